This is an optimization exercise on Yosys and OpenROAD, whose aim is small area, not a production implementation. RTL that was checked went through simulation tests only; none was proved equivalent to the original. Order is by start time. A run may have started before the one above it ended, and the first run may already hold edits. Not every run is shown, and edits may drop behaviour that the tests do not exercise. Only the layout flow was run in runs 3 to 5, 9 and 10; the RTL was not checked for function there. Power and IR drop assume default switching activity.

File: design/flow/config.mk
export PLATFORM = sky130hd
export DESIGN_NAME = tdc_click_top
export DESIGN_NICKNAME = tdc_click_top
export VERILOG_FILES = /design/flow/design.v
export SDC_FILE = /design/flow/constraint.sdc
export NUM_CORES = 4
export LEC_CHECK = 0
export CAP_MARGIN = 20
export CORE_MARGIN = 2
export CORE_UTILIZATION = 40
export SLEW_MARGIN = 20
File: design/flow/constraint.sdc
create_clock -name core_clock -period 11.0 [get_ports {clk200_i}]
set_input_delay 2.2000 -clock core_clock [delete_from_list [all_inputs] [get_ports {clk200_i}]]
set_output_delay 2.2000 -clock core_clock [all_outputs]
set_load 0.01 [all_outputs]
File: design/flow/design.v
`timescale 1ns/1ps
module apb_cfg_regs (
	input  logic        clk200_i,
	input  logic        gc_rst,
	input  logic        apb_psel_i,
	input  logic        apb_penable_i,
	input  logic        apb_pwrite_i,
	input  logic [7:0]  apb_paddr_i,
	input  logic [31:0] apb_pwdata_i,
	output logic [31:0] apb_prdata_o,
	output logic        apb_pready_o,
	output logic        apb_pslverr_o,
	output logic        cfg_enable,
	output logic        cfg_start,
	output logic [2:0]  cfg_mode,
	output logic [5:0]  cfg_index_bits,
	output logic [5:0]  cfg_stop_bits,
	output logic [13:0] cfg_tdc_shift,
	output logic [31:0] cfg_gate0_lo,
	output logic [31:0] cfg_gate0_hi,
	output logic [31:0] cfg_gate1_lo,
	output logic [31:0] cfg_gate1_hi,
	input  logic [31:0] cnt_total,
	input  logic [31:0] cnt_click0,
	input  logic [31:0] cnt_click1,
	input  logic        cnt_latched
);
	localparam int TDC_W  = 32;
	localparam int TIME_W = 14;
	localparam logic [7:0] REG_CTRL   = 8'h00;
	localparam logic [7:0] REG_FRAME  = 8'h04;
	localparam logic [7:0] REG_SHIFT  = 8'h08;
	localparam logic [7:0] REG_GATE0  = 8'h0C;
	localparam logic [7:0] REG_GATE1  = 8'h10;
	localparam logic [7:0] REG_TOTAL  = 8'h14;
	localparam logic [7:0] REG_CLICK0 = 8'h18;
	localparam logic [7:0] REG_CLICK1 = 8'h1C;
	localparam logic [2:0] MODE_OFF = 3'd0;
	logic [31:0]      gate0_r;
	logic [31:0]      gate1_r;
	logic [TDC_W-1:0] gate0_lo;
	logic [TDC_W-1:0] gate1_lo;
	logic             addr_hit;
	logic             wr_en;
	always_comb begin
		case (apb_paddr_i)
			REG_CTRL, REG_FRAME, REG_SHIFT, REG_GATE0,
			REG_GATE1, REG_TOTAL, REG_CLICK0, REG_CLICK1: addr_hit = 1'b1;
			default: addr_hit = 1'b0;
		endcase
	end
	assign apb_pready_o  = 1'b1;
	assign apb_pslverr_o = apb_psel_i & apb_penable_i & ~addr_hit;
	assign wr_en         = apb_psel_i & apb_penable_i & apb_pwrite_i & addr_hit;
	always_ff @(posedge clk200_i or posedge gc_rst) begin
		if (gc_rst) begin
			cfg_enable     <= 1'b0;
			cfg_start      <= 1'b0;
			cfg_mode       <= MODE_OFF;
			cfg_index_bits <= '0;
			cfg_stop_bits  <= '0;
			cfg_tdc_shift  <= '0;
			gate0_r        <= '0;
			gate1_r        <= '0;
		end else if (wr_en) begin
			case (apb_paddr_i)
				REG_CTRL: begin
					cfg_enable <= apb_pwdata_i[0];
					cfg_start  <= apb_pwdata_i[1];
					cfg_mode   <= apb_pwdata_i[4:2];
				end
				REG_FRAME: begin
					cfg_index_bits <= apb_pwdata_i[5:0];
					cfg_stop_bits  <= apb_pwdata_i[13:8];
				end
				REG_SHIFT: cfg_tdc_shift <= apb_pwdata_i[TIME_W-1:0];
				REG_GATE0: gate0_r <= apb_pwdata_i;
				REG_GATE1: gate1_r <= apb_pwdata_i;
				default: ;
			endcase
		end
	end
	assign gate0_lo     = {8'd0, gate0_r[23:0]};
	assign gate1_lo     = {8'd0, gate1_r[23:0]};
	assign cfg_gate0_lo = gate0_lo;
	assign cfg_gate1_lo = gate1_lo;
	assign cfg_gate0_hi = gate0_lo + {24'd0, gate0_r[31:24]};
	assign cfg_gate1_hi = gate1_lo + {24'd0, gate1_r[31:24]};
	always_comb begin
		case (apb_paddr_i)
			REG_CTRL:   apb_prdata_o = {23'd0, cnt_latched, 3'd0, cfg_mode, cfg_start, cfg_enable};
			REG_FRAME:  apb_prdata_o = {16'd0, 2'd0, cfg_stop_bits, 2'd0, cfg_index_bits};
			REG_SHIFT:  apb_prdata_o = {18'd0, cfg_tdc_shift};
			REG_GATE0:  apb_prdata_o = gate0_r;
			REG_GATE1:  apb_prdata_o = gate1_r;
			REG_TOTAL:  apb_prdata_o = cnt_total;
			REG_CLICK0: apb_prdata_o = cnt_click0;
			REG_CLICK1: apb_prdata_o = cnt_click1;
			default:    apb_prdata_o = '0;
		endcase
	end
endmodule
`timescale 1ns/1ps
module stop_frame_rx (
	input  logic        clk200_i,
	input  logic        gc_rst,
	input  logic        frame_i,
	input  logic        sdi_i,
	input  logic        cfg_enable,
	input  logic [5:0]  cfg_index_bits,
	input  logic [5:0]  cfg_stop_bits,
	output logic        stop_valid_o,
	output logic [31:0] stop_word_o
);
	localparam int TDC_W = 32;
	localparam int STRETCH_CYCLES = 4;
	localparam logic [2:0] IDLE       = 3'd0;
	localparam logic [2:0] WAIT_FRAME = 3'd1;
	localparam logic [2:0] SKIP_INDEX = 3'd2;
	localparam logic [2:0] SHIFT_STOP = 3'd3;
	localparam logic [2:0] HOLD       = 3'd4;
	logic [2:0]       state;
	logic [6:0]       bit_cnt;
	logic             sdi_r;
	logic             sdi_2r;
	logic [TDC_W-1:0] shreg;
	logic [TDC_W-1:0] shreg_next;
	logic             last_bit;
	assign shreg_next = {shreg[TDC_W-2:0], sdi_2r};
	assign last_bit   = (state == SHIFT_STOP) && (bit_cnt == '0);
	always_ff @(posedge clk200_i or posedge gc_rst) begin
		if (gc_rst) begin
			state        <= IDLE;
			bit_cnt      <= '0;
			stop_valid_o <= 1'b0;
		end else begin
			stop_valid_o <= 1'b0;
			case (state)
				IDLE: begin
					if (cfg_enable)
						state <= WAIT_FRAME;
				end
				WAIT_FRAME: begin
					if (!cfg_enable) begin
						state <= IDLE;
					end else if (frame_i) begin
						state   <= SKIP_INDEX;
						bit_cnt <= {1'b0, cfg_index_bits} + 7'd1;
					end
				end
				SKIP_INDEX: begin
					if (bit_cnt == '0) begin
						state   <= SHIFT_STOP;
						bit_cnt <= {1'b0, cfg_stop_bits} - 7'd1;
					end else begin
						bit_cnt <= bit_cnt - 7'd1;
					end
				end
				SHIFT_STOP: begin
					if (bit_cnt == '0) begin
						state        <= HOLD;
						stop_valid_o <= 1'b1;
						bit_cnt      <= 7'(STRETCH_CYCLES - 1);
					end else begin
						bit_cnt <= bit_cnt - 7'd1;
					end
				end
				HOLD: begin
					if (bit_cnt == '0)
						state <= WAIT_FRAME;
					else
						bit_cnt <= bit_cnt - 7'd1;
				end
				default: state <= IDLE;
			endcase
		end
	end
	always_ff @(posedge clk200_i) begin
		sdi_r  <= sdi_i;
		sdi_2r <= sdi_r;
		if (state == WAIT_FRAME)
			shreg <= '0;
		else if (state == SHIFT_STOP)
			shreg <= shreg_next;
		if (last_bit)
			stop_word_o <= shreg_next;
	end
endmodule
`timescale 1ns/1ps
module click_timestamp (
	input  logic        clk200_i,
	input  logic        gc_rst,
	input  logic        pps_i,
	input  logic        cfg_start,
	input  logic [2:0]  cfg_mode,
	input  logic [13:0] cfg_tdc_shift,
	input  logic [31:0] cfg_gate0_lo,
	input  logic [31:0] cfg_gate0_hi,
	input  logic [31:0] cfg_gate1_lo,
	input  logic [31:0] cfg_gate1_hi,
	input  logic        stop_valid_i,
	input  logic [31:0] stop_word_i,
	output logic        click_pulse_o,
	output logic        in_gate0_o,
	output logic        in_gate1_o,
	output logic        gc_running_o,
	output logic        rec_valid_o,
	output logic [1:0]  rec_click_o,
	output logic [47:0] rec_gc_o,
	output logic [31:0] rec_tdc_o
);
	localparam int GC_W   = 48;
	localparam int TDC_W  = 32;
	localparam int TIME_W = 14;
	localparam int GATE_PERIOD  = 625;
	localparam int PHASE_PERIOD = 1250;
	localparam int GC_PER_SLOT = 8;
	localparam int GC_LATENCY  = 12;
	localparam logic [2:0] MODE_NO_GATE = 3'd1;
	localparam logic [2:0] MODE_GATED   = 3'd2;
	localparam logic [1:0] IDLE       = 2'd0;
	localparam logic [1:0] WAIT_START = 2'd1;
	localparam logic [1:0] DETECT_PPS = 2'd2;
	localparam logic [1:0] RUN        = 2'd3;
	logic [1:0]        state;
	logic              pps_r;
	logic [GC_W-1:0]   gc;
	logic [TDC_W-1:0]  t_sum;
	logic [TIME_W-1:0] fine;
	logic [TDC_W-1:0]  gate_mod;
	logic [TDC_W-1:0]  phase_mod;
	logic [TDC_W-1:0]  bucket_q;
	logic [2:0]        slot;
	logic [3:0]        bucket;
	logic [GC_W-1:0]   gc_base;
	logic [GC_W-1:0]   gc_stamp;
	logic              hit_g0;
	logic              hit_g1;
	logic              phase_hi;
	logic              phase_zero;
	logic              stop_run;
	logic              rec_take;
	logic [1:0]        rec_code;
	assign t_sum     = stop_word_i + TDC_W'(cfg_tdc_shift);
	assign fine      = t_sum[TIME_W-1:0];
	assign gate_mod  = TDC_W'(fine) % TDC_W'(GATE_PERIOD);
	assign phase_mod = TDC_W'(fine) % TDC_W'(PHASE_PERIOD);
	assign slot     = t_sum[TIME_W+2:TIME_W] + 3'd1;
	assign bucket_q = TDC_W'(fine) / TDC_W'(PHASE_PERIOD);
	assign bucket   = (bucket_q >= 8) ? 4'd9 : bucket_q[3:0] + 4'd1;
	assign gc_base  = gc - GC_W'(GC_LATENCY);
	assign gc_stamp = {gc_base[GC_W-1:6], 6'd0} + GC_W'(GC_PER_SLOT) * GC_W'(slot)
		+ GC_W'(bucket);
	assign hit_g0     = (gate_mod >= cfg_gate0_lo) && (gate_mod < cfg_gate0_hi);
	assign hit_g1     = (gate_mod >= cfg_gate1_lo) && (gate_mod < cfg_gate1_hi);
	assign phase_hi   = phase_mod >= TDC_W'(PHASE_PERIOD / 2);
	assign phase_zero = phase_mod == '0;
	assign stop_run     = stop_valid_i && (state == RUN);
	assign gc_running_o = state == RUN;
	always_comb begin
		rec_take = 1'b0;
		rec_code = 2'b11;
		case (cfg_mode)
			MODE_NO_GATE: rec_take = 1'b1;
			MODE_GATED: begin
				rec_take = (hit_g0 | hit_g1) & ~phase_zero;
				rec_code = {~hit_g0, phase_hi};
			end
			default: rec_take = 1'b0;
		endcase
	end
	always_ff @(posedge clk200_i or posedge gc_rst) begin
		if (gc_rst) begin
			state         <= IDLE;
			pps_r         <= 1'b0;
			gc            <= '0;
			rec_valid_o   <= 1'b0;
			click_pulse_o <= 1'b0;
			in_gate0_o    <= 1'b0;
			in_gate1_o    <= 1'b0;
		end else begin
			pps_r <= pps_i;
			case (state)
				IDLE: state <= WAIT_START;
				WAIT_START: begin
					if (cfg_start && !pps_i)
						state <= DETECT_PPS;
				end
				DETECT_PPS: begin
					if (!cfg_start) begin
						state <= WAIT_START;
					end else if (pps_i && !pps_r) begin
						state <= RUN;
						gc    <= '0;
					end
				end
				RUN: gc <= gc + 1'b1;
				default: state <= IDLE;
			endcase
			rec_valid_o   <= stop_run & rec_take;
			click_pulse_o <= stop_run;
			in_gate0_o    <= stop_run & hit_g0;
			in_gate1_o    <= stop_run & hit_g1;
		end
	end
	always_ff @(posedge clk200_i) begin
		if (stop_run) begin
			rec_click_o <= rec_code;
			rec_gc_o    <= gc_stamp;
			rec_tdc_o   <= t_sum;
		end
	end
endmodule
`timescale 1ns/1ps
module click_rate_counters #(
	parameter int WINDOW_CYCLES = 1000
) (
	input  logic        clk200_i,
	input  logic        gc_rst,
	input  logic        click_pulse_i,
	input  logic        in_gate0_i,
	input  logic        in_gate1_i,
	input  logic        gc_running_i,
	output logic [31:0] cnt_total,
	output logic [31:0] cnt_click0,
	output logic [31:0] cnt_click1,
	output logic        cnt_latched,
	output logic        count_valid_o
);
	localparam int CNT_W = 32;
	localparam int WIN_W = $clog2(WINDOW_CYCLES);
	logic [WIN_W-1:0] win_cnt;
	logic             win_end;
	logic [CNT_W-1:0] total_cnt;
	logic [CNT_W-1:0] click0_cnt;
	logic [CNT_W-1:0] click1_cnt;
	logic [CNT_W-1:0] total_next;
	logic [CNT_W-1:0] click0_next;
	logic [CNT_W-1:0] click1_next;
	assign win_end = gc_running_i && (win_cnt == WIN_W'(WINDOW_CYCLES - 1));
	assign total_next  = total_cnt + CNT_W'(click_pulse_i);
	assign click0_next = click0_cnt + CNT_W'(click_pulse_i & in_gate0_i);
	assign click1_next = click1_cnt + CNT_W'(click_pulse_i & in_gate1_i);
	always_ff @(posedge clk200_i or posedge gc_rst) begin
		if (gc_rst) begin
			win_cnt       <= '0;
			total_cnt     <= '0;
			click0_cnt    <= '0;
			click1_cnt    <= '0;
			count_valid_o <= 1'b0;
			cnt_total     <= '0;
			cnt_click0    <= '0;
			cnt_click1    <= '0;
			cnt_latched   <= 1'b0;
		end else begin
			count_valid_o <= win_end;
			if (!gc_running_i) begin
				win_cnt    <= '0;
				total_cnt  <= '0;
				click0_cnt <= '0;
				click1_cnt <= '0;
			end else if (win_end) begin
				win_cnt     <= '0;
				total_cnt   <= '0;
				click0_cnt  <= '0;
				click1_cnt  <= '0;
				cnt_total   <= total_next;
				cnt_click0  <= click0_next;
				cnt_click1  <= click1_next;
				cnt_latched <= 1'b1;
			end else begin
				win_cnt    <= win_cnt + 1'b1;
				total_cnt  <= total_next;
				click0_cnt <= click0_next;
				click1_cnt <= click1_next;
			end
		end
	end
endmodule
`timescale 1ns/1ps
module tdc_click_top #(
	parameter int WINDOW_CYCLES = 1000
) (
	input  logic        clk200_i,
	input  logic        gc_rst,
	input  logic        apb_psel_i,
	input  logic        apb_penable_i,
	input  logic        apb_pwrite_i,
	input  logic [7:0]  apb_paddr_i,
	input  logic [31:0] apb_pwdata_i,
	output logic [31:0] apb_prdata_o,
	output logic        apb_pready_o,
	output logic        apb_pslverr_o,
	input  logic        frame_i,
	input  logic        sdi_i,
	input  logic        pps_i,
	output logic        rec_valid_o,
	output logic [1:0]  rec_click_o,
	output logic [47:0] rec_gc_o,
	output logic [31:0] rec_tdc_o,
	output logic        count_valid_o
);
	logic        cfg_enable;
	logic        cfg_start;
	logic [2:0]  cfg_mode;
	logic [5:0]  cfg_index_bits;
	logic [5:0]  cfg_stop_bits;
	logic [13:0] cfg_tdc_shift;
	logic [31:0] cfg_gate0_lo;
	logic [31:0] cfg_gate0_hi;
	logic [31:0] cfg_gate1_lo;
	logic [31:0] cfg_gate1_hi;
	logic [31:0] cnt_total;
	logic [31:0] cnt_click0;
	logic [31:0] cnt_click1;
	logic        cnt_latched;
	logic        stop_valid;
	logic [31:0] stop_word;
	logic        click_pulse;
	logic        in_gate0;
	logic        in_gate1;
	logic        gc_running;
	apb_cfg_regs i_apb_regs (
		.clk200_i       (clk200_i),
		.gc_rst         (gc_rst),
		.apb_psel_i     (apb_psel_i),
		.apb_penable_i  (apb_penable_i),
		.apb_pwrite_i   (apb_pwrite_i),
		.apb_paddr_i    (apb_paddr_i),
		.apb_pwdata_i   (apb_pwdata_i),
		.apb_prdata_o   (apb_prdata_o),
		.apb_pready_o   (apb_pready_o),
		.apb_pslverr_o  (apb_pslverr_o),
		.cfg_enable     (cfg_enable),
		.cfg_start      (cfg_start),
		.cfg_mode       (cfg_mode),
		.cfg_index_bits (cfg_index_bits),
		.cfg_stop_bits  (cfg_stop_bits),
		.cfg_tdc_shift  (cfg_tdc_shift),
		.cfg_gate0_lo   (cfg_gate0_lo),
		.cfg_gate0_hi   (cfg_gate0_hi),
		.cfg_gate1_lo   (cfg_gate1_lo),
		.cfg_gate1_hi   (cfg_gate1_hi),
		.cnt_total      (cnt_total),
		.cnt_click0     (cnt_click0),
		.cnt_click1     (cnt_click1),
		.cnt_latched    (cnt_latched)
	);
	stop_frame_rx i_frame_rx (
		.clk200_i       (clk200_i),
		.gc_rst         (gc_rst),
		.frame_i        (frame_i),
		.sdi_i          (sdi_i),
		.cfg_enable     (cfg_enable),
		.cfg_index_bits (cfg_index_bits),
		.cfg_stop_bits  (cfg_stop_bits),
		.stop_valid_o   (stop_valid),
		.stop_word_o    (stop_word)
	);
	click_timestamp i_timestamp (
		.clk200_i      (clk200_i),
		.gc_rst        (gc_rst),
		.pps_i         (pps_i),
		.cfg_start     (cfg_start),
		.cfg_mode      (cfg_mode),
		.cfg_tdc_shift (cfg_tdc_shift),
		.cfg_gate0_lo  (cfg_gate0_lo),
		.cfg_gate0_hi  (cfg_gate0_hi),
		.cfg_gate1_lo  (cfg_gate1_lo),
		.cfg_gate1_hi  (cfg_gate1_hi),
		.stop_valid_i  (stop_valid),
		.stop_word_i   (stop_word),
		.click_pulse_o (click_pulse),
		.in_gate0_o    (in_gate0),
		.in_gate1_o    (in_gate1),
		.gc_running_o  (gc_running),
		.rec_valid_o   (rec_valid_o),
		.rec_click_o   (rec_click_o),
		.rec_gc_o      (rec_gc_o),
		.rec_tdc_o     (rec_tdc_o)
	);
	click_rate_counters #(
		.WINDOW_CYCLES (WINDOW_CYCLES)
	) i_rate_cnt (
		.clk200_i      (clk200_i),
		.gc_rst        (gc_rst),
		.click_pulse_i (click_pulse),
		.in_gate0_i    (in_gate0),
		.in_gate1_i    (in_gate1),
		.gc_running_i  (gc_running),
		.cnt_total     (cnt_total),
		.cnt_click0    (cnt_click0),
		.cnt_click1    (cnt_click1),
		.cnt_latched   (cnt_latched),
		.count_valid_o (count_valid_o)
	);
endmodule
File: design/flow/run.sh
#!/bin/bash
# synth_recipe.tcl (not shown) runs the flow's synth.tcl, then flattens the netlist and writes it again
# the make line also repeats each setting of config.mk as NAME=value (left out here)
make -C /OpenROAD-flow-scripts/flow DESIGN_CONFIG=/design/flow/config.mk WORK_HOME=/design/flow/orfs CLKGATE_MAP_FILE= SYNTH_SCRIPT=/design/flow/synth_recipe.tcl finish
==> flow_metrics.env, run 1 <==
export IMPL_outcome="complete, no violations"
export IMPL_fmax_mhz=96.91
export IMPL_critPathMaxFanout=16
export IMPL_muxShareOfSynthArea=0.04285
export IMPL_drt_total_wl_um=83110
export IMPL_crit_type="reg -> reg"
export IMPL_grt_max_degree=171
export IMPL_p_int_uw=3104
export IMPL_setup_viol=0
export IMPL_p_leak_uw=0.01482
export IMPL_critPathBufInv=3
export IMPL_postSynthAreaPerCell_um2=9.549
export IMPL_endpoint_kind="flop"
export IMPL_syn_area_um2=30310
export IMPL_cts_sinks=512
export IMPL_synth_top_area_share=0.3014
export IMPL_final_setup_tns_ns=0
export IMPL_synth_fa_ha_area_frac=0.06489
export IMPL_grt_overflow=0
export IMPL_initial_utilization=0.4058
export IMPL_synth_xor_area_frac=0.08805
export IMPL_max_stage_delay_ns=0.66
export IMPL_place_hpwl_um=61560
export IMPL_worst_pin_slew_ns=1.045
export IMPL_finClkSkew_ns=0.02463
export IMPL_diodes=0
export IMPL_cp_arrival_ns=10.86
export IMPL_yosys_cell_types_count=117
export IMPL_clkTransAtPathRegs_ns=0.07
export IMPL_place_area_um2=33100
export IMPL_synth_edf_count=114
export IMPL_fin_crit_sh=0.9381
export IMPL_ys_ff_latch=512
export IMPL_clk_root_buffer_cell="clkbuf_16"
export IMPL_synth_simple_area_share=0.1861
export IMPL_cts_hold_buffers=0
export IMPL_p_clk_frac=0.465
export IMPL_finalHoldViolations=0
export IMPL_antenna_found_initial=0
export IMPL_cts_tree="built"
export IMPL_synth_flop_cell="dfrtp_1"
export IMPL_clk_path_buf_depth=3
export IMPL_ant_nets=0
export IMPL_yosysSeqAreaShare=0.4361
export IMPL_startpoint_type="flop"
export IMPL_pin_count=166
export IMPL_portBuffers=164
export IMPL_p_sw_frac=0.2356
export IMPL_rows=100
export IMPL_ys_warn_count=4
export IMPL_die_area_um2=77990
export IMPL_final_common_cell="nor2_1"
export IMPL_fin_nets=3525
export IMPL_synth_area_leaders="dfrtp_1 30%, edfxtp_1 11%, ha_1 6.2%"
export IMPL_worstPathRequired_ns=11.54
export IMPL_dr_pass1_iters=5
export IMPL_die_x_um=279.3
export IMPL_synthToLayoutAreaGrowth_pct=15.79
export IMPL_wl_per_cell_um=19.15
export IMPL_vias=23998
export IMPL_critPathTopFamily="compound AO/OA/AOI/OAI gates"
export IMPL_netlist_instances=3174
export IMPL_crit_path_frequent_cell="a211oi_1"
export IMPL_cts_made_buffers=55
export IMPL_p_comb_frac=0.052
export IMPL_cp_slowest_cell="or4b_2"
export IMPL_relSlewSlack=0.3033
export IMPL_synth_comb_area_leader="simple AND/OR/NAND/NOR gates"
export IMPL_holdCritPathClass="reg -> reg"
export IMPL_vias_per_cell=5.531
export IMPL_drive_gt1_frac=0.1030
export IMPL_synth_compound_area_frac=0.1501
export IMPL_grt_first_pass_wirelength_um=132100
export IMPL_power_density_nw_per_um2=115.7
export IMPL_drv_cap=0
export IMPL_gp_routability_congestion=0.9218
export IMPL_fill_cells=7107
export IMPL_finalCriticalPeriod_ns=10.32
export IMPL_finalMaxSlewViolations=0
export IMPL_die_h_um=279.3
export IMPL_ys_async_sr_fraction=0.7129
export IMPL_power_switching_uw=956.8
export IMPL_clk_latency_ns=0.62
export IMPL_seq_power_share=0.482
export IMPL_synth_net_count=3375
export IMPL_final_area_um2=35090
export IMPL_ff2ff_setup_slack_ns=0.68
export IMPL_drtIter0Drc=1774
export IMPL_reg_top3="i_timestamp.gc x48, i_timestamp.rec_gc_o x48"
export IMPL_first_global_vias=23346
export IMPL_coreArea_um2=74700
export IMPL_yosys_area_top_type="dfrtp_1"
export IMPL_htreeDepth=2
export IMPL_drc_errors=0
export IMPL_vdd_drop_max_v=0.0001184
export IMPL_grt_usage=0.2125
export IMPL_final_cell_mix="390 x nor2_1, 365 x dfrtp_1, 262 x nand2_1, 181 x a21oi_1, 168 x xnor2_1"
==> per-layer routing <==
metal	routed length [um]	track usage	vias to the layer above
li1	-	-	11683
met1	38880	0.2996	11614
met2	38210	0.3456	579
met3	3852	0.02385	122
met4	2168	0.05873	0
met5	0	0	-
==> power groups by stage <==
stage          clock, uW  sequential (uW)  combinational [uW]
3_5_place_dp           0             1990                 217
3_3_place_gp           0             1990                 216
2_1_floorplan          0             1990                 135
6_report            1890             1960                 213
5_1_grt             2020             1960                 237
4_1_cts             1940             1960                 217
==> Yosys cell counts (all sizes together) (10+ instances only) <==
cell type	count
nor3	74
nand2b	36
xnor2	171
o211ai	22
and2	28
dfxtp	33
o21ai	125
o21bai	10
buf	29
nor4	29
dfrtp	365
nand4	68
xor2	132
nor2b	33
o221ai	11
a21o	29
or2	18
clkbuf	99
a211oi	23
a31oi	30
nand3	131
mux2	102
o22ai	13
a221oi	17
a22oi	74
mux2i	15
inv	118
nor2	394
nand2	264
edfxtp	114
o21a	20
o31ai	14
a21oi	182
ha	150
and3	36
or3	22
==> path summary, 6_finish.rpt <==
path                                       endpoint                         from  cells past startpoint
setup / recovery            i_timestamp.rec_valid_o  i_apb_regs.cfg_tdc_shift[6]                     39
hold / removal                    i_frame_rx.sdi_2r             i_frame_rx.sdi_r                      0
setup reg to reg            i_timestamp.rec_valid_o  i_apb_regs.cfg_tdc_shift[6]                     39
hold reg to reg                   i_frame_rx.sdi_2r             i_frame_rx.sdi_r                      0
max in group asynchronous  i_rate_cnt.cnt_total[15]                       gc_rst                      4
min in group asynchronous       i_frame_rx.state[2]                       gc_rst                      2
==> logic make-up after synthesis <==
group / count (synthesis)
and+or+nand+nor: 1172
AOI/OAI and AO/OA: 666
DFF: 512
xor gates and xnor gates: 303
buffers and inverters: 247
adders and majority gates: 156
muxes: 117
other: 1
==> through the flow <==
stage,hold WS [ns],cells,setup WS [ns],total power (uW),utilization
3_5_place_dp,0.3189,4230,0.3631,2212,0.4431
6_report,0.3289,4339,0.6813,4061,0.4698
2_1_floorplan,0.3096,3174,1.073,2126,-
4_1_cts,0.3279,4333,0.3079,4115,0.4680
3_3_place_gp,0.3150,4230,0.5529,2210,0.4431
5_1_grt,0.3445,4339,-0.09064,4211,0.4698
==> what timing repair did <==
item | 4_1_cts | 5_1_grt
setup buffers | 0 | 6
setup endpoints to repair | 0 | 4
resized for setup | 0 | 18
==> final cells by class <==
type,instances,area (um2),share of cell area
clock buffers,83,1634,0.04656
clock inverters,20,220.2,0.006275
well taps,969,1212,0.03455
flip-flops and latches,512,13220,0.3766
inverters,119,452.9,0.01291
repair buffers,221,2082,0.05933
multi-input cells,2415,16270,0.4637
==> inputs of run 2 (changes only) <==
==> design/flow/design.v (replaced) <==
`timescale 1ns/1ps
module apb_cfg_regs #(
	parameter int CNT_W = 7
) (
	input  logic             clk200_i,
	input  logic             gc_rst,
	input  logic             apb_psel_i,
	input  logic             apb_penable_i,
	input  logic             apb_pwrite_i,
	input  logic [7:0]       apb_paddr_i,
	input  logic [31:0]      apb_pwdata_i,
	output logic [31:0]      apb_prdata_o,
	output logic             apb_pready_o,
	output logic             apb_pslverr_o,
	output logic             cfg_enable,
	output logic             cfg_start,
	output logic [2:0]       cfg_mode,
	output logic [5:0]       cfg_index_bits,
	output logic [5:0]       cfg_stop_bits,
	output logic [13:0]      cfg_tdc_shift,
	output logic [31:0]      cfg_gate0,
	output logic [31:0]      cfg_gate1,
	input  logic [CNT_W-1:0] cnt_total,
	input  logic [CNT_W-1:0] cnt_click0,
	input  logic [CNT_W-1:0] cnt_click1,
	input  logic             cnt_latched
);
	localparam int TIME_W = 14;
	localparam logic [2:0] MODE_OFF = 3'd0;
	logic addr_hit;
	logic wr_en;
	assign addr_hit = (apb_paddr_i[7:5] == 3'd0) && (apb_paddr_i[1:0] == 2'd0);
	assign apb_pready_o  = 1'b1;
	assign apb_pslverr_o = apb_psel_i & apb_penable_i & ~addr_hit;
	assign wr_en         = apb_psel_i & apb_penable_i & apb_pwrite_i & addr_hit;
	always_ff @(posedge clk200_i or posedge gc_rst) begin
		if (gc_rst) begin
			cfg_enable     <= 1'b0;
			cfg_start      <= 1'b0;
			cfg_mode       <= MODE_OFF;
			cfg_index_bits <= '0;
			cfg_stop_bits  <= '0;
			cfg_tdc_shift  <= '0;
			cfg_gate0      <= '0;
			cfg_gate1      <= '0;
		end else if (wr_en) begin
			case (apb_paddr_i[4:2])
				3'd0: begin
					cfg_enable <= apb_pwdata_i[0];
					cfg_start  <= apb_pwdata_i[1];
					cfg_mode   <= apb_pwdata_i[4:2];
				end
				3'd1: begin
					cfg_index_bits <= apb_pwdata_i[5:0];
					cfg_stop_bits  <= apb_pwdata_i[13:8];
				end
				3'd2: cfg_tdc_shift <= apb_pwdata_i[TIME_W-1:0];
				3'd3: cfg_gate0 <= apb_pwdata_i;
				3'd4: cfg_gate1 <= apb_pwdata_i;
				default: ;
			endcase
		end
	end
	always_comb begin
		apb_prdata_o = '0;
		if (addr_hit) begin
			case (apb_paddr_i[4:2])
				3'd0: apb_prdata_o = {23'd0, cnt_latched, 3'd0, cfg_mode, cfg_start, cfg_enable};
				3'd1: apb_prdata_o = {16'd0, 2'd0, cfg_stop_bits, 2'd0, cfg_index_bits};
				3'd2: apb_prdata_o = {18'd0, cfg_tdc_shift};
				3'd3: apb_prdata_o = cfg_gate0;
				3'd4: apb_prdata_o = cfg_gate1;
				3'd5: apb_prdata_o = 32'(cnt_total);
				3'd6: apb_prdata_o = 32'(cnt_click0);
				default: apb_prdata_o = 32'(cnt_click1);
			endcase
		end
	end
endmodule
`timescale 1ns/1ps
module stop_frame_rx (
	input  logic        clk200_i,
	input  logic        gc_rst,
	input  logic        frame_i,
	input  logic        sdi_i,
	input  logic        cfg_enable,
	input  logic [5:0]  cfg_index_bits,
	input  logic [5:0]  cfg_stop_bits,
	input  logic [13:0] cfg_tdc_shift,
	output logic        stop_valid_o,
	output logic [31:0] t_sum_o,
	output logic [31:0] rec_tdc_o
);
	localparam int TDC_W = 32;
	localparam int STRETCH_CYCLES = 4;
	localparam logic [2:0] IDLE       = 3'd0;
	localparam logic [2:0] WAIT_FRAME = 3'd1;
	localparam logic [2:0] SKIP_INDEX = 3'd2;
	localparam logic [2:0] SHIFT_STOP = 3'd3;
	localparam logic [2:0] HOLD       = 3'd4;
	logic [2:0]       state;
	logic [6:0]       bit_cnt;
	logic             sdi_r;
	logic             sdi_2r;
	logic [TDC_W-1:0] shreg;
	assign t_sum_o   = shreg + TDC_W'(cfg_tdc_shift);
	assign rec_tdc_o = shreg;
	always_ff @(posedge clk200_i or posedge gc_rst) begin
		if (gc_rst) begin
			state <= IDLE;
		end else begin
			case (state)
				IDLE: begin
					if (cfg_enable)
						state <= WAIT_FRAME;
				end
				WAIT_FRAME: begin
					if (!cfg_enable)
						state <= IDLE;
					else if (frame_i)
						state <= SKIP_INDEX;
				end
				SKIP_INDEX: begin
					if (bit_cnt == '0)
						state <= SHIFT_STOP;
				end
				SHIFT_STOP: begin
					if (bit_cnt == '0)
						state <= HOLD;
				end
				HOLD: begin
					if (bit_cnt == '0)
						state <= WAIT_FRAME;
				end
				default: state <= IDLE;
			endcase
		end
	end
	always_ff @(posedge clk200_i) begin
		stop_valid_o <= (state == SHIFT_STOP) && (bit_cnt == '0);
		case (state)
			WAIT_FRAME: bit_cnt <= {1'b0, cfg_index_bits} + 7'd1;
			SKIP_INDEX: bit_cnt <= (bit_cnt == '0) ? {1'b0, cfg_stop_bits} - 7'd1
				: bit_cnt - 7'd1;
			SHIFT_STOP: bit_cnt <= (bit_cnt == '0) ? 7'(STRETCH_CYCLES - 1)
				: bit_cnt - 7'd1;
			default: bit_cnt <= bit_cnt - 7'd1;
		endcase
	end
	always_ff @(posedge clk200_i) begin
		sdi_r  <= sdi_i;
		sdi_2r <= sdi_r;
		if (state == WAIT_FRAME)
			shreg <= '0;
		else if (state == SHIFT_STOP)
			shreg <= {shreg[TDC_W-2:0], sdi_2r};
		else if (stop_valid_o)
			shreg <= t_sum_o;
	end
endmodule
`timescale 1ns/1ps
module click_timestamp (
	input  logic        clk200_i,
	input  logic        gc_rst,
	input  logic        pps_i,
	input  logic        cfg_start,
	input  logic [2:0]  cfg_mode,
	input  logic [31:0] cfg_gate0,
	input  logic [31:0] cfg_gate1,
	input  logic        stop_valid_i,
	input  logic [31:0] t_sum_i,
	input  logic [31:0] rec_tdc_i,
	output logic        click_pulse_o,
	output logic        in_gate0_o,
	output logic        in_gate1_o,
	output logic        gc_running_o,
	output logic        rec_valid_o,
	output logic [1:0]  rec_click_o,
	output logic [47:0] rec_gc_o
);
	localparam int GC_W   = 48;
	localparam int TIME_W = 14;
	localparam int GC_LATENCY = 12;
	localparam logic [2:0] MODE_NO_GATE = 3'd1;
	localparam logic [2:0] MODE_GATED   = 3'd2;
	localparam logic [1:0] IDLE       = 2'd0;
	localparam logic [1:0] WAIT_START = 2'd1;
	localparam logic [1:0] DETECT_PPS = 2'd2;
	localparam logic [1:0] RUN        = 2'd3;
	logic [1:0]        state;
	logic              pps_r;
	logic [GC_W-1:0]   gcb;
	logic [TIME_W-1:0] fine;
	logic [4:0]        q625;
	logic [9:0]        gate_mod;
	logic [3:0]        bucket;
	logic [3:0]        bucket_r;
	logic [2:0]        slot;
	logic [6:0]        stamp_lo;
	logic              hit_g0;
	logic              hit_g1;
	logic              phase_hi;
	logic              phase_zero;
	logic              stop_run;
	logic              rec_take;
	logic [1:0]        rec_code;
	assign fine = t_sum_i[TIME_W-1:0];
	tdc_div625 i_div (
		.fine_i (fine),
		.q_o    (q625),
		.r_o    (gate_mod)
	);
	assign bucket     = (q625 >= 5'd16) ? 4'd9 : {1'b0, q625[3:1]} + 4'd1;
	assign phase_hi   = q625[0];
	assign phase_zero = (gate_mod == '0) && !q625[0];
	assign hit_g0 = gate_hit(gate_mod, cfg_gate0);
	assign hit_g1 = gate_hit(gate_mod, cfg_gate1);
	assign stop_run     = stop_valid_i && (state == RUN);
	assign gc_running_o = state == RUN;
	always_comb begin
		rec_take = 1'b0;
		rec_code = 2'b11;
		case (cfg_mode)
			MODE_NO_GATE: rec_take = 1'b1;
			MODE_GATED: begin
				rec_take = (hit_g0 | hit_g1) & ~phase_zero;
				rec_code = {~hit_g0, phase_hi};
			end
			default: rec_take = 1'b0;
		endcase
	end
	always_ff @(posedge clk200_i or posedge gc_rst) begin
		if (gc_rst) begin
			state       <= IDLE;
			rec_valid_o <= 1'b0;
		end else begin
			case (state)
				IDLE: state <= WAIT_START;
				WAIT_START: begin
					if (cfg_start && !pps_i)
						state <= DETECT_PPS;
				end
				DETECT_PPS: begin
					if (!cfg_start)
						state <= WAIT_START;
					else if (pps_i && !pps_r)
						state <= RUN;
				end
				default: ;
			endcase
			rec_valid_o <= stop_run & rec_take;
		end
	end
	always_ff @(posedge clk200_i) begin
		pps_r         <= pps_i;
		gcb           <= (state == RUN) ? gcb + 1'b1 : GC_W'(-(GC_LATENCY + 1));
		click_pulse_o <= stop_run;
		in_gate0_o    <= stop_run & hit_g0;
		in_gate1_o    <= stop_run & hit_g1;
		rec_click_o   <= rec_code;
		bucket_r      <= bucket;
	end
	assign slot     = rec_tdc_i[TIME_W+2:TIME_W] + 3'd1;
	assign stamp_lo = {1'b0, slot, 3'd0} + {3'd0, bucket_r};
	assign rec_gc_o = {gcb[GC_W-1:6] + (GC_W-6)'(stamp_lo[6]), stamp_lo[5:0]};
	function automatic logic gate_hit(input logic [9:0] gm, input logic [31:0] gate);
		logic [10:0] d;
		d = {1'b0, gm} - {1'b0, gate[9:0]};
		gate_hit = (gate[23:10] == '0) && !d[10] && (d[9:8] == 2'd0) && (d[7:0] < gate[31:24]);
	endfunction
endmodule
module tdc_div625 (
	input  logic [13:0] fine_i,
	output logic [4:0]  q_o,
	output logic [9:0]  r_o
);
	assign q_o = 5'(fine_i / 14'd625);
	assign r_o = 10'(fine_i - 14'(q_o) * 14'd625);
endmodule
`timescale 1ns/1ps
module click_rate_counters #(
	parameter int WINDOW_CYCLES = 1000,
	parameter int CNT_W = 7
) (
	input  logic             clk200_i,
	input  logic             gc_rst,
	input  logic             click_pulse_i,
	input  logic             in_gate0_i,
	input  logic             in_gate1_i,
	input  logic             gc_running_i,
	output logic [CNT_W-1:0] cnt_total,
	output logic [CNT_W-1:0] cnt_click0,
	output logic [CNT_W-1:0] cnt_click1,
	output logic             cnt_latched,
	output logic             count_valid_o
);
	localparam int WIN_W = $clog2(WINDOW_CYCLES);
	logic [WIN_W-1:0] win_cnt;
	logic             win_end;
	logic             win_clr;
	logic [CNT_W-1:0] total_cnt;
	logic [CNT_W-1:0] click0_cnt;
	logic [CNT_W-1:0] click1_cnt;
	logic [CNT_W-1:0] total_next;
	logic [CNT_W-1:0] click0_next;
	logic [CNT_W-1:0] click1_next;
	assign win_end = gc_running_i && (win_cnt == WIN_W'(WINDOW_CYCLES - 1));
	assign win_clr = !gc_running_i || win_end;
	assign total_next  = total_cnt + CNT_W'(click_pulse_i);
	assign click0_next = click0_cnt + CNT_W'(in_gate0_i);
	assign click1_next = click1_cnt + CNT_W'(in_gate1_i);
	always_ff @(posedge clk200_i) begin
		if (win_clr) begin
			win_cnt    <= '0;
			total_cnt  <= '0;
			click0_cnt <= '0;
			click1_cnt <= '0;
		end else begin
			win_cnt    <= win_cnt + 1'b1;
			total_cnt  <= total_next;
			click0_cnt <= click0_next;
			click1_cnt <= click1_next;
		end
	end
	always_ff @(posedge clk200_i or posedge gc_rst) begin
		if (gc_rst) begin
			count_valid_o <= 1'b0;
			cnt_total     <= '0;
			cnt_click0    <= '0;
			cnt_click1    <= '0;
			cnt_latched   <= 1'b0;
		end else begin
			count_valid_o <= win_end;
			if (win_end) begin
				cnt_total   <= total_next;
				cnt_click0  <= click0_next;
				cnt_click1  <= click1_next;
				cnt_latched <= 1'b1;
			end
		end
	end
endmodule
`timescale 1ns/1ps
module tdc_click_top #(
	parameter int WINDOW_CYCLES = 1000
) (
	input  logic        clk200_i,
	input  logic        gc_rst,
	input  logic        apb_psel_i,
	input  logic        apb_penable_i,
	input  logic        apb_pwrite_i,
	input  logic [7:0]  apb_paddr_i,
	input  logic [31:0] apb_pwdata_i,
	output logic [31:0] apb_prdata_o,
	output logic        apb_pready_o,
	output logic        apb_pslverr_o,
	input  logic        frame_i,
	input  logic        sdi_i,
	input  logic        pps_i,
	output logic        rec_valid_o,
	output logic [1:0]  rec_click_o,
	output logic [47:0] rec_gc_o,
	output logic [31:0] rec_tdc_o,
	output logic        count_valid_o
);
	localparam int CNT_W = $clog2(WINDOW_CYCLES / 8 + 2);
	logic        cfg_enable;
	logic        cfg_start;
	logic [2:0]  cfg_mode;
	logic [5:0]  cfg_index_bits;
	logic [5:0]  cfg_stop_bits;
	logic [13:0] cfg_tdc_shift;
	logic [31:0] cfg_gate0;
	logic [31:0] cfg_gate1;
	logic [CNT_W-1:0] cnt_total;
	logic [CNT_W-1:0] cnt_click0;
	logic [CNT_W-1:0] cnt_click1;
	logic             cnt_latched;
	logic        stop_valid;
	logic [31:0] t_sum;
	logic        click_pulse;
	logic        in_gate0;
	logic        in_gate1;
	logic        gc_running;
	apb_cfg_regs #(
		.CNT_W (CNT_W)
	) i_apb_regs (
		.clk200_i       (clk200_i),
		.gc_rst         (gc_rst),
		.apb_psel_i     (apb_psel_i),
		.apb_penable_i  (apb_penable_i),
		.apb_pwrite_i   (apb_pwrite_i),
		.apb_paddr_i    (apb_paddr_i),
		.apb_pwdata_i   (apb_pwdata_i),
		.apb_prdata_o   (apb_prdata_o),
		.apb_pready_o   (apb_pready_o),
		.apb_pslverr_o  (apb_pslverr_o),
		.cfg_enable     (cfg_enable),
		.cfg_start      (cfg_start),
		.cfg_mode       (cfg_mode),
		.cfg_index_bits (cfg_index_bits),
		.cfg_stop_bits  (cfg_stop_bits),
		.cfg_tdc_shift  (cfg_tdc_shift),
		.cfg_gate0      (cfg_gate0),
		.cfg_gate1      (cfg_gate1),
		.cnt_total      (cnt_total),
		.cnt_click0     (cnt_click0),
		.cnt_click1     (cnt_click1),
		.cnt_latched    (cnt_latched)
	);
	stop_frame_rx i_frame_rx (
		.clk200_i       (clk200_i),
		.gc_rst         (gc_rst),
		.frame_i        (frame_i),
		.sdi_i          (sdi_i),
		.cfg_enable     (cfg_enable),
		.cfg_index_bits (cfg_index_bits),
		.cfg_stop_bits  (cfg_stop_bits),
		.cfg_tdc_shift  (cfg_tdc_shift),
		.stop_valid_o   (stop_valid),
		.t_sum_o        (t_sum),
		.rec_tdc_o      (rec_tdc_o)
	);
	click_timestamp i_timestamp (
		.clk200_i      (clk200_i),
		.gc_rst        (gc_rst),
		.pps_i         (pps_i),
		.cfg_start     (cfg_start),
		.cfg_mode      (cfg_mode),
		.cfg_gate0     (cfg_gate0),
		.cfg_gate1     (cfg_gate1),
		.stop_valid_i  (stop_valid),
		.t_sum_i       (t_sum),
		.rec_tdc_i     (rec_tdc_o),
		.click_pulse_o (click_pulse),
		.in_gate0_o    (in_gate0),
		.in_gate1_o    (in_gate1),
		.gc_running_o  (gc_running),
		.rec_valid_o   (rec_valid_o),
		.rec_click_o   (rec_click_o),
		.rec_gc_o      (rec_gc_o)
	);
	click_rate_counters #(
		.WINDOW_CYCLES (WINDOW_CYCLES),
		.CNT_W         (CNT_W)
	) i_rate_cnt (
		.clk200_i      (clk200_i),
		.gc_rst        (gc_rst),
		.click_pulse_i (click_pulse),
		.in_gate0_i    (in_gate0),
		.in_gate1_i    (in_gate1),
		.gc_running_i  (gc_running),
		.cnt_total     (cnt_total),
		.cnt_click0    (cnt_click0),
		.cnt_click1    (cnt_click1),
		.cnt_latched   (cnt_latched),
		.count_valid_o (count_valid_o)
	);
endmodule
==> run 2 against run 1 <==
  * Still clean
  * Synthesized area fell by 45%
  * Highest routed layer is now met5
  * Clock-buffer cell count fell by 40
  * Power fell by 35%
  * Worst setup slack got worse by 0.52 ns
==> flow_metrics.env, run 2 <==
export IMPL_whs_ns=0.3326
export IMPL_p_leak_uw=0.009087
export IMPL_hold_path_depth=0
export IMPL_wl_per_cell_um=18.43
export IMPL_yosysMostFrequentCell="nand2_1"
export IMPL_crit_path_frequent_cell="ha_4"
export IMPL_clk_root_buffer_cell="clkbuf_16"
export IMPL_synth_net_count=2077
export IMPL_final_area_um2=21170
export IMPL_synth_top_area_share=0.1859
export IMPL_setup_viol=0
export IMPL_grt_usage=0.2235
export IMPL_initial_utilization=0.4070
export IMPL_cts_tree="built"
export IMPL_startpoint_type="flop"
export IMPL_drc_errors=0
export IMPL_final_setup_tns_ns=0
export IMPL_fin_crit_sh=0.9853
export IMPL_finalHoldViolations=0
export IMPL_synth_flop_cell="dfxtp_1"
export IMPL_grt_max_degree=61
export IMPL_rsz0062_at_grt="yes"
export IMPL_rows=74
export IMPL_finalMaxSlewViolations=0
export IMPL_die_x_um=208.3
export IMPL_coreArea_um2=41020
export IMPL_dr_pass1_iters=6
export IMPL_drv_cap=0
export IMPL_worst_pin_slew_ns=1.116
export IMPL_htreeDepth=1
export IMPL_drt_total_wl_um=50120
export IMPL_clk_latency_ns=0.60
export IMPL_fin_nets=2315
export IMPL_critPathMaxFanout=7
export IMPL_clk_path_buf_depth=3
export IMPL_synth_edf_count=0
export IMPL_final_common_cell="nand2_1"
export IMPL_antenna_found_initial=1
export IMPL_portBuffers=164
export IMPL_diodes=0
export IMPL_ant_nets=0
export IMPL_cp_slowest_cell="or3_4"
export IMPL_finalCriticalPeriod_ns=10.84
export IMPL_grt_first_pass_wirelength_um=78650
export IMPL_syn_area_um2=16690
export IMPL_clkTransAtPathRegs_ns=0.06
export IMPL_netlist_instances=1925
export IMPL_finClkSkew_ns=0.01854
export IMPL_ys_ff_latch=255
export IMPL_top_register="i_timestamp.gcb"
export IMPL_ys_async_sr_fraction=0.4863
export IMPL_postSynthAreaPerCell_um2=8.672
export IMPL_place_area_um2=19450
export IMPL_crit_type="reg -> reg"
export IMPL_cts_hold_buffers=0
export IMPL_final_cell_mix="214 x nand2_1, 164 x clkdlybuf4s50_1, 141 x o21ai_0, 140 x nor2_1, 131 x dfxtp_1"
export IMPL_die_area_um2=43380
export IMPL_cts_sinks=255
export IMPL_reg2regPathDepth=56
export IMPL_endpoint_kind="flop"
export IMPL_drtIter0Drc=880
export IMPL_worstPathRequired_ns=11.50
export IMPL_relSlewSlack=0.2561
export IMPL_vias_per_cell=5.447
export IMPL_die_h_um=208.3
export IMPL_fmax_mhz=92.26
export IMPL_synthToLayoutAreaGrowth_pct=26.82
export IMPL_vdd_drop_max_v=0.00009419
export IMPL_cp_arrival_ns=11.34
export IMPL_power_total_uw=2619
export IMPL_synth_area_leaders="dfrtp_1 19%, dfxtp_1 16%, ha_1 7.0%"
export IMPL_holdCritPathClass="reg -> reg"
export IMPL_ys_top_cells_by_count="217 x nand2_1, 147 x o21ai_0, 146 x nor2_1"
export IMPL_first_global_vias=14440
export IMPL_largest_reg_flops=48
export IMPL_vias=14811
export IMPL_yosys_area_top_type="dfrtp_1"
export IMPL_outcome="complete, no violations"
export IMPL_power_density_nw_per_um2=123.7
export IMPL_yosys_cell_types_count=105
export IMPL_gp_routability_congestion=0.9064
export IMPL_place_hpwl_um=37410
export IMPL_yosysSeqAreaShare=0.3430
export IMPL_cts_made_buffers=30
export IMPL_ys_warn_count=4
export IMPL_pin_count=166
export IMPL_max_stage_delay_ns=0.40
export IMPL_grt_overflow=0
export IMPL_drive_gt1_frac=0.1756
-- run 2: cell count changes after synthesis, sizes merged, moves of 53 or more --
cell,before,now
nor2,394,147
dfrtp,365,124
edfxtp,114,0
a21oi,182,76
dfxtp,33,131
xnor2,171,87
ha,150,93
xor2,132,79
-- run 2: critical path: cells and delay by family, from the launching register on --
kind	cells	cell delay [ns]
buffers and inverters	7	0.56
and+or+nand+nor	16	2.96
AOI/OAI and AO/OA	21	4.44
xor gates and xnor gates	3	0.45
adders and majority gates	9	1.98
DFF	1	0.35
-- run 2: metrics by stage --
step / setup slack [ns] / std cells / utilization
2_1_floorplan: 0.04225 / 1925 / -
3_3_place_gp: 0.1610 / 2638 / 0.4742
3_5_place_dp: -0.06998 / 2638 / 0.4743
4_1_cts: 0.04454 / 2696 / 0.4998
5_1_grt: -0.3761 / 2719 / 0.5161
6_report: 0.1614 / 2719 / 0.5161
-- run 2: logic make-up (layout without fill, tap and decap cells) --
kind of cell / count (synthesis) / count (layout) / synth area share
compound gates: 415 / 415 / 0.1698
xor+xnor: 166 / 166 / 0.09182
fa+ha+maj: 106 / 106 / 0.08410
buf+inv: 184 / 446 / 0.04362
flops: 255 / 255 / 0.3430
mux: 91 / 91 / 0.06108
other cells: 1 / 1 / 0.0002246
simple gates: 707 / 707 / 0.2063
-- run 2: report_power, final --
group | internal, uW | switching, uW | total [uW]
sequential | 949 | 16.0 | 965
combinational | 330 | 345 | 676
clock | 557 | 421 | 978
total | 1840 | 782 | 2620
-- run 2: final timing paths --
kind | start | end | slack, ns
max | i_apb_regs.cfg_tdc_shift[0] | i_timestamp.rec_valid_o | 0.16
min | i_frame_rx.sdi_r | i_frame_rx.sdi_2r | 0.33
max reg2reg | i_apb_regs.cfg_tdc_shift[0] | i_timestamp.rec_valid_o | 0.16
min reg2reg | i_frame_rx.sdi_r | i_frame_rx.sdi_2r | 0.33
max in group asynchronous | gc_rst | i_apb_regs.cfg_gate0[14] | 7.99
min in group asynchronous | gc_rst | i_apb_regs.cfg_gate0[0] | 2.03
-- run 2: layout make-up --
cell class / count / area [um2]
clock buffer: 43 / 880.8
clock inverter: 13 / 92.59
fill: 3899 / 19850
inverter: 102 / 392.9
multi-input combinational: 1486 / 10820
sequential: 255 / 5725
tap: 532 / 665.6
timing repair buffer: 288 / 2589
-- run 2: layer usage --
| layer | wire, um | vias up | global-route usage | part of all wire |
|---|---|---|---|---|
| met5 | 13 | - | 0 | 0.00026 |
| li1 | - | 7289 | - | - |
| met4 | 1372 | 2 | 0.05954 | 0.027 |
| met2 | 24930 | 352 | 0.3928 | 0.50 |
| met1 | 21460 | 7097 | 0.2862 | 0.43 |
| met3 | 2347 | 71 | 0.03260 | 0.047 |
-- run 2: repair_timing --
| action | in CTS | in global routing |
|---|---|---|
| resized for setup | 12 | 94 |
| pin swaps | 2 | 64 |
| setup buffers | 2 | 23 |
| setup endpoints to repair | 1 | 4 |
==> inputs of run 3 (changes only) <==
--- a/design/flow/design.v
+++ b/design/flow/design.v
@@ -21,4 +21,6 @@
 	output logic [31:0]      cfg_gate0,
 	output logic [31:0]      cfg_gate1,
+	output logic             gate0_set,
+	output logic             gate1_set,
 	input  logic [CNT_W-1:0] cnt_total,
 	input  logic [CNT_W-1:0] cnt_click0,
@@ -42,6 +44,6 @@
 			cfg_stop_bits  <= '0;
 			cfg_tdc_shift  <= '0;
-			cfg_gate0      <= '0;
-			cfg_gate1      <= '0;
+			gate0_set      <= 1'b0;
+			gate1_set      <= 1'b0;
 		end else if (wr_en) begin
 			case (apb_paddr_i[4:2])
@@ -56,10 +58,16 @@
 				end
 				3'd2: cfg_tdc_shift <= apb_pwdata_i[TIME_W-1:0];
-				3'd3: cfg_gate0 <= apb_pwdata_i;
-				3'd4: cfg_gate1 <= apb_pwdata_i;
+				3'd3: gate0_set <= 1'b1;
+				3'd4: gate1_set <= 1'b1;
 				default: ;
 			endcase
 		end
 	end
+	always_ff @(posedge clk200_i) begin
+		if (wr_en && (apb_paddr_i[4:2] == 3'd3))
+			cfg_gate0 <= apb_pwdata_i;
+		if (wr_en && (apb_paddr_i[4:2] == 3'd4))
+			cfg_gate1 <= apb_pwdata_i;
+	end
 	always_comb begin
 		apb_prdata_o = '0;
@@ -69,9 +77,9 @@
 				3'd1: apb_prdata_o = {16'd0, 2'd0, cfg_stop_bits, 2'd0, cfg_index_bits};
 				3'd2: apb_prdata_o = {18'd0, cfg_tdc_shift};
-				3'd3: apb_prdata_o = cfg_gate0;
-				3'd4: apb_prdata_o = cfg_gate1;
-				3'd5: apb_prdata_o = 32'(cnt_total);
-				3'd6: apb_prdata_o = 32'(cnt_click0);
-				default: apb_prdata_o = 32'(cnt_click1);
+				3'd3: apb_prdata_o = gate0_set ? cfg_gate0 : '0;
+				3'd4: apb_prdata_o = gate1_set ? cfg_gate1 : '0;
+				3'd5: apb_prdata_o = cnt_latched ? 32'(cnt_total) : '0;
+				3'd6: apb_prdata_o = cnt_latched ? 32'(cnt_click0) : '0;
+				default: apb_prdata_o = cnt_latched ? 32'(cnt_click1) : '0;
 			endcase
 		end
@@ -104,4 +112,6 @@
 	logic             sdi_2r;
 	logic [TDC_W-1:0] shreg;
+	logic             cnt_one;
+	logic             cnt_end;
 	assign t_sum_o   = shreg + TDC_W'(cfg_tdc_shift);
 	assign rec_tdc_o = shreg;
@@ -122,13 +132,13 @@
 				end
 				SKIP_INDEX: begin
-					if (bit_cnt == '0)
+					if (cnt_end)
 						state <= SHIFT_STOP;
 				end
 				SHIFT_STOP: begin
-					if (bit_cnt == '0)
+					if (cnt_end)
 						state <= HOLD;
 				end
 				HOLD: begin
-					if (bit_cnt == '0)
+					if (cnt_end)
 						state <= WAIT_FRAME;
 				end
@@ -137,24 +147,24 @@
 		end
 	end
+	assign cnt_one = bit_cnt == 7'd1;
+	assign cnt_end = (state == SKIP_INDEX) ? (bit_cnt == 7'h7F) : cnt_one;
 	always_ff @(posedge clk200_i) begin
-		stop_valid_o <= (state == SHIFT_STOP) && (bit_cnt == '0);
-		case (state)
-			WAIT_FRAME: bit_cnt <= {1'b0, cfg_index_bits} + 7'd1;
-			SKIP_INDEX: bit_cnt <= (bit_cnt == '0) ? {1'b0, cfg_stop_bits} - 7'd1
-				: bit_cnt - 7'd1;
-			SHIFT_STOP: bit_cnt <= (bit_cnt == '0) ? 7'(STRETCH_CYCLES - 1)
-				: bit_cnt - 7'd1;
-			default: bit_cnt <= bit_cnt - 7'd1;
-		endcase
+		stop_valid_o <= (state == SHIFT_STOP) && cnt_one;
+		if (state == WAIT_FRAME)
+			bit_cnt <= {1'b0, cfg_index_bits};
+		else if (cnt_end)
+			bit_cnt <= (state == SKIP_INDEX) ? {1'b0, cfg_stop_bits} : 7'(STRETCH_CYCLES);
+		else
+			bit_cnt <= bit_cnt - 7'd1;
 	end
 	always_ff @(posedge clk200_i) begin
 		sdi_r  <= sdi_i;
 		sdi_2r <= sdi_r;
-		if (state == WAIT_FRAME)
-			shreg <= '0;
-		else if (state == SHIFT_STOP)
+		if (state == SHIFT_STOP)
 			shreg <= {shreg[TDC_W-2:0], sdi_2r};
-		else if (stop_valid_o)
+		else if (state == HOLD)
 			shreg <= t_sum_o;
+		else
+			shreg <= '0;
 	end
 endmodule
@@ -171,7 +181,9 @@
 	input  logic [31:0] t_sum_i,
 	input  logic [31:0] rec_tdc_i,
-	output logic        click_pulse_o,
-	output logic        in_gate0_o,
-	output logic        in_gate1_o,
+	input  logic        gate0_set,
+	input  logic        gate1_set,
+	output logic        stop_run_o,
+	output logic        hit_g0_o,
+	output logic        hit_g1_o,
 	output logic        gc_running_o,
 	output logic        rec_valid_o,
@@ -214,6 +226,9 @@
 	assign phase_hi   = q625[0];
 	assign phase_zero = (gate_mod == '0) && !q625[0];
-	assign hit_g0 = gate_hit(gate_mod, cfg_gate0);
-	assign hit_g1 = gate_hit(gate_mod, cfg_gate1);
+	assign hit_g0 = gate0_set && gate_hit(gate_mod, cfg_gate0);
+	assign hit_g1 = gate1_set && gate_hit(gate_mod, cfg_gate1);
+	assign hit_g0_o = hit_g0;
+	assign hit_g1_o = hit_g1;
+	assign stop_run_o = stop_run;
 	assign stop_run     = stop_valid_i && (state == RUN);
 	assign gc_running_o = state == RUN;
@@ -255,7 +270,4 @@
 		pps_r         <= pps_i;
 		gcb           <= (state == RUN) ? gcb + 1'b1 : GC_W'(-(GC_LATENCY + 1));
-		click_pulse_o <= stop_run;
-		in_gate0_o    <= stop_run & hit_g0;
-		in_gate1_o    <= stop_run & hit_g1;
 		rec_click_o   <= rec_code;
 		bucket_r      <= bucket;
@@ -285,7 +297,7 @@
 	input  logic             clk200_i,
 	input  logic             gc_rst,
-	input  logic             click_pulse_i,
-	input  logic             in_gate0_i,
-	input  logic             in_gate1_i,
+	input  logic             stop_run_i,
+	input  logic             hit_g0_i,
+	input  logic             hit_g1_i,
 	input  logic             gc_running_i,
 	output logic [CNT_W-1:0] cnt_total,
@@ -302,40 +314,49 @@
 	logic [CNT_W-1:0] click0_cnt;
 	logic [CNT_W-1:0] click1_cnt;
-	logic [CNT_W-1:0] total_next;
-	logic [CNT_W-1:0] click0_next;
-	logic [CNT_W-1:0] click1_next;
-	assign win_end = gc_running_i && (win_cnt == WIN_W'(WINDOW_CYCLES - 1));
+	logic [CNT_W-1:0] total_r;
+	logic [CNT_W-1:0] click0_r;
+	logic [CNT_W-1:0] click1_r;
+	assign win_end = gc_running_i && ((win_cnt & WIN_W'(WINDOW_CYCLES - 1))
+		== WIN_W'(WINDOW_CYCLES - 1));
 	assign win_clr = !gc_running_i || win_end;
-	assign total_next  = total_cnt + CNT_W'(click_pulse_i);
-	assign click0_next = click0_cnt + CNT_W'(in_gate0_i);
-	assign click1_next = click1_cnt + CNT_W'(in_gate1_i);
 	always_ff @(posedge clk200_i) begin
-		if (win_clr) begin
-			win_cnt    <= '0;
+		if (win_clr)
+			win_cnt <= '0;
+		else
+			win_cnt <= win_cnt + 1'b1;
+	end
+	always_ff @(posedge clk200_i) begin
+		if (!gc_running_i) begin
 			total_cnt  <= '0;
 			click0_cnt <= '0;
 			click1_cnt <= '0;
+		end else if (win_end) begin
+			total_cnt  <= CNT_W'(stop_run_i);
+			click0_cnt <= CNT_W'(stop_run_i & hit_g0_i);
+			click1_cnt <= CNT_W'(stop_run_i & hit_g1_i);
 		end else begin
-			win_cnt    <= win_cnt + 1'b1;
-			total_cnt  <= total_next;
-			click0_cnt <= click0_next;
-			click1_cnt <= click1_next;
+			total_cnt  <= total_cnt + CNT_W'(stop_run_i);
+			click0_cnt <= click0_cnt + CNT_W'(stop_run_i & hit_g0_i);
+			click1_cnt <= click1_cnt + CNT_W'(stop_run_i & hit_g1_i);
+		end
+	end
+	always_ff @(posedge clk200_i) begin
+		if (win_end) begin
+			total_r  <= total_cnt;
+			click0_r <= click0_cnt;
+			click1_r <= click1_cnt;
 		end
 	end
+	assign cnt_total  = total_r;
+	assign cnt_click0 = click0_r;
+	assign cnt_click1 = click1_r;
 	always_ff @(posedge clk200_i or posedge gc_rst) begin
 		if (gc_rst) begin
 			count_valid_o <= 1'b0;
-			cnt_total     <= '0;
-			cnt_click0    <= '0;
-			cnt_click1    <= '0;
 			cnt_latched   <= 1'b0;
 		end else begin
 			count_valid_o <= win_end;
-			if (win_end) begin
-				cnt_total   <= total_next;
-				cnt_click0  <= click0_next;
-				cnt_click1  <= click1_next;
+			if (win_end)
 				cnt_latched <= 1'b1;
-			end
 		end
 	end
@@ -373,4 +394,6 @@
 	logic [31:0] cfg_gate0;
 	logic [31:0] cfg_gate1;
+	logic        gate0_set;
+	logic        gate1_set;
 	logic [CNT_W-1:0] cnt_total;
 	logic [CNT_W-1:0] cnt_click0;
@@ -379,7 +402,7 @@
 	logic        stop_valid;
 	logic [31:0] t_sum;
-	logic        click_pulse;
-	logic        in_gate0;
-	logic        in_gate1;
+	logic        stop_run;
+	logic        hit_g0;
+	logic        hit_g1;
 	logic        gc_running;
 	apb_cfg_regs #(
@@ -404,4 +427,6 @@
 		.cfg_gate0      (cfg_gate0),
 		.cfg_gate1      (cfg_gate1),
+		.gate0_set      (gate0_set),
+		.gate1_set      (gate1_set),
 		.cnt_total      (cnt_total),
 		.cnt_click0     (cnt_click0),
@@ -430,10 +455,12 @@
 		.cfg_gate0     (cfg_gate0),
 		.cfg_gate1     (cfg_gate1),
+		.gate0_set     (gate0_set),
+		.gate1_set     (gate1_set),
 		.stop_valid_i  (stop_valid),
 		.t_sum_i       (t_sum),
 		.rec_tdc_i     (rec_tdc_o),
-		.click_pulse_o (click_pulse),
-		.in_gate0_o    (in_gate0),
-		.in_gate1_o    (in_gate1),
+		.stop_run_o    (stop_run),
+		.hit_g0_o      (hit_g0),
+		.hit_g1_o      (hit_g1),
 		.gc_running_o  (gc_running),
 		.rec_valid_o   (rec_valid_o),
@@ -447,7 +474,7 @@
 		.clk200_i      (clk200_i),
 		.gc_rst        (gc_rst),
-		.click_pulse_i (click_pulse),
-		.in_gate0_i    (in_gate0),
-		.in_gate1_i    (in_gate1),
+		.stop_run_i    (stop_run),
+		.hit_g0_i      (hit_g0),
+		.hit_g1_i      (hit_g1),
 		.gc_running_i  (gc_running),
 		.cnt_total     (cnt_total),
==> run 3 against run 2 <==
  * Still clean
  * Final cell count is 7.1% lower
  * Critical path depth is 6 lower
  * Sequential power increased by 5%
  * Die area fell by 4.4%
  * Register-to-register slack improved by 0.18 ns
  * Synthesized area fell by 4.5%
  * Sequential cell count is 1 lower
  * Power decreased by 0.85%
  * Final area decreased by 4.4%
  * First-iteration DRC count is 16% lower
  * Sequential share of layout area rose by 3.3 points
  * Clock-buffer cell count fell by 1
  * Largest power group is now registers
==> flow_metrics.env, run 3 <==
export IMPL_outcome="complete, no violations"
export IMPL_largest_reg_flops=48
export IMPL_worstPathRequired_ns=11.45
export IMPL_cts_sinks=254
export IMPL_fmax_mhz=93.86
export IMPL_die_area_um2=41460
export IMPL_wl_per_cell_um=18.40
export IMPL_use_met2=0.3663
export IMPL_antenna_found_initial=2
export IMPL_grt_max_degree=60
export IMPL_cts_made_buffers=30
export IMPL_first_global_vias=13274
export IMPL_power_switching_uw=768.6
export IMPL_ant_nets=0
export IMPL_grt_overflow=0
export IMPL_fin_ws_ns=0.3459
export IMPL_power_density_nw_per_um2=128.4
export IMPL_worstReg2RegStart="i_apb_regs.cfg_tdc_shift[0]"
export IMPL_top_usage_layer="met2"
export IMPL_critPathMaxFanout=7
export IMPL_crit_type="reg -> reg"
export IMPL_max_stage_delay_ns=0.62
export IMPL_synth_flop_cell="dfxtp_1"
export IMPL_vias=13889
export IMPL_ys_async_sr_fraction=0.1614
export IMPL_finalHoldViolations=0
export IMPL_p_comb_frac=0.223
export IMPL_p_int_uw=1828
export IMPL_initial_utilization=0.4030
export IMPL_drive_gt1_frac=0.1581
export IMPL_utilization=0.5115
export IMPL_rows=73
export IMPL_syn_area_um2=15940
export IMPL_die_h_um=203.6
export IMPL_grt_first_pass_wirelength_um=72070
export IMPL_p_clk_frac=0.386
export IMPL_clk_path_buf_depth=3
export IMPL_synth_area_leaders="dfxtp_1 16%, edfxtp_1 16%, ha_1 7.2%"
export IMPL_p_sw_frac=0.2959
export IMPL_clk_latency_ns=0.59
export IMPL_finalMaxSlewViolations=0
export IMPL_crit_path_frequent_cell="buf_4"
export IMPL_htreeDepth=1
export IMPL_place_ws_ns=-0.03766
export IMPL_yosysMostFrequentCell="nand2_1"
export IMPL_fin_nets=2126
export IMPL_setup_viol=0
export IMPL_synth_edf_count=85
export IMPL_die_x_um=203.6
export IMPL_startpoint_type="flop"
export IMPL_ys_ff_latch=254
export IMPL_worst_pin_slew_ns=1.020
export IMPL_coreArea_um2=39550
export IMPL_cts_tree="built"
export IMPL_finalCriticalPeriod_ns=10.65
export IMPL_ys_top_cells_by_count="166 x nand2_1, 150 x nor2_1, 128 x dfxtp_1"
export IMPL_cp_slowest_cell="or4_4"
export IMPL_met3_usage=0.02940
export IMPL_min_from="i_frame_rx.sdi_r"
export IMPL_yosys_area_top_type="dfxtp_1"
export IMPL_drtIter0Drc=739
export IMPL_clkTransAtPathRegs_ns=0.06
export IMPL_synthToLayoutAreaGrowth_pct=26.93
export IMPL_final_cell_mix="165 x nand2_1, 164 x clkdlybuf4s50_1, 141 x nor2_1, 128 x dfxtp_1, 107 x buf_4"
export IMPL_synth_net_count=1892
export IMPL_drt_total_wl_um=46460
export IMPL_dr_pass1_iters=5
export IMPL_synth_top_area_share=0.1608
export IMPL_relSlewSlack=0.3181
export IMPL_hold_path_depth=0
export IMPL_pin_count=166
export IMPL_p_leak_uw=0.008217
export IMPL_cp_arrival_ns=11.11
export IMPL_place_hpwl_um=34720
export IMPL_fin_crit_sh=0.9686
export IMPL_netlist_instances=1741
export IMPL_top_register="i_timestamp.gcb"
export IMPL_reg2regPathDepth=50
export IMPL_yosys_cell_types_count=100
export IMPL_vdd_drop_max_v=0.0001284
export IMPL_portBuffers=164
export IMPL_vias_per_cell=5.501
export IMPL_crit_start="i_apb_regs.cfg_tdc_shift[0]"
export IMPL_final_common_cell="nand2_1"
export IMPL_grt_usage=0.2170
export IMPL_finClkSkew_ns=0.01929
export IMPL_holdCritPathClass="reg -> reg"
export IMPL_met1_usage=0.2889
export IMPL_ys_warn_count=4
export IMPL_seq_power_share=0.391
export IMPL_postSynthAreaPerCell_um2=9.154
export IMPL_gp_routability_congestion=0.9043
export IMPL_drv_cap=0
export IMPL_drc_errors=0
export IMPL_yosysSeqAreaShare=0.3853
export IMPL_clk_root_buffer_cell="clkbuf_16"
export IMPL_endpoint_kind="flop"
## run 3: path summary, 6_finish.rpt
check,slack [ns],to
max in group asynchronous,8.17,i_apb_regs.gate0_set
worst max-delay path,0.35,i_rate_cnt.click0_cnt[6]
worst min-delay path,0.35,i_frame_rx.sdi_2r
worst max register to register,0.35,i_rate_cnt.click0_cnt[6]
worst min register to register,0.35,i_frame_rx.sdi_2r
min in group asynchronous,2.22,i_frame_rx.state[1]
## run 3: metrics by stage
stage	setup TNS [ns]	instances	cell area (um2)	power, uW	hold slack, ns
3_5_place_dp	-0.03766	2435	18530	1572	0.3317
4_1_cts	0	2496	19600	2582	0.3539
6_report	0	2525	20230	2597	0.3502
3_3_place_gp	0	2435	18520	1564	0.3189
2_1_floorplan	0	1741	15940	1406	0.3096
5_1_grt	-0.2868	2525	20230	2726	0.3622
## run 3: layout make-up
type | count | area (um2)
antenna | 1 | 2.502
clock buffer | 42 | 835.8
clock inverter | 14 | 163.9
fill | 3582 | 19320
inverter | 92 | 347.8
multi-input combinational | 1326 | 9637
sequential | 254 | 6141
tap | 525 | 656.9
timing repair buffer | 271 | 2445
## run 3: cells by family (layout without fill, tap and decap cells)
logic type	count (synthesis)	count (layout)	synth area share
adder cells (fa/ha/maj)	103	103	0.08604
AO/OA/AOI/OAI	374	374	0.1700
buffers and inverters	161	419	0.03941
flip-flops	254	254	0.3853
AND/OR/NAND/NOR	646	646	0.1995
XOR/XNOR	156	156	0.08761
multiplexers	46	46	0.03195
other	1	2	0.0002353
## run 3: worst max-delay path, delay by kind of cell (launching register included)
family | cells | cell delay, ns
buf+inv | 7 | 1.02
fa+ha+maj | 10 | 2.97
flops | 1 | 0.41
compound gates | 12 | 2.89
xor+xnor | 3 | 0.35
simple gates | 18 | 2.85
## run 3: repair_timing
item                       4_1_cts  5_1_grt
pin swaps                        2       40
hold buffers                     0        0
setup endpoints to repair        1       16
hold endpoints to repair         0        0
gates resized for setup          4       86
setup buffers                    5       28
## run 3: metal layers
| metal | vias up | part of all wire |
|---|---|---|
| met5 | - | 0 |
| met4 | 0 | 0.029 |
| met3 | 83 | 0.051 |
| met2 | 399 | 0.48 |
| met1 | 6641 | 0.44 |
| li1 | 6766 | - |
## run 3: power groups by stage
| stage | sequential [uW] | clock, uW | combinational [uW] |
|---|---|---|---|
| 6_report | 1010 | 1000 | 579 |
| 5_1_grt | 1020 | 1050 | 654 |
| 4_1_cts | 1010 | 1020 | 544 |
| 3_5_place_dp | 1030 | 0 | 538 |
| 3_3_place_gp | 1030 | 0 | 531 |
| 2_1_floorplan | 1030 | 0 | 381 |
==> inputs of run 4 (changes only) <==
--- a/design/flow/design.v
+++ b/design/flow/design.v
@@ -114,5 +114,18 @@
 	logic             cnt_one;
 	logic             cnt_end;
-	assign t_sum_o   = shreg + TDC_W'(cfg_tdc_shift);
+	logic [6:0]       cnt_dec;
+	always_comb begin : tsum_add
+		logic c;
+		c = 1'b0;
+		for (int i = 0; i < TDC_W; i++) begin
+			if (i < 14) begin
+				t_sum_o[i] = shreg[i] ^ cfg_tdc_shift[i] ^ c;
+				c = (shreg[i] & cfg_tdc_shift[i]) | (c & (shreg[i] ^ cfg_tdc_shift[i]));
+			end else begin
+				t_sum_o[i] = shreg[i] ^ c;
+				c = c & shreg[i];
+			end
+		end
+	end
 	assign rec_tdc_o = shreg;
 	always_ff @(posedge clk200_i or posedge gc_rst) begin
@@ -148,4 +161,12 @@
 	end
 	assign cnt_one = bit_cnt == 7'd1;
+	always_comb begin : cnt_sub
+		logic b;
+		b = 1'b1;
+		for (int i = 0; i < 7; i++) begin
+			cnt_dec[i] = bit_cnt[i] ^ b;
+			b = b & ~bit_cnt[i];
+		end
+	end
 	assign cnt_end = (state == SKIP_INDEX) ? (bit_cnt == 7'h7F) : cnt_one;
 	always_ff @(posedge clk200_i) begin
@@ -156,5 +177,5 @@
 			bit_cnt <= (state == SKIP_INDEX) ? {1'b0, cfg_stop_bits} : 7'(STRETCH_CYCLES);
 		else
-			bit_cnt <= bit_cnt - 7'd1;
+			bit_cnt <= cnt_dec;
 	end
 	always_ff @(posedge clk200_i) begin
@@ -203,4 +224,5 @@
 	logic              pps_r;
 	logic [GC_W-1:0]   gcb;
+	logic [GC_W-1:0]   gcb_inc;
 	logic [TIME_W-1:0] fine;
 	logic [4:0]        q625;
@@ -208,5 +230,5 @@
 	logic [3:0]        bucket;
 	logic [3:0]        bucket_r;
-	logic [2:0]        slot;
+	logic [3:0]        stamp_hi;
 	logic [6:0]        stamp_lo;
 	logic              hit_g0;
@@ -223,5 +245,17 @@
 		.r_o    (gate_mod)
 	);
-	assign bucket     = (q625 >= 5'd16) ? 4'd9 : {1'b0, q625[3:1]} + 4'd1;
+	always_comb begin
+		case ({q625[4], q625[3:1]})
+			4'b0000: bucket = 4'd1;
+			4'b0001: bucket = 4'd2;
+			4'b0010: bucket = 4'd3;
+			4'b0011: bucket = 4'd4;
+			4'b0100: bucket = 4'd5;
+			4'b0101: bucket = 4'd6;
+			4'b0110: bucket = 4'd7;
+			4'b0111: bucket = 4'd8;
+			default: bucket = 4'd9;
+		endcase
+	end
 	assign phase_hi   = q625[0];
 	assign phase_zero = (gate_mod == '0) && !q625[0];
@@ -269,15 +303,62 @@
 	always_ff @(posedge clk200_i) begin
 		pps_r         <= pps_i;
-		gcb           <= (state == RUN) ? gcb + 1'b1 : GC_W'(-(GC_LATENCY + 1));
+		gcb           <= (state == RUN) ? gcb_inc : GC_W'(-(GC_LATENCY + 1));
 		rec_click_o   <= rec_code;
 		bucket_r      <= bucket;
 	end
-	assign slot     = rec_tdc_i[TIME_W+2:TIME_W] + 3'd1;
-	assign stamp_lo = {1'b0, slot, 3'd0} + {3'd0, bucket_r};
-	assign rec_gc_o = {gcb[GC_W-1:6] + (GC_W-6)'(stamp_lo[6]), stamp_lo[5:0]};
+	always_comb begin
+		case ({bucket_r[3], rec_tdc_i[TIME_W+2:TIME_W]})
+			4'd0: stamp_hi = 4'd1;
+			4'd1: stamp_hi = 4'd2;
+			4'd2: stamp_hi = 4'd3;
+			4'd3: stamp_hi = 4'd4;
+			4'd4: stamp_hi = 4'd5;
+			4'd5: stamp_hi = 4'd6;
+			4'd6: stamp_hi = 4'd7;
+			4'd7: stamp_hi = 4'd0;
+			4'd8: stamp_hi = 4'd2;
+			4'd9: stamp_hi = 4'd3;
+			4'd10: stamp_hi = 4'd4;
+			4'd11: stamp_hi = 4'd5;
+			4'd12: stamp_hi = 4'd6;
+			4'd13: stamp_hi = 4'd7;
+			4'd14: stamp_hi = 4'd8;
+			4'd15: stamp_hi = 4'd1;
+			default: stamp_hi = 4'd0;
+		endcase
+	end
+	assign stamp_lo = {stamp_hi, bucket_r[2:0]};
+	always_comb begin : gc_chain
+		logic c;
+		logic p;
+		c = 1'b1;
+		for (int i = 0; i < 6; i++) begin
+			gcb_inc[i] = gcb[i] ^ c;
+			c = c & gcb[i];
+		end
+		p = 1'b1;
+		for (int i = 6; i < GC_W; i++) begin
+			gcb_inc[i]  = gcb[i] ^ (c & p);
+			rec_gc_o[i] = gcb[i] ^ (stamp_lo[6] & p);
+			p = p & gcb[i];
+		end
+		rec_gc_o[5:0] = stamp_lo[5:0];
+	end
 	function automatic logic gate_hit(input logic [9:0] gm, input logic [31:0] gate);
 		logic [10:0] d;
-		d = {1'b0, gm} - {1'b0, gate[9:0]};
-		gate_hit = (gate[23:10] == '0) && !d[10] && (d[9:8] == 2'd0) && (d[7:0] < gate[31:24]);
+		logic        b;
+		logic        lt;
+		b = 1'b0;
+		for (int i = 0; i < 11; i++) begin
+			logic a, k;
+			a = (i < 10) ? gm[i] : 1'b0;
+			k = (i < 10) ? gate[i] : 1'b0;
+			d[i] = a ^ k ^ b;
+			b = (~a & k) | (~(a ^ k) & b);
+		end
+		lt = 1'b0;
+		for (int i = 0; i < 8; i++)
+			lt = (~d[i] & gate[24+i]) | (~(d[i] ^ gate[24+i]) & lt);
+		gate_hit = (gate[23:10] == '0) && (d[10:8] == 3'd0) && lt;
 	endfunction
 endmodule
@@ -287,6 +368,65 @@
 	output logic [9:0]  r_o
 );
-	assign q_o = 5'(fine_i / 14'd625);
-	assign r_o = 10'(fine_i - 14'(q_o) * 14'd625);
+	logic [4:0]  tq;
+	logic [9:0]  tr;
+	logic [10:0] s;
+	logic [10:0] s1;
+	logic [10:0] s2;
+	logic        ge2;
+	logic        ge1;
+	always_comb begin
+		case (fine_i[13:10])
+			4'd0: begin tq = 5'd0; tr = 10'd0; end
+			4'd1: begin tq = 5'd1; tr = 10'd399; end
+			4'd2: begin tq = 5'd3; tr = 10'd173; end
+			4'd3: begin tq = 5'd4; tr = 10'd572; end
+			4'd4: begin tq = 5'd6; tr = 10'd346; end
+			4'd5: begin tq = 5'd8; tr = 10'd120; end
+			4'd6: begin tq = 5'd9; tr = 10'd519; end
+			4'd7: begin tq = 5'd11; tr = 10'd293; end
+			4'd8: begin tq = 5'd13; tr = 10'd67; end
+			4'd9: begin tq = 5'd14; tr = 10'd466; end
+			4'd10: begin tq = 5'd16; tr = 10'd240; end
+			4'd11: begin tq = 5'd18; tr = 10'd14; end
+			4'd12: begin tq = 5'd19; tr = 10'd413; end
+			4'd13: begin tq = 5'd21; tr = 10'd187; end
+			4'd14: begin tq = 5'd22; tr = 10'd586; end
+			4'd15: begin tq = 5'd24; tr = 10'd360; end
+			default: begin tq = 5'd0; tr = 10'd0; end
+		endcase
+	end
+	function automatic logic [11:0] csub(input logic [10:0] a, input logic [10:0] k);
+		logic [10:0] d;
+		logic        b;
+		b = 1'b0;
+		for (int i = 0; i < 11; i++) begin
+			d[i] = a[i] ^ k[i] ^ b;
+			b = (~a[i] & k[i]) | (~(a[i] ^ k[i]) & b);
+		end
+		csub = {~b, b ? a : d};
+	endfunction
+	always_comb begin : s_add
+		logic c;
+		c = 1'b0;
+		for (int i = 0; i < 10; i++) begin
+			s[i] = fine_i[i] ^ tr[i] ^ c;
+			c = (fine_i[i] & tr[i]) | (c & (fine_i[i] ^ tr[i]));
+		end
+		s[10] = c;
+	end
+	assign {ge2, s1} = csub(s, 11'd1250);
+	assign {ge1, s2} = csub(s1, 11'd625);
+	assign r_o = s2[9:0];
+	always_comb begin : q_add
+		logic c;
+		q_o[0] = tq[0] ^ ge1;
+		c = tq[0] & ge1;
+		q_o[1] = tq[1] ^ ge2 ^ c;
+		c = (tq[1] & ge2) | (c & (tq[1] ^ ge2));
+		for (int i = 2; i < 5; i++) begin
+			q_o[i] = tq[i] ^ c;
+			c = c & tq[i];
+		end
+	end
 endmodule
 `timescale 1ns/1ps
@@ -317,4 +457,20 @@
 	logic [CNT_W-1:0] click0_r;
 	logic [CNT_W-1:0] click1_r;
+	function automatic logic [WIN_W-1:0] inc_w(input logic [WIN_W-1:0] a, input logic ci);
+		logic c;
+		c = ci;
+		for (int i = 0; i < WIN_W; i++) begin
+			inc_w[i] = a[i] ^ c;
+			c = c & a[i];
+		end
+	endfunction
+	function automatic logic [CNT_W-1:0] inc_c(input logic [CNT_W-1:0] a, input logic ci);
+		logic c;
+		c = ci;
+		for (int i = 0; i < CNT_W; i++) begin
+			inc_c[i] = a[i] ^ c;
+			c = c & a[i];
+		end
+	endfunction
 	assign win_end = gc_running_i && ((win_cnt & WIN_W'(WINDOW_CYCLES - 1))
 		== WIN_W'(WINDOW_CYCLES - 1));
@@ -324,5 +480,5 @@
 			win_cnt <= '0;
 		else
-			win_cnt <= win_cnt + 1'b1;
+			win_cnt <= inc_w(win_cnt, 1'b1);
 	end
 	always_ff @(posedge clk200_i) begin
@@ -336,7 +492,7 @@
 			click1_cnt <= CNT_W'(stop_run_i & hit_g1_i);
 		end else begin
-			total_cnt  <= total_cnt + CNT_W'(stop_run_i);
-			click0_cnt <= click0_cnt + CNT_W'(stop_run_i & hit_g0_i);
-			click1_cnt <= click1_cnt + CNT_W'(stop_run_i & hit_g1_i);
+			total_cnt  <= inc_c(total_cnt, stop_run_i);
+			click0_cnt <= inc_c(click0_cnt, stop_run_i & hit_g0_i);
+			click1_cnt <= inc_c(click1_cnt, stop_run_i & hit_g1_i);
 		end
 	end
==> run 4 against run 3 <==
  * The layout now fails its checks (setup timing)
  * Synthesized cell count decreased by 26%
  * Clock-buffer cell count unchanged
  * Register-to-register slack got worse by 5.7 ns
  * Clock skew decreased by 0.0020 ns
  * Non-clock buffer count increased by 16
  * Synthesized area decreased by 15%
  * Largest cell class unchanged
  * Highest routed layer unchanged
==> flow_metrics.env, run 4 <==
export IMPL_cp_slowest_cell="fa_1"
export IMPL_clk_path_buf_depth=3
export IMPL_cts_tree="built"
export IMPL_coreArea_um2=33530
export IMPL_final_common_cell="clkdlybuf4s50_1"
export IMPL_synthToLayoutAreaGrowth_pct=33.09
export IMPL_wl_per_cell_um=18.11
export IMPL_relSlewSlack=0.3288
export IMPL_fin_cells=2014
export IMPL_endpoint_kind="flop"
export IMPL_finClkSkew_ns=0.01726
export IMPL_holdCritPathClass="reg -> reg"
export IMPL_power_total_uw=2418
export IMPL_utilization=0.5407
export IMPL_fin_ws_ns=-5.340
export IMPL_finalHoldViolations=0
export IMPL_postSynthAreaPerCell_um2=10.57
export IMPL_max_stage_delay_ns=0.55
export IMPL_cts_sinks=254
export IMPL_seq_power_share=0.429
export IMPL_vdd_drop_max_v=0.0001166
export IMPL_yosysMostFrequentCell="dfxtp_1"
export IMPL_ant_nets=0
export IMPL_p_sw_frac=0.2613
export IMPL_synth_edf_count=85
export IMPL_first_global_vias=10409
export IMPL_yosys_cell_types_count=69
export IMPL_die_h_um=188.5
export IMPL_worstReg2RegStart="i_apb_regs.cfg_tdc_shift[0]"
export IMPL_reg2regPathDepth=76
export IMPL_fmax_mhz=61.20
export IMPL_r2r_end="i_rate_cnt.click1_cnt[5]"
export IMPL_cp_arrival_ns=16.79
export IMPL_clkTransAtPathRegs_ns=0.06
export IMPL_die_x_um=188.5
export IMPL_worst_pin_slew_ns=1.007
export IMPL_ys_ff_latch=254
export IMPL_drtIter0Drc=693
export IMPL_dr_pass1_iters=5
export IMPL_synth_net_count=1489
export IMPL_ys_top_cells_by_count="128 x dfxtp_1, 113 x ha_1, 108 x nand2_1"
export IMPL_ys_warn_count=5
export IMPL_clk_root_buffer_cell="clkbuf_16"
export IMPL_outcome="failed layout checks"
export IMPL_vias=10471
export IMPL_synth_top_area_share=0.1881
export IMPL_p_clk_frac=0.422
export IMPL_dp_cells=1948
export IMPL_finalCriticalPeriod_ns=16.34
export IMPL_rsz0062_at_grt="yes"
export IMPL_so_faults="setup timing"
export IMPL_finalMaxSlewViolations=0
export IMPL_largest_reg_flops=48
export IMPL_initial_utilization=0.4062
export IMPL_fill_cells=2992
export IMPL_synth_area_leaders="dfxtp_1 19%, edfxtp_1 19%, ha_1 10%"
export IMPL_rows=67
export IMPL_portBuffers=164
export IMPL_p_leak_uw=0.007285
export IMPL_grt_max_degree=77
export IMPL_drv_cap=0
export IMPL_cts_made_buffers=30
export IMPL_grt_first_pass_wirelength_um=57500
export IMPL_critPathMaxFanout=6
export IMPL_netlist_instances=1289
export IMPL_die_area_um2=35550
export IMPL_startpoint_type="flop"
export IMPL_place_hpwl_um=27510
export IMPL_fin_crit_sh=1.485
export IMPL_ff2ff_setup_slack_ns=-5.34
export IMPL_pin_count=166
export IMPL_htreeDepth=1
export IMPL_drt_total_wl_um=36470
export IMPL_min_from="i_frame_rx.sdi_r"
export IMPL_crit_type="reg -> reg"
export IMPL_crit_path_frequent_cell="fa_2"
export IMPL_fin_nets=1742
export IMPL_clk_latency_ns=0.56
export IMPL_ys_async_sr_fraction=0.1614
export IMPL_vias_per_cell=5.199
export IMPL_gp_routability_congestion=0.9013
export IMPL_setup_viol=21
export IMPL_final_cell_mix="164 x clkdlybuf4s50_1, 127 x dfxtp_1, 120 x buf_4, 105 x nand2_1, 85 x edfxtp_1"
export IMPL_drc_errors=0
export IMPL_syn_area_um2=13620
export IMPL_p_comb_frac=0.149
export IMPL_grt_usage=0.2037
export IMPL_diodes=0
export IMPL_antenna_found_initial=0
export IMPL_synth_flop_cell="dfxtp_1"
export IMPL_p_int_uw=1786
export IMPL_hold_end="i_frame_rx.sdi_2r"
export IMPL_cts_hold_buffers=0
export IMPL_worstPathRequired_ns=11.45
export IMPL_yosys_area_top_type="dfxtp_1"
export IMPL_power_density_nw_per_um2=133.4
export IMPL_yosysSeqAreaShare=0.4508
export IMPL_grt_overflow=0
export IMPL_hold_path_depth=0
export IMPL_power_switching_uw=631.9
export IMPL_top_register="i_timestamp.gcb"
export IMPL_drive_gt1_frac=0.2229
run 4: changes by cell type in the layout (fill, tap and decap cells not counted), sizes merged, moves of 21 or more:
cell,delta
fa,+28
ha,+21
nand2,-57
nand3,-41
nor2,-60
nor3,-21
o21ai,-55
xnor2,-35
xor2,-44
run 4: metal layers:
layer	GRT usage	share of wire	up-vias
li1	-	-	5111
met1	0.2799	0.45	5060
met2	0.3377	0.48	253
met3	0.03092	0.053	47
met4	0.05018	0.022	0
met5	0	0	-
run 4: power groups by stage:
stage | combinational, uW | clock, uW | sequential [uW]
final | 361 | 1020 | 1040
after global routing | 409 | 1080 | 1040
after CTS | 362 | 1040 | 1040
after detailed placement | 356 | 0 | 1060
after global placement | 350 | 0 | 1050
after floorplan | 243 | 0 | 1050
run 4: layout make-up:
cell class,count,area (um2),share of cell area
Clock buffer,42,835.8,0.04610
Sequential cell,254,6142,0.3388
Tap cell,448,560.5,0.03092
Timing Repair Buffer,287,2570,0.1418
Inverter,72,277.8,0.01532
Clock inverter,14,182.7,0.01008
Multi-Input combinational cell,897,7561,0.4170
run 4: what timing repair did:
| action | in CTS | in global routing |
|---|---|---|
| setup endpoints to repair | 21 | 21 |
| setup buffers | 7 | 1 |
| resized for setup | 21 | 16 |
| pin swaps | 6 | 11 |
| hold endpoints to repair | 0 | 0 |
run 4: cell families (layout without fill, tap and decap cells):
kind of cell,after synthesis,after routing,synth area share
adders and majority gates,152,152,0.1611
muxes,44,44,0.03546
and+or+nand+nor,413,413,0.1542
other,1,1,0.0002753
xor gates and xnor gates,77,77,0.04951
DFF,254,254,0.4508
buffers and inverters,138,415,0.04170
AOI/OAI and AO/OA,210,210,0.1069
run 4: worst max-delay path: cells and delay by family (launching register included):
kind | cells | cell delay (ns)
xor+xnor | 2 | 0.32
fa+ha+maj | 50 | 12.86
buf+inv | 14 | 0.79
simple gates | 7 | 1.46
compound gates | 3 | 0.47
flops | 1 | 0.35
run 4: worst max path at each step:
stage | cells past startpoint | endpoint | slack [ns] | startpoint
floorplan | 80 | i_rate_cnt.click1_cnt[5] | -5.43 | i_frame_rx.shreg[0]
global placement | 77 | i_rate_cnt.click1_cnt[5] | -5.41 | i_apb_regs.cfg_tdc_shift[0]
detailed placement | 78 | i_rate_cnt.click0_cnt[5] | -5.66 | i_apb_regs.cfg_tdc_shift[0]
CTS | 77 | i_rate_cnt.click1_cnt[5] | -5.45 | i_apb_regs.cfg_tdc_shift[0]
global route | 79 | i_rate_cnt.click0_cnt[5] | -5.86 | i_apb_regs.cfg_tdc_shift[0]
finish | 76 | i_rate_cnt.click1_cnt[5] | -5.34 | i_apb_regs.cfg_tdc_shift[0]
run 4: metrics by stage:
step                cell area (um2)  setup TNS [ns]  worst slack (ns)  hold slack (ns)
finish                        18130          -85.99            -5.340           0.3290
floorplan                     14120          -87.27            -5.430           0.3096
CTS                           18030          -87.92            -5.446           0.3299
global route                  18130          -96.27            -5.865           0.3422
detailed placement            16830          -92.28            -5.658           0.3150
global placement              16830          -87.35            -5.405           0.3151
==> inputs of run 5 (changes only) <==
--- a/design/flow/config.mk
+++ b/design/flow/config.mk
@@ -6,6 +6,8 @@
 export NUM_CORES = 4
 export LEC_CHECK = 0
-export CAP_MARGIN = 20
+export CAP_MARGIN = 5
 export CORE_MARGIN = 2
-export CORE_UTILIZATION = 40
-export SLEW_MARGIN = 20
+export CORE_UTILIZATION = 60
+export CTS_BUF_LIST = sky130_fd_sc_hd__clkbuf_4
+export GPL_TIMING_DRIVEN = 0
+export SLEW_MARGIN = 5
==> run 5 against run 4 <==
  * Via count grew 3.7%
  * Critical endpoint unchanged
  * Still fails the layout checks on setup timing
  * Power shrank 5.4%
  * Maximum frequency shrank 4.1%
  * Final area shrank 3.5%
  * Wire length fell by 3.2%
  * Largest power group unchanged
  * Global-route usage rose by 9.0 points
==> flow_metrics.env, run 5 <==
export IMPL_seq_power_share=0.452
export IMPL_setup_viol=21
export IMPL_grt_overflow=0
export IMPL_ys_warn_count=5
export IMPL_power_switching_uw=649.5
export IMPL_multiInputGateArea_um2=7604
export IMPL_critPathBufInv=16
export IMPL_holdCritPathClass="reg -> reg"
export IMPL_pin_count=166
export IMPL_antenna_found_initial=1
export IMPL_rows=55
export IMPL_power_density_nw_per_um2=130.7
export IMPL_ant_nets=0
export IMPL_yosysSeqAreaShare=0.4508
export IMPL_crit_type="reg -> reg"
export IMPL_coreArea_um2=22430
export IMPL_yosysMostFrequentCell="dfxtp_1"
export IMPL_clk_path_buf_depth=3
export IMPL_cts_hold_buffers=0
export IMPL_fin_crit_sh=1.549
export IMPL_postSynthAreaPerCell_um2=10.57
export IMPL_p_int_uw=1638
export IMPL_p_clk_frac=0.388
export IMPL_drive_gt1_frac=0.2179
export IMPL_drtIter0Drc=891
export IMPL_critPathTopFamily="adder cells"
export IMPL_cts_made_buffers=69
export IMPL_min_from="i_frame_rx.sdi_r"
export IMPL_worst_pin_slew_ns=1.079
export IMPL_die_area_um2=23920
export IMPL_grt_first_pass_wirelength_um=55430
export IMPL_vias=10859
export IMPL_outcome="failed layout checks"
export IMPL_syn_area_um2=13620
export IMPL_critPathMaxFanout=10
export IMPL_crit_path_frequent_cell="fa_2"
export IMPL_cts_sinks=254
export IMPL_startpoint_type="flop"
export IMPL_yosys_cell_types_count=69
export IMPL_drv_cap=0
export IMPL_rsz0062_at_grt="yes"
export IMPL_hold_end="i_frame_rx.sdi_2r"
export IMPL_gp_routability_congestion=0.9658
export IMPL_ys_async_sr_fraction=0.1614
export IMPL_cp_arrival_ns=17.63
export IMPL_synth_net_count=1489
export IMPL_fmax_mhz=58.68
export IMPL_grt_max_degree=41
export IMPL_synthToLayoutAreaGrowth_pct=28.49
export IMPL_final_cell_mix="163 x clkdlybuf4s50_1, 127 x dfxtp_1, 109 x clkbuf_4, 104 x nand2_1, 85 x edfxtp_1"
export IMPL_die_x_um=154.7
export IMPL_dr_pass1_iters=6
export IMPL_ys_ff_latch=254
export IMPL_finalHoldViolations=0
export IMPL_portBuffers=163
export IMPL_fill_cells=1502
export IMPL_initial_utilization=0.6072
export IMPL_synth_flop_cell="dfxtp_1"
export IMPL_vias_per_cell=5.752
export IMPL_cts_tree="built"
export IMPL_p_sw_frac=0.2839
export IMPL_drt_total_wl_um=35280
export IMPL_worstPathRequired_ns=11.59
export IMPL_endpoint_kind="flop"
export IMPL_fin_ws_ns=-6.041
export IMPL_ff2ff_setup_slack_ns=-6.04
export IMPL_top_register="i_timestamp.gcb"
export IMPL_vdd_drop_max_v=0.0001088
export IMPL_die_h_um=154.7
export IMPL_cp_slowest_cell="fa_1"
export IMPL_first_global_vias=10988
export IMPL_clkTransAtPathRegs_ns=0.06
export IMPL_drc_errors=0
export IMPL_synth_area_leaders="dfxtp_1 19%, edfxtp_1 19%, ha_1 10%"
export IMPL_r2r_end="i_rate_cnt.click1_cnt[5]"
export IMPL_reg2regPathDepth=79
export IMPL_worstReg2RegStart="i_apb_regs.cfg_tdc_shift[0]"
export IMPL_fin_nets=1747
export IMPL_place_ws_ns=-6.802
export IMPL_wl_per_cell_um=18.69
export IMPL_max_stage_delay_ns=0.56
export IMPL_place_hpwl_um=26290
export IMPL_finalMaxSlewViolations=0
export IMPL_seq_area_um2=6142
export IMPL_so_faults="setup timing"
export IMPL_relSlewSlack=0.2792
export IMPL_p_leak_uw=0.007037
export IMPL_utilization=0.7802
export IMPL_ys_top_cells_by_count="128 x dfxtp_1, 113 x ha_1, 108 x nand2_1"
export IMPL_synth_top_area_share=0.1881
export IMPL_synth_edf_count=85
export IMPL_clk_latency_ns=0.70
export IMPL_yosys_area_top_type="dfxtp_1"
export IMPL_htreeDepth=3
export IMPL_p_comb_frac=0.160
export IMPL_final_setup_tns_ns=-98.03
export IMPL_grt_usage=0.2932
export IMPL_largest_reg_flops=48
export IMPL_hold_path_depth=0
export IMPL_finClkSkew_ns=0.06708
export IMPL_final_common_cell="clkdlybuf4s50_1"
export IMPL_netlist_instances=1289
export IMPL_finalCriticalPeriod_ns=17.04
export IMPL_clk_root_buffer_cell="clkbuf_4"
==> run 5: stage by stage <==
step                      power (uW)  cell area, um2  hold WS, ns  cells
final                           2288           17500       0.3287   1888
after detailed placement        1411           16150       0.3146   1739
after global placement          1395           16110       0.3264   1737
after global routing            2400           17500       0.3476   1888
after CTS                       2303           17370       0.3290   1884
after floorplan                 1289           14120       0.3096   1289
==> run 5: cells by family after synthesis <==
family | synth area share
simple gates | 0.1542
flops | 0.4508
compound gates | 0.1069
fa+ha+maj | 0.1611
buf+inv | 0.04170
xor+xnor | 0.04951
mux | 0.03546
other cells | 0.0002753
==> run 5: worst max-delay path by stage <==
| stage | startpoint | to | slack (ns) | depth (start not counted) |
|---|---|---|---|---|
| finish | i_apb_regs.cfg_tdc_shift[0] | i_rate_cnt.click1_cnt[5] | -6.04 | 79 |
| CTS | i_apb_regs.cfg_tdc_shift[0] | i_rate_cnt.click1_cnt[5] | -5.98 | 78 |
| global route | i_apb_regs.cfg_tdc_shift[0] | i_rate_cnt.click1_cnt[5] | -6.40 | 79 |
| floorplan | i_frame_rx.shreg[0] | i_rate_cnt.click1_cnt[5] | -5.43 | 80 |
| global placement | i_apb_regs.cfg_tdc_shift[0] | i_rate_cnt.click1_cnt[5] | -6.58 | 80 |
| detailed placement | i_apb_regs.cfg_tdc_shift[0] | i_rate_cnt.click1_cnt[5] | -6.80 | 81 |
==> run 5: power groups by stage <==
stage / Sequential [uW] / Clock, uW / Combinational [uW]
after floorplan: 1050 / 0 / 243
after global placement: 1050 / 0 / 343
after detailed placement: 1050 / 0 / 357
after CTS: 1030 / 904 / 365
after global routing: 1040 / 950 / 411
final: 1030 / 887 / 367
==> run 5: final cells by class <==
cell class | instances | area share
Multi-Input combinational cell | 897 | 0.4344
Sequential cell | 254 | 0.3509
Timing Repair Buffer | 189 | 0.1058
Clock buffer | 109 | 0.04675
Tap cell | 285 | 0.02037
Buffer | 64 | 0.01916
Inverter | 72 | 0.01587
Clock inverter | 17 | 0.006577
Antenna cell | 1 | 0.0001430
==> run 5: metal layers <==
metal | wire [um] | share of wire | track usage | vias up
met5 | 0 | 0 | 0 | -
met4 | 992 | 0.028 | 0.1023 | 0
met3 | 2774 | 0.079 | 0.08490 | 101
met2 | 17040 | 0.48 | 0.4892 | 405
met1 | 14480 | 0.41 | 0.3663 | 5181
li1 | - | - | - | 5172
==> run 5: timing repair <==
item	CTS	global route
setup endpoints to repair	21	21
pin swaps	22	20
gates resized for setup	26	25
setup buffers	21	7
==> inputs of run 6 (changes only) <==
--- a/design/flow/design.v
+++ b/design/flow/design.v
@@ -116,14 +116,12 @@
 	logic [6:0]       cnt_dec;
 	always_comb begin : tsum_add
-		logic c;
-		c = 1'b0;
-		for (int i = 0; i < TDC_W; i++) begin
-			if (i < 14) begin
-				t_sum_o[i] = shreg[i] ^ cfg_tdc_shift[i] ^ c;
-				c = (shreg[i] & cfg_tdc_shift[i]) | (c & (shreg[i] ^ cfg_tdc_shift[i]));
-			end else begin
-				t_sum_o[i] = shreg[i] ^ c;
-				c = c & shreg[i];
-			end
+		logic [14:0] lo;
+		logic        c;
+		lo = {1'b0, shreg[13:0]} + {1'b0, cfg_tdc_shift};
+		t_sum_o[13:0] = lo[13:0];
+		c = lo[14];
+		for (int i = 14; i < TDC_W; i++) begin
+			t_sum_o[i] = shreg[i] ^ c;
+			c = c & shreg[i];
 		end
 	end
@@ -347,18 +345,6 @@
 	function automatic logic gate_hit(input logic [9:0] gm, input logic [31:0] gate);
 		logic [10:0] d;
-		logic        b;
-		logic        lt;
-		b = 1'b0;
-		for (int i = 0; i < 11; i++) begin
-			logic a, k;
-			a = (i < 10) ? gm[i] : 1'b0;
-			k = (i < 10) ? gate[i] : 1'b0;
-			d[i] = a ^ k ^ b;
-			b = (~a & k) | (~(a ^ k) & b);
-		end
-		lt = 1'b0;
-		for (int i = 0; i < 8; i++)
-			lt = (~d[i] & gate[24+i]) | (~(d[i] ^ gate[24+i]) & lt);
-		gate_hit = (gate[23:10] == '0) && (d[10:8] == 3'd0) && lt;
+		d = {1'b0, gm} - {1'b0, gate[9:0]};
+		gate_hit = (gate[23:10] == '0) && (d[10:8] == 3'd0) && (d[7:0] < gate[31:24]);
 	endfunction
 endmodule
@@ -371,6 +357,4 @@
 	logic [9:0]  tr;
 	logic [10:0] s;
-	logic [10:0] s1;
-	logic [10:0] s2;
 	logic        ge2;
 	logic        ge1;
@@ -396,26 +380,15 @@
 		endcase
 	end
-	function automatic logic [11:0] csub(input logic [10:0] a, input logic [10:0] k);
-		logic [10:0] d;
-		logic        b;
-		b = 1'b0;
-		for (int i = 0; i < 11; i++) begin
-			d[i] = a[i] ^ k[i] ^ b;
-			b = (~a[i] & k[i]) | (~(a[i] ^ k[i]) & b);
-		end
-		csub = {~b, b ? a : d};
-	endfunction
-	always_comb begin : s_add
-		logic c;
-		c = 1'b0;
-		for (int i = 0; i < 10; i++) begin
-			s[i] = fine_i[i] ^ tr[i] ^ c;
-			c = (fine_i[i] & tr[i]) | (c & (fine_i[i] ^ tr[i]));
-		end
-		s[10] = c;
+	assign s   = {1'b0, fine_i[9:0]} + {1'b0, tr};
+	assign ge2 = s >= 11'd1250;
+	assign ge1 = !ge2 && (s >= 11'd625);
+	always_comb begin
+		if (ge2)
+			r_o = 10'(s - 11'd1250);
+		else if (ge1)
+			r_o = 10'(s - 11'd625);
+		else
+			r_o = s[9:0];
 	end
-	assign {ge2, s1} = csub(s, 11'd1250);
-	assign {ge1, s2} = csub(s1, 11'd625);
-	assign r_o = s2[9:0];
 	always_comb begin : q_add
 		logic c;
@@ -492,7 +465,10 @@
 			click1_cnt <= CNT_W'(stop_run_i & hit_g1_i);
 		end else begin
-			total_cnt  <= inc_c(total_cnt, stop_run_i);
-			click0_cnt <= inc_c(click0_cnt, stop_run_i & hit_g0_i);
-			click1_cnt <= inc_c(click1_cnt, stop_run_i & hit_g1_i);
+			if (stop_run_i)
+				total_cnt <= inc_c(total_cnt, 1'b1);
+			if (stop_run_i & hit_g0_i)
+				click0_cnt <= inc_c(click0_cnt, 1'b1);
+			if (stop_run_i & hit_g1_i)
+				click1_cnt <= inc_c(click1_cnt, 1'b1);
 		end
 	end
==> design/flow/config.mk (replaced) <==
export PLATFORM = sky130hd
export DESIGN_NAME = tdc_click_top
export DESIGN_NICKNAME = tdc_click_top
export VERILOG_FILES = /design/flow/design.v
export SDC_FILE = /design/flow/constraint.sdc
export NUM_CORES = 4
export LEC_CHECK = 0
export CAP_MARGIN = 20
export CORE_MARGIN = 2
export CORE_UTILIZATION = 40
export SLEW_MARGIN = 20
==> run 6 against run 5 <==
  * Now clean on timing, DRC and antenna
  * Worst setup slack gained 6.9 ns
  * Synthesized area is 6.7% higher
  * Power is 30% higher
  * Synthesized cell count grew 15%
  * Wire length grew 5.9%
  * Maximum frequency rose by 69%
  * Global-route usage shrank 9.8 points
  * Worst hold slack improved by 0.0023 ns
  * Die area grew 58%
  * Sequential share of layout area shrank 0.17 points
  * First-iteration DRC count shrank 30%
  * Via count is 4.3% higher
  * Largest cell class unchanged
  * Largest power group unchanged
==> flow_metrics.env, run 6 <==
export IMPL_outcome="complete, no violations"
export IMPL_fill_cells=3285
export IMPL_portBuffers=164
export IMPL_grt_first_pass_wirelength_um=59540
export IMPL_use_met2=0.3279
export IMPL_vias=11322
export IMPL_drtIter0Drc=623
export IMPL_vias_per_cell=5.381
export IMPL_power_total_uw=2966
export IMPL_cp_arrival_ns=10.63
export IMPL_synth_flop_cell="dfxtp_1"
export IMPL_cts_setup_buffers=0
export IMPL_crit_type="reg -> reg"
export IMPL_pin_count=166
export IMPL_antenna_found_initial=0
export IMPL_yosys_area_top_type="dfxtp_1"
export IMPL_first_global_vias=10884
export IMPL_grt_max_degree=61
export IMPL_grt_usage=0.1954
export IMPL_die_area_um2=37880
export IMPL_ys_ff_latch=254
export IMPL_cts_tree="built"
export IMPL_top_usage_layer="met2"
export IMPL_synth_compound_area_frac=0.1481
export IMPL_diodes=0
export IMPL_synth_edf_count=85
export IMPL_crit_path_frequent_cell="ha_1"
export IMPL_fmax_mhz=98.90
export IMPL_yosysMostFrequentCell="ha_1"
export IMPL_met1_usage=0.2639
export IMPL_relSlewSlack=0.3083
export IMPL_gp_routability_congestion=0.8802
export IMPL_grt_overflow=0
export IMPL_die_h_um=194.6
export IMPL_fin_ws_ns=0.8891
export IMPL_finalMaxSlewViolations=0
export IMPL_final_common_cell="clkdlybuf4s50_1"
export IMPL_synth_simple_area_share=0.1503
export IMPL_worstPathRequired_ns=11.52
export IMPL_ys_top_cells_by_count="138 x ha_1, 134 x nand2_1, 128 x dfxtp_1"
export IMPL_vdd_drop_max_v=0.0001109
export IMPL_multiInputGateArea_um2=7814
export IMPL_synth_xor_area_frac=0.06507
export IMPL_final_cell_mix="164 x clkdlybuf4s50_1, 137 x ha_1, 134 x nand2_1, 128 x dfxtp_1, 111 x nor2_1"
export IMPL_yosys_cell_types_count=79
export IMPL_place_hpwl_um=27900
export IMPL_synth_area_leaders="dfxtp_1 18%, edfxtp_1 18%, ha_1 12%"
export IMPL_postSynthAreaPerCell_um2=9.829
export IMPL_endpoint_kind="flop"
export IMPL_rows=69
export IMPL_p_leak_uw=0.007479
export IMPL_cts_made_buffers=29
export IMPL_max_stage_delay_ns=0.54
export IMPL_initial_utilization=0.4077
export IMPL_drv_cap=0
export IMPL_ant_nets=0
export IMPL_drc_errors=0
export IMPL_fin_nets=1811
export IMPL_drt_total_wl_um=37380
export IMPL_die_x_um=194.6
export IMPL_startpoint_type="flop"
export IMPL_wl_per_cell_um=17.77
export IMPL_finClkSkew_ns=0.01415
export IMPL_finalCriticalPeriod_ns=10.11
export IMPL_power_density_nw_per_um2=168.7
export IMPL_syn_area_um2=14540
export IMPL_netlist_instances=1479
export IMPL_finalHoldViolations=0
export IMPL_final_setup_tns_ns=0
export IMPL_clkTransAtPathRegs_ns=0.06
export IMPL_clk_path_buf_depth=3
export IMPL_synth_top_area_share=0.1763
export IMPL_setup_viol=0
export IMPL_ys_async_sr_fraction=0.1614
export IMPL_yosysSeqAreaShare=0.4224
export IMPL_clk_root_buffer_cell="clkbuf_16"
export IMPL_largest_reg_flops=48
export IMPL_synth_fa_ha_area_frac=0.1257
export IMPL_htreeDepth=1
export IMPL_fin_crit_sh=0.9192
export IMPL_seq_area_um2=6141
export IMPL_critPathMaxFanout=8
export IMPL_cts_sinks=254
export IMPL_synthToLayoutAreaGrowth_pct=20.96
export IMPL_holdCritPathClass="reg -> reg"
export IMPL_dr_pass1_iters=5
export IMPL_met3_usage=0.03314
export IMPL_drive_gt1_frac=0.08156
export IMPL_synth_comb_area_leader="simple AND/OR/NAND/NOR gates"
export IMPL_worst_pin_slew_ns=1.028
export IMPL_coreArea_um2=35660
export IMPL_cp_slowest_cell="a2111oi_0"
export IMPL_synth_net_count=1670
export IMPL_ys_warn_count=5
export IMPL_muxShareOfSynthArea=0.04510
export IMPL_top_register="i_timestamp.gcb"
export IMPL_clk_latency_ns=0.58
export IMPL_place_ws_ns=0.8512
==> run 6: cell type report <==
class,instances,share of cell area
clock buffer,35,0.04255
clock inverter,19,0.01260
inverter,92,0.01992
multi-input combinational,1067,0.4444
sequential,254,0.3492
tap,461,0.03280
timing repair buffer,176,0.09848
==> run 6: per-stage QoR <==
step,cell area (um2),cells,hold WS [ns],utilization
floorplan,14540,1479,0.3096,-
global placement,16590,2050,0.3182,0.4652
finish,17580,2104,0.3310,0.4931
CTS,17560,2104,0.3364,0.4924
global route,17580,2104,0.3455,0.4931
detailed placement,16590,2050,0.3161,0.4652
==> run 6: worst paths after layout <==
kind                                             start                           end  slack, ns  cells after the start
max                        i_apb_regs.cfg_tdc_shift[0]      i_rate_cnt.click0_cnt[6]       0.89                     45
min                                   i_frame_rx.sdi_r             i_frame_rx.sdi_2r       0.33                      0
max reg2reg                i_apb_regs.cfg_tdc_shift[0]      i_rate_cnt.click0_cnt[6]       0.89                     45
min reg2reg                           i_frame_rx.sdi_r             i_frame_rx.sdi_2r       0.33                      0
max in group asynchronous                       gc_rst          i_timestamp.state[1]       8.27                      2
min in group asynchronous                       gc_rst  i_apb_regs.cfg_index_bits[5]       2.16                      2
==> run 6: kinds of logic after synthesis <==
logic type	after synthesis
AND/OR/NAND/NOR	449
XOR/XNOR	108
buffers and inverters	158
multiplexers	58
AO/OA/AOI/OAI	308
other	1
flip-flops	254
adder cells (fa/ha/maj)	143
==> run 6: timing repair <==
action / 4_1_cts / 5_1_grt
resized for setup: 0 / 3
hold buffers: 0 / 0
endpoints found under the setup margin: 0 / 8
==> run 6: where the power goes <==
part / leakage [uW] / total (uW) / internal [uW] / switching [uW]
sequential: 0.00242 / 1030 / 1000 / 27.9
clock: 0.000474 / 992 / 582 / 409
combinational: 0.00458 / 944 / 416 / 528
==> run 6: worst max-delay path, delay by kind of cell (launching register included) <==
family | cells | cell delay, ns
simple gates | 13 | 2.37
fa+ha+maj | 6 | 1.34
buf+inv | 6 | 0.90
xor+xnor | 2 | 0.43
flops | 1 | 0.39
mux | 1 | 0.50
compound gates | 17 | 4.09
==> run 6: per-layer routing <==
| metal | up-vias | share of wire |
|---|---|---|
| li1 | 5586 | - |
| met1 | 5435 | 0.46 |
| met4 | 0 | 0.020 |
| met2 | 252 | 0.47 |
| met5 | - | 0 |
| met3 | 49 | 0.049 |
==> inputs of run 7 (changes only) <==
==> design/flow/flow/run.sh (new file) <==
#!/bin/bash
# Own layout flow: the standard ORFS flow, with the port buffers made
# from the smallest buffer cell instead of the default pick.
set -euo pipefail
export BUFFER_PORTS_ARGS="-buffer_cell sky130_fd_sc_hd__buf_1"
bash standard.sh finish > standard_flow.log 2>&1
==> design/flow/standard.sh (new file) <==
#!/bin/bash
# synth_recipe.tcl (not shown) runs the flow's synth.tcl, then flattens the netlist and writes it again
# the make line also repeats each setting of config.mk as NAME=value (left out here)
make -C /OpenROAD-flow-scripts/flow DESIGN_CONFIG=/design/flow/config.mk WORK_HOME=/design/flow/orfs CLKGATE_MAP_FILE= SYNTH_SCRIPT=/design/flow/synth_recipe.tcl "${@:-finish}"
removed: design/flow/run.sh
==> run 7 against run 6 <==
  * Combinational power is 5.4% lower
  * Wire length shrank 4.4%
  * Synthesized area stayed put
  * Sequential power is essentially flat
  * Synthesized cell count did not move
  * Worst setup slack better by 0.10 ns
  * Power shrank 1.5%
  * Via count down 0.97%
  * Critical path type unchanged
==> flow_metrics.env, run 7 <==
export IMPL_outcome="complete, no violations"
export IMPL_drv_cap=0
export IMPL_final_common_cell="buf_1"
export IMPL_grt_usage=0.1863
export IMPL_place_area_um2=15560
export IMPL_clkTransAtPathRegs_ns=0.06
export IMPL_coreArea_um2=35660
export IMPL_grt_first_pass_wirelength_um=57170
export IMPL_startpoint_type="flop"
export IMPL_ys_top_cells_by_count="138 x ha_1, 134 x nand2_1, 128 x dfxtp_1"
export IMPL_die_area_um2=37880
export IMPL_whs_ns=0.3436
export IMPL_synth_area_leaders="dfxtp_1 18%, edfxtp_1 18%, ha_1 12%"
export IMPL_ys_async_sr_fraction=0.1614
export IMPL_die_h_um=194.6
export IMPL_yosys_area_top_type="dfxtp_1"
export IMPL_htreeDepth=1
export IMPL_clk_path_buf_depth=3
export IMPL_wl_per_cell_um=16.99
export IMPL_ff2ff_setup_slack_ns=0.99
export IMPL_hold_end="i_frame_rx.sdi_2r"
export IMPL_synth_net_count=1670
export IMPL_seq_area_um2=6141
export IMPL_setup_viol=0
export IMPL_p_leak_uw=0.007048
export IMPL_vias_per_cell=5.329
export IMPL_power_density_nw_per_um2=176.3
export IMPL_top_register="i_timestamp.gcb"
export IMPL_first_global_vias=10881
export IMPL_yosysSeqAreaShare=0.4224
export IMPL_multiInputGateArea_um2=7806
export IMPL_grt_max_degree=42
export IMPL_finalMaxSlewViolations=0
export IMPL_pin_count=166
export IMPL_worstReg2RegStart="i_apb_regs.cfg_tdc_shift[1]"
export IMPL_portBuffers=164
export IMPL_r2r_end="i_rate_cnt.click0_cnt[6]"
export IMPL_clk_latency_ns=0.58
export IMPL_finClkSkew_ns=0.01552
export IMPL_cp_arrival_ns=10.52
export IMPL_fill_cells=3433
export IMPL_place_ws_ns=0.8370
export IMPL_finalHoldViolations=0
export IMPL_final_setup_tns_ns=0
export IMPL_rsz0062_at_grt="no"
export IMPL_cts_tree="built"
export IMPL_crit_path_frequent_cell="ha_1"
export IMPL_grt_overflow=0
export IMPL_cp_slowest_cell="xnor2_1"
export IMPL_ant_nets=0
export IMPL_fin_ws_ns=0.9934
export IMPL_synth_flop_cell="dfxtp_1"
export IMPL_die_x_um=194.6
export IMPL_worstPathRequired_ns=11.51
export IMPL_hold_path_depth=0
export IMPL_postSynthAreaPerCell_um2=9.829
export IMPL_relSlewSlack=0.3428
export IMPL_cts_resized=0
export IMPL_cts_made_buffers=29
export IMPL_fin_nets=1811
export IMPL_crit_type="reg -> reg"
export IMPL_place_hpwl_um=26750
export IMPL_diodes=0
export IMPL_drive_gt1_frac=0.08278
export IMPL_yosys_cell_types_count=79
export IMPL_vias=11212
export IMPL_gp_routability_congestion=0.8738
export IMPL_drt_total_wl_um=35750
export IMPL_vdd_drop_max_v=0.0001186
export IMPL_worst_pin_slew_ns=0.9768
export IMPL_final_cell_mix="164 x buf_1, 137 x ha_1, 134 x nand2_1, 128 x dfxtp_1, 111 x nor2_1"
export IMPL_final_area_um2=16580
export IMPL_drtIter0Drc=549
export IMPL_reg2regPathDepth=42
export IMPL_cts_setup_buffers=0
export IMPL_critPathMaxFanout=9
export IMPL_min_from="i_frame_rx.sdi_r"
export IMPL_holdCritPathClass="reg -> reg"
export IMPL_synth_top_area_share=0.1763
export IMPL_largest_reg_flops=48
export IMPL_yosysMostFrequentCell="ha_1"
export IMPL_fmax_mhz=99.93
export IMPL_cts_sinks=254
export IMPL_dr_pass1_iters=4
export IMPL_syn_area_um2=14540
export IMPL_ys_warn_count=5
export IMPL_clk_root_buffer_cell="clkbuf_16"
export IMPL_antenna_found_initial=0
export IMPL_ys_ff_latch=254
export IMPL_cts_hold_buffers=0
export IMPL_fin_crit_sh=0.9097
export IMPL_max_stage_delay_ns=0.61
export IMPL_drc_errors=0
export IMPL_initial_utilization=0.4077
export IMPL_netlist_instances=1479
export IMPL_synth_edf_count=85
export IMPL_endpoint_kind="flop"
export IMPL_synthToLayoutAreaGrowth_pct=14.06
export IMPL_rows=69
export IMPL_finalCriticalPeriod_ns=10.01
[run 7: cell counts after synthesis]
Identical to the previous run, type by type.
[run 7: cells by family after synthesis]
logic type      after synthesis  synth area share
simple gates                449            0.1503
flops                       254            0.4224
other cells                   1         0.0002580
compound gates              308            0.1481
fa+ha+maj                   143            0.1257
xor+xnor                    108           0.06507
mux                          58           0.04510
buf+inv                     158           0.04304
[run 7: worst max path at each step]
stage | start | to | cells past startpoint
floorplan | i_apb_regs.cfg_tdc_shift[0] | i_rate_cnt.click0_cnt[6] | 42
global placement | i_apb_regs.cfg_tdc_shift[1] | i_rate_cnt.click0_cnt[6] | 42
detailed placement | i_apb_regs.cfg_tdc_shift[1] | i_rate_cnt.click0_cnt[6] | 42
CTS | i_apb_regs.cfg_tdc_shift[1] | i_rate_cnt.click0_cnt[6] | 42
global route | i_apb_regs.cfg_tdc_shift[0] | i_rate_cnt.click0_cnt[6] | 44
finish | i_apb_regs.cfg_tdc_shift[1] | i_rate_cnt.click0_cnt[6] | 42
[run 7: power breakdown]
group          switching (uW)  internal, uW
sequential               28.1          1000
clock                     405           595
combinational             529           364
[run 7: per-stage QoR]
stage | total power (uW) | utilization | instances
floorplan | 1724 | - | 1479
global placement | 1931 | 0.4364 | 2050
detailed placement | 1934 | 0.4365 | 2050
CTS | 2956 | 0.4645 | 2104
global route | 3118 | 0.4650 | 2104
finish | 2923 | 0.4650 | 2104
[run 7: metal layers]
metal,wire length [um],vias to the layer above,global-route usage
met5,0,-,0
met4,1115,0,0.05840
met3,2011,63,0.03332
met2,16400,264,0.3068
met1,16230,5286,0.2488
li1,-,5599,-
[run 7: cell type report]
type,count,share of cell area
Sequential cell,254,0.3704
Clock inverter,17,0.01170
Inverter,92,0.02113
Clock buffer,37,0.04867
Multi-Input combinational cell,1067,0.4708
Timing Repair Buffer,176,0.04256
Tap cell,461,0.03479
[run 7: critical path: cells and delay by family, from the launching register on]
family                     cells  cell delay [ns]
AOI/OAI and AO/OA             17             3.76
xor gates and xnor gates       2             0.70
DFF                            1             0.42
adders and majority gates      5             1.34
muxes                          1             0.30
and+or+nand+nor               13             2.85
buffers and inverters          4             0.59
==> inputs of run 8 (changes only) <==
==> design/flow/flow/run.sh (replaced) <==
#!/bin/bash
# Own layout flow: the standard ORFS flow with three changes
#  - synthesis maps the logic with an area-oriented ABC script (abc_lean.script)
#    at the real clock period, and without the full/half adder cell extraction;
#    registers, their names and cell types are as in the standard synthesis
#  - the port buffers use the smallest buffer cell
# Every tool's output goes to a log file in this folder.
set -euo pipefail
WORK=$(pwd)
FLOWDIR=$WORK/flow
# synthesis script: the standard flow's, with ABC's mapping script swapped
{
  head -n 1 synth_recipe.tcl
  cat <<TCL
proc abc {args} {
  set i [lsearch -exact \$args -script]
  if { \$i >= 0 } { set args [lreplace \$args [expr {\$i + 1}] [expr {\$i + 1}] $FLOWDIR/abc_lean.script] }
  set i [lsearch -exact \$args -D]
  if { \$i >= 0 } { set args [lreplace \$args [expr {\$i + 1}] [expr {\$i + 1}] [expr {int(\$::env(FLOW_PERIOD_NS) * 1000)}]] }
  puts "lean abc: \$args"
  yosys abc {*}\$args
}
TCL
  tail -n +2 synth_recipe.tcl
} > lean_synth.tcl
sed "s#$WORK/synth_recipe.tcl#$WORK/lean_synth.tcl#" standard.sh > lean_standard.sh
grep -q lean_synth.tcl lean_standard.sh
export BUFFER_PORTS_ARGS="-buffer_cell sky130_fd_sc_hd__buf_1"
bash lean_standard.sh "ADDER_MAP_FILE=" finish > flow_make.log 2>&1
==> design/flow/flow/abc_lean.script (new file) <==
strash
&get -n
&fraig -x
&put
dc2
strash
&get -n
&dch -f
&nf {D}
&put
==> run 8 against run 7 <==
  * Still clean on timing, DRC and antenna
  * Final area decreased by 9.9%
  * Sequential share of layout area up 4.1 points
  * Wire length is 8.4% lower
  * Power fell by 16%
  * Clock skew grew 0.0026 ns
  * Worst setup slack got worse by 0.59 ns
  * Sequential power increased by 4%
  * Register-to-register slack lost 0.59 ns
  * Synthesized area shrank 14%
  * Critical path type unchanged
  * Highest routed layer unchanged
==> flow_metrics.env, run 8 <==
export IMPL_cp_slowest_cell="maj3_1"
export IMPL_setup_viol=0
export IMPL_ys_warn_count=5
export IMPL_synth_fa_ha_area_frac=0.01681
export IMPL_finClkSkew_ns=0.01811
export IMPL_place_hpwl_um=23390
export IMPL_largest_reg_flops=48
export IMPL_ys_top_cells_by_count="131 x nor2_1, 130 x nand2_1, 128 x dfxtp_1"
export IMPL_ant_nets=0
export IMPL_synthToLayoutAreaGrowth_pct=19.54
export IMPL_reg2regPathDepth=38
export IMPL_synth_edf_count=85
export IMPL_startpoint_type="flop"
export IMPL_crit_type="reg -> reg"
export IMPL_netlist_instances=1287
export IMPL_ys_ff_latch=254
export IMPL_drv_cap=0
export IMPL_holdCritPathClass="reg -> reg"
export IMPL_ys_async_sr_fraction=0.1614
export IMPL_htreeDepth=1
export IMPL_muxShareOfSynthArea=0.02952
export IMPL_dr_pass1_iters=7
export IMPL_fin_nets=1553
export IMPL_syn_area_um2=12500
export IMPL_outcome="complete, no violations"
export IMPL_fin_ws_ns=0.4044
export IMPL_relSlewSlack=0.3929
export IMPL_die_h_um=180.8
export IMPL_drt_total_wl_um=32750
export IMPL_critPathMaxFanout=6
export IMPL_wl_per_cell_um=17.01
export IMPL_yosys_cell_types_count=60
export IMPL_fmax_mhz=94.38
export IMPL_final_cell_mix="164 x buf_1, 131 x nor2_1, 130 x nand2_1, 128 x dfxtp_1, 100 x xnor2_1"
export IMPL_worstReg2RegStart="i_apb_regs.cfg_tdc_shift[0]"
export IMPL_clk_latency_ns=0.57
export IMPL_clk_path_buf_depth=3
export IMPL_yosys_area_top_type="dfxtp_1"
export IMPL_endpoint_kind="flop"
export IMPL_grt_overflow=0
export IMPL_clk_root_buffer_cell="clkbuf_16"
export IMPL_finalCriticalPeriod_ns=10.60
export IMPL_drtIter0Drc=617
export IMPL_die_area_um2=32690
export IMPL_synth_compound_area_frac=0.1533
export IMPL_postSynthAreaPerCell_um2=9.714
export IMPL_vias=10345
export IMPL_coreArea_um2=30670
export IMPL_hold_path_depth=0
export IMPL_finalMaxSlewViolations=0
export IMPL_final_setup_tns_ns=0
export IMPL_pin_count=166
export IMPL_max_stage_delay_ns=0.44
export IMPL_vdd_drop_max_v=0.0001177
export IMPL_yosysSeqAreaShare=0.4912
export IMPL_grt_max_degree=47
export IMPL_power_density_nw_per_um2=164.7
export IMPL_synth_top_area_share=0.2050
export IMPL_wl_met1_um=14550
export IMPL_antenna_found_initial=1
export IMPL_ff2ff_setup_slack_ns=0.40
export IMPL_die_x_um=180.8
export IMPL_fin_crit_sh=0.9632
export IMPL_gp_routability_congestion=0.8901
export IMPL_worst_pin_slew_ns=0.9106
export IMPL_drc_errors=0
export IMPL_synth_simple_area_share=0.1977
export IMPL_utilization=0.4873
export IMPL_top_register="i_timestamp.gcb"
export IMPL_cp_arrival_ns=11.01
export IMPL_yosysMostFrequentCell="nor2_1"
export IMPL_hold_end="i_frame_rx.sdi_2r"
export IMPL_initial_utilization=0.4076
export IMPL_crit_path_frequent_cell="maj3_1"
export IMPL_cts_tree="built"
export IMPL_wl_met2_um=15650
export IMPL_clkTransAtPathRegs_ns=0.06
export IMPL_drive_gt1_frac=0.06414
export IMPL_rsz0062_at_grt="no"
export IMPL_cts_sinks=254
export IMPL_synth_net_count=1335
export IMPL_synth_area_leaders="dfxtp_1 20%, edfxtp_1 20%, dfrtp_1 8.2%"
export IMPL_r2r_end="i_rate_cnt.click0_cnt[1]"
export IMPL_vias_per_cell=5.374
export IMPL_p_leak_uw=0.005444
export IMPL_synth_flop_cell="dfxtp_1"
export IMPL_synth_comb_area_leader="simple AND/OR/NAND/NOR gates"
export IMPL_place_ws_ns=0.01595
export IMPL_first_global_vias=9595
export IMPL_portBuffers=164
export IMPL_top_layer="met4"
export IMPL_min_from="i_frame_rx.sdi_r"
export IMPL_grt_usage=0.1926
export IMPL_grt_first_pass_wirelength_um=51640
export IMPL_finalHoldViolations=0
export IMPL_cts_made_buffers=29
export IMPL_worstPathRequired_ns=11.41
export IMPL_synth_xor_area_frac=0.09858
export IMPL_final_common_cell="buf_1"
export IMPL_rows=64
export IMPL_dr_wl_met3_um=1622
-- run 8: cell count changes in the layout (fill, tap and decap cells not counted), moves of 22 or more --
cell	delta
o21ai_0	+22
and2_0	+39
mux2_1	+31
a22o_1	-27
ha_1	-137
clkinv_1	+32
mux2_2	-40
inv_1	-89
xnor2_1	+37
-- run 8: cell families after synthesis --
family	after synthesis
AOI/OAI and AO/OA	303
xor gates and xnor gates	134
adders and majority gates	21
buffers and inverters	38
DFF	254
muxes	33
other	1
and+or+nand+nor	503
-- run 8: worst max path at each step --
| stage | cells after the start | start | slack, ns | endpoint |
|---|---|---|---|---|
| floorplan | 35 | i_apb_regs.cfg_tdc_shift[0] | 0.26 | i_rate_cnt.click0_cnt[1] |
| global placement | 35 | i_apb_regs.cfg_tdc_shift[0] | 0.33 | i_rate_cnt.click0_cnt[6] |
| detailed placement | 37 | i_apb_regs.cfg_tdc_shift[0] | 0.02 | i_rate_cnt.click0_cnt[1] |
| CTS | 38 | i_apb_regs.cfg_tdc_shift[0] | 0.03 | i_rate_cnt.click0_cnt[1] |
| global route | 38 | i_apb_regs.cfg_tdc_shift[0] | 0.006 | i_rate_cnt.click0_cnt[6] |
| finish | 38 | i_apb_regs.cfg_tdc_shift[0] | 0.40 | i_rate_cnt.click0_cnt[1] |
-- run 8: per-stage QoR --
step	hold WS (ns)	instance area, um2	power (uW)	instances
4_1_cts	0.3329	14750	2478	1915
2_1_floorplan	0.3096	12500	1357	1287
5_1_grt	0.3425	14940	2576	1924
6_report	0.3274	14940	2461	1925
3_5_place_dp	0.3193	13740	1468	1861
3_3_place_gp	0.3137	13740	1461	1861
-- run 8: area by class of cell --
cell class,instances,area [um2]
fillers,2856,15730
multi-input cells,995,6351
flip-flops and latches,254,6141
repair buffers,191,822.0
clock buffers,37,795.8
well taps,396,495.5
clock inverters,17,209.0
inverters,34,127.6
diodes,1,2.502
-- run 8: report_power, final --
part	leakage, uW	switching, uW	internal (uW)	total (uW)
Sequential	0.00240	50.7	1010	1070
Clock	0.000498	398	607	1010
Combinational	0.00255	247	144	390
Total	0.00544	696	1770	2460
-- run 8: worst max-delay path, delay by kind of cell, from the launching register on --
kind            cells  cell delay (ns)
fa+ha+maj          13             5.09
compound gates     12             2.80
simple gates        7             0.88
xor+xnor            3             0.67
buf+inv             3             0.60
flops               1             0.42
-- run 8: repair_timing --
item	4_1_cts	5_1_grt
gates resized for setup	1	26
hold buffers	0	0
gates cloned	0	1
endpoints found under the setup margin	3	16
pin swaps	0	7
setup buffers	0	8
-- run 8: metal layers --
metal	vias to the layer above	track usage
li1	5174	-
met1	4881	0.2543
met2	231	0.3243
met3	59	0.03205
met4	0	0.05742
met5	-	0
==> inputs of run 9 (changes only) <==
--- a/design/flow/design.v
+++ b/design/flow/design.v
@@ -159,4 +159,5 @@
 	end
 	assign cnt_one = bit_cnt == 7'd1;
+	assign stop_valid_o = (state == HOLD) && (bit_cnt == 7'(STRETCH_CYCLES));
 	always_comb begin : cnt_sub
 		logic b;
@@ -169,5 +170,4 @@
 	assign cnt_end = (state == SKIP_INDEX) ? (bit_cnt == 7'h7F) : cnt_one;
 	always_ff @(posedge clk200_i) begin
-		stop_valid_o <= (state == SHIFT_STOP) && cnt_one;
 		if (state == WAIT_FRAME)
 			bit_cnt <= {1'b0, cfg_index_bits};
@@ -473,4 +473,5 @@
 		end
 	end
+	assign count_valid_o = gc_running_i && (win_cnt == '0) && cnt_latched;
 	always_ff @(posedge clk200_i) begin
 		if (win_end) begin
@@ -485,8 +486,6 @@
 	always_ff @(posedge clk200_i or posedge gc_rst) begin
 		if (gc_rst) begin
-			count_valid_o <= 1'b0;
 			cnt_latched   <= 1'b0;
 		end else begin
-			count_valid_o <= win_end;
 			if (win_end)
 				cnt_latched <= 1'b1;
--- a/design/flow/config.mk
+++ b/design/flow/config.mk
@@ -9,3 +9,6 @@
 export CORE_MARGIN = 2
 export CORE_UTILIZATION = 40
+export CTS_BUF_LIST = sky130_fd_sc_hd__clkbuf_16
+export CTS_CLUSTER_DIAMETER = 60
+export CTS_CLUSTER_SIZE = 25
 export SLEW_MARGIN = 20
==> run 9 against run 8 <==
  * Still clean on timing, DRC and antenna
  * Clock-buffer cell count shrank 11
  * Sequential power is essentially flat
  * Final cell count grew 1.7%
  * Wire length grew 2.0%
  * Via count grew 2.6%
  * Largest cell class unchanged
  * Highest routed layer unchanged
==> flow_metrics.env, run 9 <==
export IMPL_ys_warn_count=5
export IMPL_first_global_vias=9893
export IMPL_synth_top_area_share=0.2013
export IMPL_antenna_found_initial=1
export IMPL_grt_overflow=0
export IMPL_portBuffers=164
export IMPL_outcome="complete, no violations"
export IMPL_final_cell_mix="164 x buf_1, 142 x nand2_1, 129 x nor2_1, 127 x dfxtp_1, 102 x xnor2_1"
export IMPL_postSynthAreaPerCell_um2=9.628
export IMPL_p_leak_uw=0.005514
export IMPL_clk_path_buf_depth=3
export IMPL_vias_per_cell=5.423
export IMPL_grt_max_degree=50
export IMPL_netlist_instances=1317
export IMPL_critPathMaxFanout=9
export IMPL_clk_root_buffer_cell="clkbuf_16"
export IMPL_power_total_uw=2351
export IMPL_grt_first_pass_wirelength_um=52450
export IMPL_rows=65
export IMPL_finalCriticalPeriod_ns=10.52
export IMPL_power_density_nw_per_um2=156.4
export IMPL_rsz0062_at_grt="no"
export IMPL_worstPathRequired_ns=11.44
export IMPL_yosysSeqAreaShare=0.4808
export IMPL_r2r_end="i_rate_cnt.click0_cnt[6]"
export IMPL_initial_utilization=0.4039
export IMPL_ys_async_sr_fraction=0.1587
export IMPL_yosys_cell_types_count=63
export IMPL_vdd_drop_max_v=0.0001104
export IMPL_holdCritPathClass="reg -> reg"
export IMPL_drive_gt1_frac=0.06306
export IMPL_largest_reg_flops=48
export IMPL_synthToLayoutAreaGrowth_pct=18.55
export IMPL_place_hpwl_um=24210
export IMPL_ys_top_cells_by_count="142 x nand2_1, 131 x nor2_1, 127 x dfxtp_1"
export IMPL_yosysMostFrequentCell="nand2_1"
export IMPL_endpoint="i_rate_cnt.click0_cnt[6]"
export IMPL_worst_pin_slew_ns=1.128
export IMPL_clkTransAtPathRegs_ns=0.08
export IMPL_cts_hold_buffers=0
export IMPL_drtIter0Drc=785
export IMPL_final_common_cell="buf_1"
export IMPL_wl_per_cell_um=17.06
export IMPL_final_area_um2=15030
export IMPL_die_h_um=182.0
export IMPL_finClkSkew_ns=0.01828
export IMPL_synth_flop_cell="dfxtp_1"
export IMPL_relSlewSlack=0.2424
export IMPL_syn_area_um2=12680
export IMPL_die_x_um=182.0
export IMPL_drc_errors=0
export IMPL_ff2ff_setup_slack_ns=0.48
export IMPL_pin_count=166
export IMPL_htreeDepth=1
export IMPL_endpoint_kind="flop"
export IMPL_crit_start="i_apb_regs.cfg_tdc_shift[0]"
export IMPL_clk_latency_ns=0.54
export IMPL_drt_total_wl_um=33390
export IMPL_setup_viol=0
export IMPL_vias=10612
export IMPL_dr_pass1_iters=5
export IMPL_coreArea_um2=31390
export IMPL_cts_made_buffers=24
export IMPL_fin_nets=1584
export IMPL_top_register="i_timestamp.gcb"
export IMPL_yosys_area_top_type="edfxtp_1"
export IMPL_max_stage_delay_ns=0.42
export IMPL_synth_area_leaders="edfxtp_1 20%, dfxtp_1 20%, dfrtp_1 7.9%"
export IMPL_place_area_um2=13990
export IMPL_finalMaxSlewViolations=0
export IMPL_grt_usage=0.1956
export IMPL_die_area_um2=33140
export IMPL_cts_sinks=252
export IMPL_finalHoldViolations=0
export IMPL_gp_routability_congestion=0.8805
export IMPL_ant_nets=0
export IMPL_crit_type="reg -> reg"
export IMPL_synth_edf_count=85
export IMPL_fin_crit_sh=0.9566
export IMPL_crit_path_frequent_cell="maj3_1"
export IMPL_drv_cap=0
export IMPL_cp_arrival_ns=10.97
export IMPL_cts_tree="built"
export IMPL_reg2regPathDepth=37
export IMPL_synth_net_count=1365
export IMPL_worstReg2RegStart="i_apb_regs.cfg_tdc_shift[0]"
export IMPL_startpoint_type="flop"
export IMPL_cp_slowest_cell="dfrtp_1"
export IMPL_fmax_mhz=95.03
export IMPL_ys_ff_latch=252
[run 9: cell types whose count changed in the layout (fill, tap and decap cells not counted), sizes merged, moves of 5 or more]
cell / previous run / this run
nand2: 130 / 142
a31oi: 19 / 14
nand2b: 7 / 12
buf: 190 / 197
a211oi: 5 / 10
clkbuf: 37 / 26
inv: 2 / 13
or2: 18 / 12
[run 9: power breakdown]
| group | total [uW] | internal [uW] | switching, uW |
|---|---|---|---|
| Combinational | 409 | 149 | 260 |
| Clock | 888 | 477 | 412 |
| Sequential | 1050 | 1000 | 50.9 |
| Total | 2350 | 1630 | 722 |
[run 9: layout make-up]
| class | count | area, um2 |
|---|---|---|
| antenna | 1 | 2.502 |
| clock buffer | 26 | 650.6 |
| clock inverter | 18 | 202.7 |
| fill | 2982 | 16360 |
| inverter | 39 | 146.4 |
| multi-input combinational | 1022 | 6568 |
| sequential | 252 | 6096 |
| tap | 402 | 503.0 |
| timing repair buffer | 197 | 863.3 |
[run 9: kinds of logic after synthesis]
| kind of cell | share of synthesized area |
|---|---|
| simple gates | 0.1971 |
| compound gates | 0.1621 |
| flops | 0.4808 |
| xor+xnor | 0.1034 |
| buf+inv | 0.01391 |
| mux | 0.02822 |
| fa+ha+maj | 0.01421 |
| other cells | 0.0002957 |
[run 9: per-stage QoR]
stage / worst slack, ns / instances / setup TNS [ns] / utilization / hold WS [ns]
after global placement: -0.05312 / 1907 / -0.1084 / 0.4457 / 0.3170
after detailed placement: -0.3618 / 1907 / -2.006 / 0.4457 / 0.3191
after floorplan: 0.2930 / 1317 / 0 / - / 0.3096
final: 0.4769 / 1957 / 0 / 0.4788 / 0.3424
after global routing: 0.003071 / 1956 / 0 / 0.4788 / 0.3545
after CTS: 0.03812 / 1951 / 0 / 0.4735 / 0.3424
[run 9: repair_timing]
action	4_1_cts	5_1_grt
gates cloned	0	0
pin swaps	0	9
setup endpoints to repair	10	16
resized for setup	6	23
setup buffers	0	5
[run 9: how the worst min path moves through the flow]
| stage | start | slack (ns) | to | cells after the start |
|---|---|---|---|---|
| after floorplan | i_frame_rx.sdi_r | 0.31 | i_frame_rx.sdi_2r | 0 |
| after detailed placement | i_frame_rx.sdi_r | 0.32 | i_frame_rx.sdi_2r | 0 |
| after global placement | i_frame_rx.sdi_r | 0.32 | i_frame_rx.sdi_2r | 0 |
| final | i_frame_rx.sdi_r | 0.34 | i_frame_rx.sdi_2r | 0 |
| after CTS | i_frame_rx.sdi_r | 0.34 | i_frame_rx.sdi_2r | 0 |
| after global routing | i_frame_rx.sdi_r | 0.35 | i_frame_rx.sdi_2r | 0 |
[run 9: layer usage]
layer  wire [um]  GRT usage
met1       15170     0.2615
met2       15530     0.3237
met3        1686    0.03008
met4        1008    0.06742
met5           0          0
[run 9: critical path: cells and delay by family, from the launching register on]
kind	cells	cell delay, ns
fa+ha+maj	14	5.41
compound gates	13	3.08
simple gates	5	0.69
xor+xnor	3	0.49
flops	1	0.42
buf+inv	2	0.34
==> inputs of run 10 (changes only) <==
--- a/design/flow/config.mk
+++ b/design/flow/config.mk
@@ -9,6 +9,5 @@
 export CORE_MARGIN = 2
 export CORE_UTILIZATION = 40
-export CTS_BUF_LIST = sky130_fd_sc_hd__clkbuf_16
-export CTS_CLUSTER_DIAMETER = 60
-export CTS_CLUSTER_SIZE = 25
+export CTS_BUF_LIST = sky130_fd_sc_hd__clkbuf_8
+export CTS_CLUSTER_SIZE = 20
 export SLEW_MARGIN = 20
==> run 10 against run 9 <==
  * Sequential cell count stayed put
  * Largest power group unchanged
  * First-iteration DRC count grew 4.1%
  * Largest cell class unchanged
  * Power up 1.8%
  * Via count is 1.4% higher
  * Still clean on timing, DRC and antenna
  * Critical path depth unchanged
  * Final cell count up 1.9%
  * Register-to-register slack about the same
==> flow_metrics.env, run 10 <==
export IMPL_cts_hold_buffers=0
export IMPL_finalHoldViolations=0
export IMPL_initial_utilization=0.4039
export IMPL_cts_sinks=252
export IMPL_crit_type="reg -> reg"
export IMPL_vias_per_cell=5.393
export IMPL_syn_area_um2=12680
export IMPL_fin_crit_sh=0.9573
export IMPL_endpoint_kind="flop"
export IMPL_yosys_cell_types_count=63
export IMPL_finalMaxSlewViolations=0
export IMPL_drc_errors=0
export IMPL_rows=65
export IMPL_whs_ns=0.3277
export IMPL_startpoint_type="flop"
export IMPL_gp_routability_congestion=0.8805
export IMPL_die_area_um2=33140
export IMPL_setup_viol=0
export IMPL_first_global_vias=10173
export IMPL_finClkSkew_ns=0.02194
export IMPL_final_common_cell="buf_1"
export IMPL_crit_path_frequent_cell="maj3_1"
export IMPL_place_ws_ns=-0.3618
export IMPL_postSynthAreaPerCell_um2=9.628
export IMPL_fmax_mhz=94.96
export IMPL_top_register="i_timestamp.gcb"
export IMPL_yosysMostFrequentCell="nand2_1"
export IMPL_fin_ws_ns=0.4697
export IMPL_worstReg2RegStart="i_apb_regs.cfg_tdc_shift[0]"
export IMPL_wl_per_cell_um=16.93
export IMPL_htreeDepth=2
export IMPL_yosys_area_top_type="edfxtp_1"
export IMPL_synth_area_leaders="edfxtp_1 20%, dfxtp_1 20%, dfrtp_1 7.9%"
export IMPL_largest_reg_flops=48
export IMPL_antenna_found_initial=1
export IMPL_p_comb_frac=0.171
export IMPL_pin_count=166
export IMPL_ant_nets=0
export IMPL_p_clk_frac=0.389
export IMPL_p_sw_frac=0.2954
export IMPL_max_stage_delay_ns=0.41
export IMPL_ys_warn_count=5
export IMPL_portBuffers=164
export IMPL_power_switching_uw=707.1
export IMPL_vias=10760
export IMPL_drtIter0Drc=817
export IMPL_worst_pin_slew_ns=1.180
export IMPL_vdd_drop_max_v=0.00007618
export IMPL_fin_nets=1604
export IMPL_netlist_instances=1317
export IMPL_synth_flop_cell="dfxtp_1"
export IMPL_relSlewSlack=0.2073
export IMPL_outcome="complete, no violations"
export IMPL_yosysSeqAreaShare=0.4808
export IMPL_finalCriticalPeriod_ns=10.53
export IMPL_worstPathRequired_ns=11.44
export IMPL_ys_async_sr_fraction=0.1587
export IMPL_synth_net_count=1365
export IMPL_drv_cap=0
export IMPL_grt_usage=0.1994
export IMPL_coreArea_um2=31390
export IMPL_clk_latency_ns=0.55
export IMPL_drt_total_wl_um=33780
export IMPL_crit_start="i_apb_regs.cfg_tdc_shift[0]"
export IMPL_clk_path_buf_depth=3
export IMPL_clk_root_buffer_cell="clkbuf_8"
export IMPL_holdCritPathClass="reg -> reg"
export IMPL_die_x_um=182.0
export IMPL_dr_pass1_iters=6
export IMPL_synth_top_area_share=0.2013
export IMPL_cts_tree="built"
export IMPL_grt_first_pass_wirelength_um=53250
export IMPL_place_hpwl_um=24210
export IMPL_cts_made_buffers=44
export IMPL_cp_arrival_ns=10.97
export IMPL_synthToLayoutAreaGrowth_pct=19.62
export IMPL_clkTransAtPathRegs_ns=0.06
export IMPL_seq_power_share=0.441
export IMPL_p_leak_uw=0.005636
export IMPL_grt_overflow=0
export IMPL_cp_slowest_cell="dfrtp_1"
export IMPL_grt_max_degree=50
export IMPL_synth_edf_count=85
export IMPL_final_cell_mix="164 x buf_1, 142 x nand2_1, 129 x nor2_1, 127 x dfxtp_1, 102 x xnor2_1"
export IMPL_drive_gt1_frac=0.07915
export IMPL_ys_top_cells_by_count="142 x nand2_1, 131 x nor2_1, 127 x dfxtp_1"
export IMPL_p_int_uw=1687
export IMPL_min_from="i_frame_rx.sdi_r"
export IMPL_power_density_nw_per_um2=157.8
export IMPL_critPathMaxFanout=9
export IMPL_ys_ff_latch=252
export IMPL_die_h_um=182.0
==> run 10: cell counts after synthesis <==
Identical to the previous run, type by type.
==> run 10: repair_timing <==
action | in CTS | in global routing
pin swaps | 0 | 8
setup endpoints to repair | 10 | 16
setup buffers | 0 | 5
gates resized for setup | 7 | 24
==> run 10: critical path: cells and delay by family, from the launching register on <==
kind,cells,cell delay (ns)
and+or+nand+nor,5,0.68
DFF,1,0.41
buffers and inverters,2,0.35
AOI/OAI and AO/OA,13,3.05
adders and majority gates,14,5.43
xor gates and xnor gates,3,0.48
==> run 10: power groups by stage <==
| stage | Sequential (uW) | Clock [uW] | Combinational [uW] |
|---|---|---|---|
| 5_1_grt | 1060 | 1010 | 459 |
| 4_1_cts | 1050 | 958 | 408 |
| 2_1_floorplan | 1060 | 0 | 297 |
| 3_3_place_gp | 1070 | 0 | 397 |
| 6_report | 1050 | 931 | 408 |
| 3_5_place_dp | 1070 | 0 | 405 |
==> run 10: stage by stage <==
stage,setup TNS [ns],total power [uW],cell area [um2],utilization,cells
after global routing,-0.006777,2526,15160,0.4831,1994
after CTS,0,2419,15000,0.4777,1989
after floorplan,0,1357,12680,-,1317
after global placement,-0.1084,1468,13990,0.4457,1907
after detailed placement,-2.006,1477,13990,0.4457,1907
final,0,2394,15170,0.4831,1995
==> run 10: cell families (layout without fill, tap and decap cells) <==
group	after synthesis	in the layout	share of synthesized area
multiplexers	32	32	0.02822
AND/OR/NAND/NOR	513	513	0.1971
other	1	2	0.0002957
AO/OA/AOI/OAI	318	318	0.1621
flip-flops	252	252	0.4808
adder cells (fa/ha/maj)	18	18	0.01421
buffers and inverters	43	318	0.01391
XOR/XNOR	140	140	0.1034
==> run 10: per-layer routing <==
layer,vias up,wire length (um),GRT usage
li1,5338,-,-
met2,283,15480,0.3246
met4,0,1299,0.08419
met1,5067,15110,0.2587
met5,-,0,0
met3,72,1886,0.04031
==> run 10: final timing paths <==
check	endpoint	slack (ns)	cells after the start
setup / recovery	i_rate_cnt.click0_cnt[6]	0.47	37
setup reg to reg	i_rate_cnt.click0_cnt[6]	0.47	37
min in group asynchronous	i_timestamp.state[0]	1.75	3
hold / removal	i_frame_rx.sdi_2r	0.33	0
max in group asynchronous	i_apb_regs.cfg_stop_bits[4]	8.87	3
hold reg to reg	i_frame_rx.sdi_2r	0.33	0
==> run 10: final cells by class <==
type	instances	area (um2)
tap	402	503.0
clock buffer	56	770.7
sequential	252	6096
multi-input combinational	1022	6583
inverter	39	146.4
clock inverter	26	202.7
timing repair buffer	197	863.3
antenna	1	2.502
fill	2990	16230
==> inputs of run 11 (changes only) <==
--- a/design/flow/design.v
+++ b/design/flow/design.v
@@ -159,5 +159,4 @@
 	end
 	assign cnt_one = bit_cnt == 7'd1;
-	assign stop_valid_o = (state == HOLD) && (bit_cnt == 7'(STRETCH_CYCLES));
 	always_comb begin : cnt_sub
 		logic b;
@@ -170,4 +169,5 @@
 	assign cnt_end = (state == SKIP_INDEX) ? (bit_cnt == 7'h7F) : cnt_one;
 	always_ff @(posedge clk200_i) begin
+		stop_valid_o <= (state == SHIFT_STOP) && cnt_one;
 		if (state == WAIT_FRAME)
 			bit_cnt <= {1'b0, cfg_index_bits};
@@ -473,5 +473,4 @@
 		end
 	end
-	assign count_valid_o = gc_running_i && (win_cnt == '0) && cnt_latched;
 	always_ff @(posedge clk200_i) begin
 		if (win_end) begin
@@ -486,6 +485,8 @@
 	always_ff @(posedge clk200_i or posedge gc_rst) begin
 		if (gc_rst) begin
+			count_valid_o <= 1'b0;
 			cnt_latched   <= 1'b0;
 		end else begin
+			count_valid_o <= win_end;
 			if (win_end)
 				cnt_latched <= 1'b1;
--- a/design/flow/config.mk
+++ b/design/flow/config.mk
@@ -8,6 +8,6 @@
 export CAP_MARGIN = 20
 export CORE_MARGIN = 2
-export CORE_UTILIZATION = 40
-export CTS_BUF_LIST = sky130_fd_sc_hd__clkbuf_8
-export CTS_CLUSTER_SIZE = 20
+export CORE_UTILIZATION = 65
+export CTS_CLUSTER_DIAMETER = 80
+export CTS_CLUSTER_SIZE = 30
 export SLEW_MARGIN = 20
==> run 11 against run 10 <==
  * Final area down 6.9%
  * Non-clock buffer count down 13
  * Critical path type unchanged
  * Worst setup slack got worse by 0.0012 ns
  * Clock power decreased by 35%
  * Global-route usage is 8.9 points higher
  * Synthesized cell count down 2.3%
  * Via count is 4.1% lower
==> flow_metrics.env, run 11 <==
export IMPL_outcome="complete, no violations"
export IMPL_die_area_um2=20360
export IMPL_coreArea_um2=18770
export IMPL_critPathBufInv=1
export IMPL_relSlewSlack=0.3028
export IMPL_power_density_nw_per_um2=145.0
export IMPL_cp_slowest_cell="dfrtp_1"
export IMPL_dp_cells=1697
export IMPL_finalMaxSlewViolations=0
export IMPL_synth_xor_area_frac=0.09858
export IMPL_pin_count=166
export IMPL_endpoint_kind="flop"
export IMPL_final_common_cell="buf_1"
export IMPL_place_ws_ns=-0.05967
export IMPL_critPathTopFamily="adder cells"
export IMPL_critPathMaxFanout=8
export IMPL_grt_usage=0.2883
export IMPL_fin_cells=1725
export IMPL_crit_type="reg -> reg"
export IMPL_drv_cap=0
export IMPL_cts_sinks=254
export IMPL_place_hpwl_um=21510
export IMPL_syn_area_um2=12500
export IMPL_rows=50
export IMPL_yosysSeqAreaShare=0.4912
export IMPL_clkTransAtPathRegs_ns=0.11
export IMPL_min_from="i_frame_rx.sdi_r"
export IMPL_top_register="i_timestamp.gcb"
export IMPL_endpoint="i_timestamp.rec_valid_o"
export IMPL_startpoint_type="flop"
export IMPL_diodes=0
export IMPL_ys_async_sr_fraction=0.1614
export IMPL_clk_root_buffer_cell="clkbuf_16"
export IMPL_muxShareOfSynthArea=0.02952
export IMPL_first_global_vias=9501
export IMPL_fmax_mhz=94.95
export IMPL_vias=10314
export IMPL_htreeDepth=1
export IMPL_yosys_cell_types_count=60
export IMPL_crit_path_frequent_cell="maj3_1"
export IMPL_fin_crit_sh=0.9574
export IMPL_crit_cells=35
export IMPL_largest_reg_flops=48
export IMPL_ys_warn_count=5
export IMPL_finalCriticalPeriod_ns=10.53
export IMPL_synth_comb_area_leader="simple AND/OR/NAND/NOR gates"
export IMPL_r2r_end="i_timestamp.rec_valid_o"
export IMPL_synth_fa_ha_area_frac=0.01681
export IMPL_finalHoldViolations=0
export IMPL_drc_errors=0
export IMPL_ant_nets=0
export IMPL_antenna_found_initial=0
export IMPL_clk_path_buf_depth=3
export IMPL_drtIter0Drc=796
export IMPL_cts_made_buffers=14
export IMPL_yosys_area_top_type="dfxtp_1"
export IMPL_synth_area_leaders="dfxtp_1 20%, edfxtp_1 20%, dfrtp_1 8.2%"
export IMPL_synthToLayoutAreaGrowth_pct=12.96
export IMPL_synth_compound_area_frac=0.1533
export IMPL_grt_first_pass_wirelength_um=47210
export IMPL_worstReg2RegStart="i_apb_regs.cfg_tdc_shift[1]"
export IMPL_max_stage_delay_ns=0.45
export IMPL_wl_per_cell_um=17.41
export IMPL_holdCritPathClass="reg -> reg"
export IMPL_netlist_instances=1287
export IMPL_synth_flop_cell="dfxtp_1"
export IMPL_drt_total_wl_um=30040
export IMPL_cts_hold_buffers=0
export IMPL_initial_utilization=0.6661
export IMPL_fin_ws_ns=0.4685
export IMPL_yosysMostFrequentCell="nor2_1"
export IMPL_synth_edf_count=85
export IMPL_ys_ff_latch=254
export IMPL_setup_viol=0
export IMPL_ys_top_cells_by_count="131 x nor2_1, 130 x nand2_1, 128 x dfxtp_1"
export IMPL_grt_max_degree=53
export IMPL_p_leak_uw=0.005150
export IMPL_worstPathRequired_ns=11.42
export IMPL_cp_arrival_ns=10.95
export IMPL_dr_pass1_iters=6
export IMPL_reg2regPathDepth=35
export IMPL_vias_per_cell=5.979
export IMPL_whs_ns=0.3361
export IMPL_vdd_drop_max_v=0.0001016
export IMPL_fin_nets=1531
export IMPL_cts_tree="built"
export IMPL_crit_start="i_apb_regs.cfg_tdc_shift[1]"
export IMPL_die_h_um=142.7
export IMPL_clk_latency_ns=0.51
export IMPL_synth_simple_area_share=0.1977
export IMPL_grt_overflow=0
export IMPL_finClkSkew_ns=0.02183
export IMPL_synth_top_area_share=0.2050
export IMPL_worst_pin_slew_ns=1.038
export IMPL_final_cell_mix="164 x buf_1, 131 x nor2_1, 130 x nand2_1, 128 x dfxtp_1, 99 x xnor2_1"
export IMPL_ff2ff_setup_slack_ns=0.47
export IMPL_gp_routability_congestion=0.9109
export IMPL_die_x_um=142.7
export IMPL_postSynthAreaPerCell_um2=9.714
export IMPL_portBuffers=164
export IMPL_drive_gt1_frac=0.04024
export IMPL_synth_net_count=1335
==> run 11: per-layer routing <==
layer	track usage	share of wire	vias up
met5	0	0	-
met4	0.08390	0.025	0
met3	0.03890	0.064	46
met2	0.4937	0.49	328
met1	0.3861	0.42	4852
li1	-	-	5088
==> run 11: final cells by class <==
cell class	instances	area, um2
Multi-Input combinational cell	995	6310
Sequential cell	254	6141
Fill cell	1403	4646
Timing Repair Buffer	184	765.7
Clock buffer	17	382.9
Tap cell	234	292.8
Inverter	34	127.6
Clock inverter	7	102.6
==> run 11: what timing repair did <==
item	CTS	global route
endpoints found under the hold margin	0	0
setup endpoints to repair	6	16
resized for setup	2	13
gates cloned	0	0
setup buffers	0	4
pin swaps	0	3
==> run 11: where the power goes <==
| group | switching [uW] | internal, uW |
|---|---|---|
| clock network | 337 | 269 |
| logic | 237 | 141 |
| registers | 50.9 | 1010 |
| total | 625 | 1420 |
==> run 11: kinds of logic (layout without fill, tap and decap cells) <==
family                   Yosys count  count (layout)
AND/OR/NAND/NOR                  503             503
AO/OA/AOI/OAI                    303             303
flip-flops                       254             254
XOR/XNOR                         134             134
buffers and inverters             38             242
multiplexers                      33              33
adder cells (fa/ha/maj)           21              21
other                              1               1
==> run 11: worst min-delay path by stage <==
stage	end	slack, ns	depth (start not counted)
floorplan	i_frame_rx.sdi_2r	0.31	0
global placement	i_frame_rx.sdi_2r	0.31	0
detailed placement	i_frame_rx.sdi_2r	0.32	0
CTS	i_frame_rx.sdi_2r	0.34	0
global route	i_frame_rx.sdi_2r	0.34	0
finish	i_frame_rx.sdi_2r	0.34	0
==> run 11: through the flow <==
| step | area [um2] | total power [uW] | setup TNS, ns | utilization |
|---|---|---|---|---|
| 6_report | 14120 | 2048 | 0 | 0.7525 |
| 5_1_grt | 14120 | 2149 | -0.01134 | 0.7525 |
| 4_1_cts | 14020 | 2053 | 0 | 0.7471 |
| 3_5_place_dp | 13530 | 1458 | -0.2346 | 0.7207 |
| 3_3_place_gp | 13520 | 1450 | 0 | 0.7206 |
| 2_1_floorplan | 12500 | 1357 | 0 | - |
==> inputs of run 12 (changes only) <==
--- a/design/flow/config.mk
+++ b/design/flow/config.mk
@@ -9,5 +9,3 @@
 export CORE_MARGIN = 2
 export CORE_UTILIZATION = 65
-export CTS_CLUSTER_DIAMETER = 80
-export CTS_CLUSTER_SIZE = 30
 export SLEW_MARGIN = 20
==> run 12 against run 11 <==
  * First-iteration DRC count up 16%
  * Worst setup slack worse by 0.030 ns
  * Synthesized area unchanged
  * Synthesized cell count unchanged
  * Combinational power about the same
  * Sequential cell count unchanged
  * Utilization up 1.8 points
  * Register-to-register slack worse by 0.03 ns
  * Critical path type unchanged
  * Largest cell class unchanged
==> flow_metrics.env, run 12 <==
export IMPL_grt_usage=0.2924
export IMPL_synth_comb_area_leader="simple AND/OR/NAND/NOR gates"
export IMPL_final_setup_tns_ns=0
export IMPL_clkTransAtPathRegs_ns=0.06
export IMPL_initial_utilization=0.6661
export IMPL_htreeDepth=1
export IMPL_worstPathRequired_ns=11.40
export IMPL_fin_crit_sh=0.9601
export IMPL_synth_edf_count=85
export IMPL_yosysMostFrequentCell="nor2_1"
export IMPL_rows=50
export IMPL_vdd_drop_max_v=0.0001221
export IMPL_dr_pass1_iters=6
export IMPL_fin_nets=1542
export IMPL_critPathTopFamily="adder cells"
export IMPL_vias=10456
export IMPL_clk_path_buf_depth=3
export IMPL_finalHoldViolations=0
export IMPL_finalCriticalPeriod_ns=10.56
export IMPL_cts_made_buffers=26
export IMPL_die_area_um2=20360
export IMPL_fmax_mhz=94.69
export IMPL_grt_first_pass_wirelength_um=47720
export IMPL_vias_per_cell=5.982
export IMPL_final_area_um2=14470
export IMPL_drtIter0Drc=923
export IMPL_yosys_area_top_type="dfxtp_1"
export IMPL_relSlewSlack=0.2861
export IMPL_gp_routability_congestion=0.9109
export IMPL_power_density_nw_per_um2=158.8
export IMPL_drc_errors=0
export IMPL_synth_xor_area_frac=0.09858
export IMPL_diodes=0
export IMPL_crit_type="reg -> reg"
export IMPL_ys_warn_count=5
export IMPL_synth_flop_cell="dfxtp_1"
export IMPL_grt_max_degree=53
export IMPL_ant_nets=0
export IMPL_wl_per_cell_um=17.55
export IMPL_place_area_um2=13530
export IMPL_ys_ff_latch=254
export IMPL_syn_area_um2=12500
export IMPL_synth_simple_area_share=0.1977
export IMPL_critPathBufInv=1
export IMPL_netlist_instances=1287
export IMPL_cts_tree="built"
export IMPL_yosys_cell_types_count=60
export IMPL_pin_count=166
export IMPL_setup_viol=0
export IMPL_cp_arrival_ns=10.96
export IMPL_drv_cap=0
export IMPL_die_h_um=142.7
export IMPL_finClkSkew_ns=0.01019
export IMPL_synth_area_leaders="dfxtp_1 20%, edfxtp_1 20%, dfrtp_1 8.2%"
export IMPL_die_x_um=142.7
export IMPL_holdCritPathClass="reg -> reg"
export IMPL_cts_sinks=254
export IMPL_antenna_found_initial=0
export IMPL_p_leak_uw=0.005326
export IMPL_final_cell_mix="164 x buf_1, 131 x nor2_1, 130 x nand2_1, 128 x dfxtp_1, 99 x xnor2_1"
export IMPL_ys_async_sr_fraction=0.1614
export IMPL_muxShareOfSynthArea=0.02952
export IMPL_synth_fa_ha_area_frac=0.01681
export IMPL_final_common_cell="buf_1"
export IMPL_synth_compound_area_frac=0.1533
export IMPL_postSynthAreaPerCell_um2=9.714
export IMPL_coreArea_um2=18770
export IMPL_largest_reg_flops=48
export IMPL_portBuffers=164
export IMPL_synthToLayoutAreaGrowth_pct=15.71
export IMPL_endpoint_kind="flop"
export IMPL_critPathMaxFanout=10
export IMPL_ys_top_cells_by_count="131 x nor2_1, 130 x nand2_1, 128 x dfxtp_1"
export IMPL_synth_net_count=1335
export IMPL_crit_path_frequent_cell="maj3_1"
export IMPL_max_stage_delay_ns=0.43
export IMPL_clk_latency_ns=0.54
export IMPL_cp_slowest_cell="dfrtp_1"
export IMPL_worst_pin_slew_ns=1.063
export IMPL_drive_gt1_frac=0.05284
export IMPL_ff2ff_setup_slack_ns=0.44
export IMPL_yosysSeqAreaShare=0.4912
export IMPL_rsz0062_at_grt="yes"
export IMPL_top_register="i_timestamp.gcb"
export IMPL_first_global_vias=9670
export IMPL_outcome="complete, no violations"
export IMPL_fill_cells=1353
export IMPL_startpoint_type="flop"
export IMPL_finalMaxSlewViolations=0
export IMPL_drt_total_wl_um=30670
export IMPL_grt_overflow=0
export IMPL_place_hpwl_um=21510
export IMPL_synth_top_area_share=0.2050
export IMPL_utilization=0.7708
export IMPL_clk_root_buffer_cell="clkbuf_16"
[run 12: cell types whose count changed in the layout (fill, tap and decap cells not counted), sizes merged]
cell	delta
clkinvlp	+1
inv	-1
clkbuf	+23
buf	-1
clkinv	+1
[run 12: worst paths after layout]
check	start	to	depth (start not counted)
worst min-delay path	i_frame_rx.sdi_r	i_frame_rx.sdi_2r	0
max in group asynchronous	gc_rst	i_apb_regs.cfg_mode[2]	2
worst max register to register	i_apb_regs.cfg_tdc_shift[1]	i_rate_cnt.click0_cnt[6]	35
min in group asynchronous	gc_rst	i_timestamp.state[0]	2
worst max-delay path	i_apb_regs.cfg_tdc_shift[1]	i_rate_cnt.click0_cnt[6]	35
worst min register to register	i_frame_rx.sdi_r	i_frame_rx.sdi_2r	0
[run 12: area by class of cell]
type | instances | area [um2] | area share
Clock buffer | 40 | 777.0 | 0.05371
Multi-Input combinational cell | 995 | 6315 | 0.4365
Inverter | 34 | 127.6 | 0.008822
Sequential cell | 254 | 6141 | 0.4245
Tap cell | 234 | 292.8 | 0.02024
Clock inverter | 8 | 55.05 | 0.003806
Timing Repair Buffer | 183 | 758.2 | 0.05241
[run 12: cells by family (layout without fill, tap and decap cells)]
| group | count (synthesis) | count (layout) |
|---|---|---|
| AOI/OAI and AO/OA | 303 | 303 |
| xor gates and xnor gates | 134 | 134 |
| adders and majority gates | 21 | 21 |
| buffers and inverters | 38 | 265 |
| DFF | 254 | 254 |
| muxes | 33 | 33 |
| other | 1 | 1 |
| and+or+nand+nor | 503 | 503 |
[run 12: layer usage]
layer / GRT usage / part of all wire / vias to the layer above
met4: 0.1053 / 0.035 / 0
met1: 0.3780 / 0.42 / 4923
met2: 0.4957 / 0.47 / 334
met5: 0 / 0 / -
met3: 0.05332 / 0.068 / 71
li1: - / - / 5128
[run 12: worst reg2reg max path, delay by kind of cell (launching register included)]
family,cells,cell delay (ns)
simple gates,4,0.49
fa+ha+maj,13,5.00
flops,1,0.43
xor+xnor,4,1.04
buf+inv,1,0.24
compound gates,13,3.21
[run 12: what timing repair did]
item | in CTS | in global routing
resized for setup | 2 | 14
setup buffers | 0 | 3
pin swaps | 0 | 3
hold buffers | 0 | 0
hold endpoints to repair | 0 | 0
setup endpoints to repair | 7 | 16
[run 12: per-stage QoR]
stage               hold WS [ns]  std cells  total power [uW]  setup slack, ns
global placement          0.3120       1697              1450           0.2426
finish                    0.3278       1748              2297           0.4387
CTS                       0.3298       1745              2303          0.07840
detailed placement        0.3153       1697              1458         -0.05967
floorplan                 0.3096       1287              1357           0.2582
global route              0.3327       1748              2401          -0.1237
[run 12: power by group]
part           total [uW]  leakage (uW)  internal [uW]  switching, uW
combinational         379       0.00252            141            238
sequential           1070       0.00239           1010           50.9
clock                 853      0.000413            487            365
total                2300       0.00533           1640            654
==> inputs of run 13 (changes only) <==
--- a/design/flow/config.mk
+++ b/design/flow/config.mk
@@ -9,3 +9,5 @@
 export CORE_MARGIN = 2
 export CORE_UTILIZATION = 65
+export CTS_CLUSTER_DIAMETER = 70
+export CTS_CLUSTER_SIZE = 22
 export SLEW_MARGIN = 20
==> run 13 against run 12 <==
  * Still clean on timing, DRC and antenna
  * Synthesized cell count stayed put
  * Worst setup slack gained 0.016 ns
  * Synthesized area did not move
  * Sequential power barely moved
  * Register-to-register slack better by 0.02 ns
  * Utilization fell by 1.3 points
==> flow_metrics.env, run 13 <==
export IMPL_critPathMaxFanout=11
export IMPL_clk_root_buffer_cell="clkbuf_16"
export IMPL_p_comb_frac=0.181
export IMPL_dr_pass1_iters=7
export IMPL_synth_compound_area_frac=0.1533
export IMPL_startpoint_type="flop"
export IMPL_vdd_drop_max_v=0.00009619
export IMPL_die_h_um=142.7
export IMPL_ys_top_cells_by_count="131 x nor2_1, 130 x nand2_1, 128 x dfxtp_1"
export IMPL_final_area_um2=14230
export IMPL_yosysSeqAreaShare=0.4912
export IMPL_whs_ns=0.3340
export IMPL_cts_tree="built"
export IMPL_place_hpwl_um=21510
export IMPL_crit_path_frequent_cell="maj3_1"
export IMPL_ant_nets=0
export IMPL_cts_made_buffers=17
export IMPL_relSlewSlack=0.3071
export IMPL_diodes=0
export IMPL_wl_per_cell_um=17.39
export IMPL_holdCritPathClass="reg -> reg"
export IMPL_dp_cells=1697
export IMPL_largest_reg_flops=48
export IMPL_initial_utilization=0.6661
export IMPL_endpoint_kind="flop"
export IMPL_place_ws_ns=-0.05967
export IMPL_final_cell_mix="164 x buf_1, 131 x nor2_1, 130 x nand2_1, 128 x dfxtp_1, 99 x xnor2_1"
export IMPL_fill_cells=1381
export IMPL_setup_viol=0
export IMPL_drt_total_wl_um=30100
export IMPL_pin_count=166
export IMPL_die_area_um2=20360
export IMPL_synth_area_leaders="dfxtp_1 20%, edfxtp_1 20%, dfrtp_1 8.2%"
export IMPL_netlist_instances=1287
export IMPL_p_int_uw=1478
export IMPL_yosys_area_top_type="dfxtp_1"
export IMPL_ys_warn_count=5
export IMPL_fin_ws_ns=0.4548
export IMPL_finalMaxSlewViolations=0
export IMPL_rows=50
export IMPL_top_register="i_timestamp.gcb"
export IMPL_ys_async_sr_fraction=0.1614
export IMPL_drv_cap=0
export IMPL_fin_nets=1534
export IMPL_synth_flop_cell="dfxtp_1"
export IMPL_die_x_um=142.7
export IMPL_max_stage_delay_ns=0.46
export IMPL_drive_gt1_frac=0.04275
export IMPL_cp_slowest_cell="maj3_1"
export IMPL_gp_routability_congestion=0.9109
export IMPL_place_area_um2=13530
export IMPL_finalCriticalPeriod_ns=10.55
export IMPL_grt_usage=0.2865
export IMPL_drc_errors=0
export IMPL_critPathTopFamily="adder cells"
export IMPL_synth_net_count=1335
export IMPL_crit_type="reg -> reg"
export IMPL_grt_first_pass_wirelength_um=47040
export IMPL_fmax_mhz=94.83
export IMPL_portBuffers=164
export IMPL_clk_path_buf_depth=3
export IMPL_synth_edf_count=85
export IMPL_synthToLayoutAreaGrowth_pct=13.79
export IMPL_fin_crit_sh=0.9587
export IMPL_worstPathRequired_ns=11.41
export IMPL_vias=10367
export IMPL_muxShareOfSynthArea=0.02952
export IMPL_ys_ff_latch=254
export IMPL_p_sw_frac=0.2965
export IMPL_grt_overflow=0
export IMPL_critPathBufInv=1
export IMPL_cts_sinks=254
export IMPL_finClkSkew_ns=0.01838
export IMPL_synth_top_area_share=0.2050
export IMPL_grt_max_degree=53
export IMPL_fin_cells=1731
export IMPL_worst_pin_slew_ns=1.031
export IMPL_antenna_found_initial=0
export IMPL_first_global_vias=9476
export IMPL_synth_simple_area_share=0.1977
export IMPL_p_leak_uw=0.005196
export IMPL_drtIter0Drc=871
export IMPL_synth_xor_area_frac=0.09858
export IMPL_synth_comb_area_leader="simple AND/OR/NAND/NOR gates"
export IMPL_vias_per_cell=5.989
export IMPL_power_switching_uw=622.8
export IMPL_p_clk_frac=0.313
export IMPL_yosysMostFrequentCell="nor2_1"
export IMPL_seq_power_share=0.507
export IMPL_power_density_nw_per_um2=147.7
export IMPL_htreeDepth=1
export IMPL_coreArea_um2=18770
export IMPL_clkTransAtPathRegs_ns=0.09
export IMPL_cp_arrival_ns=10.95
export IMPL_syn_area_um2=12500
export IMPL_outcome="complete, no violations"
export IMPL_postSynthAreaPerCell_um2=9.714
export IMPL_clk_latency_ns=0.50
export IMPL_final_common_cell="buf_1"
export IMPL_finalHoldViolations=0
export IMPL_synth_fa_ha_area_frac=0.01681
export IMPL_yosys_cell_types_count=60
run 13: repair_timing:
item	4_1_cts	5_1_grt
resized for setup	2	20
setup buffers	0	3
hold buffers	0	0
endpoints found under the setup margin	6	16
pin swaps	0	3
cloned	0	1
run 13: path summary, 6_finish.rpt:
check	slack [ns]	to	from	depth (start not counted)
min	0.33	i_frame_rx.sdi_2r	i_frame_rx.sdi_r	0
max reg2reg	0.45	i_rate_cnt.click1_cnt[6]	i_apb_regs.cfg_tdc_shift[1]	36
max	0.45	i_rate_cnt.click1_cnt[6]	i_apb_regs.cfg_tdc_shift[1]	36
min in group asynchronous	1.87	i_timestamp.state[0]	gc_rst	2
max in group asynchronous	8.56	i_rate_cnt.cnt_latched	gc_rst	2
min reg2reg	0.33	i_frame_rx.sdi_2r	i_frame_rx.sdi_r	0
run 13: worst register-to-register path: cells and delay by family (launching register included):
kind / cells / cell delay (ns)
xor gates and xnor gates: 2 / 0.53
DFF: 1 / 0.43
adders and majority gates: 12 / 4.54
and+or+nand+nor: 7 / 1.34
buffers and inverters: 1 / 0.19
AOI/OAI and AO/OA: 14 / 3.41
run 13: cells by family (layout without fill, tap and decap cells):
group,Yosys count,count (layout)
other,1,1
buffers and inverters,38,247
muxes,33,33
adders and majority gates,21,21
AOI/OAI and AO/OA,303,303
DFF,254,254
xor gates and xnor gates,134,135
and+or+nand+nor,503,503
run 13: power groups by stage:
stage / logic [uW] / registers (uW) / clock network (uW)
2_1_floorplan: 284 / 1070 / 0
3_3_place_gp: 368 / 1080 / 0
3_5_place_dp: 375 / 1080 / 0
4_1_cts: 377 / 1060 / 665
5_1_grt: 429 / 1070 / 696
6_report: 380 / 1060 / 657
run 13: cell type report:
class	instances	area (um2)	area share
Sequential cell	254	6141	0.4317
Inverter	34	127.6	0.008971
Timing Repair Buffer	183	758.2	0.05330
Multi-Input combinational cell	996	6359	0.4470
Clock inverter	7	100.1	0.007036
Clock buffer	23	447.9	0.03149
Tap cell	234	292.8	0.02058
run 13: per-layer routing:
| metal | vias up | GRT usage | part of all wire |
|---|---|---|---|
| li1 | 5108 | - | - |
| met1 | 4883 | 0.3828 | 0.43 |
| met2 | 330 | 0.4934 | 0.48 |
| met3 | 46 | 0.04058 | 0.056 |
| met4 | 0 | 0.07660 | 0.025 |
| met5 | - | 0 | 0 |
run 13: stage by stage:
stage | utilization | power, uW | TNS, ns
after floorplan | - | 1357 | 0
after global placement | 0.7206 | 1450 | 0
final | 0.7580 | 2101 | 0
after CTS | 0.7504 | 2106 | 0
after detailed placement | 0.7207 | 1458 | -0.2346
after global routing | 0.7580 | 2198 | -0.07536
==> inputs of run 14 (changes only) <==
--- a/design/flow/flow/run.sh
+++ b/design/flow/flow/run.sh
@@ -27,3 +27,4 @@
 grep -q lean_synth.tcl lean_standard.sh
 export BUFFER_PORTS_ARGS="-buffer_cell sky130_fd_sc_hd__buf_1"
+export RECOVER_POWER=100
 bash lean_standard.sh "ADDER_MAP_FILE=" finish > flow_make.log 2>&1
==> run 14 against run 13 <==
  * Now fails the layout checks on capacitance limit, slew limit
  * First-iteration DRC count decreased by 7.7%
  * Register-to-register slack about the same
  * Worst setup slack got worse by 0.0033 ns
  * Clock power about the same
  * Critical endpoint unchanged
==> flow_metrics.env, run 14 <==
export IMPL_outcome="failed layout checks"
export IMPL_so_faults="capacitance limit, slew limit"
export IMPL_fill_cells=1389
export IMPL_die_x_um=142.7
export IMPL_finalMaxSlewViolations=215
export IMPL_fin_crit_sh=0.9590
export IMPL_synth_edf_count=85
export IMPL_critPathMaxFanout=11
export IMPL_endpoint_kind="flop"
export IMPL_multiInputGateArea_um2=6346
export IMPL_drc_errors=0
export IMPL_antenna_found_initial=0
export IMPL_initial_utilization=0.6661
export IMPL_ys_top_cells_by_count="131 x nor2_1, 130 x nand2_1, 128 x dfxtp_1"
export IMPL_drt_total_wl_um=30020
export IMPL_wl_per_cell_um=17.34
export IMPL_grt_overflow=0
export IMPL_first_global_vias=9476
export IMPL_coreArea_um2=18770
export IMPL_power_density_nw_per_um2=147.8
export IMPL_p_leak_uw=0.005174
export IMPL_synth_area_leaders="dfxtp_1 20%, edfxtp_1 20%, dfrtp_1 8.2%"
export IMPL_clkTransAtPathRegs_ns=0.09
export IMPL_seq_area_um2=6141
export IMPL_worstPathRequired_ns=11.40
export IMPL_holdCritPathClass="reg -> reg"
export IMPL_critPathTopFamily="adder cells"
export IMPL_die_h_um=142.7
export IMPL_final_area_um2=14190
export IMPL_crit_path_frequent_cell="maj3_1"
export IMPL_vias=10396
export IMPL_portBuffers=164
export IMPL_synthToLayoutAreaGrowth_pct=13.54
export IMPL_top_register="i_timestamp.gcb"
export IMPL_largest_reg_flops=48
export IMPL_worst_pin_slew_ns=2.156
export IMPL_htreeDepth=1
export IMPL_cts_hold_buffers=0
export IMPL_diodes=0
export IMPL_grt_max_degree=53
export IMPL_grt_usage=0.2865
export IMPL_dp_cells=1697
export IMPL_postSynthAreaPerCell_um2=9.714
export IMPL_ys_async_sr_fraction=0.1614
export IMPL_relSlewSlack=-0.4405
export IMPL_yosysMostFrequentCell="nor2_1"
export IMPL_cts_made_buffers=17
export IMPL_ys_warn_count=5
export IMPL_synth_top_area_share=0.2050
export IMPL_cts_sinks=254
export IMPL_fin_ws_ns=0.4515
export IMPL_yosys_area_top_type="dfxtp_1"
export IMPL_finalHoldViolations=0
export IMPL_vdd_drop_max_v=0.00009595
export IMPL_finClkSkew_ns=0.01923
export IMPL_drive_gt1_frac=0.03741
export IMPL_ys_ff_latch=254
export IMPL_clk_root_buffer_cell="clkbuf_16"
export IMPL_startpoint_type="flop"
export IMPL_fmax_mhz=94.80
export IMPL_vias_per_cell=6.006
export IMPL_critPathBufInv=1
export IMPL_netlist_instances=1287
export IMPL_utilization=0.7563
export IMPL_crit_type="reg -> reg"
export IMPL_ant_nets=0
export IMPL_die_area_um2=20360
export IMPL_setup_viol=0
export IMPL_yosysSeqAreaShare=0.4912
export IMPL_syn_area_um2=12500
export IMPL_clk_path_buf_depth=3
export IMPL_place_hpwl_um=21510
export IMPL_final_cell_mix="161 x buf_1, 131 x nor2_1, 130 x nand2_1, 128 x dfxtp_1, 99 x xnor2_1"
export IMPL_grt_first_pass_wirelength_um=47040
export IMPL_place_ws_ns=-0.05967
export IMPL_cts_tree="built"
export IMPL_max_stage_delay_ns=0.46
export IMPL_synth_flop_cell="dfxtp_1"
export IMPL_place_area_um2=13530
export IMPL_yosys_cell_types_count=60
export IMPL_cp_slowest_cell="maj3_1"
export IMPL_pin_count=166
export IMPL_synth_net_count=1335
export IMPL_rows=50
export IMPL_fin_cells=1731
export IMPL_fin_nets=1534
export IMPL_drv_cap=6
export IMPL_cp_arrival_ns=10.95
export IMPL_finalCriticalPeriod_ns=10.55
export IMPL_final_common_cell="buf_1"
export IMPL_gp_routability_congestion=0.9109
export IMPL_dr_pass1_iters=6
export IMPL_drtIter0Drc=804
export IMPL_clk_latency_ns=0.51
## run 14: cells by family after synthesis
kind of cell | synth area share
flip-flops | 0.4912
AND/OR/NAND/NOR | 0.1977
adder cells (fa/ha/maj) | 0.01681
buffers and inverters | 0.01261
other | 0.0003000
XOR/XNOR | 0.09858
AO/OA/AOI/OAI | 0.1533
multiplexers | 0.02952
## run 14: final timing paths
check                                                 start                  endpoint  slack [ns]  cells after the start
worst max-delay path            i_apb_regs.cfg_tdc_shift[1]  i_rate_cnt.click1_cnt[6]        0.45                     36
worst min-delay path                       i_frame_rx.sdi_r         i_frame_rx.sdi_2r        0.33                      0
worst max register to register  i_apb_regs.cfg_tdc_shift[1]  i_rate_cnt.click1_cnt[6]        0.45                     36
worst min register to register             i_frame_rx.sdi_r         i_frame_rx.sdi_2r        0.33                      0
max in group asynchronous                            gc_rst    i_rate_cnt.cnt_latched        7.87                      2
min in group asynchronous                            gc_rst      i_timestamp.state[0]        2.17                      2
## run 14: timing repair
item | CTS | global route
cloned | 0 | 1
gates resized for setup | 2 | 20
pin swaps | 0 | 3
hold endpoints to repair | 0 | 0
setup buffers | 0 | 3
endpoints found under the setup margin | 6 | 16
## run 14: cell type report
cell class,count,area share
Timing Repair Buffer,183,0.05209
Clock inverter,7,0.007052
Sequential cell,254,0.4326
Tap cell,234,0.02063
Clock buffer,23,0.03156
Multi-Input combinational cell,996,0.4471
Inverter,34,0.008991
## run 14: where the power goes
group / switching, uW / internal [uW]
Clock: 333 / 324
Sequential: 50.7 / 1010
Combinational: 238 / 140
## run 14: per-stage QoR
step / hold slack (ns) / TNS, ns / total power [uW]
2_1_floorplan: 0.3096 / 0 / 1357
3_3_place_gp: 0.3120 / 0 / 1450
3_5_place_dp: 0.3153 / -0.2346 / 1458
4_1_cts: 0.3358 / 0 / 2106
5_1_grt: 0.3407 / -0.09054 / 2196
6_report: 0.3339 / 0 / 2098
## run 14: layer usage
layer | global-route usage | vias to the layer above | routed length, um
met5 | 0 | - | 0
met4 | 0.07660 | 0 | 805
li1 | - | 5106 | -
met1 | 0.3828 | 4890 | 12740
met2 | 0.4934 | 350 | 14580
met3 | 0.04058 | 50 | 1889
==> inputs of run 15 (changes only) <==
--- a/design/flow/flow/run.sh
+++ b/design/flow/flow/run.sh
@@ -27,4 +27,3 @@
 grep -q lean_synth.tcl lean_standard.sh
 export BUFFER_PORTS_ARGS="-buffer_cell sky130_fd_sc_hd__buf_1"
-export RECOVER_POWER=100
 bash lean_standard.sh "ADDER_MAP_FILE=" finish > flow_make.log 2>&1
==> design/flow/flow/abc_lean.script (replaced) <==
strash
dc2
balance
rewrite
refactor
balance
rewrite
rewrite -z
balance
refactor -z
rewrite -z
balance
strash
&get -n
&dch -f
&nf -p -R 50 {D}
&put
==> run 15 against run 14 <==
  * Sequential power down 5%
  * Sequential cell count stayed put
  * Non-clock buffer count rose by 40
  * The run now finishes clean
  * Worst setup slack worse by 0.071 ns
  * Synthesized area shrank 3.8%
==> flow_metrics.env, run 15 <==
export IMPL_power_density_nw_per_um2=129.2
export IMPL_synth_top_area_share=0.2131
export IMPL_worstPathRequired_ns=11.40
export IMPL_wl_per_cell_um=17.46
export IMPL_htreeDepth=1
export IMPL_ys_warn_count=5
export IMPL_die_x_um=140.0
export IMPL_cp_arrival_ns=11.01
export IMPL_first_global_vias=9567
export IMPL_utilization=0.7823
export IMPL_finalMaxSlewViolations=0
export IMPL_drtIter0Drc=718
export IMPL_crit_type="reg -> reg"
export IMPL_portBuffers=164
export IMPL_yosysSeqAreaShare=0.5107
export IMPL_endpoint_kind="flop"
export IMPL_ant_nets=0
export IMPL_top_layer="met4"
export IMPL_ys_async_sr_fraction=0.1614
export IMPL_vias_per_cell=5.946
export IMPL_grt_usage=0.2974
export IMPL_final_setup_tns_ns=0
export IMPL_ff2ff_setup_slack_ns=0.38
export IMPL_ys_top_cells_by_count="139 x nand2_1, 128 x dfxtp_1, 113 x nor2_1"
export IMPL_rows=49
export IMPL_synth_net_count=1261
export IMPL_antenna_found_initial=0
export IMPL_p_sw_frac=0.2436
export IMPL_coreArea_um2=18090
export IMPL_grt_first_pass_wirelength_um=47490
export IMPL_fin_nets=1499
export IMPL_gp_routability_congestion=0.9233
export IMPL_clk_root_buffer_cell="clkbuf_16"
export IMPL_largest_reg_flops=48
export IMPL_seq_power_share=0.554
export IMPL_finalHoldViolations=0
export IMPL_netlist_instances=1213
export IMPL_clk_latency_ns=0.50
export IMPL_yosys_area_top_type="dfxtp_1"
export IMPL_syn_area_um2=12030
export IMPL_cts_made_buffers=17
export IMPL_p_clk_frac=0.361
export IMPL_cp_slowest_cell="dfrtp_1"
export IMPL_power_switching_uw=445.3
export IMPL_ys_ff_latch=254
export IMPL_finalCriticalPeriod_ns=10.62
export IMPL_relSlewSlack=0.4351
export IMPL_dr_wl_met3_um=1980
export IMPL_fin_crit_sh=0.9654
export IMPL_cts_sinks=254
export IMPL_synthToLayoutAreaGrowth_pct=17.66
export IMPL_outcome="complete, no violations"
export IMPL_p_comb_frac=0.085
export IMPL_crit_path_frequent_cell="maj3_2"
export IMPL_postSynthAreaPerCell_um2=9.914
export IMPL_worst_pin_slew_ns=0.8355
export IMPL_max_stage_delay_ns=0.42
export IMPL_synth_flop_cell="dfxtp_1"
export IMPL_critPathMaxFanout=7
export IMPL_fill_cells=1297
export IMPL_diodes=0
export IMPL_p_int_uw=1382
export IMPL_reg2regPathDepth=48
export IMPL_vdd_drop_max_v=0.0001634
export IMPL_drt_total_wl_um=29530
export IMPL_final_common_cell="buf_1"
export IMPL_final_cell_mix="164 x buf_1, 139 x nand2_1, 128 x dfxtp_1, 107 x nor2_1, 102 x a21oi_1"
export IMPL_fmax_mhz=94.17
export IMPL_wl_met2_um=14170
export IMPL_grt_max_degree=54
export IMPL_vias=10054
export IMPL_place_hpwl_um=20790
export IMPL_holdCritPathClass="reg -> reg"
export IMPL_top_register="i_timestamp.gcb"
export IMPL_dr_pass1_iters=25
export IMPL_clk_path_buf_depth=3
export IMPL_die_area_um2=19600
export IMPL_setup_viol=0
export IMPL_drc_errors=0
export IMPL_fin_ws_ns=0.3805
export IMPL_yosys_cell_types_count=53
export IMPL_die_h_um=140.0
export IMPL_place_ws_ns=-0.3571
export IMPL_yosysMostFrequentCell="nand2_1"
export IMPL_clkTransAtPathRegs_ns=0.09
export IMPL_finClkSkew_ns=0.01073
export IMPL_drive_gt1_frac=0.09508
export IMPL_synth_area_leaders="dfxtp_1 21%, edfxtp_1 21%, dfrtp_1 8.5%"
export IMPL_grt_overflow=0
export IMPL_initial_utilization=0.6649
export IMPL_cts_tree="built"
export IMPL_pin_count=166
export IMPL_p_leak_uw=0.005230
export IMPL_synth_edf_count=85
export IMPL_hold_path_depth=0
export IMPL_startpoint_type="flop"
export IMPL_wl_met1_um=12600
export IMPL_drv_cap=0
## run 15: kinds of logic (layout without fill, tap and decap cells)
kind of cell               after synthesis  after routing  share of synthesized area
AOI/OAI and AO/OA                      295            295                     0.1501
xor gates and xnor gates               128            128                    0.09323
adders and majority gates               26             26                    0.02164
buffers and inverters                   14            263                   0.005619
DFF                                    254            254                     0.5107
muxes                                   33             33                    0.03059
other                                    1              1                  0.0003118
and+or+nand+nor                        462            462                     0.1878
## run 15: power by group through the flow
| stage | Clock [uW] | Combinational, uW | Sequential, uW |
|---|---|---|---|
| 2_1_floorplan | 0 | 109 | 1030 |
| 3_3_place_gp | 0 | 144 | 1030 |
| 3_5_place_dp | 0 | 149 | 1030 |
| 4_1_cts | 667 | 152 | 1010 |
| 5_1_grt | 697 | 176 | 1020 |
| 6_report | 659 | 155 | 1010 |
## run 15: final cells by class
type                            instances  area (um2)  area share
Sequential cell                       254        6141      0.4340
Multi-Input combinational cell        945        6071      0.4291
Timing Repair Buffer                  223        1059     0.07481
Clock buffer                           22       454.2     0.03210
Tap cell                              229       286.5     0.02025
Clock inverter                          8       100.1    0.007075
Inverter                               10       37.54    0.002653
## run 15: worst paths after layout
path | start | endpoint
max in group asynchronous | gc_rst | i_apb_regs.cfg_tdc_shift[6]
min in group asynchronous | gc_rst | i_timestamp.state[0]
setup reg to reg | i_apb_regs.cfg_tdc_shift[1] | i_rate_cnt.click1_cnt[6]
hold / removal | i_frame_rx.sdi_r | i_frame_rx.sdi_2r
setup / recovery | i_apb_regs.cfg_tdc_shift[1] | i_rate_cnt.click1_cnt[6]
hold reg to reg | i_frame_rx.sdi_r | i_frame_rx.sdi_2r
## run 15: critical path, delay by kind of cell, from the launching register on
family | cells | cell delay (ns)
flops | 1 | 0.42
compound gates | 13 | 1.78
xor+xnor | 4 | 0.88
mux | 1 | 0.27
fa+ha+maj | 15 | 5.25
buf+inv | 4 | 0.62
simple gates | 11 | 1.30
## run 15: timing repair
item	in CTS	in global routing
pin swaps	12	13
hold endpoints to repair	0	0
hold buffers	0	0
setup endpoints to repair	15	16
setup buffers	6	4
gates resized for setup	21	26
## run 15: metrics by stage
stage                     instance area [um2]  hold WS, ns  total power [uW]  cells
after floorplan                         12100       0.3096              1137   1213
after global placement                  13350       0.3115              1177   1651
after detailed placement                13350       0.3179              1183   1651
after CTS                               14020       0.3376              1832   1687
after global routing                    14150       0.3494              1889   1691
final                                   14150       0.3353              1828   1691
## run 15: routing by layer
metal / vias to the layer above / global-route usage
li1: 4920 / -
met1: 4705 / 0.3985
met2: 379 / 0.5040
met3: 50 / 0.04444
met4: 0 / 0.09357
met5: - / 0
==> inputs of run 16 (changes only) <==
==> design/flow/flow/abc_lean.script (replaced) <==
strash
dc2
balance
rewrite
refactor
balance
rewrite
rewrite -z
balance
refactor -z
rewrite -z
balance
strash
&get -n
&dch -f
&nf -p -R 20 {D}
&put
==> run 16 against run 15 <==
  * Critical path type unchanged
  * Die area up 0.65%
  * Maximum frequency up 0.58%
  * Final cell count about the same
  * Via count up 1.3%
  * Critical path depth down 4
  * Clock power down 3.5%
  * Combinational power about the same
==> flow_metrics.env, run 16 <==
export IMPL_synth_top_area_share=0.2117
export IMPL_utilization=0.7751
export IMPL_grt_max_degree=48
export IMPL_synth_net_count=1268
export IMPL_drc_errors=0
export IMPL_die_area_um2=19730
export IMPL_syn_area_um2=12110
export IMPL_synthToLayoutAreaGrowth_pct=16.20
export IMPL_drt_total_wl_um=29620
export IMPL_fmax_mhz=94.71
export IMPL_crit_type="reg -> reg"
export IMPL_synth_area_leaders="dfxtp_1 21%, edfxtp_1 21%, dfrtp_1 8.5%"
export IMPL_gp_routability_congestion=0.8954
export IMPL_drtIter0Drc=717
export IMPL_vias_per_cell=6.017
export IMPL_diodes=0
export IMPL_ff2ff_setup_slack_ns=0.44
export IMPL_ys_ff_latch=254
export IMPL_max_stage_delay_ns=0.41
export IMPL_netlist_instances=1220
export IMPL_initial_utilization=0.6671
export IMPL_seq_area_um2=6141
export IMPL_yosysMostFrequentCell="nand2_1"
export IMPL_pin_count=166
export IMPL_drv_cap=0
export IMPL_finalCriticalPeriod_ns=10.56
export IMPL_multiInputGateArea_um2=6062
export IMPL_critPathMaxFanout=4
export IMPL_postSynthAreaPerCell_um2=9.922
export IMPL_fin_crit_sh=0.9599
export IMPL_yosys_cell_types_count=57
export IMPL_relSlewSlack=0.2696
export IMPL_clk_root_buffer_cell="clkbuf_16"
export IMPL_final_common_cell="buf_1"
export IMPL_synth_flop_cell="dfxtp_1"
export IMPL_holdCritPathClass="reg -> reg"
export IMPL_cts_tree="built"
export IMPL_clkTransAtPathRegs_ns=0.09
export IMPL_first_global_vias=9430
export IMPL_die_x_um=140.5
export IMPL_worstReg2RegStart="i_apb_regs.cfg_tdc_shift[1]"
export IMPL_clk_latency_ns=0.50
export IMPL_crit_path_frequent_cell="maj3_1"
export IMPL_hold_path_depth=0
export IMPL_antenna_found_initial=0
export IMPL_rows=49
export IMPL_cp_arrival_ns=10.96
export IMPL_final_cell_mix="164 x buf_1, 143 x nand2_1, 128 x dfxtp_1, 103 x nor2_1, 103 x a21oi_1"
export IMPL_die_h_um=140.5
export IMPL_hold_end="i_frame_rx.sdi_2r"
export IMPL_cts_hold_buffers=0
export IMPL_p_leak_uw=0.005240
export IMPL_vias=10181
export IMPL_min_from="i_frame_rx.sdi_r"
export IMPL_reg2regPathDepth=44
export IMPL_finClkSkew_ns=0.01385
export IMPL_fin_nets=1500
export IMPL_grt_first_pass_wirelength_um=46490
export IMPL_place_hpwl_um=20600
export IMPL_synth_edf_count=85
export IMPL_vdd_drop_max_v=0.0001305
export IMPL_startpoint_type="flop"
export IMPL_ys_warn_count=5
export IMPL_largest_reg_flops=48
export IMPL_coreArea_um2=18150
export IMPL_grt_overflow=0
export IMPL_worst_pin_slew_ns=1.094
export IMPL_worstPathRequired_ns=11.40
export IMPL_fill_cells=1340
export IMPL_power_density_nw_per_um2=128.3
export IMPL_yosysSeqAreaShare=0.5073
export IMPL_portBuffers=164
export IMPL_yosys_area_top_type="dfxtp_1"
export IMPL_ys_top_cells_by_count="143 x nand2_1, 128 x dfxtp_1, 109 x a21oi_1"
export IMPL_ant_nets=0
export IMPL_setup_viol=0
export IMPL_cp_slowest_cell="dfrtp_1"
export IMPL_cts_made_buffers=17
export IMPL_cts_sinks=254
export IMPL_ys_async_sr_fraction=0.1614
export IMPL_top_register="i_timestamp.gcb"
export IMPL_endpoint_kind="flop"
export IMPL_drive_gt1_frac=0.07929
export IMPL_finalHoldViolations=0
export IMPL_power_total_uw=1805
export IMPL_finalMaxSlewViolations=0
export IMPL_whs_ns=0.3407
export IMPL_r2r_end="i_rate_cnt.click1_cnt[6]"
export IMPL_wl_per_cell_um=17.51
export IMPL_grt_usage=0.2885
export IMPL_dr_pass1_iters=5
export IMPL_htreeDepth=1
export IMPL_clk_path_buf_depth=3
export IMPL_outcome="complete, no violations"
## run 16: changes by cell type after synthesis, moves of 2 or more
cell      before  now
nor2_1       113  106
nand2b_1      18   15
o21ai_0       68   70
xnor2_1       89   86
or2_0          7   10
nand2_1      139  143
xnor3_1        0    2
a211o_1        1    3
o21a_1         4    7
and3_1        39   37
## run 16: layout make-up
type	count	share of cell area
Sequential cell	254	0.4366
Clock inverter	8	0.005515
Clock buffer	22	0.03158
Timing Repair Buffer	217	0.07205
Tap cell	229	0.02037
Multi-Input combinational cell	951	0.4310
Inverter	11	0.002935
## run 16: worst max-delay path: cells and delay by family, from the launching register on
| family | cells | cell delay (ns) |
|---|---|---|
| fa+ha+maj | 15 | 5.48 |
| compound gates | 15 | 2.50 |
| simple gates | 6 | 0.81 |
| xor+xnor | 4 | 0.64 |
| buf+inv | 4 | 0.60 |
| flops | 1 | 0.41 |
## run 16: repair_timing
action | 4_1_cts | 5_1_grt
setup endpoints to repair | 15 | 16
gates resized for setup | 8 | 33
setup buffers | 2 | 2
pin swaps | 1 | 9
## run 16: layer usage
metal | GRT usage | vias up | share of wire
li1 | - | 4941 | -
met1 | 0.3819 | 4838 | 0.43
met2 | 0.5026 | 346 | 0.49
met3 | 0.03932 | 56 | 0.061
met4 | 0.07947 | 0 | 0.023
met5 | 0 | - | 0
## run 16: stage by stage
stage / setup slack [ns] / TNS, ns / std cells / instance area, um2
2_1_floorplan: 0.02833 / 0 / 1220 / 12130
3_3_place_gp: 0.04883 / 0 / 1658 / 13390
3_5_place_dp: -0.2441 / -2.129 / 1658 / 13390
4_1_cts: 0.02526 / 0 / 1690 / 13960
5_1_grt: -0.1112 / -0.5082 / 1692 / 14070
6_report: 0.4413 / 0 / 1692 / 14070
## run 16: kinds of logic after synthesis
group	count (synthesis)	share of synthesized area
AO/OA/AOI/OAI	305	0.1556
multiplexers	33	0.03039
adder cells (fa/ha/maj)	25	0.02067
flip-flops	254	0.5073
other	1	0.0003098
XOR/XNOR	127	0.09416
buffers and inverters	15	0.005892
AND/OR/NAND/NOR	460	0.1857
## run 16: how the worst max path moves through the flow
stage                                      from                        to  slack, ns  cells after the start
CTS                 i_apb_regs.cfg_tdc_shift[1]  i_rate_cnt.click0_cnt[5]       0.03                     44
detailed placement  i_apb_regs.cfg_tdc_shift[1]  i_rate_cnt.click0_cnt[6]      -0.24                     43
global route        i_apb_regs.cfg_tdc_shift[1]  i_rate_cnt.click1_cnt[6]      -0.11                     46
global placement    i_apb_regs.cfg_tdc_shift[1]  i_rate_cnt.click0_cnt[6]       0.05                     44
finish              i_apb_regs.cfg_tdc_shift[1]  i_rate_cnt.click1_cnt[6]       0.44                     44
floorplan           i_apb_regs.cfg_tdc_shift[0]  i_rate_cnt.click0_cnt[6]       0.03                     43
## run 16: where the power goes
part | leakage (uW) | total, uW | switching, uW | internal [uW]
Sequential | 0.00238 | 1010 | 23.5 | 989
Combinational | 0.00261 | 157 | 91.4 | 65.4
Clock | 0.000249 | 636 | 336 | 300
==> inputs of run 17 (changes only) <==
--- a/design/flow/config.mk
+++ b/design/flow/config.mk
@@ -11,3 +11,4 @@
 export CTS_CLUSTER_DIAMETER = 70
 export CTS_CLUSTER_SIZE = 22
+export GPL_TIMING_DRIVEN = 0
 export SLEW_MARGIN = 20
==> run 17 against run 16 <==
  * Still clean on timing, DRC and antenna
  * Sequential power about the same
  * Largest power group unchanged
  * Highest routed layer unchanged
  * Clock skew increased by 0.00095 ns
  * Final area increased by 2.1%
  * Worst hold slack got worse by 0.0064 ns
  * Largest cell class is now multi-input gates
  * Critical path depth increased by 1
  * Combinational power about the same
  * Sequential share of layout area decreased by 0.89 points
  * Power increased by 0.11%
  * Clock-buffer cell count increased by 2
  * Synthesized cell count unchanged
==> flow_metrics.env, run 17 <==
export IMPL_outcome="complete, no violations"
export IMPL_largest_reg_flops=48
export IMPL_dr_pass1_iters=6
export IMPL_ys_top_cells_by_count="143 x nand2_1, 128 x dfxtp_1, 109 x a21oi_1"
export IMPL_yosys_cell_types_count=57
export IMPL_synth_edf_count=85
export IMPL_final_cell_mix="164 x buf_1, 141 x nand2_1, 128 x dfxtp_1, 102 x a21oi_1, 101 x nor2_1"
export IMPL_r2r_end="i_rate_cnt.click1_cnt[5]"
export IMPL_finalMaxSlewViolations=0
export IMPL_coreArea_um2=18150
export IMPL_critPathTopFamily="adder cells"
export IMPL_die_h_um=140.5
export IMPL_cts_sinks=254
export IMPL_cp_arrival_ns=11.04
export IMPL_yosysMostFrequentCell="nand2_1"
export IMPL_vias=10180
export IMPL_critPathBufInv=2
export IMPL_initial_utilization=0.6671
export IMPL_top_register="i_timestamp.gcb"
export IMPL_vias_per_cell=6.034
export IMPL_worstReg2RegStart="i_apb_regs.cfg_tdc_shift[0]"
export IMPL_drt_total_wl_um=29820
export IMPL_htreeDepth=1
export IMPL_finClkSkew_ns=0.01479
export IMPL_ys_async_sr_fraction=0.1614
export IMPL_seq_area_um2=6141
export IMPL_rows=49
export IMPL_vdd_drop_max_v=0.00008970
export IMPL_ff2ff_setup_slack_ns=0.35
export IMPL_grt_max_degree=41
export IMPL_clkTransAtPathRegs_ns=0.09
export IMPL_drv_cap=0
export IMPL_holdCritPathClass="reg -> reg"
export IMPL_relSlewSlack=0.4014
export IMPL_whs_ns=0.3343
export IMPL_pin_count=166
export IMPL_postSynthAreaPerCell_um2=9.922
export IMPL_ys_ff_latch=254
export IMPL_netlist_instances=1220
export IMPL_final_common_cell="buf_1"
export IMPL_die_x_um=140.5
export IMPL_crit_type="reg -> reg"
export IMPL_startpoint_type="flop"
export IMPL_grt_usage=0.2873
export IMPL_clk_path_buf_depth=3
export IMPL_cts_tree="built"
export IMPL_hold_end="i_frame_rx.sdi_2r"
export IMPL_endpoint_kind="flop"
export IMPL_synth_top_area_share=0.2117
export IMPL_min_from="i_frame_rx.sdi_r"
export IMPL_worst_pin_slew_ns=0.8910
export IMPL_die_area_um2=19730
export IMPL_drc_errors=0
export IMPL_setup_viol=0
export IMPL_finalHoldViolations=0
export IMPL_syn_area_um2=12110
export IMPL_wl_per_cell_um=17.68
export IMPL_yosysSeqAreaShare=0.5073
export IMPL_fmax_mhz=93.89
export IMPL_synth_flop_cell="dfxtp_1"
export IMPL_gp_routability_congestion=0.8432
export IMPL_power_density_nw_per_um2=125.9
export IMPL_p_leak_uw=0.005315
export IMPL_cts_made_buffers=16
export IMPL_utilization=0.7912
export IMPL_critPathMaxFanout=6
export IMPL_multiInputGateArea_um2=6321
export IMPL_antenna_found_initial=1
export IMPL_ys_warn_count=5
export IMPL_fill_cells=1220
export IMPL_grt_overflow=0
export IMPL_first_global_vias=9390
export IMPL_drtIter0Drc=807
export IMPL_worstPathRequired_ns=11.39
export IMPL_hold_path_depth=0
export IMPL_power_total_uw=1807
export IMPL_max_stage_delay_ns=0.41
export IMPL_synthToLayoutAreaGrowth_pct=18.60
export IMPL_fin_crit_sh=0.9683
export IMPL_synth_net_count=1268
export IMPL_yosys_area_top_type="dfxtp_1"
export IMPL_portBuffers=164
export IMPL_fin_nets=1495
export IMPL_drive_gt1_frac=0.09472
export IMPL_crit_path_frequent_cell="maj3_2"
export IMPL_ant_nets=0
export IMPL_synth_area_leaders="dfxtp_1 21%, edfxtp_1 21%, dfrtp_1 8.5%"
export IMPL_grt_first_pass_wirelength_um=46320
export IMPL_finalCriticalPeriod_ns=10.65
export IMPL_clk_root_buffer_cell="clkbuf_16"
export IMPL_cp_slowest_cell="dfrtp_1"
export IMPL_clk_latency_ns=0.49
export IMPL_reg2regPathDepth=45
export IMPL_place_hpwl_um=20560
-- run 17: area by class of cell --
| type | count | area share |
|---|---|---|
| antenna | 1 | 0.0001743 |
| inverter | 11 | 0.002963 |
| clock buffer | 24 | 0.03146 |
| sequential | 254 | 0.4277 |
| clock inverter | 4 | 0.004619 |
| timing repair buffer | 209 | 0.07076 |
| tap | 229 | 0.01996 |
| multi-input combinational | 951 | 0.4403 |
| buffer | 4 | 0.002092 |
-- run 17: how the worst max path moves through the flow --
stage,to,cells past startpoint,slack [ns],startpoint
after global routing,i_rate_cnt.click1_cnt[5],45,-0.12,i_apb_regs.cfg_tdc_shift[0]
after floorplan,i_rate_cnt.click0_cnt[6],43,0.03,i_apb_regs.cfg_tdc_shift[0]
after detailed placement,i_rate_cnt.click1_cnt[2],41,-1.40,i_apb_regs.cfg_tdc_shift[1]
after global placement,i_rate_cnt.click1_cnt[2],41,-1.63,i_apb_regs.cfg_tdc_shift[0]
after CTS,i_rate_cnt.click0_cnt[6],44,0.01,i_apb_regs.cfg_tdc_shift[0]
final,i_rate_cnt.click1_cnt[5],45,0.35,i_apb_regs.cfg_tdc_shift[0]
-- run 17: routing by layer --
metal | up-vias | GRT usage | share of wire
met4 | 0 | 0.08684 | 0.027
met1 | 4842 | 0.3918 | 0.42
met2 | 357 | 0.4907 | 0.49
li1 | 4928 | - | -
met3 | 53 | 0.02940 | 0.060
met5 | - | 0 | 0
-- run 17: cells by family (layout without fill, tap and decap cells) --
| group | Yosys count | after routing | synth area share |
|---|---|---|---|
| compound gates | 305 | 305 | 0.1556 |
| xor+xnor | 127 | 127 | 0.09416 |
| fa+ha+maj | 25 | 25 | 0.02067 |
| buf+inv | 15 | 252 | 0.005892 |
| flops | 254 | 254 | 0.5073 |
| mux | 33 | 33 | 0.03039 |
| other cells | 1 | 2 | 0.0003098 |
| simple gates | 460 | 460 | 0.1857 |
-- run 17: what timing repair did --
action,4_1_cts,5_1_grt
setup endpoints to repair,16,16
pin swaps,12,18
gates resized for setup,41,34
setup buffers,16,14
hold buffers,0,0
-- run 17: power by group --
| part | switching, uW | total [uW] | internal [uW] |
|---|---|---|---|
| Clock | 317 | 635 | 318 |
| Sequential | 24.3 | 1010 | 989 |
| Combinational | 91.7 | 159 | 67.4 |
| Total | 433 | 1810 | 1370 |
-- run 17: per-stage QoR --
| stage | area [um2] | TNS (ns) | setup slack [ns] | cells |
|---|---|---|---|---|
| 3_3_place_gp | 13040 | -17.44 | -1.633 | 1613 |
| 4_1_cts | 14090 | 0 | 0.01263 | 1672 |
| 2_1_floorplan | 12130 | 0 | 0.02833 | 1220 |
| 6_report | 14360 | 0 | 0.3488 | 1687 |
| 3_5_place_dp | 13240 | -17.02 | -1.400 | 1628 |
| 5_1_grt | 14360 | -0.4094 | -0.1225 | 1687 |
==> inputs of run 18 (changes only) <==
--- a/design/flow/config.mk
+++ b/design/flow/config.mk
@@ -9,6 +9,5 @@
 export CORE_MARGIN = 2
 export CORE_UTILIZATION = 65
-export CTS_CLUSTER_DIAMETER = 70
-export CTS_CLUSTER_SIZE = 22
-export GPL_TIMING_DRIVEN = 0
+export CTS_CLUSTER_DIAMETER = 75
+export CTS_CLUSTER_SIZE = 26
 export SLEW_MARGIN = 20
==> run 18 against run 17 <==
  * Via count decreased by 0.44%
  * Critical path depth decreased by 1
  * Worst setup slack better by 0.11 ns
  * Sequential power barely moved
  * Critical endpoint is now i_rate_cnt.click1_cnt[6]
==> flow_metrics.env, run 18 <==
export IMPL_ys_ff_latch=254
export IMPL_endpoint_kind="flop"
export IMPL_clk_path_buf_depth=3
export IMPL_synth_top_area_share=0.2117
export IMPL_synth_edf_count=85
export IMPL_clkTransAtPathRegs_ns=0.10
export IMPL_clk_latency_ns=0.51
export IMPL_whs_ns=0.3384
export IMPL_syn_area_um2=12110
export IMPL_htreeDepth=1
export IMPL_power_total_uw=1769
export IMPL_critPathBufInv=4
export IMPL_critPathTopFamily="adder cells"
export IMPL_crit_type="reg -> reg"
export IMPL_crit_path_frequent_cell="maj3_1"
export IMPL_crit_cells=44
export IMPL_diodes=0
export IMPL_ant_nets=0
export IMPL_finalMaxSlewViolations=0
export IMPL_fin_cells=1688
export IMPL_drc_errors=0
export IMPL_worst_pin_slew_ns=1.086
export IMPL_fmax_mhz=94.82
export IMPL_fill_cells=1352
export IMPL_power_density_nw_per_um2=126.3
export IMPL_yosysSeqAreaShare=0.5073
export IMPL_critPathMaxFanout=4
export IMPL_synth_area_leaders="dfxtp_1 21%, edfxtp_1 21%, dfrtp_1 8.5%"
export IMPL_relSlewSlack=0.2754
export IMPL_cp_slowest_cell="dfrtp_1"
export IMPL_drive_gt1_frac=0.07608
export IMPL_yosys_cell_types_count=57
export IMPL_r2r_end="i_rate_cnt.click1_cnt[6]"
export IMPL_final_common_cell="buf_1"
export IMPL_initial_utilization=0.6671
export IMPL_worstReg2RegStart="i_apb_regs.cfg_tdc_shift[1]"
export IMPL_yosys_area_top_type="dfxtp_1"
export IMPL_cts_sinks=254
export IMPL_finalCriticalPeriod_ns=10.55
export IMPL_portBuffers=164
export IMPL_netlist_instances=1220
export IMPL_cts_hold_buffers=0
export IMPL_cts_tree="built"
export IMPL_cp_arrival_ns=10.95
export IMPL_place_hpwl_um=20600
export IMPL_coreArea_um2=18150
export IMPL_ff2ff_setup_slack_ns=0.45
export IMPL_yosysMostFrequentCell="nand2_1"
export IMPL_pin_count=166
export IMPL_gp_routability_congestion=0.8954
export IMPL_grt_first_pass_wirelength_um=45990
export IMPL_outcome="complete, no violations"
export IMPL_reg2regPathDepth=44
export IMPL_grt_overflow=0
export IMPL_final_setup_tns_ns=0
export IMPL_top_register="i_timestamp.gcb"
export IMPL_clk_root_buffer_cell="clkbuf_16"
export IMPL_ys_top_cells_by_count="143 x nand2_1, 128 x dfxtp_1, 109 x a21oi_1"
export IMPL_antenna_found_initial=0
export IMPL_worstPathRequired_ns=11.41
export IMPL_vias=10135
export IMPL_fin_nets=1498
export IMPL_rows=49
export IMPL_utilization=0.7721
export IMPL_endpoint="i_rate_cnt.click1_cnt[6]"
export IMPL_fin_crit_sh=0.9587
export IMPL_dr_pass1_iters=8
export IMPL_wl_per_cell_um=17.27
export IMPL_synth_net_count=1268
export IMPL_largest_reg_flops=48
export IMPL_finalHoldViolations=0
export IMPL_drtIter0Drc=671
export IMPL_p_leak_uw=0.005219
export IMPL_die_x_um=140.5
export IMPL_synthToLayoutAreaGrowth_pct=15.75
export IMPL_grt_max_degree=48
export IMPL_holdCritPathClass="reg -> reg"
export IMPL_drv_cap=0
export IMPL_synth_flop_cell="dfxtp_1"
export IMPL_first_global_vias=9365
export IMPL_die_h_um=140.5
export IMPL_dp_cells=1658
export IMPL_crit_start="i_apb_regs.cfg_tdc_shift[1]"
export IMPL_final_cell_mix="164 x buf_1, 143 x nand2_1, 128 x dfxtp_1, 103 x nor2_1, 103 x a21oi_1"
export IMPL_startpoint_type="flop"
export IMPL_grt_usage=0.2854
export IMPL_setup_viol=0
export IMPL_ys_async_sr_fraction=0.1614
export IMPL_ys_warn_count=5
export IMPL_vdd_drop_max_v=0.0001399
export IMPL_drt_total_wl_um=29150
export IMPL_vias_per_cell=6.004
export IMPL_min_from="i_frame_rx.sdi_r"
export IMPL_postSynthAreaPerCell_um2=9.922
export IMPL_finClkSkew_ns=0.03501
export IMPL_max_stage_delay_ns=0.41
export IMPL_die_area_um2=19730
export IMPL_cts_made_buffers=15
## run 18: layout make-up
cell class | instances | area [um2] | share of cell area
Clock buffer | 20 | 394.1 | 0.02813
Inverter | 11 | 41.29 | 0.002947
Tap cell | 229 | 286.5 | 0.02045
Timing Repair Buffer | 217 | 1013 | 0.07233
Clock inverter | 6 | 73.82 | 0.005268
Multi-Input combinational cell | 951 | 6062 | 0.4326
Sequential cell | 254 | 6141 | 0.4383
## run 18: how the worst min path moves through the flow
stage                   endpoint  depth (start not counted)
5_1_grt        i_frame_rx.sdi_2r                          0
3_5_place_dp   i_frame_rx.sdi_2r                          0
3_3_place_gp   i_frame_rx.sdi_2r                          0
4_1_cts        i_frame_rx.sdi_2r                          0
6_report       i_frame_rx.sdi_2r                          0
2_1_floorplan  i_frame_rx.sdi_2r                          0
## run 18: timing repair
action / in CTS / in global routing
setup buffers: 2 / 2
resized for setup: 8 / 33
pin swaps: 1 / 7
setup endpoints to repair: 15 / 16
## run 18: logic make-up after synthesis
family / after synthesis / synth area share
DFF: 254 / 0.5073
and+or+nand+nor: 460 / 0.1857
buffers and inverters: 15 / 0.005892
adders and majority gates: 25 / 0.02067
AOI/OAI and AO/OA: 305 / 0.1556
xor gates and xnor gates: 127 / 0.09416
muxes: 33 / 0.03039
other: 1 / 0.0003098
## run 18: metrics by stage
step | worst slack (ns) | cell area [um2]
global route | -0.1075 | 14010
finish | 0.4540 | 14010
floorplan | 0.02833 | 12130
detailed placement | -0.2441 | 13390
CTS | 0.03940 | 13900
global placement | 0.04883 | 13390
## run 18: power by group
group | leakage (uW) | total [uW] | internal [uW] | switching, uW
clock network | 0.000228 | 601 | 286 | 315
logic | 0.00261 | 156 | 65.4 | 90.7
registers | 0.00238 | 1010 | 989 | 23.4
total | 0.00522 | 1770 | 1340 | 429
## run 18: layer usage
metal,vias to the layer above,global-route usage,share of wire
li1,4939,-,-
met1,4807,0.3866,0.43
met2,338,0.4879,0.48
met5,-,0,0
met3,51,0.03556,0.059
met4,0,0.08211,0.028
==> inputs of run 19 (changes only) <==
--- a/design/flow/config.mk
+++ b/design/flow/config.mk
@@ -6,8 +6,8 @@
 export NUM_CORES = 4
 export LEC_CHECK = 0
-export CAP_MARGIN = 20
+export CAP_MARGIN = 10
 export CORE_MARGIN = 2
 export CORE_UTILIZATION = 65
 export CTS_CLUSTER_DIAMETER = 75
 export CTS_CLUSTER_SIZE = 26
-export SLEW_MARGIN = 20
+export SLEW_MARGIN = 10
==> run 19 against run 18 <==
  * Final cell count stayed put
  * Die area stayed put
  * Final area stayed put
  * Combinational power about the same
  * Sequential share of layout area is the same
  * Utilization unchanged
  * Power did not move
  * Synthesized area stayed put
  * Sequential power about the same
  * Critical path type unchanged
  * Largest cell class unchanged
  * Largest power group unchanged
  * Highest routed layer unchanged
==> flow_metrics.env, run 19 <==
export IMPL_antenna_found_initial=0
export IMPL_drtIter0Drc=671
export IMPL_top_register="i_timestamp.gcb"
export IMPL_cts_hold_buffers=0
export IMPL_gp_routability_congestion=0.8954
export IMPL_fin_cells=1688
export IMPL_ys_ff_latch=254
export IMPL_final_area_um2=14010
export IMPL_die_area_um2=19730
export IMPL_coreArea_um2=18150
export IMPL_synth_flop_cell="dfxtp_1"
export IMPL_pin_count=166
export IMPL_outcome="complete, no violations"
export IMPL_finalMaxSlewViolations=0
export IMPL_cp_arrival_ns=10.95
export IMPL_yosysSeqAreaShare=0.5073
export IMPL_synthToLayoutAreaGrowth_pct=15.75
export IMPL_dp_cells=1658
export IMPL_synth_top_area_share=0.2117
export IMPL_p_leak_uw=0.005219
export IMPL_synth_area_leaders="dfxtp_1 21%, edfxtp_1 21%, dfrtp_1 8.5%"
export IMPL_relSlewSlack=0.2754
export IMPL_finClkSkew_ns=0.03501
export IMPL_drive_gt1_frac=0.07608
export IMPL_htreeDepth=1
export IMPL_first_global_vias=9365
export IMPL_diodes=0
export IMPL_setup_viol=0
export IMPL_synth_net_count=1268
export IMPL_vias=10135
export IMPL_vdd_drop_max_v=0.0001399
export IMPL_multiInputGateArea_um2=6062
export IMPL_final_cell_mix="164 x buf_1, 143 x nand2_1, 128 x dfxtp_1, 103 x nor2_1, 103 x a21oi_1"
export IMPL_worst_pin_slew_ns=1.086
export IMPL_yosys_cell_types_count=57
export IMPL_worstPathRequired_ns=11.41
export IMPL_finalCriticalPeriod_ns=10.55
export IMPL_top_usage_layer="met2"
export IMPL_ant_nets=0
export IMPL_power_density_nw_per_um2=126.3
export IMPL_die_x_um=140.5
export IMPL_portBuffers=164
export IMPL_clk_latency_ns=0.51
export IMPL_fmax_mhz=94.82
export IMPL_clk_root_buffer_cell="clkbuf_16"
export IMPL_critPathMaxFanout=4
export IMPL_holdCritPathClass="reg -> reg"
export IMPL_grt_overflow=0
export IMPL_rows=49
export IMPL_drc_errors=0
export IMPL_met3_usage=0.03556
export IMPL_syn_area_um2=12110
export IMPL_grt_max_degree=48
export IMPL_seq_area_um2=6141
export IMPL_ys_top_cells_by_count="143 x nand2_1, 128 x dfxtp_1, 109 x a21oi_1"
export IMPL_largest_reg_flops=48
export IMPL_initial_utilization=0.6671
export IMPL_grt_usage=0.2854
export IMPL_endpoint_kind="flop"
export IMPL_drt_total_wl_um=29150
export IMPL_cts_sinks=254
export IMPL_max_stage_delay_ns=0.41
export IMPL_final_common_cell="buf_1"
export IMPL_yosysMostFrequentCell="nand2_1"
export IMPL_clkTransAtPathRegs_ns=0.10
export IMPL_place_hpwl_um=20600
export IMPL_synth_edf_count=85
export IMPL_startpoint_type="flop"
export IMPL_dr_pass1_iters=8
export IMPL_die_h_um=140.5
export IMPL_fin_nets=1498
export IMPL_crit_path_frequent_cell="maj3_1"
export IMPL_finalHoldViolations=0
export IMPL_vias_per_cell=6.004
export IMPL_fin_crit_sh=0.9587
export IMPL_ys_warn_count=5
export IMPL_yosys_area_top_type="dfxtp_1"
export IMPL_power_total_uw=1769
export IMPL_netlist_instances=1220
export IMPL_wl_per_cell_um=17.27
export IMPL_drv_cap=0
export IMPL_clk_path_buf_depth=3
export IMPL_cts_made_buffers=15
export IMPL_grt_first_pass_wirelength_um=45990
export IMPL_fill_cells=1352
export IMPL_postSynthAreaPerCell_um2=9.922
export IMPL_met1_usage=0.3866
export IMPL_ys_async_sr_fraction=0.1614
export IMPL_place_area_um2=13390
export IMPL_cts_tree="built"
export IMPL_crit_type="reg -> reg"
export IMPL_cp_slowest_cell="dfrtp_1"
export IMPL_final_setup_tns_ns=0
export IMPL_use_met2=0.4879
## run 19: cells by family after synthesis
kind of cell    after synthesis  share of synthesized area
other cells                   1                  0.0003098
compound gates              305                     0.1556
simple gates                460                     0.1857
fa+ha+maj                    25                    0.02067
flops                       254                     0.5073
xor+xnor                    127                    0.09416
mux                          33                    0.03039
buf+inv                      15                   0.005892
## run 19: report_power, final
part           internal, uW  switching [uW]
registers               989            23.4
clock network           286             315
logic                  65.4            90.7
total                  1340             429
## run 19: critical path: cells and delay by family, from the launching register on
kind	cells	cell delay, ns
flip-flops	1	0.41
AND/OR/NAND/NOR	6	0.81
buffers and inverters	4	0.61
AO/OA/AOI/OAI	15	2.46
XOR/XNOR	4	0.65
adder cells (fa/ha/maj)	15	5.49
## run 19: area by class of cell
type                            count  share of cell area
Inverter                           11            0.002947
Tap cell                          229             0.02045
Clock inverter                      6            0.005268
Multi-Input combinational cell    951              0.4326
Clock buffer                       20             0.02813
Sequential cell                   254              0.4383
Timing Repair Buffer              217             0.07233
## run 19: per-layer routing
| layer | routed length [um] | vias to the layer above |
|---|---|---|
| li1 | - | 4939 |
| met1 | 12500 | 4807 |
| met2 | 14090 | 338 |
| met5 | 0 | - |
| met3 | 1727 | 51 |
| met4 | 825 | 0 |
## run 19: repair_timing
action / CTS / global route
cloned: 0 / 0
pin swaps: 1 / 7
setup buffers: 2 / 2
endpoints found under the setup margin: 15 / 16
resized for setup: 8 / 33
## run 19: path summary, 6_finish.rpt
check	cells after the start	end	slack (ns)	from
max in group asynchronous	3	i_apb_regs.cfg_tdc_shift[13]	8.81	gc_rst
max	44	i_rate_cnt.click1_cnt[6]	0.45	i_apb_regs.cfg_tdc_shift[1]
min	0	i_frame_rx.sdi_2r	0.34	i_frame_rx.sdi_r
min in group asynchronous	3	i_timestamp.state[0]	1.79	gc_rst
max reg2reg	44	i_rate_cnt.click1_cnt[6]	0.45	i_apb_regs.cfg_tdc_shift[1]
min reg2reg	0	i_frame_rx.sdi_2r	0.34	i_frame_rx.sdi_r
## run 19: stage by stage
| step | setup slack (ns) | util | hold slack (ns) |
|---|---|---|---|
| after CTS | 0.03940 | 0.7661 | 0.3433 |
| after floorplan | 0.02833 | - | 0.3096 |
| after detailed placement | -0.2441 | 0.7377 | 0.3200 |
| final | 0.4540 | 0.7721 | 0.3384 |
| after global placement | 0.04883 | 0.7377 | 0.3098 |
| after global routing | -0.1075 | 0.7721 | 0.3482 |
==> inputs of run 20 (changes only) <==
==> design/flow/config.mk (replaced) <==
export PLATFORM = sky130hd
export DESIGN_NAME = tdc_click_top
export DESIGN_NICKNAME = tdc_click_top
export VERILOG_FILES = /design/flow/design.v
export SDC_FILE = /design/flow/constraint.sdc
export NUM_CORES = 4
export LEC_CHECK = 0
export CAP_MARGIN = 20
export CORE_MARGIN = 2
export CORE_UTILIZATION = 65
export CTS_CLUSTER_DIAMETER = 70
export CTS_CLUSTER_SIZE = 32
export SLEW_MARGIN = 20
==> run 20 against run 19 <==
  * Still clean on timing, DRC and antenna
  * Wire length fell by 0.66%
  * Die area did not move
  * Critical path depth rose by 3
  * Maximum frequency rose by 0.16%
  * Worst hold slack improved by 0.0030 ns
  * First-iteration DRC count fell by 2.8%
==> flow_metrics.env, run 20 <==
export IMPL_seq_power_share=0.580
export IMPL_cts_made_buffers=14
export IMPL_crit_type="reg -> reg"
export IMPL_drive_gt1_frac=0.07819
export IMPL_vias_per_cell=6.008
export IMPL_fmax_mhz=94.98
export IMPL_place_area_um2=13390
export IMPL_worst_pin_slew_ns=1.067
export IMPL_drt_total_wl_um=28950
export IMPL_fill_cells=1335
export IMPL_power_total_uw=1747
export IMPL_fin_ws_ns=0.4712
export IMPL_grt_usage=0.2852
export IMPL_final_common_cell="buf_1"
export IMPL_wl_per_cell_um=17.16
export IMPL_largest_reg_flops=48
export IMPL_p_sw_frac=0.2439
export IMPL_syn_area_um2=12110
export IMPL_ys_warn_count=5
export IMPL_place_ws_ns=-0.2441
export IMPL_whs_ns=0.3415
export IMPL_worstReg2RegStart="i_apb_regs.cfg_tdc_shift[1]"
export IMPL_outcome="complete, no violations"
export IMPL_dr_pass1_iters=8
export IMPL_diodes=0
export IMPL_drc_errors=0
export IMPL_power_switching_uw=426.1
export IMPL_p_leak_uw=0.005215
export IMPL_yosys_cell_types_count=57
export IMPL_netlist_instances=1220
export IMPL_endpoint="i_rate_cnt.click1_cnt[3]"
export IMPL_vias=10135
export IMPL_synth_top_area_share=0.2117
export IMPL_die_h_um=140.5
export IMPL_vdd_drop_max_v=0.0001075
export IMPL_ys_ff_latch=254
export IMPL_yosys_area_top_type="dfxtp_1"
export IMPL_crit_path_frequent_cell="maj3_1"
export IMPL_yosysMostFrequentCell="nand2_1"
export IMPL_seq_area_um2=6141
export IMPL_critPathMaxFanout=5
export IMPL_place_hpwl_um=20600
export IMPL_die_x_um=140.5
export IMPL_ant_nets=0
export IMPL_max_stage_delay_ns=0.42
export IMPL_finalHoldViolations=0
export IMPL_yosysSeqAreaShare=0.5073
export IMPL_setup_viol=0
export IMPL_first_global_vias=9371
export IMPL_synthToLayoutAreaGrowth_pct=15.64
export IMPL_synth_flop_cell="dfxtp_1"
export IMPL_cp_slowest_cell="dfrtp_1"
export IMPL_multiInputGateArea_um2=6061
export IMPL_clk_latency_ns=0.51
export IMPL_portBuffers=164
export IMPL_cp_arrival_ns=10.90
export IMPL_clkTransAtPathRegs_ns=0.11
export IMPL_finalCriticalPeriod_ns=10.53
export IMPL_ff2ff_setup_slack_ns=0.47
export IMPL_synth_area_leaders="dfxtp_1 21%, edfxtp_1 21%, dfrtp_1 8.5%"
export IMPL_finalMaxSlewViolations=0
export IMPL_initial_utilization=0.6671
export IMPL_final_area_um2=14000
export IMPL_cts_sinks=254
export IMPL_startpoint_type="flop"
export IMPL_p_int_uw=1321
export IMPL_pin_count=166
export IMPL_synth_edf_count=85
export IMPL_finClkSkew_ns=0.04247
export IMPL_p_clk_frac=0.331
export IMPL_ys_top_cells_by_count="143 x nand2_1, 128 x dfxtp_1, 109 x a21oi_1"
export IMPL_holdCritPathClass="reg -> reg"
export IMPL_r2r_end="i_rate_cnt.click1_cnt[3]"
export IMPL_grt_first_pass_wirelength_um=46090
export IMPL_reg2regPathDepth=47
export IMPL_postSynthAreaPerCell_um2=9.922
export IMPL_power_density_nw_per_um2=124.8
export IMPL_worstPathRequired_ns=11.37
export IMPL_fin_crit_sh=0.9572
export IMPL_gp_routability_congestion=0.8954
export IMPL_grt_max_degree=48
export IMPL_p_comb_frac=0.089
export IMPL_clk_path_buf_depth=3
export IMPL_antenna_found_initial=0
export IMPL_crit_start="i_apb_regs.cfg_tdc_shift[1]"
export IMPL_die_area_um2=19730
export IMPL_clk_root_buffer_cell="clkbuf_16"
export IMPL_drtIter0Drc=652
export IMPL_relSlewSlack=0.2879
export IMPL_cts_tree="built"
export IMPL_drv_cap=0
export IMPL_coreArea_um2=18150
export IMPL_ys_async_sr_fraction=0.1614
export IMPL_final_cell_mix="164 x buf_1, 143 x nand2_1, 128 x dfxtp_1, 103 x nor2_1, 103 x a21oi_1"
export IMPL_rows=49
export IMPL_fin_nets=1498
export IMPL_grt_overflow=0
export IMPL_htreeDepth=1
export IMPL_top_register="i_timestamp.gcb"
export IMPL_endpoint_kind="flop"
export IMPL_synth_net_count=1268
export IMPL_cts_hold_buffers=0
[run 20: worst min-delay path by stage]
stage	start	slack, ns	cells past startpoint	end
after floorplan	i_frame_rx.sdi_r	0.31	0	i_frame_rx.sdi_2r
after global placement	i_frame_rx.sdi_r	0.31	0	i_frame_rx.sdi_2r
after detailed placement	i_frame_rx.sdi_r	0.32	0	i_frame_rx.sdi_2r
after CTS	i_frame_rx.sdi_r	0.35	0	i_frame_rx.sdi_2r
after global routing	i_frame_rx.sdi_r	0.35	0	i_frame_rx.sdi_2r
final	i_frame_rx.sdi_r	0.34	0	i_frame_rx.sdi_2r
[run 20: layout make-up]
| class | instances | share of cell area |
|---|---|---|
| tap | 229 | 0.02047 |
| timing repair buffer | 218 | 0.07294 |
| clock inverter | 6 | 0.003665 |
| sequential | 254 | 0.4387 |
| clock buffer | 18 | 0.02833 |
| multi-input combinational | 951 | 0.4330 |
| inverter | 11 | 0.002950 |
[run 20: repair_timing]
| action | 4_1_cts | 5_1_grt |
|---|---|---|
| pin swaps | 2 | 7 |
| setup endpoints to repair | 15 | 16 |
| endpoints found under the hold margin | 0 | 0 |
| resized for setup | 8 | 32 |
| setup buffers | 3 | 2 |
[run 20: power by group through the flow]
stage,sequential [uW],combinational (uW),clock [uW]
floorplan,1030,110,0
global placement,1030,146,0
detailed placement,1030,151,0
CTS,1010,153,590
global route,1020,174,616
finish,1010,156,579
[run 20: metal layers]
| metal | global-route usage | wire length, um |
|---|---|---|
| met1 | 0.3832 | 12270 |
| met2 | 0.4915 | 14060 |
| met3 | 0.04068 | 1934 |
| met4 | 0.07316 | 681 |
| met5 | 0 | 0 |
[run 20: through the flow]
step                        util  setup TNS [ns]  cells
after floorplan                -               0   1220
after CTS                 0.7659               0   1685
after detailed placement  0.7377          -2.129   1658
after global placement    0.7377               0   1658
after global routing      0.7714         -0.3476   1687
final                     0.7714               0   1687
[run 20: kinds of logic after synthesis]
group	after synthesis	synth area share
adder cells (fa/ha/maj)	25	0.02067
AND/OR/NAND/NOR	460	0.1857
buffers and inverters	15	0.005892
AO/OA/AOI/OAI	305	0.1556
other	1	0.0003098
flip-flops	254	0.5073
XOR/XNOR	127	0.09416
multiplexers	33	0.03039
[run 20: critical path: cells and delay by family, from the launching register on]
kind,cells,cell delay (ns)
adders and majority gates,15,5.46
AOI/OAI and AO/OA,14,2.23
and+or+nand+nor,9,1.00
buffers and inverters,6,0.91
DFF,1,0.42
xor gates and xnor gates,3,0.38
==> inputs of run 21 (changes only) <==
--- a/design/flow/config.mk
+++ b/design/flow/config.mk
@@ -8,6 +8,6 @@
 export CAP_MARGIN = 20
 export CORE_MARGIN = 2
-export CORE_UTILIZATION = 65
-export CTS_CLUSTER_DIAMETER = 70
-export CTS_CLUSTER_SIZE = 32
+export CORE_UTILIZATION = 70
+export CTS_CLUSTER_DIAMETER = 75
+export CTS_CLUSTER_SIZE = 26
 export SLEW_MARGIN = 20
==> run 21 against run 20 <==
  * Utilization up 5.3 points
  * Maximum frequency barely moved
  * Power is 1.6% higher
  * Highest routed layer unchanged
  * Final area rose by 0.82%
==> flow_metrics.env, run 21 <==
export IMPL_initial_utilization=0.7072
export IMPL_synth_edf_count=85
export IMPL_coreArea_um2=17120
export IMPL_vdd_drop_max_v=0.0001143
export IMPL_finalMaxSlewViolations=0
export IMPL_drtIter0Drc=743
export IMPL_p_comb_frac=0.091
export IMPL_seq_power_share=0.571
export IMPL_synth_flop_cell="dfxtp_1"
export IMPL_finClkSkew_ns=0.01941
export IMPL_worst_pin_slew_ns=1.026
export IMPL_final_area_um2=14110
export IMPL_wl_met2_um=14820
export IMPL_vias=10363
export IMPL_diodes=0
export IMPL_critPathMaxFanout=4
export IMPL_syn_area_um2=12110
export IMPL_yosys_area_top_type="dfxtp_1"
export IMPL_power_switching_uw=423.3
export IMPL_cts_tree="built"
export IMPL_critPathBufInv=1
export IMPL_ys_top_cells_by_count="143 x nand2_1, 128 x dfxtp_1, 109 x a21oi_1"
export IMPL_cts_made_buffers=14
export IMPL_cp_arrival_ns=10.93
export IMPL_synth_top_area_share=0.2117
export IMPL_finalHoldViolations=0
export IMPL_wl_per_cell_um=17.86
export IMPL_first_global_vias=9531
export IMPL_wl_met1_um=12090
export IMPL_postSynthAreaPerCell_um2=9.922
export IMPL_cts_sinks=254
export IMPL_p_leak_uw=0.005261
export IMPL_portBuffers=164
export IMPL_die_h_um=135.5
export IMPL_die_x_um=135.5
export IMPL_finalCriticalPeriod_ns=10.53
export IMPL_grt_max_degree=54
export IMPL_synthToLayoutAreaGrowth_pct=16.59
export IMPL_final_cell_mix="164 x buf_1, 143 x nand2_1, 128 x dfxtp_1, 103 x nor2_1, 102 x a21oi_1"
export IMPL_seq_area_um2=6141
export IMPL_ant_nets=0
export IMPL_grt_usage=0.3206
export IMPL_drc_errors=0
export IMPL_synth_net_count=1268
export IMPL_vias_per_cell=6.143
export IMPL_final_common_cell="buf_1"
export IMPL_fin_ws_ns=0.4738
export IMPL_place_area_um2=13430
export IMPL_worstPathRequired_ns=11.40
export IMPL_endpoint_kind="flop"
export IMPL_synth_area_leaders="dfxtp_1 21%, edfxtp_1 21%, dfrtp_1 8.5%"
export IMPL_ys_warn_count=5
export IMPL_relSlewSlack=0.3156
export IMPL_netlist_instances=1220
export IMPL_top_layer="met4"
export IMPL_die_area_um2=18360
export IMPL_p_sw_frac=0.2386
export IMPL_grt_first_pass_wirelength_um=46940
export IMPL_setup_viol=0
export IMPL_max_stage_delay_ns=0.55
export IMPL_clk_path_buf_depth=3
export IMPL_clkTransAtPathRegs_ns=0.10
export IMPL_place_ws_ns=-0.4048
export IMPL_power_density_nw_per_um2=125.7
export IMPL_grt_overflow=0
export IMPL_multiInputGateArea_um2=6125
export IMPL_cp_slowest_cell="or4b_4"
export IMPL_critPathTopFamily="adder cells"
export IMPL_clk_latency_ns=0.49
export IMPL_reg2regPathDepth=44
export IMPL_antenna_found_initial=0
export IMPL_drt_total_wl_um=30120
export IMPL_fill_cells=1075
export IMPL_crit_cells=44
export IMPL_ys_async_sr_fraction=0.1614
export IMPL_yosys_cell_types_count=57
export IMPL_p_int_uw=1351
export IMPL_clk_root_buffer_cell="clkbuf_16"
export IMPL_dr_pass1_iters=6
export IMPL_pin_count=166
export IMPL_htreeDepth=1
export IMPL_drv_cap=0
export IMPL_final_setup_tns_ns=0
export IMPL_fmax_mhz=95.00
export IMPL_drive_gt1_frac=0.08482
export IMPL_hold_path_depth=0
export IMPL_dr_wl_met3_um=2047
export IMPL_yosysSeqAreaShare=0.5073
export IMPL_gp_routability_congestion=0.9046
export IMPL_fin_nets=1502
export IMPL_startpoint_type="flop"
export IMPL_place_hpwl_um=21110
export IMPL_p_clk_frac=0.338
export IMPL_outcome="complete, no violations"
export IMPL_yosysMostFrequentCell="nand2_1"
export IMPL_crit_path_frequent_cell="maj3_2"
export IMPL_top_register="i_timestamp.gcb"
export IMPL_fin_crit_sh=0.9569
export IMPL_ys_ff_latch=254
export IMPL_holdCritPathClass="reg -> reg"
export IMPL_rows=48
export IMPL_crit_type="reg -> reg"
export IMPL_cts_hold_buffers=0
export IMPL_largest_reg_flops=48
run 21: metal layers:
| layer | track usage | vias to the layer above |
|---|---|---|
| met5 | 0 | - |
| li1 | - | 4946 |
| met1 | 0.4180 | 4919 |
| met3 | 0.04265 | 77 |
| met4 | 0.1209 | 0 |
| met2 | 0.5499 | 421 |
run 21: timing repair:
action | CTS | global route
endpoints found under the setup margin | 16 | 16
resized for setup | 15 | 34
setup buffers | 1 | 1
pin swaps | 2 | 12
run 21: final cells by class:
cell class                 instances  area share
inverter                          11    0.002926
clock inverter                     3    0.003901
timing repair buffer             222     0.07447
clock buffer                      21     0.02970
multi-input combinational        951      0.4340
sequential                       254      0.4351
tap                              225     0.01995
run 21: final timing paths:
check                                                  from                           end  slack, ns
worst max-delay path            i_apb_regs.cfg_tdc_shift[1]      i_rate_cnt.click0_cnt[2]       0.47
worst min-delay path                       i_frame_rx.sdi_r             i_frame_rx.sdi_2r       0.34
worst max register to register  i_apb_regs.cfg_tdc_shift[1]      i_rate_cnt.click0_cnt[2]       0.47
worst min register to register             i_frame_rx.sdi_r             i_frame_rx.sdi_2r       0.34
max in group asynchronous                            gc_rst  i_apb_regs.cfg_index_bits[5]       8.80
min in group asynchronous                            gc_rst          i_timestamp.state[1]       1.81
run 21: through the flow:
stage | hold slack [ns] | utilization | power, uW | std cells
6_report | 0.3362 | 0.8246 | 1774 | 1687
5_1_grt | 0.3418 | 0.8246 | 1831 | 1687
4_1_cts | 0.3377 | 0.8174 | 1773 | 1686
3_5_place_dp | 0.3138 | 0.7849 | 1184 | 1661
3_3_place_gp | 0.3157 | 0.7849 | 1178 | 1661
2_1_floorplan | 0.3096 | - | 1137 | 1220
run 21: logic make-up after synthesis:
| logic type | Yosys count | synth area share |
|---|---|---|
| other | 1 | 0.0003098 |
| AOI/OAI and AO/OA | 305 | 0.1556 |
| buffers and inverters | 15 | 0.005892 |
| adders and majority gates | 25 | 0.02067 |
| muxes | 33 | 0.03039 |
| and+or+nand+nor | 460 | 0.1857 |
| DFF | 254 | 0.5073 |
| xor gates and xnor gates | 127 | 0.09416 |
run 21: power groups by stage:
stage	logic, uW	clock network, uW	registers, uW
after detailed placement	151	0	1030
after global placement	146	0	1030
final	162	599	1010
after global routing	179	635	1020
after CTS	158	602	1010
after floorplan	110	0	1030
==> inputs of run 22 (changes only) <==
--- a/design/flow/config.mk
+++ b/design/flow/config.mk
@@ -8,6 +8,7 @@
 export CAP_MARGIN = 20
 export CORE_MARGIN = 2
-export CORE_UTILIZATION = 70
+export CORE_UTILIZATION = 65
 export CTS_CLUSTER_DIAMETER = 75
 export CTS_CLUSTER_SIZE = 26
+export PLACE_DENSITY = 0.8
 export SLEW_MARGIN = 20
==> run 22 against run 21 <==
  * Still clean on timing, DRC and antenna
  * Wire length decreased by 1.7%
  * Clock-buffer cell count decreased by 1
  * Die area grew 7.5%
  * Non-clock buffer count decreased by 1
  * Clock skew is 0.0014 ns lower
  * Power decreased by 0.22%
  * First-iteration DRC count increased by 8.5%
  * Sequential share of layout area down 0.28 points
  * Sequential power about the same
  * Maximum frequency down 1.3%
  * Worst setup slack got worse by 0.13 ns
==> flow_metrics.env, run 22 <==
export IMPL_power_density_nw_per_um2=124.6
export IMPL_startpoint_type="flop"
export IMPL_netlist_instances=1220
export IMPL_critPathMaxFanout=5
export IMPL_p_leak_uw=0.005249
export IMPL_htreeDepth=1
export IMPL_endpoint_kind="flop"
export IMPL_vias=10238
export IMPL_synth_xor_area_frac=0.09416
export IMPL_setup_viol=0
export IMPL_final_cell_mix="164 x buf_1, 142 x nand2_1, 128 x dfxtp_1, 103 x a21oi_1, 102 x nor2_1"
export IMPL_drtIter0Drc=806
export IMPL_cts_made_buffers=15
export IMPL_cp_arrival_ns=11.06
export IMPL_holdCritPathClass="reg -> reg"
export IMPL_coreArea_um2=18150
export IMPL_synth_top_area_share=0.2117
export IMPL_first_global_vias=9306
export IMPL_gp_routability_congestion=0.8644
export IMPL_place_ws_ns=-0.3251
export IMPL_worstPathRequired_ns=11.40
export IMPL_ant_nets=0
export IMPL_dp_cells=1661
export IMPL_cts_sinks=254
export IMPL_top_layer="met4"
export IMPL_portBuffers=164
export IMPL_vdd_drop_max_v=0.00007814
export IMPL_finalHoldViolations=0
export IMPL_finClkSkew_ns=0.01799
export IMPL_antenna_found_initial=0
export IMPL_hold_end="i_frame_rx.sdi_2r"
export IMPL_outcome="complete, no violations"
export IMPL_largest_reg_flops=48
export IMPL_dr_wl_met3_um=1985
export IMPL_crit_path_frequent_cell="maj3_1"
export IMPL_synth_net_count=1268
export IMPL_initial_utilization=0.6671
export IMPL_cts_tree="built"
export IMPL_vias_per_cell=6.051
export IMPL_ys_warn_count=5
export IMPL_drive_gt1_frac=0.08817
export IMPL_wl_per_cell_um=17.51
export IMPL_fmax_mhz=93.81
export IMPL_drt_total_wl_um=29620
export IMPL_place_hpwl_um=20450
export IMPL_final_area_um2=14200
export IMPL_top_register="i_timestamp.gcb"
export IMPL_power_switching_uw=445.0
export IMPL_postSynthAreaPerCell_um2=9.922
export IMPL_fin_cells=1692
export IMPL_p_clk_frac=0.339
export IMPL_ys_async_sr_fraction=0.1614
export IMPL_worstReg2RegStart="i_apb_regs.cfg_tdc_shift[1]"
export IMPL_yosys_cell_types_count=57
export IMPL_r2r_end="i_rate_cnt.click1_cnt[6]"
export IMPL_synth_edf_count=85
export IMPL_grt_usage=0.2817
export IMPL_synth_flop_cell="dfxtp_1"
export IMPL_clk_root_buffer_cell="clkbuf_16"
export IMPL_min_from="i_frame_rx.sdi_r"
export IMPL_rows=49
export IMPL_fill_cells=1273
export IMPL_ff2ff_setup_slack_ns=0.34
export IMPL_pin_count=166
export IMPL_fin_ws_ns=0.3396
export IMPL_grt_overflow=0
export IMPL_die_x_um=140.5
export IMPL_ys_top_cells_by_count="143 x nand2_1, 128 x dfxtp_1, 109 x a21oi_1"
export IMPL_critPathBufInv=2
export IMPL_fin_nets=1502
export IMPL_p_sw_frac=0.2514
export IMPL_synthToLayoutAreaGrowth_pct=17.34
export IMPL_synth_comb_area_leader="simple AND/OR/NAND/NOR gates"
export IMPL_whs_ns=0.3396
export IMPL_place_area_um2=13410
export IMPL_power_total_uw=1770
export IMPL_final_common_cell="buf_1"
export IMPL_wl_met1_um=12360
export IMPL_relSlewSlack=0.3912
export IMPL_seq_power_share=0.572
export IMPL_syn_area_um2=12110
export IMPL_critPathTopFamily="adder cells"
export IMPL_yosysSeqAreaShare=0.5073
export IMPL_wl_met2_um=14310
export IMPL_rsz0062_at_grt="yes"
export IMPL_cp_slowest_cell="dfrtp_1"
export IMPL_p_comb_frac=0.089
export IMPL_synth_compound_area_frac=0.1556
export IMPL_die_h_um=140.5
export IMPL_finalCriticalPeriod_ns=10.66
export IMPL_p_int_uw=1325
export IMPL_synth_fa_ha_area_frac=0.02067
export IMPL_yosys_area_top_type="dfxtp_1"
export IMPL_clkTransAtPathRegs_ns=0.10
export IMPL_synth_simple_area_share=0.1857
export IMPL_finalMaxSlewViolations=0
export IMPL_reg2regPathDepth=44
export IMPL_grt_first_pass_wirelength_um=45390
export IMPL_max_stage_delay_ns=0.41
export IMPL_clk_path_buf_depth=3
export IMPL_drc_errors=0
export IMPL_hold_path_depth=0
export IMPL_fin_crit_sh=0.9691
export IMPL_crit_type="reg -> reg"
export IMPL_muxShareOfSynthArea=0.03039
export IMPL_diodes=0
export IMPL_grt_max_degree=54
export IMPL_worst_pin_slew_ns=0.9062
export IMPL_die_area_um2=19730
export IMPL_drv_cap=0
export IMPL_yosysMostFrequentCell="nand2_1"
export IMPL_clk_latency_ns=0.50
export IMPL_synth_area_leaders="dfxtp_1 21%, edfxtp_1 21%, dfrtp_1 8.5%"
export IMPL_dr_pass1_iters=8
export IMPL_ys_ff_latch=254
run 22: cell counts after synthesis:
No cell type changed its count.
run 22: power by group through the flow:
| stage | combinational [uW] | clock, uW | sequential (uW) |
|---|---|---|---|
| final | 158 | 599 | 1010 |
| after global routing | 175 | 634 | 1020 |
| after CTS | 153 | 600 | 1010 |
| after detailed placement | 149 | 0 | 1030 |
| after global placement | 146 | 0 | 1030 |
| after floorplan | 110 | 0 | 1030 |
run 22: how the worst max path moves through the flow:
stage,start,end,slack (ns),cells after the start
6_report,i_apb_regs.cfg_tdc_shift[1],i_rate_cnt.click1_cnt[6],0.34,44
5_1_grt,i_apb_regs.cfg_tdc_shift[1],i_rate_cnt.click1_cnt[6],-0.18,44
4_1_cts,i_apb_regs.cfg_tdc_shift[1],i_rate_cnt.click1_cnt[6],0.02,45
3_5_place_dp,i_apb_regs.cfg_tdc_shift[1],i_rate_cnt.click0_cnt[6],-0.33,44
3_3_place_gp,i_apb_regs.cfg_tdc_shift[1],i_rate_cnt.click0_cnt[6],-0.009,44
2_1_floorplan,i_apb_regs.cfg_tdc_shift[0],i_rate_cnt.click0_cnt[6],0.03,43
run 22: cells by family after synthesis:
group	count (synthesis)
and+or+nand+nor	460
AOI/OAI and AO/OA	305
DFF	254
xor gates and xnor gates	127
muxes	33
adders and majority gates	25
buffers and inverters	15
other	1
run 22: layout make-up:
type,instances,area [um2],area share
repair buffers,221,1047,0.07372
inverters,11,41.29,0.002907
clock inverters,6,78.83,0.005549
clock buffers,20,394.1,0.02775
multi-input cells,951,6216,0.4376
well taps,229,286.5,0.02017
flip-flops and latches,254,6141,0.4323
run 22: repair_timing:
item                       in CTS  in global routing
gates resized for setup        10                 53
setup buffers                   0                  5
gates cloned                    0                  0
hold buffers                    0                  0
setup endpoints to repair      13                 16
pin swaps                       0                 23
run 22: metal layers:
| layer | vias up | GRT usage |
|---|---|---|
| met1 | 4819 | 0.3766 |
| met3 | 68 | 0.03932 |
| met4 | 0 | 0.09316 |
| li1 | 4949 | - |
| met5 | - | 0 |
| met2 | 402 | 0.4781 |
run 22: stage by stage:
stage,utilization,TNS (ns)
finish,0.7828,0
global route,0.7828,-1.632
CTS,0.7675,0
detailed placement,0.7392,-1.995
global placement,0.7392,-0.008641
floorplan,-,0
==> inputs of run 23 (changes only) <==
--- a/design/flow/flow/run.sh
+++ b/design/flow/flow/run.sh
@@ -17,5 +17,5 @@
   if { \$i >= 0 } { set args [lreplace \$args [expr {\$i + 1}] [expr {\$i + 1}] $FLOWDIR/abc_lean.script] }
   set i [lsearch -exact \$args -D]
-  if { \$i >= 0 } { set args [lreplace \$args [expr {\$i + 1}] [expr {\$i + 1}] [expr {int(\$::env(FLOW_PERIOD_NS) * 1000)}]] }
+  if { \$i >= 0 } { set args [lreplace \$args [expr {\$i + 1}] [expr {\$i + 1}] [expr {int(\$::env(FLOW_PERIOD_NS) * 1150)}]] }
   puts "lean abc: \$args"
   yosys abc {*}\$args
--- a/design/flow/config.mk
+++ b/design/flow/config.mk
@@ -11,4 +11,3 @@
 export CTS_CLUSTER_DIAMETER = 75
 export CTS_CLUSTER_SIZE = 26
-export PLACE_DENSITY = 0.8
 export SLEW_MARGIN = 20
==> run 23 against run 22 <==
  * Still clean
  * Synthesized area unchanged
  * Via count fell by 1.0%
  * First-iteration DRC count is 17% lower
  * Sequential share of layout area grew 0.59 points
  * Global-route usage increased by 0.37 points
  * Critical path depth unchanged
  * Combinational power barely moved
  * Utilization fell by 1.1 points
  * Worst setup slack better by 0.11 ns
  * Critical endpoint unchanged
==> flow_metrics.env, run 23 <==
export IMPL_synth_top_area_share=0.2117
export IMPL_drtIter0Drc=671
export IMPL_fin_nets=1498
export IMPL_synth_compound_area_frac=0.1556
export IMPL_p_clk_frac=0.340
export IMPL_fill_cells=1352
export IMPL_die_h_um=140.5
export IMPL_power_density_nw_per_um2=126.3
export IMPL_r2r_end="i_rate_cnt.click1_cnt[6]"
export IMPL_drc_errors=0
export IMPL_power_switching_uw=428.8
export IMPL_crit_start="i_apb_regs.cfg_tdc_shift[1]"
export IMPL_ys_ff_latch=254
export IMPL_syn_area_um2=12110
export IMPL_vdd_drop_max_v=0.0001399
export IMPL_portBuffers=164
export IMPL_worstPathRequired_ns=11.41
export IMPL_netlist_instances=1220
export IMPL_pin_count=166
export IMPL_clk_root_buffer_cell="clkbuf_16"
export IMPL_yosysSeqAreaShare=0.5073
export IMPL_final_common_cell="buf_1"
export IMPL_critPathMaxFanout=4
export IMPL_largest_reg_flops=48
export IMPL_initial_utilization=0.6671
export IMPL_critPathTopFamily="adder cells"
export IMPL_yosysMostFrequentCell="nand2_1"
export IMPL_crit_cells=44
export IMPL_met1_usage=0.3866
export IMPL_drt_total_wl_um=29150
export IMPL_synth_simple_area_share=0.1857
export IMPL_multiInputGateArea_um2=6062
export IMPL_cts_sinks=254
export IMPL_setup_viol=0
export IMPL_postSynthAreaPerCell_um2=9.922
export IMPL_endpoint_kind="flop"
export IMPL_p_leak_uw=0.005219
export IMPL_drv_cap=0
export IMPL_vias=10135
export IMPL_worst_pin_slew_ns=1.086
export IMPL_wl_per_cell_um=17.27
export IMPL_fmax_mhz=94.82
export IMPL_synth_fa_ha_area_frac=0.02067
export IMPL_rows=49
export IMPL_cts_made_buffers=15
export IMPL_synth_edf_count=85
export IMPL_grt_usage=0.2854
export IMPL_ys_async_sr_fraction=0.1614
export IMPL_yosys_area_top_type="dfxtp_1"
export IMPL_grt_max_degree=48
export IMPL_antenna_found_initial=0
export IMPL_crit_type="reg -> reg"
export IMPL_seq_power_share=0.572
export IMPL_vias_per_cell=6.004
export IMPL_outcome="complete, no violations"
export IMPL_grt_first_pass_wirelength_um=45990
export IMPL_die_x_um=140.5
export IMPL_grt_overflow=0
export IMPL_ff2ff_setup_slack_ns=0.45
export IMPL_top_register="i_timestamp.gcb"
export IMPL_synth_area_leaders="dfxtp_1 21%, edfxtp_1 21%, dfrtp_1 8.5%"
export IMPL_ys_top_cells_by_count="143 x nand2_1, 128 x dfxtp_1, 109 x a21oi_1"
export IMPL_endpoint="i_rate_cnt.click1_cnt[6]"
export IMPL_cts_tree="built"
export IMPL_final_setup_tns_ns=0
export IMPL_whs_ns=0.3384
export IMPL_relSlewSlack=0.2754
export IMPL_dr_pass1_iters=8
export IMPL_synth_flop_cell="dfxtp_1"
export IMPL_synth_xor_area_frac=0.09416
export IMPL_htreeDepth=1
export IMPL_ant_nets=0
export IMPL_clk_path_buf_depth=3
export IMPL_fin_crit_sh=0.9587
export IMPL_top_usage_layer="met2"
export IMPL_muxShareOfSynthArea=0.03039
export IMPL_max_stage_delay_ns=0.41
export IMPL_yosys_cell_types_count=57
export IMPL_clkTransAtPathRegs_ns=0.10
export IMPL_die_area_um2=19730
export IMPL_clk_latency_ns=0.51
export IMPL_first_global_vias=9365
export IMPL_synthToLayoutAreaGrowth_pct=15.75
export IMPL_p_comb_frac=0.088
export IMPL_p_int_uw=1341
export IMPL_diodes=0
export IMPL_coreArea_um2=18150
export IMPL_finalHoldViolations=0
export IMPL_cp_slowest_cell="dfrtp_1"
export IMPL_met3_usage=0.03556
export IMPL_ys_warn_count=5
export IMPL_finalMaxSlewViolations=0
export IMPL_seq_area_um2=6141
export IMPL_gp_routability_congestion=0.8954
export IMPL_holdCritPathClass="reg -> reg"
export IMPL_finClkSkew_ns=0.03501
export IMPL_place_hpwl_um=20600
export IMPL_synth_comb_area_leader="simple AND/OR/NAND/NOR gates"
export IMPL_crit_path_frequent_cell="maj3_1"
export IMPL_use_met2=0.4879
export IMPL_critPathBufInv=4
export IMPL_startpoint_type="flop"
export IMPL_finalCriticalPeriod_ns=10.55
export IMPL_p_sw_frac=0.2423
export IMPL_worstReg2RegStart="i_apb_regs.cfg_tdc_shift[1]"
export IMPL_drive_gt1_frac=0.07608
export IMPL_cp_arrival_ns=10.95
export IMPL_final_cell_mix="164 x buf_1, 143 x nand2_1, 128 x dfxtp_1, 103 x nor2_1, 103 x a21oi_1"
export IMPL_synth_net_count=1268
export IMPL_reg2regPathDepth=44
## run 23: cell counts after synthesis
No cell type changed its count.
## run 23: power by group through the flow
stage	Clock, uW	Sequential [uW]	Combinational (uW)
final	601	1010	156
after detailed placement	0	1030	151
after CTS	610	1010	153
after floorplan	0	1030	110
after global placement	0	1030	146
after global routing	639	1020	175
## run 23: metal layers
| metal | vias to the layer above | wire length, um | part of all wire |
|---|---|---|---|
| li1 | 4939 | - | - |
| met1 | 4807 | 12500 | 0.43 |
| met2 | 338 | 14090 | 0.48 |
| met3 | 51 | 1727 | 0.059 |
| met4 | 0 | 825 | 0.028 |
| met5 | - | 0 | 0 |
## run 23: metrics by stage
step / instances / utilization / worst slack [ns] / power, uW / cell area [um2]
2_1_floorplan: 1220 / - / 0.02833 / 1137 / 12130
3_5_place_dp: 1658 / 0.7377 / -0.2441 / 1183 / 13390
4_1_cts: 1686 / 0.7661 / 0.03940 / 1774 / 13900
6_report: 1688 / 0.7721 / 0.4540 / 1769 / 14010
3_3_place_gp: 1658 / 0.7377 / 0.04883 / 1178 / 13390
5_1_grt: 1688 / 0.7721 / -0.1075 / 1829 / 14010
## run 23: how the worst min path moves through the flow
stage                startpoint                 to  slack [ns]  cells past startpoint
6_report       i_frame_rx.sdi_r  i_frame_rx.sdi_2r        0.34                      0
5_1_grt        i_frame_rx.sdi_r  i_frame_rx.sdi_2r        0.35                      0
4_1_cts        i_frame_rx.sdi_r  i_frame_rx.sdi_2r        0.34                      0
3_5_place_dp   i_frame_rx.sdi_r  i_frame_rx.sdi_2r        0.32                      0
3_3_place_gp   i_frame_rx.sdi_r  i_frame_rx.sdi_2r        0.31                      0
2_1_floorplan  i_frame_rx.sdi_r  i_frame_rx.sdi_2r        0.31                      0
## run 23: what timing repair did
action,CTS,global route
setup buffers,2,2
pin swaps,1,7
hold buffers,0,0
gates cloned,0,0
endpoints found under the setup margin,15,16
resized for setup,8,33
## run 23: logic make-up after synthesis
family / count (synthesis)
muxes: 33
DFF: 254
xor gates and xnor gates: 127
AOI/OAI and AO/OA: 305
buffers and inverters: 15
adders and majority gates: 25
and+or+nand+nor: 460
other: 1
## run 23: final cells by class
type	instances	area share
inverters	11	0.002947
multi-input cells	951	0.4326
clock buffers	20	0.02813
flip-flops and latches	254	0.4383
well taps	229	0.02045
repair buffers	217	0.07233
clock inverters	6	0.005268
==> inputs of run 24 (changes only) <==
--- a/design/flow/flow/run.sh
+++ b/design/flow/flow/run.sh
@@ -17,5 +17,5 @@
   if { \$i >= 0 } { set args [lreplace \$args [expr {\$i + 1}] [expr {\$i + 1}] $FLOWDIR/abc_lean.script] }
   set i [lsearch -exact \$args -D]
-  if { \$i >= 0 } { set args [lreplace \$args [expr {\$i + 1}] [expr {\$i + 1}] [expr {int(\$::env(FLOW_PERIOD_NS) * 1150)}]] }
+  if { \$i >= 0 } { set args [lreplace \$args [expr {\$i + 1}] [expr {\$i + 1}] [expr {int(\$::env(FLOW_PERIOD_NS) * 1000)}]] }
   puts "lean abc: \$args"
   yosys abc {*}\$args
--- a/design/flow/config.mk
+++ b/design/flow/config.mk
@@ -9,5 +9,6 @@
 export CORE_MARGIN = 2
 export CORE_UTILIZATION = 65
-export CTS_CLUSTER_DIAMETER = 75
-export CTS_CLUSTER_SIZE = 26
+export CTS_BUF_LIST = sky130_fd_sc_hd__clkbuf_8 sky130_fd_sc_hd__clkbuf_16
+export CTS_CLUSTER_DIAMETER = 55
+export CTS_CLUSTER_SIZE = 20
 export SLEW_MARGIN = 20
==> run 24 against run 23 <==
  * Sequential power hardly changed
  * Wire length up 1.6%
  * Critical path depth grew 3
  * Global-route usage up 1.0 points
  * Still clean
  * Largest cell class unchanged
  * Clock power rose by 36%
  * Sequential cell count unchanged
  * Final cell count increased by 0.89%
  * First-iteration DRC count increased by 4.2%
==> flow_metrics.env, run 24 <==
export IMPL_vias=10205
export IMPL_postSynthAreaPerCell_um2=9.922
export IMPL_die_h_um=140.5
export IMPL_synth_top_area_share=0.2117
export IMPL_cp_arrival_ns=10.90
export IMPL_first_global_vias=9555
export IMPL_finClkSkew_ns=0.02162
export IMPL_gp_routability_congestion=0.8954
export IMPL_clk_latency_ns=0.53
export IMPL_synth_net_count=1268
export IMPL_drc_errors=0
export IMPL_clk_root_buffer_cell="clkbuf_16"
export IMPL_top_register="i_timestamp.gcb"
export IMPL_grt_usage=0.2959
export IMPL_endpoint_kind="flop"
export IMPL_fin_crit_sh=0.9540
export IMPL_largest_reg_flops=48
export IMPL_critPathMaxFanout=5
export IMPL_rows=49
export IMPL_grt_max_degree=48
export IMPL_grt_overflow=0
export IMPL_cp_slowest_cell="dfrtp_1"
export IMPL_worst_pin_slew_ns=1.068
export IMPL_ys_async_sr_fraction=0.1614
export IMPL_relSlewSlack=0.2872
export IMPL_synth_edf_count=85
export IMPL_synth_flop_cell="dfxtp_1"
export IMPL_place_area_um2=13390
export IMPL_holdCritPathClass="reg -> reg"
export IMPL_ys_top_cells_by_count="143 x nand2_1, 128 x dfxtp_1, 109 x a21oi_1"
export IMPL_fill_cells=1276
export IMPL_yosys_area_top_type="dfxtp_1"
export IMPL_diodes=0
export IMPL_netlist_instances=1220
export IMPL_p_leak_uw=0.005384
export IMPL_crit_path_frequent_cell="maj3_1"
export IMPL_yosysSeqAreaShare=0.5073
export IMPL_setup_viol=0
export IMPL_crit_type="reg -> reg"
export IMPL_cts_tree="built"
export IMPL_initial_utilization=0.6671
export IMPL_yosys_cell_types_count=57
export IMPL_final_area_um2=14320
export IMPL_htreeDepth=1
export IMPL_die_area_um2=19730
export IMPL_die_x_um=140.5
export IMPL_finalHoldViolations=0
export IMPL_clk_path_buf_depth=3
export IMPL_outcome="complete, no violations"
export IMPL_drtIter0Drc=699
export IMPL_hold_path_depth=0
export IMPL_synthToLayoutAreaGrowth_pct=18.33
export IMPL_vias_per_cell=5.992
export IMPL_final_common_cell="buf_1"
export IMPL_cts_sinks=254
export IMPL_drv_cap=0
export IMPL_fin_nets=1506
export IMPL_yosysMostFrequentCell="nand2_1"
export IMPL_grt_first_pass_wirelength_um=47610
export IMPL_worstPathRequired_ns=11.40
export IMPL_fmax_mhz=95.29
export IMPL_drive_gt1_frac=0.08684
export IMPL_syn_area_um2=12110
export IMPL_startpoint_type="flop"
export IMPL_drt_total_wl_um=29620
export IMPL_wl_per_cell_um=17.39
export IMPL_ys_ff_latch=254
export IMPL_coreArea_um2=18150
export IMPL_pin_count=166
export IMPL_dp_cells=1658
export IMPL_fin_cells=1703
export IMPL_vdd_drop_max_v=0.0001299
export IMPL_final_cell_mix="164 x buf_1, 143 x nand2_1, 128 x dfxtp_1, 103 x nor2_1, 103 x a21oi_1"
export IMPL_portBuffers=164
export IMPL_synth_area_leaders="dfxtp_1 21%, edfxtp_1 21%, dfrtp_1 8.5%"
export IMPL_power_density_nw_per_um2=138.8
export IMPL_max_stage_delay_ns=0.41
export IMPL_finalCriticalPeriod_ns=10.49
export IMPL_finalMaxSlewViolations=0
export IMPL_clkTransAtPathRegs_ns=0.08
export IMPL_reg2regPathDepth=47
export IMPL_final_setup_tns_ns=0
export IMPL_ys_warn_count=5
export IMPL_ant_nets=0
export IMPL_antenna_found_initial=0
export IMPL_place_hpwl_um=20600
export IMPL_dr_pass1_iters=10
export IMPL_cts_made_buffers=22
export IMPL_cts_hold_buffers=0
[run 24: cell counts after synthesis]
No cell type changed its count.
[run 24: final timing paths]
check / start / endpoint / slack (ns)
max: i_apb_regs.cfg_tdc_shift[1] / i_rate_cnt.click1_cnt[6] / 0.51
min: i_frame_rx.sdi_r / i_frame_rx.sdi_2r / 0.34
max reg2reg: i_apb_regs.cfg_tdc_shift[1] / i_rate_cnt.click1_cnt[6] / 0.51
min reg2reg: i_frame_rx.sdi_r / i_frame_rx.sdi_2r / 0.34
max in group asynchronous: gc_rst / i_apb_regs.cfg_mode[2] / 8.83
min in group asynchronous: gc_rst / i_rate_cnt.count_valid_o / 1.78
[run 24: routing by layer]
metal / part of all wire / track usage / vias to the layer above
met5: 0 / 0 / -
met4: 0.034 / 0.09474 / 0
met3: 0.061 / 0.03624 / 68
met2: 0.49 / 0.5085 / 331
met1: 0.42 / 0.3945 / 4854
li1: - / - / 4952
[run 24: layout make-up]
class | instances | area (um2) | area share
repair buffers | 218 | 1021 | 0.07128
clock buffers | 24 | 589.3 | 0.04114
inverters | 11 | 41.29 | 0.002883
well taps | 229 | 286.5 | 0.02000
flip-flops and latches | 254 | 6141 | 0.4287
clock inverters | 16 | 187.7 | 0.01310
multi-input cells | 951 | 6057 | 0.4229
[run 24: cell families after synthesis]
group / count (synthesis) / synth area share
simple gates: 460 / 0.1857
compound gates: 305 / 0.1556
flops: 254 / 0.5073
xor+xnor: 127 / 0.09416
mux: 33 / 0.03039
fa+ha+maj: 25 / 0.02067
buf+inv: 15 / 0.005892
other cells: 1 / 0.0003098
[run 24: timing repair]
item,4_1_cts,5_1_grt
pin swaps,2,8
setup buffers,3,2
resized for setup,6,33
setup endpoints to repair,15,16
[run 24: stage by stage]
stage | utilization | total power (uW) | setup WS (ns) | hold slack, ns
final | 0.7893 | 1988 | 0.5061 | 0.3413
after global routing | 0.7893 | 2053 | -0.05255 | 0.3595
after CTS | 0.7832 | 1995 | 0.04715 | 0.3495
after detailed placement | 0.7377 | 1183 | -0.2441 | 0.3200
after global placement | 0.7377 | 1178 | 0.04883 | 0.3098
after floorplan | - | 1137 | 0.02833 | 0.3096
[run 24: critical path, delay by kind of cell, from the launching register on]
family | cells | cell delay (ns)
simple gates | 9 | 1.20
buf+inv | 5 | 0.78
xor+xnor | 3 | 0.37
flops | 1 | 0.41
compound gates | 15 | 2.17
fa+ha+maj | 15 | 5.48
[run 24: power by group]
group | internal [uW] | total, uW | switching [uW]
logic | 65.3 | 156 | 91.0
clock network | 433 | 819 | 386
registers | 989 | 1010 | 23.4

## separate check: timing with driven ports
No port has a modelled driver above. Below, the same layouts with a new extraction and two added sets of constraints.
Step 1 sets driving cells, clkbuf_16 on the clock port and buf_2 on the other inputs (assumed; they add their load-dependent delay and slew).
Step 2 times the ports against the registers' clock, not the clock port: input delays grow and output delays shrink by t, the midpoint of the rising clock arrivals with the driver on.
Slacks: ideal ports / drivers / drivers and shift; pairs: ideal ports / drivers.
| run | shift t [ns] | slack for setup (ns) | worst setup path after step 2 |
|---|---|---|---|
| run 1 | 0.675 | 0.681 / 0.681 / 0.681 | register to register |
| run 2 | 0.639 | 0.161 / 0.161 / 0.161 | register to register |
| run 3 | 0.635 | 0.346 / 0.346 / 0.346 | register to register |
| run 4 | 0.607 | -5.340 / -5.340 / -5.340 | register to register |
| run 5 | 0.707 | -6.041 / -6.041 / -6.041 | register to register |
| run 6 | 0.625 | 0.889 / 0.889 / 0.889 | register to register |
| run 7 | 0.627 | 0.993 / 0.993 / 0.993 | register to register |
| run 8 | 0.605 | 0.404 / 0.404 / 0.404 | register to register |
| run 9 | 0.579 | 0.477 / 0.477 / 0.477 | register to register |
| run 10 | 0.590 | 0.470 / 0.470 / 0.470 | register to register |
| run 11 | 0.542 | 0.468 / 0.468 / 0.468 | register to register |
| run 12 | 0.575 | 0.439 / 0.439 / 0.439 | register to register |
| run 13 | 0.542 | 0.455 / 0.455 / 0.455 | register to register |
| run 14 | 0.544 | 0.451 / 0.451 / 0.451 | register to register |
| run 15 | 0.546 | 0.380 / 0.380 / 0.380 | register to register |
| run 16 | 0.546 | 0.441 / 0.441 / 0.441 | register to register |
| run 17 | 0.529 | 0.349 / 0.349 / 0.349 | register to register |
| run 18 | 0.542 | 0.454 / 0.454 / 0.454 | register to register |
| run 19 | 0.542 | 0.454 / 0.454 / 0.454 | register to register |
| run 20 | 0.534 | 0.471 / 0.471 / 0.471 | register to register |
| run 21 | 0.532 | 0.474 / 0.474 / 0.474 | register to register |
| run 22 | 0.538 | 0.340 / 0.340 / 0.340 | register to register |
| run 23 | 0.542 | 0.454 / 0.454 / 0.454 | register to register |
| run 24 | 0.567 | 0.506 / 0.506 / 0.506 | register to register |
